Context: an optimization exercise on an open-source flow, tuned for small area. The choices shown serve that exercise and are no tape-out recipe.
RTL that was checked went through simulation tests only; none was proved equivalent to the original.
Runs are listed by start time; runs that overlapped did not see each other's results, and the first one shown may already differ from the original design.
Some runs may be left out. An edit can pass the tests and still lose a function that they never use.
The RTL of run 12 was laid out without a check of its function.
Power and IR drop assume default switching activity. The flow treats the clock pin as an ideal source, which a real chip does not have.

**constraint.sdc**
```tcl
create_clock -name core_clock -period 5.0 [get_ports {clk}]
set_input_delay 1.0000 -clock core_clock [delete_from_list [all_inputs] [get_ports {clk}]]
set_output_delay 1.0000 -clock core_clock [all_outputs]
set_load 0.01 [all_outputs]
```
**run.sh**
```bash
#!/bin/bash
# synth_recipe.tcl (not shown) runs the flow's synth.tcl, then flattens the netlist and writes it again
# the make line also repeats each setting of config.mk as NAME=value (left out here)
make -C /OpenROAD-flow-scripts/flow DESIGN_CONFIG=/design/flow/config.mk WORK_HOME=/design/flow/orfs CLKGATE_MAP_FILE= SYNTH_SCRIPT=/design/flow/synth_recipe.tcl finish
```
**design.v**
```verilog
package jt51_pg_pkg;
    localparam int SLOT_N  = 32;
    localparam int STG_II  = 1;
    localparam int STG_III = 2;
    localparam int STG_VI  = 5;
    localparam int KC_W  = 7;
    localparam int KF_W  = 6;
    localparam int DT1_W = 3;
    localparam int MUL_W = 4;
    localparam int DT2_W = 2;
    localparam int PMS_W = 3;
    localparam logic [2:0] FLD_KC     = 3'd0;
    localparam logic [2:0] FLD_KF     = 3'd1;
    localparam logic [2:0] FLD_DT1MUL = 3'd2;
    localparam logic [2:0] FLD_DT2    = 3'd3;
    localparam logic [2:0] FLD_PMS    = 3'd4;
    typedef struct packed {
        logic [KC_W-1:0]  kc;
        logic [KF_W-1:0]  kf;
        logic [DT1_W-1:0] dt1;
        logic [MUL_W-1:0] mul;
        logic [DT2_W-1:0] dt2;
        logic [PMS_W-1:0] pms;
    } pg_param_t;
    function automatic logic [6:0] pg_field_read(input pg_param_t p, input logic [2:0] f);
        logic [6:0] v;
        v = 7'd0;
        case (f)
            FLD_KC:     v = p.kc;
            FLD_KF:     v = {1'b0, p.kf};
            FLD_DT1MUL: v = {p.dt1, p.mul};
            FLD_DT2:    v = {5'd0, p.dt2};
            FLD_PMS:    v = {4'd0, p.pms};
            default:    v = 7'd0;
        endcase
        pg_field_read = v;
    endfunction
endpackage
module jt51_sh #(
    parameter int width  = 5,
    parameter int stages = 2
) (
    input  logic             clk,
    input  logic             rst_n,
    input  logic             cen,
    input  logic [width-1:0] din,
    output logic [width-1:0] drop
);
    logic [width-1:0] bits_r [0:stages-1];
    always_ff @(posedge clk or negedge rst_n) begin
        if (!rst_n) begin
            for (int i = 0; i < stages; i++) bits_r[i] <= '0;
        end else if (cen) begin
            bits_r[0] <= din;
            for (int i = 1; i < stages; i++) bits_r[i] <= bits_r[i-1];
        end
    end
    assign drop = bits_r[stages-1];
endmodule
import jt51_pg_pkg::*;
module jt51_pg_slot_ctrl #(
    parameter int PG_RST_ROUNDS = 1
) (
    input  logic       clk,
    input  logic       rst_n,
    input  logic       cen,
    input  logic       wr_valid,
    output logic       wr_ready,
    input  logic [4:0] wr_slot,
    input  logic [2:0] wr_field,
    input  logic [6:0] wr_data,
    input  logic       keyon_req,
    input  logic [4:0] keyon_slot,
    output logic       zero,
    output logic [4:0] slot_I,
    output logic [6:0] kc_I,
    output logic [5:0] kf_I,
    output logic [1:0] dt2_I,
    output logic [2:0] pms_I,
    output logic [2:0] dt1_II,
    output logic [3:0] mul_VI,
    output logic       pg_rst_III
);
    localparam logic [1:0] ROUNDS    = 2'(PG_RST_ROUNDS);
    localparam logic [1:0] ROUNDS_M1 = 2'(PG_RST_ROUNDS - 1);
    logic [4:0]       cnt_r;
    logic [KC_W-1:0]  kc_r    [0:SLOT_N-1];
    logic [KF_W-1:0]  kf_r    [0:SLOT_N-1];
    logic [DT1_W-1:0] dt1_r   [0:SLOT_N-1];
    logic [MUL_W-1:0] mul_r   [0:SLOT_N-1];
    logic [DT2_W-1:0] dt2_r   [0:SLOT_N-1];
    logic [PMS_W-1:0] pms_r   [0:SLOT_N-1];
    logic [1:0]       pend_r  [0:SLOT_N-1];
    logic [DT1_W-1:0] dt1_I_r;
    logic [MUL_W-1:0] mul_I_r;
    logic             pg_rst_I_r;
    jt51_pg_pkg::pg_param_t cur_s;
    logic             wr_en_s;
    assign cur_s    = {kc_r[cnt_r], kf_r[cnt_r], dt1_r[cnt_r],
                        mul_r[cnt_r], dt2_r[cnt_r], pms_r[cnt_r]};
    assign wr_ready = rst_n & cen & (wr_slot != cnt_r);
    assign wr_en_s  = wr_valid & wr_ready;
    always_ff @(posedge clk or negedge rst_n) begin
        if (!rst_n) begin
            for (int i = 0; i < SLOT_N; i++) begin
                kc_r[i]  <= '0;
                kf_r[i]  <= '0;
                dt1_r[i] <= '0;
                mul_r[i] <= '0;
                dt2_r[i] <= '0;
                pms_r[i] <= '0;
            end
        end else if (wr_en_s) begin
            case (wr_field)
                FLD_KC:     kc_r[wr_slot] <= wr_data[6:0];
                FLD_KF:     kf_r[wr_slot] <= wr_data[5:0];
                FLD_DT1MUL: {dt1_r[wr_slot], mul_r[wr_slot]} <= wr_data[6:0];
                FLD_DT2:    dt2_r[wr_slot] <= wr_data[1:0];
                FLD_PMS:    pms_r[wr_slot] <= wr_data[2:0];
                default:    ;
            endcase
        end
    end
    always_ff @(posedge clk or negedge rst_n) begin
        if (!rst_n) begin
            cnt_r   <= 5'd0;
            slot_I  <= 5'd0;
            zero    <= 1'b0;
            kc_I    <= 7'd0;
            kf_I    <= 6'd0;
            dt2_I   <= 2'd0;
            pms_I   <= 3'd0;
            dt1_I_r <= 3'd0;
            mul_I_r <= 4'd0;
        end else if (cen) begin
            cnt_r   <= cnt_r + 5'd1;
            slot_I  <= cnt_r;
            zero    <= (cnt_r == 5'd0);
            kc_I    <= cur_s.kc;
            kf_I    <= cur_s.kf;
            dt2_I   <= cur_s.dt2;
            pms_I   <= cur_s.pms;
            dt1_I_r <= cur_s.dt1;
            mul_I_r <= cur_s.mul;
        end
    end
    always_ff @(posedge clk or negedge rst_n) begin
        if (!rst_n) begin
            for (int i = 0; i < SLOT_N; i++) pend_r[i] <= 2'd0;
            pg_rst_I_r <= 1'b0;
        end else if (cen) begin
            if (keyon_req && (keyon_slot == cnt_r)) begin
                pg_rst_I_r    <= 1'b1;
                pend_r[cnt_r] <= ROUNDS_M1;
            end else begin
                pg_rst_I_r <= (pend_r[cnt_r] != 2'd0);
                if (pend_r[cnt_r] != 2'd0) pend_r[cnt_r] <= pend_r[cnt_r] - 2'd1;
                if (keyon_req) pend_r[keyon_slot] <= ROUNDS;
            end
        end
    end
    jt51_sh #(.width(DT1_W), .stages(STG_II)) u_dt1_sh (
        .clk(clk), .rst_n(rst_n), .cen(cen), .din(dt1_I_r), .drop(dt1_II)
    );
    jt51_sh #(.width(1), .stages(STG_III)) u_pgrst_sh (
        .clk(clk), .rst_n(rst_n), .cen(cen), .din(pg_rst_I_r), .drop(pg_rst_III)
    );
    jt51_sh #(.width(MUL_W), .stages(STG_VI)) u_mul_sh (
        .clk(clk), .rst_n(rst_n), .cen(cen), .din(mul_I_r), .drop(mul_VI)
    );
endmodule
```
**config.mk**
```make
export PLATFORM = sky130hd
export DESIGN_NAME = jt51_pg_slot_ctrl
export DESIGN_NICKNAME = jt51_pg_slot_ctrl
export VERILOG_FILES = /design/flow/design.v
export SDC_FILE = /design/flow/constraint.sdc
export NUM_CORES = 4
export LEC_CHECK = 0
export CAP_MARGIN = 20
export CORE_MARGIN = 2
export CORE_UTILIZATION = 40
export SLEW_MARGIN = 20
```
==> flow_summary_export.csv, run 1 <==
group,metric,value,unit
status,outcome,"timing/DRC/antenna clean",
yosys,synth_area,43700,um^2
clock_tree,path_clk_slew,0.06,ns
place,portBuffers,57,
finish,insertedDiodeCount,0,
global_routing,antenna_found_initial,2,
power_and_ir_drop,ir_drop,0.418,mV
worst_setup_path,reg2regPathDepth,13,
yosys,synthDistinctLibCells,80,
timing,tns,0,ns
clock_tree,clk_path_buf_depth,3,
detailed_routing,wl_per_cell,34.1,um
power_and_ir_drop,seqPwrFrac,0.367,
timing,hold_viol,0,
finish,fillers,9969,
clock_tree,cts_tree,"done",
detailed_routing,antenna_left,0,
detailed_routing,drt_iter0_markers,4271,
yosys,syn_area_per_cell,12.5,um^2
yosys,synth_comb_area_leader,"multiplexers",
power_and_ir_drop,p_comb_frac,0.298,
clock_tree,cts_sinks,926,
global_routing,globalRouteTotalUtil,0.304,
worst_setup_path,startpoint_type,"flip-flop",
detailed_routing,vias_per_cell,6.50,
yosys,synthXorXnorAreaFrac,0.00260,
timing,grt_setup_unrepaired,"no",
worst_setup_path,cp_max_fo,26,
finish,layout_common_cells,"dfrtp_1 (923), mux2_2 (859), nand2_1 (208)",
global_routing,grt_overflow,0,
timing,clock.fmax,0.225,GHz
timing,period_share,0.890,
floorplanning,die_w,335,um
worst_setup_path,arrival,5.04,ns
clock_tree,ctsHoldBuffers,0,
detailed_routing,drt_wl_total,172000,um
worst_setup_path,cp_data_required_time,5.59,ns
yosys,synthCells,3504,
power_and_ir_drop,power.share.clock,0.335,
floorplanning,fp.dieH,335,um
global_routing,grt_pass1_wl,244000,um
yosys,yosys.area_share.simple,0.0821,
detailed_routing,route.detailed.drc,0,
power_and_ir_drop,power.density,462,nW/um^2
floorplanning,start_util,0.402,
place,place.gp.congestion,0.986,
flow_run,max_cap_viol_count,0,
timing,period_minus_slack,4.45,ns
timing,skew,0.0359,ns
global_routing,first_global_vias,31900,
floorplanning,dieArea,112000,um^2
min_path,hold_path.class,"input pin to async pin",
finish,mostFrequentLayoutCell,"dfrtp_1",
floorplanning,core,109000,um^2
timing,holdWs,0.228,ns
clock_tree,post_cts_resized,0,
clock_tree,cts_root_buf,"clkbuf_16",
yosys,ys_ff_latch,926,
yosys,synth_mux_area_frac,0.242,
timing,setup_viol,0,
power_and_ir_drop,intPower,14.1,mW
finish,fin_nets,3589,
yosys,ys_seq_area_frac,0.530,
worst_setup_path,end_kind,"flip-flop",
worst_setup_path,r2r-end,"pend_r[18][0]$_DFFE_PN0P_",
clock_tree,tritoncts.num_buffers,101,
yosys,synth_ff_type,"dfrtp_1",
yosys,synth_compound_area_frac,0.114,
yosys,synthAdderAreaFrac,0.00200,
clock_tree,cts_setup_buffers,0,
clock_tree,htreeDepth,3,
yosys,yosys_warnings,14,
yosys,async_flop_share,1.00,
global_routing,grt_max_degree,163,
detailed_routing,first_pass_iters,8,
power_and_ir_drop,p_leak,22.6,nW
yosys,synth-edff-count,0,
finish,syn_to_final_growth,13.6,%
power_and_ir_drop,swShare,0.386,
clock_tree,clk_latency,0.70,ns
timing,relSlewSlack,0.206,
worst_setup_path,r2r_slack,0.55,ns
timing,final_max_slew_viol_count,0,
worst_setup_path,critPathKind,"flip-flop to flip-flop",
timing,worst_slew_pin_slew,1.19,ns
place,dp_hpwl,115000,um
floorplanning,rows,121,
finish,drive_gt1_frac,0.369,
floorplanning,top_level_ports,58,
detailed_routing,num_vias,32800,
worst_setup_path,reg2reg_from,"cnt_r[0]$_DFFE_PN0P_",
power_and_ir_drop,p_switching,8.85,mW
-- cell type report --
type                    count  area [um^2]  area share
repair buffers            217         1870      0.0376
inverters                  10         37.5    0.000756
clock inverters            32          332     0.00668
multi-input cells        2301        19400       0.391
flip-flops and latches    926        23200       0.467
clock buffers             154         3030      0.0610
well taps                1414         1770      0.0356
-- sequential cells by signal, indices dropped and copies added, names as in the netlist --
signal / flops
cnt_r: 5
dt1_I_r: 3
dt1_r: 96
dt2_I: 2
dt2_r: 64
kc_I: 7
kc_r: 224
kf_I: 6
kf_r: 192
mul_I_r: 4
mul_r: 128
pend_r: 64
pg_rst_I_r: 1
pms_I: 3
pms_r: 96
slot_I: 5
u_dt1_sh.bits_r: 3
u_mul_sh.bits_r: 20
u_pgrst_sh.bits_r: 2
zero: 1
-- worst max-delay path by stage --
stage / start / slack [ns] / cells past startpoint / end
floorplan: cnt_r[3]$_DFFE_PN0P_ / 0.75 / 22 / pend_r[15][0]$_DFFE_PN0P_
global placement: wr_slot[2] / 0.81 / 8 / kf_r[16][3]$_DFFE_PN0P_
detailed placement: cnt_r[0]$_DFFE_PN0P_ / 0.78 / 13 / pend_r[18][0]$_DFFE_PN0P_
CTS: cnt_r[3]$_DFFE_PN0P_ / 0.61 / 4 / wr_ready
global route: cnt_r[0]$_DFFE_PN0P_ / 0.48 / 13 / pend_r[18][0]$_DFFE_PN0P_
finish: cnt_r[0]$_DFFE_PN0P_ / 0.55 / 13 / pend_r[18][0]$_DFFE_PN0P_
-- cells by family (layout without fill, tap and decap cells) --
logic type,after synthesis,after routing
buffers and inverters,277,413
and+or+nand+nor,653,653
adders and majority gates,7,7
AOI/OAI and AO/OA,682,682
muxes,946,946
xor gates and xnor gates,13,13
DFF,926,926
-- per-layer routing --
metal / track usage / share of wire
met1: 0.419 / 0.41
met2: 0.439 / 0.42
met3: 0.0820 / 0.11
met4: 0.154 / 0.059
met5: 0 / 0.00014
-- metrics by stage --
| stage | total power [mW] | area [um^2] | setup slack (ns) | utilization | instances |
|---|---|---|---|---|---|
| after floorplan | 11.7 | 43700 | 0.755 | - | 3504 |
| after global placement | 15.0 | 46300 | 0.814 | 0.426 | 4867 |
| after detailed placement | 15.0 | 46300 | 0.780 | 0.426 | 4867 |
| after CTS | 22.6 | 49600 | 0.608 | 0.456 | 5053 |
| after global routing | 23.3 | 49700 | 0.484 | 0.457 | 5054 |
| final | 22.9 | 49700 | 0.551 | 0.457 | 5054 |
-- critical path, stage by stage, from the launching register on --
cell and delay, ns:
dfrtp_1 0.50, inv_1 0.14, ha_1 0.25, buf_4 0.40
nor3b_1 0.97, a222oi_1 0.19, and4_1 0.31, nand2_1 0.09
a211oi_1 0.05, ha_1 0.22, nor2b_2 0.18, nand4_4 0.20
a211o_4 0.54, o221ai_1 0.27
-- synth_stat cells, types with 11 or more instances --
library cell / number / area, um^2
o221ai_1: 46 / 403
nand4_1: 31 / 194
a221o_1: 13 / 130
buf_6: 11 / 124
nor3_2: 20 / 200
a222oi_1: 11 / 110
mux2i_1: 82 / 821
o21a_1: 12 / 90.1
buf_1: 11 / 41.3
o21ai_0: 121 / 606
nor3_1: 26 / 130
nor2_2: 30 / 188
nand2_1: 209 / 785
a22o_1: 39 / 342
a22oi_1: 199 / 1490
a21oi_1: 60 / 300
nand3_1: 59 / 295
clkbuf_1: 193 / 724
nor2_1: 129 / 484
nor3_4: 17 / 277
mux2_2: 859 / 9670
a31oi_1: 23 / 144
a221oi_1: 11 / 96.3
nor4_1: 16 / 100
o22ai_1: 33 / 206
nand2b_1: 19 / 119
nor2b_1: 21 / 131
dfrtp_1: 926 / 23200
nor2_4: 25 / 282
a211oi_1: 12 / 90.1
o32ai_1: 13 / 114
a32oi_1: 11 / 96.3
buf_2: 37 / 185
buf_4: 15 / 113
and2_1: 11 / 68.8
-- power by group through the flow --
stage / Combinational (mW) / Sequential (mW) / Clock, mW
final: 6.84 / 8.40 / 7.68
after global routing: 6.87 / 8.44 / 8.03
after CTS: 6.52 / 8.39 / 7.73
after detailed placement: 6.50 / 8.52 / 0
after global placement: 6.52 / 8.51 / 0
after floorplan: 3.39 / 8.27 / 0
==> run 2: changes to the inputs <==
==> design.v (replaced) <==
package jt51_pg_pkg;
    localparam int SLOT_N  = 32;
    localparam int STG_II  = 1;
    localparam int STG_III = 2;
    localparam int STG_VI  = 5;
    localparam int KC_W  = 7;
    localparam int KF_W  = 6;
    localparam int DT1_W = 3;
    localparam int MUL_W = 4;
    localparam int DT2_W = 2;
    localparam int PMS_W = 3;
    localparam logic [2:0] FLD_KC     = 3'd0;
    localparam logic [2:0] FLD_KF     = 3'd1;
    localparam logic [2:0] FLD_DT1MUL = 3'd2;
    localparam logic [2:0] FLD_DT2    = 3'd3;
    localparam logic [2:0] FLD_PMS    = 3'd4;
    typedef struct packed {
        logic [KC_W-1:0]  kc;
        logic [KF_W-1:0]  kf;
        logic [DT1_W-1:0] dt1;
        logic [MUL_W-1:0] mul;
        logic [DT2_W-1:0] dt2;
        logic [PMS_W-1:0] pms;
    } pg_param_t;
    function automatic logic [6:0] pg_field_read(input pg_param_t p, input logic [2:0] f);
        logic [6:0] v;
        v = 7'd0;
        case (f)
            FLD_KC:     v = p.kc;
            FLD_KF:     v = {1'b0, p.kf};
            FLD_DT1MUL: v = {p.dt1, p.mul};
            FLD_DT2:    v = {5'd0, p.dt2};
            FLD_PMS:    v = {4'd0, p.pms};
            default:    v = 7'd0;
        endcase
        pg_field_read = v;
    endfunction
endpackage
module jt51_sh #(
    parameter int width  = 5,
    parameter int stages = 2
) (
    input  logic             clk,
    input  logic             rst_n,
    input  logic             cen,
    input  logic [width-1:0] din,
    output logic [width-1:0] drop
);
    logic [width-1:0] bits_r [0:stages-1];
    always_ff @(posedge clk or negedge rst_n) begin
        if (!rst_n) begin
            for (int i = 0; i < stages; i++) bits_r[i] <= '0;
        end else if (cen) begin
            bits_r[0] <= din;
            for (int i = 1; i < stages; i++) bits_r[i] <= bits_r[i-1];
        end
    end
    assign drop = bits_r[stages-1];
endmodule
module jt51_aoi222 (
    input  logic a0, b0, a1, b1, a2, b2,
    output logic y
);
    assign y = ~((a0 & b0) | (a1 & b1) | (a2 & b2));
endmodule
module jt51_aoi22 (
    input  logic a0, b0, a1, b1,
    output logic y
);
    assign y = ~((a0 & b0) | (a1 & b1));
endmodule
module jt51_rd32 (
    input  logic [31:0] sel,
    input  logic [31:0] d,
    output logic        q
);
    logic [10:0] y;
    for (genvar g = 0; g < 10; g++) begin : g_aoi
        jt51_aoi222 u_aoi (
            .a0(sel[3*g]),   .b0(d[3*g]),
            .a1(sel[3*g+1]), .b1(d[3*g+1]),
            .a2(sel[3*g+2]), .b2(d[3*g+2]),
            .y(y[g])
        );
    end
    jt51_aoi22 u_aoi_l (.a0(sel[30]), .b0(d[30]), .a1(sel[31]), .b1(d[31]), .y(y[10]));
    assign q = ~&y;
endmodule
import jt51_pg_pkg::*;
module jt51_pg_slot_ctrl #(
    parameter int PG_RST_ROUNDS = 1
) (
    input  logic       clk,
    input  logic       rst_n,
    input  logic       cen,
    input  logic       wr_valid,
    output logic       wr_ready,
    input  logic [4:0] wr_slot,
    input  logic [2:0] wr_field,
    input  logic [6:0] wr_data,
    input  logic       keyon_req,
    input  logic [4:0] keyon_slot,
    output logic       zero,
    output logic [4:0] slot_I,
    output logic [6:0] kc_I,
    output logic [5:0] kf_I,
    output logic [1:0] dt2_I,
    output logic [2:0] pms_I,
    output logic [2:0] dt1_II,
    output logic [3:0] mul_VI,
    output logic       pg_rst_III
);
    localparam int W = KC_W + KF_W + DT1_W + MUL_W + DT2_W + PMS_W;
    logic              started_r;
    logic [4:0]        cnt_s;
    logic [KC_W-1:0]   kc_r    [0:SLOT_N-1];
    logic [KF_W-1:0]   kf_r    [0:SLOT_N-1];
    logic [DT1_W-1:0]  dt1_r   [0:SLOT_N-1];
    logic [MUL_W-1:0]  mul_r   [0:SLOT_N-1];
    logic [DT2_W-1:0]  dt2_r   [0:SLOT_N-1];
    logic [PMS_W-1:0]  pms_r   [0:SLOT_N-1];
    logic [SLOT_N-1:0] vld_r;
    logic [SLOT_N-1:0] pendq_r;
    logic              pg_rst_I_r;
    logic              wr_en_s;
    logic [SLOT_N-1:0] rdec_s;
    logic [SLOT_N-1:0] rsel_s;
    logic [W-1:0]      rword_s;
    logic [DT1_W-1:0]  dt1_I_s;
    logic [MUL_W-1:0]  mul_I_s;
    logic [4:0]        fsel_s;
    logic              pend_rd_s;
    logic              ko_hit_s;
    assign cnt_s    = slot_I + {4'd0, started_r};
    assign zero     = started_r & (slot_I == 5'd0);
    assign wr_ready = rst_n & cen & (wr_slot != cnt_s);
    assign wr_en_s  = wr_valid & wr_ready;
    always_comb begin
        for (int f = 0; f < 5; f++) fsel_s[f] = (wr_field == 3'(f));
    end
    always_ff @(posedge clk) begin
        for (int i = 0; i < SLOT_N; i++) begin
            if (wr_en_s && wr_slot == 5'(i)) begin
                if (fsel_s[0] || !vld_r[i]) kc_r[i]  <= wr_data[6:0] & {KC_W{fsel_s[0]}};
                if (fsel_s[1] || !vld_r[i]) kf_r[i]  <= wr_data[5:0] & {KF_W{fsel_s[1]}};
                if (fsel_s[2] || !vld_r[i]) dt1_r[i] <= wr_data[6:4] & {DT1_W{fsel_s[2]}};
                if (fsel_s[2] || !vld_r[i]) mul_r[i] <= wr_data[3:0] & {MUL_W{fsel_s[2]}};
                if (fsel_s[3] || !vld_r[i]) dt2_r[i] <= wr_data[1:0] & {DT2_W{fsel_s[3]}};
                if (fsel_s[4] || !vld_r[i]) pms_r[i] <= wr_data[2:0] & {PMS_W{fsel_s[4]}};
            end
        end
    end
    always_ff @(posedge clk or negedge rst_n) begin
        if (!rst_n) vld_r <= '0;
        else if (wr_en_s) vld_r[wr_slot] <= 1'b1;
    end
    always_comb begin
        for (int i = 0; i < SLOT_N; i++) begin
            rdec_s[i] = (slot_I == 5'(i));
            rsel_s[i] = rdec_s[i] & vld_r[i];
        end
    end
    logic [SLOT_N*W-1:0] words_s;
    for (genvar i = 0; i < SLOT_N; i++) begin : g_word
        assign words_s[i*W +: W] = {kc_r[i], kf_r[i], dt1_r[i], mul_r[i], dt2_r[i], pms_r[i]};
    end
    for (genvar b = 0; b < W; b++) begin : g_rd
        logic [SLOT_N-1:0] col;
        for (genvar i = 0; i < SLOT_N; i++) begin : g_col
            assign col[i] = words_s[i*W + b];
        end
        jt51_rd32 u_rd (.sel(rsel_s), .d(col), .q(rword_s[b]));
    end
    assign {kc_I, kf_I, dt1_I_s, mul_I_s, dt2_I, pms_I} = rword_s;
    always_ff @(posedge clk or negedge rst_n) begin
        if (!rst_n) begin
            started_r <= 1'b0;
            slot_I    <= 5'd0;
        end else if (cen) begin
            started_r <= 1'b1;
            slot_I    <= cnt_s;
        end
    end
    jt51_rd32 u_pend_rd (.sel(rdec_s), .d(pendq_r), .q(pend_rd_s));
    assign ko_hit_s = keyon_req && (keyon_slot == cnt_s);
    always_ff @(posedge clk or negedge rst_n) begin
        if (!rst_n) begin
            pendq_r    <= '0;
            pg_rst_I_r <= 1'b0;
        end else if (cen) begin
            pg_rst_I_r <= ko_hit_s || pend_rd_s;
            for (int i = 0; i < SLOT_N; i++) begin
                if (keyon_req && !ko_hit_s && keyon_slot == 5'(i + 1)) pendq_r[i] <= 1'b1;
                else if (rdec_s[i]) pendq_r[i] <= 1'b0;
            end
        end
    end
    jt51_sh #(.width(DT1_W), .stages(1)) u_dt1_sh (
        .clk(clk), .rst_n(rst_n), .cen(cen), .din(dt1_I_s), .drop(dt1_II)
    );
    jt51_sh #(.width(1), .stages(STG_III)) u_pgrst_sh (
        .clk(clk), .rst_n(rst_n), .cen(cen), .din(pg_rst_I_r), .drop(pg_rst_III)
    );
    jt51_sh #(.width(MUL_W), .stages(STG_VI)) u_mul_sh (
        .clk(clk), .rst_n(rst_n), .cen(cen), .din(mul_I_s), .drop(mul_VI)
    );
endmodule
--- a/config.mk
+++ b/config.mk
@@ -9,3 +9,5 @@
 export CORE_MARGIN = 2
 export CORE_UTILIZATION = 40
 export SLEW_MARGIN = 20
+export SYNTH_HIERARCHICAL = 1
+export SYNTH_MINIMUM_KEEP_SIZE = 0
==> flow_summary_export.csv, run 2 <==
group,metric,value,unit
status,outcome,"timing/DRC/antenna clean",
timing,setup_viol,0,
finish,syn_to_final_growth,18.3,%
detailed_routing,first_pass_iters,10,
worst_setup_path,arrival,3.92,ns
timing,worst_slew_pin_slew,1.12,ns
power_and_ir_drop,ir_drop,0.281,mV
yosys,yosysMostFrequentCell,"edfxtp_1",
worst_setup_path,cp_max_fo,25,
finish,fin_nets,2172,
worst_setup_path,cp_data_required_time,4.00,ns
floorplanning,die_w,296,um
floorplanning,core,84000,um^2
finish,layout_common_cells,"edfxtp_1 (800), a222oi_1 (260), buf_4 (166)",
yosys,syn_area_per_cell,18.0,um^2
power_and_ir_drop,p_leak,13.2,nW
yosys,ys_seq_area_frac,0.777,
place,place.gp.congestion,0.956,
finish,fillers,6951,
global_routing,grt_overflow,0,
floorplanning,start_util,0.405,
yosys,async_flop_share,0.107,
floorplanning,top_level_ports,58,
global_routing,grt_pass1_wl,153000,um
clock_tree,htreeDepth,3,
yosys,synthTopCellsByArea,"edfxtp_1 (71%), a222oi_1 (7.6%), dfrtp_1 (7.1%)",
timing,skew,0.0332,ns
timing,period_minus_slack,4.92,ns
timing,clock.fmax,0.203,GHz
detailed_routing,antenna_left,0,
timing,grt_setup_unrepaired,"no",
yosys,ys_ff_latch,896,
place,dp_hpwl,71300,um
floorplanning,dieArea,87400,um^2
timing,hold_viol,0,
global_routing,grt_max_degree,67,
power_and_ir_drop,power.density,443,nW/um^2
global_routing,first_global_vias,21000,
finish,largest_register,"kc_r",
timing,relSlewSlack,0.253,
yosys,synthDistinctLibCells,44,
detailed_routing,drt_wl_total,109000,um
worst_setup_path,startpoint_type,"flip-flop",
clock_tree,tritoncts.num_buffers,89,
clock_tree,cts_tree,"done",
clock_tree,clk_path_buf_depth,3,
global_routing,antenna_found_initial,3,
detailed_routing,route.detailed.drc,0,
detailed_routing,num_vias,21600,
yosys,yosys.area.top_type,"edfxtp_1",
worst_setup_path,end_kind,"primary output",
floorplanning,fp.dieH,296,um
timing,final_max_slew_viol_count,0,
place,placed_area,37100,um^2
yosys,synth_commonest_cells,"edfxtp_1 (800), a222oi_1 (260), a211oi_1 (160)",
clock_tree,cts_sinks,896,
detailed_routing,vias_per_cell,6.45,
clock_tree,path_clk_slew,0.06,ns
floorplanning,rows,106,
timing,tns,0,ns
yosys,yosys_warnings,19,
global_routing,globalRouteTotalUtil,0.247,
yosys,synthCells,1890,
finish,largest_reg_flops,224,
place,portBuffers,57,
yosys,synth_area,34000,um^2
finish,mostFrequentLayoutCell,"edfxtp_1",
detailed_routing,wl_per_cell,32.5,um
timing,period_share,0.984,
finish,reg.largest.list,"kc_r (224), kf_r (192), mul_r (128)",
finish,drive_gt1_frac,0.201,
yosys,yosysTopAreaCellShare,0.706,
detailed_routing,drt_iter0_markers,3902,
flow_run,max_cap_viol_count,0,
min_path,hold_path.class,"input pin to async pin",
clock_tree,clk_latency,0.64,ns
finish,final_cell_area,40300,um^2
worst_setup_path,critPathKind,"flip-flop to primary output",
clock_tree,cts_setup_buffers,0,
yosys,synth-edff-count,800,
clock_tree,cts_root_buf,"clkbuf_16",
yosys,synth_ff_type,"edfxtp_1",
## run 2: cell types whose count changed in the layout (fill, tap and decap cells not counted), moves of 118 or more
cell      delta
nand2_1    -143
a222oi_1   +249
o21ai_0    -118
mux2_2     -852
a211oi_1   +138
a22oi_1    -199
dfrtp_1    -832
edfxtp_1   +800
## run 2: logic make-up (layout without fill, tap and decap cells)
logic type,Yosys count,after routing,synth area share
other cells,0,1,0
buf+inv,75,395,0.00945
mux,28,28,0.0114
simple gates,342,342,0.0522
xor+xnor,22,22,0.00607
compound gates,518,518,0.141
flops,896,896,0.777
fa+ha+maj,9,9,0.00331
## run 2: metrics by stage
stage	worst slack (ns)	total power [mW]	hold slack, ns	instances	util
floorplan	1.52	9.86	0.456	1890	-
global placement	0.475	10.9	0.474	3181	0.442
finish	0.0787	17.8	0.496	3345	0.479
CTS	0.0336	17.8	0.496	3344	0.479
global route	0.00300	18.3	0.508	3344	0.479
detailed placement	0.413	10.9	0.482	3181	0.442
## run 2: area by class of cell
| class | count | area (um^2) | share of cell area |
|---|---|---|---|
| Tap cell | 1134 | 1420 | 0.0353 |
| Sequential cell | 896 | 26400 | 0.657 |
| Clock buffer | 111 | 2470 | 0.0613 |
| Clock inverter | 52 | 612 | 0.0152 |
| Multi-Input combinational cell | 919 | 7400 | 0.184 |
| Timing Repair Buffer | 226 | 1900 | 0.0471 |
| Inverter | 6 | 22.5 | 0.000560 |
| Antenna cell | 1 | 2.50 | 0.0000622 |
## run 2: what timing repair did
item | 4_1_cts | 5_1_grt
pin swaps | 0 | 1
gates cloned | 0 | 0
hold buffers | 0 | 0
endpoints found under the setup margin | 18 | 13
gates resized for setup | 10 | 12
## run 2: critical path: stages (launching register included)
cell	delay (ns)
dfrtp_2	0.48
nand2b_2	0.30
nor2_1	0.47
and2_2	0.84
a222oi_1	0.19
nand3_1	0.20
or3_1	0.20
clkdlybuf4s50_1	0.57
## run 2: final timing paths
check | depth (start not counted) | start | endpoint | slack (ns)
max in group asynchronous | 3 | rst_n | slot_I[2]$_DFFE_PN0P_ | 3.18
min reg2reg | 1 | pendq_r[13]$_DFFE_PN0P_ | pendq_r[13]$_DFFE_PN0P_ | 0.50
min | 2 | rst_n | pendq_r[24]$_DFFE_PN0P_ | 0.50
min in group core_clock | 1 | pendq_r[13]$_DFFE_PN0P_ | pendq_r[13]$_DFFE_PN0P_ | 0.50
max | 7 | slot_I[2]$_DFFE_PN0P_ | pms_I[2] | 0.08
max reg2reg | 9 | slot_I[0]$_DFFE_PN0P_ | kc_r[18][3]$_DFFE_PP_ | 0.96
## run 2: per-module statistics from Yosys, one instance, submodules excluded, a selection
module	copies in the design	cell area, um^2	cells inside	flip-flops and latches
jt51_pg_slot_ctrl	1	29500	1448	871
jt51_rd32	26	23.8	4	0
jt51_aoi22	26	12.5	1	0
jt51_aoi222	260	10.0	1	0
## run 2: layer usage
metal	GRT usage	share of wire
met1	0.330	0.37
met2	0.387	0.46
met3	0.0640	0.12
met4	0.100	0.043
met5	0	0
## run 2: where the power goes
| group | internal (mW) | switching [mW] |
|---|---|---|
| logic | 0.886 | 1.15 |
| registers | 8.37 | 0.415 |
| clock network | 4.21 | 2.79 |
==> run 3: changes to the inputs <==
--- a/config.mk
+++ b/config.mk
@@ -7,7 +7,11 @@
 export LEC_CHECK = 0
 export CAP_MARGIN = 20
 export CORE_MARGIN = 2
-export CORE_UTILIZATION = 40
+export CORE_UTILIZATION = 60
+export CTS_CLUSTER_DIAMETER = 100
+export CTS_CLUSTER_SIZE = 30
+export GPL_TIMING_DRIVEN = 0
+export SETUP_SLACK_MARGIN = 0.15
 export SLEW_MARGIN = 20
 export SYNTH_HIERARCHICAL = 1
 export SYNTH_MINIMUM_KEEP_SIZE = 0
==> flow_summary_export.csv, run 3 <==
group,metric,value,unit
floorplanning,core,56300,um^2
finish,layout_common_cells,"edfxtp_1 (800), a222oi_1 (260), dfrtp_1 (94)",
yosys,yosys_warnings,19,
clock_tree,cts_sinks,896,
finish,fillers,3778,
clock_tree,htreeDepth,2,
place,portBuffers,55,
global_routing,grt_max_degree,76,
detailed_routing,first_pass_iters,8,
yosys,synth_commonest_cells,"edfxtp_1 (800), a222oi_1 (260), a211oi_1 (160)",
timing,period_share,0.964,
timing,grt_setup_unrepaired,"yes",
flow_run,max_cap_viol_count,0,
global_routing,grt_pass1_wl,147000,um
floorplanning,rows,87,
power_and_ir_drop,power.density,379,nW/um^2
yosys,synth_area,34000,um^2
finish,largest_reg_flops,224,
finish,fin_nets,2097,
worst_setup_path,critPathKind,"input pin to primary output",
yosys,synthCells,1890,
clock_tree,cts_root_buf,"clkbuf_16",
worst_setup_path,startpoint,"wr_slot[4]",
timing,skew,0.0348,ns
finish,largest_register,"kc_r",
status,outcome,"timing/DRC/antenna clean",
global_routing,globalRouteTotalUtil,0.356,
floorplanning,die_w,242,um
finish,drive_gt1_frac,0.181,
global_routing,first_global_vias,20500,
clock_tree,cts_tree,"done",
timing,tns,0,ns
power_and_ir_drop,totalPowerFinal,14.5,mW
yosys,ys_ff_latch,896,
yosys,synthDistinctLibCells,44,
yosys,synth-edff-count,800,
detailed_routing,wl_per_cell,36.7,um
detailed_routing,drt_iter0_markers,4268,
finish,mostFrequentLayoutCell,"edfxtp_1",
yosys,synth_ff_type,"edfxtp_1",
finish,syn_to_final_growth,12.7,%
place,dp_hpwl,69800,um
power_and_ir_drop,ir_drop,0.294,mV
worst_setup_path,arrival,3.82,ns
timing,period_minus_slack,4.82,ns
power_and_ir_drop,p_leak,12.0,nW
detailed_routing,drt_wl_total,104000,um
yosys,yosysMostFrequentCell,"edfxtp_1",
finish,insertedDiodeCount,0,
clock_tree,tritoncts.num_buffers,36,
global_routing,antenna_found_initial,1,
timing,worst_slew_pin_slew,1.20,ns
finish,final_cell_area,38300,um^2
timing,clock.fmax,0.207,GHz
worst_setup_path,startpoint_type,"input pin",
yosys,async_flop_share,0.107,
yosys,yosys.area.top_type,"edfxtp_1",
clock_tree,clk_path_buf_depth,3,
place,place.gp.congestion,0.966,
yosys,synthTopCellsByArea,"edfxtp_1 (71%), a222oi_1 (7.6%), dfrtp_1 (7.1%)",
clock_tree,clk_latency,0.62,ns
worst_setup_path,cp_max_fo,10,
floorplanning,fp.dieH,242,um
yosys,ys_seq_area_frac,0.777,
min_path,hold_path.class,"input pin to async pin",
floorplanning,start_util,0.605,
detailed_routing,antenna_left,0,
detailed_routing,num_vias,21400,
global_routing,grt_overflow,0,
timing,setup_viol,0,
worst_setup_path,end_kind,"primary output",
detailed_routing,vias_per_cell,7.53,
yosys,syn_area_per_cell,18.0,um^2
place,placed_area,37100,um^2
floorplanning,dieArea,58600,um^2
floorplanning,top_level_ports,58,
timing,relSlewSlack,0.197,
finish,reg.largest.list,"kc_r (224), kf_r (192), mul_r (128)",
timing,holdWs,0.240,ns
worst_setup_path,cp_data_required_time,4.00,ns
detailed_routing,route.detailed.drc,0,
timing,final_max_slew_viol_count,0,
worst_setup_path,reg2reg_from,"slot_I[0]$_DFFE_PN0P_",
timing,hold_viol,0,
clock_tree,path_clk_slew,0.10,ns
yosys,yosysTopAreaCellShare,0.706,
-- run 3: cell counts after synthesis --
Identical to the previous run, type by type.
-- run 3: final timing paths --
kind	slack, ns	cells after the start	end
max	0.18	8	wr_ready
min	0.24	1	u_mul_sh.bits_r[4][0]$_DFFE_PN0P_
max reg2reg	1.39	9	mul_r[15][2]$_DFFE_PP_
min reg2reg	0.51	1	pendq_r[4]$_DFFE_PN0P_
max in group asynchronous	4.04	2	vld_r[23]$_DFFE_PN0P_
min in group core_clock	0.51	1	pendq_r[4]$_DFFE_PN0P_
-- run 3: worst max-delay path: stages --
cell and delay, ns:
clkdlybuf4s50_1 0.49, inv_1 0.21, xnor3_1 0.48, o41ai_4 0.51, buf_4 0.31, buf_2 0.25, inv_2 0.07, clkdlybuf4s50_1 0.48
-- run 3: area by class of cell --
| cell class | instances | area, um^2 | area share |
|---|---|---|---|
| clock inverter | 4 | 40.0 | 0.00104 |
| buffer | 68 | 305 | 0.00796 |
| sequential | 896 | 26400 | 0.689 |
| multi-input combinational | 919 | 7860 | 0.205 |
| timing repair buffer | 136 | 1750 | 0.0456 |
| clock buffer | 53 | 986 | 0.0257 |
| inverter | 6 | 22.5 | 0.000587 |
| tap | 756 | 946 | 0.0247 |
-- run 3: through the flow --
step,cells,worst slack [ns],utilization
floorplan,1890,1.52,-
global placement,2701,-3.08,0.631
detailed placement,2771,-0.159,0.659
CTS,2829,0.161,0.678
global route,2838,0.149,0.681
finish,2838,0.178,0.681
-- run 3: report_power, final --
group	total (mW)	leakage [nW]	switching, mW	internal, mW
clock network	3.59	0.496	2.18	1.41
registers	8.80	8.40	0.449	8.36
logic	2.13	3.11	1.17	0.960
-- run 3: kinds of logic (layout without fill, tap and decap cells) --
family,Yosys count,count (layout),share of synthesized area
AOI/OAI and AO/OA,518,518,0.141
xor gates and xnor gates,22,22,0.00607
adders and majority gates,9,9,0.00331
buffers and inverters,75,267,0.00945
DFF,896,896,0.777
muxes,28,28,0.0114
and+or+nand+nor,342,342,0.0522
-- run 3: Yosys stat by module (local to each module, per instance), excerpt --
module             copies in the design  flip-flops and latches  area (um^2)
jt51_rd32                            26                       0         23.8
jt51_aoi222                         260                       0         10.0
jt51_aoi22                           26                       0         12.5
jt51_pg_slot_ctrl                     1                     871        29500
-- run 3: repair_timing --
| item | CTS | global route |
|---|---|---|
| setup endpoints to repair | 19 | 19 |
| hold buffers | 0 | 0 |
| resized for setup | 22 | 17 |
| setup buffers | 2 | 6 |
| pin swaps | 7 | 8 |
-- run 3: layer usage --
layer | vias up | share of wire | track usage
met4 | 2 | 0.049 | 0.142
li1 | 8641 | - | -
met2 | 1620 | 0.44 | 0.524
met5 | - | 0.00012 | 0
met3 | 291 | 0.14 | 0.110
met1 | 10800 | 0.37 | 0.503
==> run 4: changes to the inputs <==
--- a/design.v
+++ b/design.v
@@ -119,7 +119,7 @@
     logic [MUL_W-1:0]  mul_r   [0:SLOT_N-1];
     logic [DT2_W-1:0]  dt2_r   [0:SLOT_N-1];
     logic [PMS_W-1:0]  pms_r   [0:SLOT_N-1];
-    logic [SLOT_N-1:0] vld_r;
+    logic [SLOT_N/2-1:0] vld_r;
     logic [SLOT_N-1:0] pendq_r;
     logic              pg_rst_I_r;
     logic              wr_en_s;
@@ -138,26 +138,32 @@
     always_comb begin
         for (int f = 0; f < 5; f++) fsel_s[f] = (wr_field == 3'(f));
     end
+    logic [6:0] wd_s [0:1][0:4];
+    always_comb begin
+        for (int p = 0; p < 2; p++)
+            for (int f = 0; f < 5; f++)
+                wd_s[p][f] = wr_data & {7{fsel_s[f] & (wr_slot[0] == 1'(p))}};
+    end
     always_ff @(posedge clk) begin
         for (int i = 0; i < SLOT_N; i++) begin
-            if (wr_en_s && wr_slot == 5'(i)) begin
-                if (fsel_s[0] || !vld_r[i]) kc_r[i]  <= wr_data[6:0] & {KC_W{fsel_s[0]}};
-                if (fsel_s[1] || !vld_r[i]) kf_r[i]  <= wr_data[5:0] & {KF_W{fsel_s[1]}};
-                if (fsel_s[2] || !vld_r[i]) dt1_r[i] <= wr_data[6:4] & {DT1_W{fsel_s[2]}};
-                if (fsel_s[2] || !vld_r[i]) mul_r[i] <= wr_data[3:0] & {MUL_W{fsel_s[2]}};
-                if (fsel_s[3] || !vld_r[i]) dt2_r[i] <= wr_data[1:0] & {DT2_W{fsel_s[3]}};
-                if (fsel_s[4] || !vld_r[i]) pms_r[i] <= wr_data[2:0] & {PMS_W{fsel_s[4]}};
+            if (wr_en_s && wr_slot[4:1] == 4'(i / 2)) begin
+                if ((fsel_s[0] && wr_slot[0] == 1'(i % 2)) || !vld_r[i / 2]) kc_r[i]  <= wd_s[i % 2][0][6:0];
+                if ((fsel_s[1] && wr_slot[0] == 1'(i % 2)) || !vld_r[i / 2]) kf_r[i]  <= wd_s[i % 2][1][5:0];
+                if ((fsel_s[2] && wr_slot[0] == 1'(i % 2)) || !vld_r[i / 2]) dt1_r[i] <= wd_s[i % 2][2][6:4];
+                if ((fsel_s[2] && wr_slot[0] == 1'(i % 2)) || !vld_r[i / 2]) mul_r[i] <= wd_s[i % 2][2][3:0];
+                if ((fsel_s[3] && wr_slot[0] == 1'(i % 2)) || !vld_r[i / 2]) dt2_r[i] <= wd_s[i % 2][3][1:0];
+                if ((fsel_s[4] && wr_slot[0] == 1'(i % 2)) || !vld_r[i / 2]) pms_r[i] <= wd_s[i % 2][4][2:0];
             end
         end
     end
     always_ff @(posedge clk or negedge rst_n) begin
         if (!rst_n) vld_r <= '0;
-        else if (wr_en_s) vld_r[wr_slot] <= 1'b1;
+        else if (wr_en_s) vld_r[wr_slot[4:1]] <= 1'b1;
     end
     always_comb begin
         for (int i = 0; i < SLOT_N; i++) begin
             rdec_s[i] = (slot_I == 5'(i));
-            rsel_s[i] = rdec_s[i] & vld_r[i];
+            rsel_s[i] = rdec_s[i] & vld_r[i / 2];
         end
     end
     logic [SLOT_N*W-1:0] words_s;
==> config.mk (replaced) <==
export PLATFORM = sky130hd
export DESIGN_NAME = jt51_pg_slot_ctrl
export DESIGN_NICKNAME = jt51_pg_slot_ctrl
export VERILOG_FILES = /design/flow/design.v
export SDC_FILE = /design/flow/constraint.sdc
export NUM_CORES = 4
export LEC_CHECK = 0
export CAP_MARGIN = 10
export CORE_MARGIN = 2
export CORE_UTILIZATION = 60
export CTS_CLUSTER_DIAMETER = 80
export CTS_CLUSTER_SIZE = 24
export GPL_TIMING_DRIVEN = 0
export SETUP_SLACK_MARGIN = 0.15
export SLEW_MARGIN = 10
export SYNTH_HIERARCHICAL = 1
export SYNTH_MINIMUM_KEEP_SIZE = 0
==> flow_summary_export.csv, run 4 <==
group,metric,value,unit
detailed_routing,route.detailed.drc,0,
floorplanning,dieArea,57600,um^2
clock_tree,tritoncts.num_buffers,43,
yosys,yosysMostFrequentCell,"edfxtp_1",
yosys,yosys_warnings,20,
detailed_routing,num_vias,21300,
finish,mostFrequentLayoutCell,"edfxtp_1",
yosys,synthTopCellsByArea,"edfxtp_1 (72%), a222oi_1 (7.8%), dfrtp_1 (6.0%)",
timing,period_share,0.976,
global_routing,grt_pass1_wl,145000,um
detailed_routing,first_pass_iters,7,
clock_tree,clk_latency,0.62,ns
global_routing,grt_overflow,0,
finish,fin_nets,2024,
timing,holdWs,0.349,ns
detailed_routing,drt_iter0_markers,4110,
status,outcome,"timing/DRC/antenna clean",
worst_setup_path,r2r-end,"kc_r[0][2]$_DFFE_PP_",
finish,fin_util,0.670,
yosys,synthCells,1855,
worst_setup_path,startpoint_type,"flip-flop",
worst_setup_path,r2r_slack,1.06,ns
finish,largest_register,"kc_r",
floorplanning,die_w,240,um
timing,period_minus_slack,4.88,ns
power_and_ir_drop,ir_drop,0.381,mV
power_and_ir_drop,p_leak,11.7,nW
yosys,syn_area_per_cell,18.0,um^2
timing,grt_setup_unrepaired,"no",
yosys,ys_ff_latch,880,
clock_tree,cts_sinks,880,
flow_run,max_cap_viol_count,0,
worst_setup_path,reg2reg_from,"slot_I[0]$_DFFE_PN0P_",
power_and_ir_drop,power.density,414,nW/um^2
yosys,synth_area,33400,um^2
yosys,synthDistinctLibCells,51,
detailed_routing,antenna_left,0,
worst_setup_path,critPathBufInv,2,
clock_tree,clk_path_buf_depth,3,
place,dp_hpwl,64300,um
worst_setup_path,path_delay_family,"simple AND/OR/NAND/NOR gates",
place,portBuffers,55,
floorplanning,core,55100,um^2
worst_setup_path,cpPeakStageDelay,0.57,ns
clock_tree,cts_tree,"done",
global_routing,antenna_found_initial,5,
place,dp.cells,2682,
worst_setup_path,arrival,3.88,ns
global_routing,first_global_vias,20400,
floorplanning,rows,86,
worst_setup_path,critPathKind,"flip-flop to primary output",
timing,hold_viol,0,
timing,relSlewSlack,0.121,
worst_setup_path,end_kind,"primary output",
worst_setup_path,cp_data_required_time,4.00,ns
worst_setup_path,path_cells,"buf_2, or3_1, nor2_1, and2_4, a222oi_1, nand4_1, or3_1, clkdlybuf4s50_1",
finish,instances_no_fill,2761,
finish,layout_common_cells,"edfxtp_1 (800), a222oi_1 (260), a21oi_1 (110)",
timing,post-route-worst-setup-slack,0.119,ns
worst_setup_path,cp_max_fo,25,
detailed_routing,vias_per_cell,7.70,
global_routing,globalRouteTotalUtil,0.365,
yosys,ys_seq_area_frac,0.779,
yosys,yosysTopAreaCellShare,0.719,
timing,final_max_slew_viol_count,0,
place,pre_cts_ws,-0.339,ns
floorplanning,fp.dieH,240,um
global_routing,grt_max_degree,51,
detailed_routing,drt_wl_total,106000,um
timing,clock.fmax,0.205,GHz
timing,setup_viol,0,
finish,reg.largest.list,"kc_r (224), kf_r (192), mul_r (128)",
detailed_routing,wl_per_cell,38.5,um
yosys,synth_commonest_cells,"edfxtp_1 (800), a222oi_1 (260), a21oi_1 (110)",
worst_setup_path,cpMostUsedCell,"or3_1",
finish,drive_gt1_frac,0.135,
min_path,hold_path.class,"input pin to async pin",
yosys,yosys.area.top_type,"edfxtp_1",
clock_tree,htreeDepth,2,
finish,syn_to_final_growth,10.4,%
clock_tree,cts_root_buf,"clkbuf_16",
yosys,synth_ff_type,"edfxtp_1",
timing,worst_slew_pin_slew,1.31,ns
floorplanning,start_util,0.606,
floorplanning,top_level_ports,58,
worst_setup_path,reg2regPathDepth,7,
yosys,async_flop_share,0.0909,
worst_setup_path,cp_slowest_cell,"and2_4",
power_and_ir_drop,totalPowerFinal,15.3,mW
yosys,synth-edff-count,800,
clock_tree,path_clk_slew,0.09,ns
place,place.gp.congestion,0.899,
timing,skew,0.0216,ns
finish,largest_reg_flops,224,
## run 4: cell types whose count changed in the layout (fill, tap and decap cells not counted), moves of 15 or more
cell	previous run	this run
a21oi_1	1	110
a211oi_2	85	10
a211oi_1	74	20
buf_4	43	8
a31o_2	26	5
nand2_1	64	43
buf_16	23	3
nor2_2	7	24
dfrtp_1	94	79
## run 4: repair_timing
action / CTS / global route
gates cloned: 7 / 4
gates resized for setup: 47 / 23
setup buffers: 0 / 1
setup endpoints to repair: 18 / 19
pin swaps: 9 / 10
hold buffers: 0 / 0
## run 4: cells by family after synthesis
logic type      Yosys count  synth area share
flops                   880             0.779
fa+ha+maj                 7           0.00262
compound gates          511             0.136
xor+xnor                 19           0.00693
simple gates            334            0.0534
buf+inv                  76            0.0100
mux                      28            0.0116
## run 4: report_power, final
part           internal [mW]  total (mW)  switching [mW]
combinational           1.12        2.97            1.85
sequential              8.21        8.43           0.218
clock                   1.61        3.86            2.25
total                   10.9        15.3            4.31
## run 4: final cells by class
class	count	area, um^2
Antenna cell	3	7.51
Timing Repair Buffer	82	826
Tap cell	748	936
Buffer	68	312
Fill cell	3810	18200
Sequential cell	880	26000
Clock inverter	6	56.3
Multi-Input combinational cell	910	7570
Clock buffer	57	1130
Inverter	7	26.3
## run 4: modules after synthesis (local to each module, per instance), a selection
module	area (um^2)	times used	cells inside	flops+latches
jt51_pg_slot_ctrl	28900	1	1413	855
jt51_aoi22	12.5	26	1	0
jt51_aoi222	10.0	260	1	0
jt51_rd32	23.8	26	4	0
## run 4: how the worst max path moves through the flow
stage / start / to / slack [ns] / cells past startpoint
after floorplan: cen / dt1_r[2][0]$_DFFE_PP_ / 1.48 / 5
after detailed placement: cen / dt1_r[18][2]$_DFFE_PP_ / -0.34 / 6
after CTS: slot_I[3]$_DFFE_PN0P_ / kc_I[3] / 0.15 / 8
after global routing: slot_I[2]$_DFFE_PN0P_ / kc_I[5] / 0.15 / 9
after global placement: rst_n / dt1_r[3][0]$_DFFE_PP_ / -4.39 / 5
final: slot_I[3]$_DFFE_PN0P_ / kf_I[3] / 0.12 / 8
## run 4: worst reg2reg max path: cells and delay by family, from the launching register on
kind	cells	cell delay, ns
XOR/XNOR	1	0.43
buffers and inverters	1	0.50
adder cells (fa/ha/maj)	2	0.54
AND/OR/NAND/NOR	1	0.24
AO/OA/AOI/OAI	2	1.33
flip-flops	1	0.54
## run 4: routing by layer
metal  part of all wire  vias to the layer above  global-route usage  wire length (um)
li1                   -                     8429                   -                 -
met5            0.00054                        -                   0                57
met4              0.047                        8               0.152              4990
met2               0.45                     1694               0.558             48200
met1               0.36                    10800               0.504             38400
met3               0.14                      290              0.0967             14600
## run 4: stage by stage
step,setup TNS (ns),cell area (um^2)
6_report,0,36900
5_1_grt,0,36900
4_1_cts,0,36800
3_5_place_dp,-35.61,35400
3_3_place_gp,-1993.44,34900
2_1_floorplan,0,33400
==> run 5: changes to the inputs <==
==> flow/run.sh (new file) <==
#!/bin/bash
# Standard ORFS layout, with two changes: ports are buffered with buf_1 cells, and clock
# tree synthesis runs without dummy loads. Each tool's output goes to the ORFS logs and to
# standard.log here.
set -e
export BUFFER_PORTS_ARGS="-buffer_cell sky130_fd_sc_hd__buf_1"
export CTS_ARGS="-sink_clustering_enable -repair_clock_nets -dont_use_dummy_load -sink_clustering_size 24 -sink_clustering_max_diameter 80"
bash standard.sh > standard.log 2>&1
==> standard.sh (new file) <==
#!/bin/bash
# synth_recipe.tcl (not shown) runs the flow's synth.tcl, then flattens the netlist and writes it again
# the make line also repeats each setting of config.mk as NAME=value (left out here)
make -C /OpenROAD-flow-scripts/flow DESIGN_CONFIG=/design/flow/config.mk WORK_HOME=/design/flow/orfs CLKGATE_MAP_FILE= SYNTH_SCRIPT=/design/flow/synth_recipe.tcl "${@:-finish}"
--- a/config.mk
+++ b/config.mk
@@ -8,10 +8,8 @@
 export CAP_MARGIN = 10
 export CORE_MARGIN = 2
 export CORE_UTILIZATION = 60
-export CTS_CLUSTER_DIAMETER = 80
-export CTS_CLUSTER_SIZE = 24
 export GPL_TIMING_DRIVEN = 0
-export SETUP_SLACK_MARGIN = 0.15
+export SETUP_SLACK_MARGIN = 0.1
 export SLEW_MARGIN = 10
 export SYNTH_HIERARCHICAL = 1
 export SYNTH_MINIMUM_KEEP_SIZE = 0
removed: run.sh
==> flow_summary_export.csv, run 5 <==
group,metric,value,unit
worst_setup_path,cp_slowest_cell,"a222oi_1",
global_routing,first_global_vias,20100,
detailed_routing,first_pass_iters,10,
clock_tree,clk_path_buf_depth,3,
yosys,synthTopCellsByArea,"edfxtp_1 (72%), a222oi_1 (7.8%), dfrtp_1 (6.0%)",
floorplanning,top_level_ports,58,
finish,mostFrequentLayoutCell,"edfxtp_1",
yosys,async_flop_share,0.0909,
timing,worst_slew_pin_slew,1.34,ns
clock_tree,cts_root_buf,"clkbuf_16",
finish,largest_register,"kc_r",
timing,grt_setup_unrepaired,"yes",
floorplanning,start_util,0.606,
yosys,ys_seq_area_frac,0.779,
place,place.gp.congestion,0.900,
floorplanning,rows,86,
place,dp_hpwl,64000,um
detailed_routing,num_vias,20400,
clock_tree,tritoncts.num_buffers,43,
global_routing,globalRouteTotalUtil,0.351,
timing,period_share,0.970,
finish,syn_to_final_growth,8.60,%
finish,largest_reg_flops,224,
worst_setup_path,cpPeakStageDelay,0.67,ns
timing,final_max_slew_viol_count,0,
worst_setup_path,path_delay_family,"simple AND/OR/NAND/NOR gates",
worst_setup_path,critPathBufInv,3,
place,placed_area,35200,um^2
power_and_ir_drop,p_leak,11.4,nW
worst_setup_path,critPathKind,"flip-flop to primary output",
timing,hold_viol,0,
yosys,synth_commonest_cells,"edfxtp_1 (800), a222oi_1 (260), a21oi_1 (110)",
worst_setup_path,cp_data_required_time,4.00,ns
timing,clock.fmax,0.206,GHz
yosys,yosysMostFrequentCell,"edfxtp_1",
finish,layout_common_cells,"edfxtp_1 (800), a222oi_1 (260), a21oi_1 (110)",
floorplanning,dieArea,57600,um^2
detailed_routing,drt_iter0_markers,3743,
timing,relSlewSlack,0.103,
floorplanning,fp.dieH,240,um
finish,drive_gt1_frac,0.120,
yosys,synthDistinctLibCells,51,
clock_tree,ctsHoldBuffers,0,
detailed_routing,antenna_left,0,
clock_tree,clk_latency,0.62,ns
worst_setup_path,end_kind,"primary output",
yosys,synth_ff_type,"edfxtp_1",
worst_setup_path,path_cells,"buf_4, nand2b_1, clkbuf_1, nor2_1, and2_2, a222oi_1, nand4_1, or3_1, buf_1",
power_and_ir_drop,totalPowerFinal,14.7,mW
worst_setup_path,startpoint_type,"flip-flop",
global_routing,grt_overflow,0,
global_routing,antenna_found_initial,1,
finish,fillers,3929,
clock_tree,htreeDepth,2,
clock_tree,path_clk_slew,0.09,ns
clock_tree,cts_tree,"done",
global_routing,grt_max_degree,33,
floorplanning,die_w,240,um
detailed_routing,drt_wl_total,100000,um
min_path,hold_path.class,"input pin to async pin",
floorplanning,core,55100,um^2
finish,multi_input_area,7380,um^2
detailed_routing,wl_per_cell,36.6,um
global_routing,grt_pass1_wl,141000,um
timing,period_minus_slack,4.85,ns
clock_tree,cts_sinks,880,
timing,tns,0,ns
yosys,synth-edff-count,800,
finish,instances_no_fill,2732,
finish,final_cell_area,36300,um^2
detailed_routing,vias_per_cell,7.46,
yosys,ys_ff_latch,880,
finish,reg.largest.list,"kc_r (224), kf_r (192), mul_r (128)",
power_and_ir_drop,ir_drop,0.441,mV
timing,skew,0.0477,ns
yosys,yosysTopAreaCellShare,0.719,
yosys,yosys_warnings,20,
worst_setup_path,arrival,3.85,ns
yosys,yosys.area.top_type,"edfxtp_1",
yosys,synth_area,33400,um^2
detailed_routing,route.detailed.drc,0,
place,portBuffers,55,
flow_run,max_cap_viol_count,0,
timing,setup_viol,0,
clock_tree,cts_setup_buffers,0,
power_and_ir_drop,power.density,405,nW/um^2
status,outcome,"timing/DRC/antenna clean",
finish,fin_nets,2015,
place,dp.cells,2685,
yosys,synthCells,1855,
finish,regArea,26000,um^2
yosys,syn_area_per_cell,18.0,um^2
worst_setup_path,cp_max_fo,25,
## run 5: cell counts after synthesis
No cell type changed its count.
## run 5: report_power, final
group	total [mW]	switching [mW]	internal, mW
clock network	3.69	2.14	1.54
registers	8.40	0.191	8.21
logic	2.60	1.73	0.871
## run 5: cell type report
cell class | instances | area share
sequential | 880 | 0.717
multi-input combinational | 899 | 0.203
clock buffer | 43 | 0.0297
tap | 748 | 0.0258
timing repair buffer | 83 | 0.0144
buffer | 69 | 0.00848
inverter | 7 | 0.000724
antenna | 3 | 0.000207
## run 5: per-module statistics from Yosys, one instance, submodules excluded, a selection
module | cell area [um^2] | copies in the design | flops+latches
jt51_pg_slot_ctrl | 28900 | 1 | 855
jt51_rd32 | 23.8 | 26 | 0
jt51_aoi22 | 12.5 | 26 | 0
jt51_aoi222 | 10.0 | 260 | 0
## run 5: layer usage
metal | wire length, um | global-route usage | vias to the layer above
met5 | 64 | 0 | -
met2 | 46700 | 0.548 | 1405
met3 | 12100 | 0.0840 | 260
met1 | 36400 | 0.475 | 10300
li1 | - | - | 8380
met4 | 4650 | 0.152 | 4
## run 5: worst paths after layout
kind                                            start                                 to  slack (ns)  cells after the start
worst min-delay path                            rst_n   u_pgrst_sh.bits_r[1]$_DFFE_PN0P_        0.37                      1
worst max-delay path            slot_I[2]$_DFFE_PN0P_                            kf_I[2]        0.15                      9
min in group core_clock         started_r$_DFFE_PN0P_              started_r$_DFFE_PN0P_        0.49                      1
worst min register to register  started_r$_DFFE_PN0P_              started_r$_DFFE_PN0P_        0.49                      1
max in group asynchronous                       rst_n  u_mul_sh.bits_r[2][2]$_DFFE_PN0P_        4.02                      2
worst max register to register  slot_I[0]$_DFFE_PN0P_              kc_r[27][4]$_DFFE_PP_        0.99                      7
## run 5: cell families (layout without fill, tap and decap cells)
kind of cell,after synthesis,count (layout),synth area share
AOI/OAI and AO/OA,511,511,0.136
xor gates and xnor gates,19,19,0.00693
adders and majority gates,7,7,0.00262
buffers and inverters,76,202,0.0100
DFF,880,880,0.779
muxes,28,28,0.0116
other,0,3,0
and+or+nand+nor,334,334,0.0534
## run 5: stage by stage
step                      utilization  hold WS (ns)  setup WS (ns)
after floorplan                     -         0.456           1.48
after global routing            0.658         0.403         0.0900
after CTS                       0.658         0.376          0.120
after global placement          0.627         0.473          -4.57
final                           0.659         0.369          0.149
after detailed placement        0.638         0.477        -0.0491
## run 5: worst reg2reg max path: cells and delay by family, from the launching register on
kind / cells / cell delay, ns
AOI/OAI and AO/OA: 1 / 1.11
xor gates and xnor gates: 1 / 0.65
adders and majority gates: 2 / 0.53
DFF: 1 / 0.52
and+or+nand+nor: 2 / 0.46
buffers and inverters: 1 / 0.39
## run 5: repair_timing
action                     4_1_cts  5_1_grt
pin swaps                        0        1
resized for setup                1        5
setup endpoints to repair       18       18
==> run 6: changes to the inputs <==
--- a/flow/run.sh
+++ b/flow/run.sh
@@ -5,4 +5,5 @@
 set -e
 export BUFFER_PORTS_ARGS="-buffer_cell sky130_fd_sc_hd__buf_1"
 export CTS_ARGS="-sink_clustering_enable -repair_clock_nets -dont_use_dummy_load -sink_clustering_size 24 -sink_clustering_max_diameter 80"
+export RECOVER_POWER=100
 bash standard.sh > standard.log 2>&1
--- a/config.mk
+++ b/config.mk
@@ -7,7 +7,7 @@
 export LEC_CHECK = 0
 export CAP_MARGIN = 10
 export CORE_MARGIN = 2
-export CORE_UTILIZATION = 60
+export CORE_UTILIZATION = 70
 export GPL_TIMING_DRIVEN = 0
 export SETUP_SLACK_MARGIN = 0.1
 export SLEW_MARGIN = 10
==> flow_summary_export.csv, run 6 <==
group,metric,value,unit
status,outcome,"finished with violations",
status,violations,"capacitance limit, slew limit, setup timing",
global_routing,antenna_found_initial,3,
finish,syn_to_final_growth,6.49,%
yosys,yosys_warnings,20,
finish,largest_register,"kc_r",
worst_setup_path,cp_max_fo,11,
min_path,hold_path.class,"input pin to async pin",
clock_tree,clk_latency,0.62,ns
finish,drive_gt1_frac,0.0728,
finish,fin_util,0.750,
finish,reg.largest.list,"kc_r (224), kf_r (192), mul_r (128)",
worst_setup_path,startpoint_type,"flip-flop",
flow_run,max_cap_viol_count,21,
clock_tree,cts_sinks,880,
floorplanning,die_w,222,um
global_routing,grt_overflow,0,
worst_setup_path,cp_data_required_time,5.12,ns
floorplanning,dieArea,49500,um^2
timing,hold_viol,0,
yosys,ys_seq_area_frac,0.779,
global_routing,globalRouteTotalUtil,0.401,
clock_tree,htreeDepth,2,
floorplanning,fp.dieH,222,um
detailed_routing,drt_wl_total,99500,um
timing,skew,0.0357,ns
floorplanning,top_level_ports,58,
global_routing,grt_max_degree,32,
detailed_routing,first_pass_iters,7,
power_and_ir_drop,seqPwrFrac,0.581,
worst_setup_path,end_kind,"flip-flop",
power_and_ir_drop,ir_drop,0.438,mV
yosys,synth-edff-count,800,
finish,fin_nets,2013,
finish,largest_reg_flops,224,
global_routing,grt_pass1_wl,140000,um
worst_setup_path,arrival,5.23,ns
detailed_routing,vias_per_cell,8.21,
yosys,async_flop_share,0.0909,
timing,clock.fmax,0.196,GHz
finish,mostFrequentLayoutCell,"edfxtp_1",
power_and_ir_drop,power.share.clock,0.251,
floorplanning,rows,80,
detailed_routing,wl_per_cell,38.3,um
place,place.gp.congestion,0.913,
timing,final_max_slew_viol_count,157,
timing,grt_setup_unrepaired,"no",
timing,tns,-1.08,ns
yosys,synthTopCellsByArea,"edfxtp_1 (72%), a222oi_1 (7.8%), dfrtp_1 (6.0%)",
timing,relSlewSlack,-0.806,
clock_tree,tritoncts.num_buffers,42,
place,portBuffers,55,
detailed_routing,drt_iter0_markers,4683,
timing,setup_viol,14,
clock_tree,path_clk_slew,0.09,ns
clock_tree,cts_setup_buffers,0,
timing,period_share,1.02,
yosys,syn_area_per_cell,18.0,um^2
place,dp_hpwl,62800,um
power_and_ir_drop,p_leak,11.3,nW
floorplanning,start_util,0.704,
power_and_ir_drop,swShare,0.272,
power_and_ir_drop,p_comb_frac,0.168,
timing,post-route-worst-setup-slack,-0.112,ns
worst_setup_path,critPathKind,"flip-flop to flip-flop",
yosys,yosys.area.top_type,"edfxtp_1",
yosys,yosysTopAreaCellShare,0.719,
clock_tree,clk_path_buf_depth,3,
yosys,ys_ff_latch,880,
clock_tree,cts_tree,"done",
yosys,synthDistinctLibCells,51,
floorplanning,core,47400,um^2
detailed_routing,num_vias,21300,
detailed_routing,antenna_left,0,
timing,period_minus_slack,5.11,ns
power_and_ir_drop,power.density,406,nW/um^2
yosys,synth_area,33400,um^2
global_routing,first_global_vias,20500,
yosys,synth_ff_type,"edfxtp_1",
detailed_routing,route.detailed.drc,0,
yosys,synth_commonest_cells,"edfxtp_1 (800), a222oi_1 (260), a21oi_1 (110)",
clock_tree,ctsHoldBuffers,0,
power_and_ir_drop,p_switching,3.93,mW
yosys,yosysMostFrequentCell,"edfxtp_1",
power_and_ir_drop,intPower,10.5,mW
timing,worst_slew_pin_slew,2.68,ns
clock_tree,cts_root_buf,"clkbuf_16",
finish,layout_common_cells,"edfxtp_1 (800), a222oi_1 (260), a21oi_1 (110)",
yosys,synthCells,1855,
## run 6: kinds of logic after synthesis
logic type	share of synthesized area
simple gates	0.0534
buf+inv	0.0100
mux	0.0116
fa+ha+maj	0.00262
flops	0.779
compound gates	0.136
xor+xnor	0.00693
## run 6: cell type report
class	instances	area [um^2]
Sequential cell	880	26000
Multi-Input combinational cell	899	6970
Inverter	7	26.3
Antenna cell	3	7.51
Clock buffer	42	1050
Timing Repair Buffer	82	445
Buffer	69	282
Fill cell	2915	11900
Tap cell	615	769
## run 6: layer usage
layer / vias to the layer above / share of wire / global-route usage
met5: - / 0.00064 / 0.00391
met4: 2 / 0.057 / 0.196
met3: 298 / 0.17 / 0.120
met2: 2138 / 0.45 / 0.597
met1: 10500 / 0.33 / 0.553
li1: 8365 / - / -
## run 6: critical path: stages (launching register included)
cell and delay, ns:
dfrtp_1 0.50, ha_1 0.29, ha_1 0.26, xnor3_1 0.40, nand3_1 0.17, o311ai_0 2.14
a21oi_1 0.86
## run 6: what timing repair did
action / CTS / global route
resized for setup: 5 / 7
hold endpoints to repair: 0 / 0
gates cloned: 0 / 0
pin swaps: 0 / 2
endpoints found under the setup margin: 18 / 18
## run 6: final timing paths
kind / from / slack (ns) / end / depth (start not counted)
worst min-delay path: rst_n / 0.32 / u_dt1_sh.bits_r[0][2]$_DFFE_PN0P_ / 1
min in group core_clock: u_mul_sh.bits_r[2][1]$_DFFE_PN0P_ / 0.49 / u_mul_sh.bits_r[2][1]$_DFFE_PN0P_ / 1
max in group asynchronous: rst_n / 3.68 / slot_I[2]$_DFFE_PN0P_ / 4
worst min register to register: u_mul_sh.bits_r[2][1]$_DFFE_PN0P_ / 0.49 / u_mul_sh.bits_r[2][1]$_DFFE_PN0P_ / 1
worst max register to register: slot_I[0]$_DFFE_PN0P_ / -0.11 / mul_r[31][1]$_DFFE_PP_ / 6
worst max-delay path: slot_I[0]$_DFFE_PN0P_ / -0.11 / mul_r[31][1]$_DFFE_PP_ / 6
## run 6: power groups by stage
stage / clock, mW / sequential (mW) / combinational, mW
after floorplan: 0 / 8.52 / 1.50
after global placement: 0 / 8.55 / 2.36
after detailed placement: 0 / 8.57 / 2.50
after CTS: 3.61 / 8.40 / 2.52
after global routing: 3.82 / 8.43 / 2.51
final: 3.63 / 8.40 / 2.42
## run 6: metrics by stage
| step | setup WS [ns] | power, mW | cells | instance area (um^2) | hold slack [ns] |
|---|---|---|---|---|---|
| detailed placement | -0.0587 | 11.1 | 2550 | 34900 | 0.479 |
| CTS | 0.0541 | 14.5 | 2592 | 36000 | 0.205 |
| finish | -0.112 | 14.5 | 2597 | 35600 | 0.320 |
| floorplan | 1.48 | 10.0 | 1855 | 33400 | 0.456 |
| global placement | -4.52 | 10.9 | 2525 | 34400 | 0.473 |
| global route | 0.118 | 14.8 | 2597 | 35600 | 0.343 |
## run 6: Yosys stat by module, one instance, submodules excluded, excerpt
module             flops+latches  cells  area (um^2)
jt51_rd32                      0      4         23.8
jt51_pg_slot_ctrl            855   1413        28900
jt51_aoi222                    0      1         10.0
jt51_aoi22                     0      1         12.5
==> run 7: changes to the inputs <==
==> flow/run.sh (replaced) <==
#!/bin/bash
# Standard ORFS layout, with two changes: ports are buffered with buf_1 cells, and clock
# tree synthesis runs without dummy loads. Each tool's output goes to the ORFS logs and to
# standard.log here.
set -e
export BUFFER_PORTS_ARGS="-buffer_cell sky130_fd_sc_hd__buf_1"
export CTS_ARGS="-sink_clustering_enable -repair_clock_nets -dont_use_dummy_load -sink_clustering_size 28 -sink_clustering_max_diameter 100"
export RECOVER_POWER=100
bash standard.sh > standard.log 2>&1
--- a/config.mk
+++ b/config.mk
@@ -7,7 +7,7 @@
 export LEC_CHECK = 0
 export CAP_MARGIN = 10
 export CORE_MARGIN = 2
-export CORE_UTILIZATION = 70
+export CORE_UTILIZATION = 60
 export GPL_TIMING_DRIVEN = 0
 export SETUP_SLACK_MARGIN = 0.1
 export SLEW_MARGIN = 10
==> flow_summary_export.csv, run 7 <==
group,metric,value,unit
yosys,synth-edff-count,800,
detailed_routing,antenna_left,0,
yosys,yosys.area.top_type,"edfxtp_1",
floorplanning,top_level_ports,58,
yosys,synth_area,33400,um^2
yosys,yosysTopAreaCellShare,0.719,
yosys,synthTopCellsByArea,"edfxtp_1 (72%), a222oi_1 (7.8%), dfrtp_1 (6.0%)",
finish,regArea,26000,um^2
global_routing,globalRouteTotalUtil,0.350,
worst_setup_path,critPathKind,"flip-flop to primary output",
finish,fin_util,0.647,
timing,hold_viol,0,
finish,multi_input_area,7030,um^2
finish,fin_nets,2008,
worst_setup_path,arrival,3.81,ns
power_and_ir_drop,ir_drop,0.402,mV
timing,skew,0.0359,ns
detailed_routing,drt_wl_total,100000,um
worst_setup_path,end_kind,"primary output",
worst_setup_path,cpPeakStageDelay,0.81,ns
clock_tree,clk_latency,0.62,ns
timing,worst_slew_pin_slew,1.95,ns
timing,period_share,0.962,
detailed_routing,vias_per_cell,7.47,
floorplanning,rows,86,
worst_setup_path,startpoint_type,"flip-flop",
global_routing,antenna_found_initial,1,
floorplanning,fp.dieH,240,um
status,outcome,"finished with violations",
place,portBuffers,55,
floorplanning,dieArea,57600,um^2
power_and_ir_drop,p_leak,11.2,nW
detailed_routing,drt_iter0_markers,3755,
finish,largest_register,"kc_r",
yosys,synth_ff_type,"edfxtp_1",
finish,syn_to_final_growth,6.71,%
detailed_routing,wl_per_cell,36.7,um
global_routing,first_global_vias,20100,
timing,final_max_slew_viol_count,162,
timing,period_minus_slack,4.81,ns
timing,relSlewSlack,-0.302,
status,violations,"capacitance limit, slew limit",
yosys,ys_seq_area_frac,0.779,
worst_setup_path,cpMostUsedCell,"or3_1",
timing,grt_setup_unrepaired,"no",
clock_tree,cts_tree,"done",
worst_setup_path,path_cells,"clkbuf_1, or3_1, nor2_1, and2_2, a222oi_1, nand4_1, or3_1, buf_1",
timing,clock.fmax,0.208,GHz
finish,final_cell_area,35600,um^2
finish,reg.largest.list,"kc_r (224), kf_r (192), mul_r (128)",
place,place.gp.congestion,0.900,
power_and_ir_drop,power.density,400,nW/um^2
floorplanning,die_w,240,um
min_path,hold_path.class,"flip-flop to flip-flop",
place,placed_area,35200,um^2
clock_tree,clk_path_buf_depth,3,
yosys,synthDistinctLibCells,51,
global_routing,grt_pass1_wl,140000,um
clock_tree,cts_root_buf,"clkbuf_16",
timing,setup_viol,0,
detailed_routing,num_vias,20300,
yosys,ys_ff_latch,880,
detailed_routing,route.detailed.drc,0,
yosys,syn_area_per_cell,18.0,um^2
clock_tree,tritoncts.num_buffers,37,
power_and_ir_drop,totalPowerFinal,14.3,mW
worst_setup_path,cp_max_fo,25,
detailed_routing,first_pass_iters,8,
flow_run,max_cap_viol_count,16,
place,dp_hpwl,64000,um
floorplanning,start_util,0.606,
worst_setup_path,cp_data_required_time,4.00,ns
yosys,synth_commonest_cells,"edfxtp_1 (800), a222oi_1 (260), a21oi_1 (110)",
global_routing,grt_overflow,0,
finish,fillers,4027,
global_routing,grt_max_degree,33,
yosys,yosysMostFrequentCell,"edfxtp_1",
worst_setup_path,cp_slowest_cell,"and2_2",
finish,drive_gt1_frac,0.0724,
finish,layout_common_cells,"edfxtp_1 (800), a222oi_1 (260), a21oi_1 (110)",
clock_tree,path_clk_slew,0.11,ns
finish,largest_reg_flops,224,
yosys,synthCells,1855,
finish,mostFrequentLayoutCell,"edfxtp_1",
clock_tree,cts_setup_buffers,0,
clock_tree,cts_sinks,880,
clock_tree,htreeDepth,2,
floorplanning,core,55100,um^2
yosys,yosys_warnings,20,
yosys,async_flop_share,0.0909,
==> run 7: cell counts after synthesis <==
No cell type changed its count.
==> run 7: modules after synthesis, one instance, submodules excluded, a selection <==
module	copies in the design	cell area (um^2)	cells
jt51_aoi222	260	10.0	1
jt51_rd32	26	23.8	4
jt51_pg_slot_ctrl	1	28900	1413
jt51_aoi22	26	12.5	1
==> run 7: timing repair <==
action / CTS / global route
pin swaps: 0 / 3
endpoints found under the setup margin: 18 / 18
resized for setup: 1 / 7
hold buffers: 0 / 0
==> run 7: layer usage <==
metal / track usage / vias to the layer above / part of all wire
met5: 0 / - / 0.00046
met3: 0.0816 / 253 / 0.12
met2: 0.548 / 1461 / 0.47
met1: 0.476 / 10300 / 0.37
met4: 0.148 / 2 / 0.045
li1: - / 8348 / -
==> run 7: final timing paths <==
check	start	end	slack, ns	cells after the start
min reg2reg	u_mul_sh.bits_r[1][3]$_DFFE_PN0P_	u_mul_sh.bits_r[1][3]$_DFFE_PN0P_	0.49	1
max	slot_I[3]$_DFFE_PN0P_	kf_I[3]	0.19	8
min in group asynchronous	rst_n	pendq_r[15]$_DFFE_PN0P_	0.65	1
max in group asynchronous	rst_n	pendq_r[26]$_DFFE_PN0P_	1.91	2
max reg2reg	slot_I[0]$_DFFE_PN0P_	mul_r[20][3]$_DFFE_PP_	0.31	8
min	u_mul_sh.bits_r[1][3]$_DFFE_PN0P_	u_mul_sh.bits_r[1][3]$_DFFE_PN0P_	0.49	1
==> run 7: cell type report <==
type	count	share of cell area
Clock buffer	37	0.0260
Antenna cell	2	0.000140
Sequential cell	880	0.730
Buffer	69	0.00783
Tap cell	748	0.0263
Timing Repair Buffer	82	0.0118
Multi-Input combinational cell	899	0.197
Inverter	7	0.000737
==> run 7: report_power, final <==
part / internal, mW / leakage, nW / switching (mW) / total, mW
clock: 1.34 / 0.456 / 2.09 / 3.43
combinational: 0.810 / 2.50 / 1.63 / 2.44
sequential: 8.21 / 8.24 / 0.179 / 8.39
total: 10.4 / 11.2 / 3.90 / 14.3
==> run 7: logic make-up after synthesis <==
kind of cell | count (synthesis) | share of synthesized area
XOR/XNOR | 19 | 0.00693
adder cells (fa/ha/maj) | 7 | 0.00262
multiplexers | 28 | 0.0116
AO/OA/AOI/OAI | 511 | 0.136
flip-flops | 880 | 0.779
AND/OR/NAND/NOR | 334 | 0.0534
buffers and inverters | 76 | 0.0100
==> run 7: through the flow <==
stage               setup slack [ns]  instances  hold WS [ns]  setup TNS [ns]
finish                         0.190       2724         0.493               0
global route                  0.0660       2723         0.510               0
CTS                            0.108       2722         0.381               0
detailed placement           -0.0491       2685         0.477          -0.346
global placement               -4.57       2658         0.473        -2219.59
floorplan                       1.48       1855         0.456               0
==> run 7: critical path: cells and delay by family (launching register included) <==
kind,cells,cell delay (ns)
AND/OR/NAND/NOR,5,2.08
AO/OA/AOI/OAI,1,0.26
buffers and inverters,2,0.38
flip-flops,1,0.48
==> run 8: changes to the inputs <==
--- a/flow/run.sh
+++ b/flow/run.sh
@@ -5,5 +5,4 @@
 set -e
 export BUFFER_PORTS_ARGS="-buffer_cell sky130_fd_sc_hd__buf_1"
 export CTS_ARGS="-sink_clustering_enable -repair_clock_nets -dont_use_dummy_load -sink_clustering_size 28 -sink_clustering_max_diameter 100"
-export RECOVER_POWER=100
 bash standard.sh > standard.log 2>&1
--- a/config.mk
+++ b/config.mk
@@ -9,7 +9,7 @@
 export CORE_MARGIN = 2
 export CORE_UTILIZATION = 60
 export GPL_TIMING_DRIVEN = 0
-export SETUP_SLACK_MARGIN = 0.1
+export SETUP_SLACK_MARGIN = 0.04
 export SLEW_MARGIN = 10
 export SYNTH_HIERARCHICAL = 1
 export SYNTH_MINIMUM_KEEP_SIZE = 0
==> flow_summary_export.csv, run 8 <==
group,metric,value,unit
global_routing,grt_max_degree,33,
timing,relSlewSlack,0.0861,
place,place.gp.congestion,0.900,
yosys,synth_mux_area_frac,0.0116,
finish,instances_no_fill,2724,
power_and_ir_drop,p_leak,11.4,nW
power_and_ir_drop,ir_drop,0.437,mV
worst_setup_path,crit_end,"kf_I[3]",
yosys,synth_comb_area_leader,"compound AO/OA/AOI/OAI gates",
finish,layout_common_cells,"edfxtp_1 (800), a222oi_1 (260), a21oi_1 (110)",
clock_tree,cts_sinks,880,
clock_tree,cts_tree,"done",
yosys,synth_compound_area_frac,0.136,
floorplanning,dieArea,57600,um^2
yosys,synthTopCellsByArea,"edfxtp_1 (72%), a222oi_1 (7.8%), dfrtp_1 (6.0%)",
yosys,synth-edff-count,800,
worst_setup_path,startpoint,"slot_I[3]$_DFFE_PN0P_",
detailed_routing,vias_per_cell,7.44,
detailed_routing,route.detailed.drc,0,
detailed_routing,num_vias,20300,
detailed_routing,wl_per_cell,36.7,um
timing,hold_viol,0,
floorplanning,die_w,240,um
yosys,synthXorXnorAreaFrac,0.00693,
yosys,synthDistinctLibCells,51,
yosys,synthCells,1855,
timing,worst_slew_pin_slew,1.37,ns
min_path,hold_path.class,"input pin to async pin",
power_and_ir_drop,power.density,400,nW/um^2
place,dp_hpwl,64000,um
yosys,yosys.area.top_type,"edfxtp_1",
detailed_routing,drt_iter0_markers,3722,
yosys,ys_ff_latch,880,
detailed_routing,antenna_left,0,
finish,mostFrequentLayoutCell,"edfxtp_1",
clock_tree,clk_path_buf_depth,3,
worst_setup_path,cp_data_required_time,4.00,ns
yosys,synthAdderAreaFrac,0.00262,
place,dp.cells,2685,
worst_setup_path,r2r-end,"kc_r[27][3]$_DFFE_PP_",
floorplanning,top_level_ports,58,
global_routing,first_global_vias,20100,
yosys,ys_seq_area_frac,0.779,
timing,period_minus_slack,4.94,ns
floorplanning,fp.dieH,240,um
timing,period_share,0.989,
detailed_routing,drt_wl_total,100000,um
worst_setup_path,startpoint_type,"flip-flop",
yosys,synth_area,33400,um^2
yosys,yosysTopAreaCellShare,0.719,
finish,reg.largest.list,"kc_r (224), kf_r (192), mul_r (128)",
place,portBuffers,55,
detailed_routing,first_pass_iters,9,
global_routing,antenna_found_initial,1,
worst_setup_path,reg2reg_from,"slot_I[0]$_DFFE_PN0P_",
floorplanning,start_util,0.606,
status,outcome,"timing/DRC/antenna clean",
yosys,syn_area_per_cell,18.0,um^2
clock_tree,cts_root_buf,"clkbuf_16",
clock_tree,path_clk_slew,0.11,ns
timing,holdWs,0.386,ns
finish,fin_nets,2008,
timing,grt_setup_unrepaired,"no",
flow_run,max_cap_viol_count,0,
clock_tree,clk_latency,0.59,ns
yosys,yosysMostFrequentCell,"edfxtp_1",
timing,skew,0.0336,ns
worst_setup_path,reg2regPathDepth,7,
global_routing,grt_pass1_wl,140000,um
finish,fillers,3953,
worst_setup_path,r2r_slack,0.91,ns
timing,clock.fmax,0.202,GHz
place,placed_area,35200,um^2
finish,syn_to_final_growth,8.12,%
yosys,synth_ff_type,"edfxtp_1",
worst_setup_path,critPathKind,"flip-flop to primary output",
clock_tree,htreeDepth,2,
global_routing,globalRouteTotalUtil,0.350,
yosys,synth_commonest_cells,"edfxtp_1 (800), a222oi_1 (260), a21oi_1 (110)",
floorplanning,core,55100,um^2
worst_setup_path,end_kind,"primary output",
yosys,yosys_warnings,20,
timing,final_max_slew_viol_count,0,
worst_setup_path,cp_max_fo,25,
finish,largest_register,"kc_r",
global_routing,grt_overflow,0,
finish,largest_reg_flops,224,
timing,setup_viol,0,
yosys,async_flop_share,0.0909,
floorplanning,rows,86,
finish,final_cell_area,36100,um^2
worst_setup_path,arrival,3.94,ns
clock_tree,tritoncts.num_buffers,37,
yosys,yosys.area_share.simple,0.0534,
finish,drive_gt1_frac,0.117,
==> run 8: cell counts after synthesis <==
Identical to the previous run, type by type.
==> run 8: repair_timing <==
| item | 4_1_cts | 5_1_grt |
|---|---|---|
| endpoints found under the setup margin | 18 | 16 |
| hold buffers | 0 | 0 |
| endpoints found under the hold margin | 0 | 0 |
| setup buffers | 0 | 0 |
| gates resized for setup | 1 | 3 |
==> run 8: worst max-delay path, cell delays in order (launching register included) <==
cell	delay, ns
dfrtp_1	0.48
clkbuf_1	0.24
or3b_2	0.56
nor2_1	0.39
and2_2	0.81
a222oi_1	0.28
nand4_1	0.27
or3_1	0.16
buf_1	0.14
==> run 8: final cells by class <==
type	instances	area (um^2)	area share
clock buffer	37	926	0.0256
sequential	880	26000	0.721
multi-input combinational	899	7380	0.204
timing repair buffer	82	517	0.0143
buffer	69	308	0.00852
tap	748	936	0.0259
inverter	7	26.3	0.000727
antenna	2	5.00	0.000139
==> run 8: power breakdown <==
group	switching [mW]	internal [mW]	total [mW]
Combinational	1.74	0.870	2.61
Sequential	0.190	8.21	8.40
Clock	2.09	1.34	3.43
==> run 8: stage by stage <==
step	util	worst slack (ns)	TNS (ns)	total power, mW
after floorplan	-	1.48	0	10.0
after global placement	0.627	-4.57	-2219.59	10.9
after detailed placement	0.638	-0.0491	-0.346	11.1
after CTS	0.655	0.108	0	14.4
after global routing	0.656	0.0410	0	14.8
final	0.656	0.0559	0	14.4
==> run 8: worst min path at each step <==
stage / end / slack, ns / depth (start not counted)
2_1_floorplan: started_r$_DFFE_PN0P_ / 0.46 / 1
4_1_cts: pendq_r[15]$_DFFE_PN0P_ / 0.38 / 1
3_3_place_gp: pendq_r[7]$_DFFE_PN0P_ / 0.47 / 1
6_report: pendq_r[15]$_DFFE_PN0P_ / 0.39 / 1
3_5_place_dp: started_r$_DFFE_PN0P_ / 0.48 / 1
5_1_grt: pendq_r[15]$_DFFE_PN0P_ / 0.42 / 1
==> run 8: kinds of logic after synthesis <==
kind of cell,after synthesis
DFF,880
AOI/OAI and AO/OA,511
and+or+nand+nor,334
buffers and inverters,76
muxes,28
xor gates and xnor gates,19
adders and majority gates,7
==> run 8: routing by layer <==
layer | share of wire | up-vias | track usage
met3 | 0.12 | 238 | 0.0816
met4 | 0.046 | 0 | 0.148
met5 | 0 | - | 0
li1 | - | 8349 | -
met2 | 0.47 | 1363 | 0.548
met1 | 0.37 | 10300 | 0.476
==> run 8: per-module statistics from Yosys, one instance, submodules excluded, excerpt <==
module,times used,flops+latches,cell area [um^2]
jt51_pg_slot_ctrl,1,855,28900
jt51_rd32,26,0,23.8
jt51_aoi22,26,0,12.5
jt51_aoi222,260,0,10.0
==> run 9: changes to the inputs <==
--- a/config.mk
+++ b/config.mk
@@ -7,9 +7,9 @@
 export LEC_CHECK = 0
 export CAP_MARGIN = 10
 export CORE_MARGIN = 2
-export CORE_UTILIZATION = 60
+export CORE_UTILIZATION = 70
 export GPL_TIMING_DRIVEN = 0
-export SETUP_SLACK_MARGIN = 0.04
+export SETUP_SLACK_MARGIN = 0.1
 export SLEW_MARGIN = 10
 export SYNTH_HIERARCHICAL = 1
 export SYNTH_MINIMUM_KEEP_SIZE = 0
==> flow_summary_export.csv, run 9 <==
group,metric,value,unit
status,outcome,"timing/DRC/antenna clean",
power_and_ir_drop,power.density,402,nW/um^2
finish,layout_common_cells,"edfxtp_1 (800), a222oi_1 (260), a21oi_1 (110)",
global_routing,grt_max_degree,32,
yosys,synthCells,1855,
detailed_routing,first_pass_iters,10,
yosys,synthTopCellsByArea,"edfxtp_1 (72%), a222oi_1 (7.8%), dfrtp_1 (6.0%)",
worst_setup_path,cp_max_fo,25,
worst_setup_path,cp_data_required_time,4.00,ns
global_routing,grt_pass1_wl,139000,um
finish,syn_to_final_growth,7.52,%
worst_setup_path,cp_slowest_cell,"and2_2",
flow_run,max_cap_viol_count,0,
yosys,synth_comb_area_leader,"compound AO/OA/AOI/OAI gates",
yosys,ys_ff_latch,880,
worst_setup_path,cpPeakStageDelay,0.80,ns
yosys,synthDistinctLibCells,51,
yosys,syn_area_per_cell,18.0,um^2
yosys,synth_compound_area_frac,0.136,
place,pre_cts_ws,-0.0587,ns
clock_tree,path_clk_slew,0.11,ns
finish,drive_gt1_frac,0.113,
power_and_ir_drop,seqPwrFrac,0.583,
power_and_ir_drop,power.share.clock,0.237,
yosys,ys_seq_area_frac,0.779,
timing,post-route-worst-setup-slack,0.145,ns
yosys,yosysTopAreaCellShare,0.719,
detailed_routing,route.detailed.drc,0,
worst_setup_path,critPathBufInv,2,
global_routing,antenna_found_initial,3,
timing,worst_slew_pin_slew,1.46,ns
power_and_ir_drop,swShare,0.278,
power_and_ir_drop,intPower,10.4,mW
detailed_routing,antenna_left,0,
yosys,synth_commonest_cells,"edfxtp_1 (800), a222oi_1 (260), a21oi_1 (110)",
floorplanning,die_w,222,um
global_routing,globalRouteTotalUtil,0.399,
finish,reg.largest.list,"kc_r (224), kf_r (192), mul_r (128)",
worst_setup_path,r2r-end,"kc_r[27][3]$_DFFE_PP_",
yosys,yosysMostFrequentCell,"edfxtp_1",
timing,skew,0.0418,ns
timing,clock.fmax,0.206,GHz
global_routing,first_global_vias,20400,
clock_tree,cts_sinks,880,
yosys,yosys.area.top_type,"edfxtp_1",
finish,largest_reg_flops,224,
clock_tree,ctsHoldBuffers,0,
timing,final_max_slew_viol_count,0,
yosys,synthAdderAreaFrac,0.00262,
timing,relSlewSlack,0.0274,
place,place.gp.congestion,0.913,
floorplanning,rows,80,
power_and_ir_drop,ir_drop,0.523,mV
place,portBuffers,55,
clock_tree,tritoncts.num_buffers,37,
detailed_routing,drt_iter0_markers,4748,
yosys,synth_mux_area_frac,0.0116,
clock_tree,cts_root_buf,"clkbuf_16",
power_and_ir_drop,p_comb_frac,0.180,
timing,grt_setup_unrepaired,"no",
power_and_ir_drop,p_leak,11.4,nW
timing,setup_viol,0,
detailed_routing,vias_per_cell,8.18,
floorplanning,start_util,0.704,
finish,fin_nets,2007,
timing,period_minus_slack,4.86,ns
worst_setup_path,path_delay_family,"simple AND/OR/NAND/NOR gates",
clock_tree,cts_tree,"done",
floorplanning,fp.dieH,222,um
floorplanning,top_level_ports,58,
timing,period_share,0.971,
clock_tree,cts_setup_buffers,0,
finish,mostFrequentLayoutCell,"edfxtp_1",
power_and_ir_drop,totalPowerFinal,14.4,mW
worst_setup_path,arrival,3.86,ns
worst_setup_path,path_cells,"clkbuf_2, or3b_2, nor2_1, and2_2, a222oi_1, nand4_1, or3_1, buf_1",
floorplanning,core,47400,um^2
floorplanning,dieArea,49500,um^2
place,dp_hpwl,62800,um
yosys,async_flop_share,0.0909,
worst_setup_path,reg2reg_from,"slot_I[0]$_DFFE_PN0P_",
global_routing,grt_overflow,0,
yosys,synth_area,33400,um^2
clock_tree,clk_latency,0.60,ns
worst_setup_path,reg2regPathDepth,7,
worst_setup_path,r2r_slack,0.87,ns
power_and_ir_drop,p_switching,4.02,mW
finish,largest_register,"kc_r",
detailed_routing,num_vias,21200,
worst_setup_path,startpoint_type,"flip-flop",
yosys,synth_ff_type,"edfxtp_1",
detailed_routing,wl_per_cell,38.2,um
yosys,synth-edff-count,800,
yosys,synthXorXnorAreaFrac,0.00693,
clock_tree,clk_path_buf_depth,3,
yosys,yosys.area_share.simple,0.0534,
timing,hold_viol,0,
worst_setup_path,critPathKind,"flip-flop to primary output",
clock_tree,htreeDepth,2,
yosys,yosys_warnings,20,
worst_setup_path,end_kind,"primary output",
min_path,hold_path.class,"input pin to async pin",
detailed_routing,drt_wl_total,98900,um
[run 9: cell count changes in the layout (fill, tap and decap cells not counted), sizes merged]
cell   before  now
buf        99   98
diode       2    3
[run 9: kinds of logic (layout without fill, tap and decap cells)]
| logic type | count (synthesis) | in the layout |
|---|---|---|
| xor+xnor | 19 | 19 |
| other cells | 0 | 3 |
| mux | 28 | 28 |
| flops | 880 | 880 |
| buf+inv | 76 | 194 |
| simple gates | 334 | 334 |
| fa+ha+maj | 7 | 7 |
| compound gates | 511 | 511 |
[run 9: final cells by class]
| cell class | count | area (um^2) |
|---|---|---|
| flip-flops and latches | 880 | 26000 |
| fillers | 2838 | 11500 |
| multi-input cells | 899 | 7350 |
| clock buffers | 37 | 926 |
| well taps | 615 | 769 |
| repair buffers | 81 | 509 |
| plain buffers | 69 | 309 |
| inverters | 7 | 26.3 |
| diodes | 3 | 7.51 |
[run 9: per-stage QoR]
stage	utilization	hold slack, ns	instances	TNS [ns]	cell area [um^2]
floorplan	-	0.456	1855	0	33400
global placement	0.725	0.473	2525	-2229.97	34400
detailed placement	0.736	0.479	2550	-1.01	34900
CTS	0.756	0.224	2587	0	35800
global route	0.757	0.229	2591	0	35900
finish	0.757	0.236	2591	0	35900
[run 9: how the worst max path moves through the flow]
stage                          start                endpoint  slack (ns)  cells after the start
3_5_place_dp                     cen  mul_r[18][0]$_DFFE_PP_       -0.06                      6
6_report       slot_I[3]$_DFFE_PN0P_                 kc_I[1]        0.14                      8
5_1_grt        slot_I[2]$_DFFE_PN0P_                 kc_I[2]        0.11                      9
2_1_floorplan                    cen   dt1_r[2][0]$_DFFE_PP_        1.48                      5
3_3_place_gp                   rst_n   dt1_r[3][1]$_DFFE_PP_       -4.52                      5
4_1_cts        slot_I[3]$_DFFE_PN0P_                 kf_I[5]        0.04                      8
[run 9: power groups by stage]
stage / clock network, mW / registers, mW / logic, mW
floorplan: 0 / 8.52 / 1.50
global placement: 0 / 8.55 / 2.36
detailed placement: 0 / 8.57 / 2.50
CTS: 3.41 / 8.41 / 2.52
global route: 3.61 / 8.44 / 2.69
finish: 3.42 / 8.42 / 2.60
[run 9: routing by layer]
metal,global-route usage,routed length [um],vias up
li1,-,-,8341
met3,0.121,15900,319
met2,0.599,44200,2029
met1,0.546,33000,10500
met4,0.193,5760,0
met5,0,0,-
[run 9: per-module statistics from Yosys (local to each module, per instance), excerpt]
module,cell area (um^2),flip-flops and latches
jt51_aoi222,10.0,0
jt51_pg_slot_ctrl,28900,855
jt51_aoi22,12.5,0
jt51_rd32,23.8,0
[run 9: what timing repair did]
| action | in CTS | in global routing |
|---|---|---|
| cloned | 0 | 0 |
| endpoints found under the hold margin | 0 | 0 |
| pin swaps | 0 | 3 |
| endpoints found under the setup margin | 18 | 18 |
| resized for setup | 5 | 9 |
==> run 10: changes to the inputs <==
==> flow/run.sh (replaced) <==
#!/bin/bash
# Standard ORFS layout with these changes: the synthesized netlist's combinational cells are
# set to their family's smallest drive strength before floorplanning (the placement and
# timing repairs then size up what needs it), ports are buffered with buf_1 cells, and clock
# tree synthesis runs without dummy loads. Each tool's output goes to the ORFS logs and to
# synth.log / standard.log here.
set -e
export BUFFER_PORTS_ARGS="-buffer_cell sky130_fd_sc_hd__buf_1"
export CTS_ARGS="-sink_clustering_enable -repair_clock_nets -dont_use_dummy_load -sink_clustering_size 28 -sink_clustering_max_diameter 100"
bash standard.sh synth > synth.log 2>&1
R=orfs/results/sky130hd/jt51_pg_slot_ctrl/base
cp $R/1_2_yosys.v yosys_before_downsize.v
sed -i -f flow/downsize.sed $R/1_2_yosys.v
rm -f $R/1_synth.odb $R/1_synth.sdc
bash standard.sh > standard.log 2>&1
==> flow/downsize.sed (new file) <==
s/\bsky130_fd_sc_hd__a2111o_2\b/sky130_fd_sc_hd__a2111o_1/g
s/\bsky130_fd_sc_hd__a2111o_4\b/sky130_fd_sc_hd__a2111o_1/g
s/\bsky130_fd_sc_hd__a2111oi_1\b/sky130_fd_sc_hd__a2111oi_0/g
s/\bsky130_fd_sc_hd__a2111oi_2\b/sky130_fd_sc_hd__a2111oi_0/g
s/\bsky130_fd_sc_hd__a2111oi_4\b/sky130_fd_sc_hd__a2111oi_0/g
s/\bsky130_fd_sc_hd__a211o_2\b/sky130_fd_sc_hd__a211o_1/g
s/\bsky130_fd_sc_hd__a211o_4\b/sky130_fd_sc_hd__a211o_1/g
s/\bsky130_fd_sc_hd__a211oi_2\b/sky130_fd_sc_hd__a211oi_1/g
s/\bsky130_fd_sc_hd__a211oi_4\b/sky130_fd_sc_hd__a211oi_1/g
s/\bsky130_fd_sc_hd__a21bo_4\b/sky130_fd_sc_hd__a21bo_1/g
s/\bsky130_fd_sc_hd__a21boi_2\b/sky130_fd_sc_hd__a21boi_0/g
s/\bsky130_fd_sc_hd__a21boi_4\b/sky130_fd_sc_hd__a21boi_0/g
s/\bsky130_fd_sc_hd__a21o_2\b/sky130_fd_sc_hd__a21o_1/g
s/\bsky130_fd_sc_hd__a21o_4\b/sky130_fd_sc_hd__a21o_1/g
s/\bsky130_fd_sc_hd__a21oi_2\b/sky130_fd_sc_hd__a21oi_1/g
s/\bsky130_fd_sc_hd__a21oi_4\b/sky130_fd_sc_hd__a21oi_1/g
s/\bsky130_fd_sc_hd__a221o_2\b/sky130_fd_sc_hd__a221o_1/g
s/\bsky130_fd_sc_hd__a221o_4\b/sky130_fd_sc_hd__a221o_1/g
s/\bsky130_fd_sc_hd__a221oi_2\b/sky130_fd_sc_hd__a221oi_1/g
s/\bsky130_fd_sc_hd__a221oi_4\b/sky130_fd_sc_hd__a221oi_1/g
s/\bsky130_fd_sc_hd__a22o_2\b/sky130_fd_sc_hd__a22o_1/g
s/\bsky130_fd_sc_hd__a22o_4\b/sky130_fd_sc_hd__a22o_1/g
s/\bsky130_fd_sc_hd__a22oi_2\b/sky130_fd_sc_hd__a22oi_1/g
s/\bsky130_fd_sc_hd__a22oi_4\b/sky130_fd_sc_hd__a22oi_1/g
s/\bsky130_fd_sc_hd__a2bb2o_2\b/sky130_fd_sc_hd__a2bb2o_1/g
s/\bsky130_fd_sc_hd__a2bb2o_4\b/sky130_fd_sc_hd__a2bb2o_1/g
s/\bsky130_fd_sc_hd__a2bb2oi_2\b/sky130_fd_sc_hd__a2bb2oi_1/g
s/\bsky130_fd_sc_hd__a2bb2oi_4\b/sky130_fd_sc_hd__a2bb2oi_1/g
s/\bsky130_fd_sc_hd__a311o_2\b/sky130_fd_sc_hd__a311o_1/g
s/\bsky130_fd_sc_hd__a311o_4\b/sky130_fd_sc_hd__a311o_1/g
s/\bsky130_fd_sc_hd__a311oi_2\b/sky130_fd_sc_hd__a311oi_1/g
s/\bsky130_fd_sc_hd__a311oi_4\b/sky130_fd_sc_hd__a311oi_1/g
s/\bsky130_fd_sc_hd__a31o_4\b/sky130_fd_sc_hd__a31o_1/g
s/\bsky130_fd_sc_hd__a31oi_2\b/sky130_fd_sc_hd__a31oi_1/g
s/\bsky130_fd_sc_hd__a31oi_4\b/sky130_fd_sc_hd__a31oi_1/g
s/\bsky130_fd_sc_hd__a32o_2\b/sky130_fd_sc_hd__a32o_1/g
s/\bsky130_fd_sc_hd__a32o_4\b/sky130_fd_sc_hd__a32o_1/g
s/\bsky130_fd_sc_hd__a32oi_2\b/sky130_fd_sc_hd__a32oi_1/g
s/\bsky130_fd_sc_hd__a32oi_4\b/sky130_fd_sc_hd__a32oi_1/g
s/\bsky130_fd_sc_hd__a41o_2\b/sky130_fd_sc_hd__a41o_1/g
s/\bsky130_fd_sc_hd__a41o_4\b/sky130_fd_sc_hd__a41o_1/g
s/\bsky130_fd_sc_hd__a41oi_2\b/sky130_fd_sc_hd__a41oi_1/g
s/\bsky130_fd_sc_hd__a41oi_4\b/sky130_fd_sc_hd__a41oi_1/g
s/\bsky130_fd_sc_hd__and2_2\b/sky130_fd_sc_hd__and2_0/g
s/\bsky130_fd_sc_hd__and2_4\b/sky130_fd_sc_hd__and2_0/g
s/\bsky130_fd_sc_hd__and2b_2\b/sky130_fd_sc_hd__and2b_1/g
s/\bsky130_fd_sc_hd__and2b_4\b/sky130_fd_sc_hd__and2b_1/g
s/\bsky130_fd_sc_hd__and3_2\b/sky130_fd_sc_hd__and3_1/g
s/\bsky130_fd_sc_hd__and3_4\b/sky130_fd_sc_hd__and3_1/g
s/\bsky130_fd_sc_hd__and3b_2\b/sky130_fd_sc_hd__and3b_1/g
s/\bsky130_fd_sc_hd__and3b_4\b/sky130_fd_sc_hd__and3b_1/g
s/\bsky130_fd_sc_hd__and4_2\b/sky130_fd_sc_hd__and4_1/g
s/\bsky130_fd_sc_hd__and4_4\b/sky130_fd_sc_hd__and4_1/g
s/\bsky130_fd_sc_hd__and4b_2\b/sky130_fd_sc_hd__and4b_1/g
s/\bsky130_fd_sc_hd__and4b_4\b/sky130_fd_sc_hd__and4b_1/g
s/\bsky130_fd_sc_hd__and4bb_4\b/sky130_fd_sc_hd__and4bb_1/g
s/\bsky130_fd_sc_hd__buf_12\b/sky130_fd_sc_hd__buf_1/g
s/\bsky130_fd_sc_hd__buf_16\b/sky130_fd_sc_hd__buf_1/g
s/\bsky130_fd_sc_hd__buf_2\b/sky130_fd_sc_hd__buf_1/g
s/\bsky130_fd_sc_hd__buf_4\b/sky130_fd_sc_hd__buf_1/g
s/\bsky130_fd_sc_hd__buf_6\b/sky130_fd_sc_hd__buf_1/g
s/\bsky130_fd_sc_hd__buf_8\b/sky130_fd_sc_hd__buf_1/g
s/\bsky130_fd_sc_hd__bufinv_16\b/sky130_fd_sc_hd__bufinv_8/g
s/\bsky130_fd_sc_hd__ebufn_2\b/sky130_fd_sc_hd__ebufn_1/g
s/\bsky130_fd_sc_hd__ebufn_4\b/sky130_fd_sc_hd__ebufn_1/g
s/\bsky130_fd_sc_hd__ebufn_8\b/sky130_fd_sc_hd__ebufn_1/g
s/\bsky130_fd_sc_hd__einvn_1\b/sky130_fd_sc_hd__einvn_0/g
s/\bsky130_fd_sc_hd__einvn_2\b/sky130_fd_sc_hd__einvn_0/g
s/\bsky130_fd_sc_hd__einvn_4\b/sky130_fd_sc_hd__einvn_0/g
s/\bsky130_fd_sc_hd__einvn_8\b/sky130_fd_sc_hd__einvn_0/g
s/\bsky130_fd_sc_hd__einvp_2\b/sky130_fd_sc_hd__einvp_1/g
s/\bsky130_fd_sc_hd__einvp_4\b/sky130_fd_sc_hd__einvp_1/g
s/\bsky130_fd_sc_hd__einvp_8\b/sky130_fd_sc_hd__einvp_1/g
s/\bsky130_fd_sc_hd__fa_2\b/sky130_fd_sc_hd__fa_1/g
s/\bsky130_fd_sc_hd__fa_4\b/sky130_fd_sc_hd__fa_1/g
s/\bsky130_fd_sc_hd__ha_2\b/sky130_fd_sc_hd__ha_1/g
s/\bsky130_fd_sc_hd__ha_4\b/sky130_fd_sc_hd__ha_1/g
s/\bsky130_fd_sc_hd__inv_12\b/sky130_fd_sc_hd__inv_1/g
s/\bsky130_fd_sc_hd__inv_16\b/sky130_fd_sc_hd__inv_1/g
s/\bsky130_fd_sc_hd__inv_4\b/sky130_fd_sc_hd__inv_1/g
s/\bsky130_fd_sc_hd__inv_6\b/sky130_fd_sc_hd__inv_1/g
s/\bsky130_fd_sc_hd__inv_8\b/sky130_fd_sc_hd__inv_1/g
s/\bsky130_fd_sc_hd__maj3_2\b/sky130_fd_sc_hd__maj3_1/g
s/\bsky130_fd_sc_hd__maj3_4\b/sky130_fd_sc_hd__maj3_1/g
s/\bsky130_fd_sc_hd__mux2_4\b/sky130_fd_sc_hd__mux2_1/g
s/\bsky130_fd_sc_hd__mux2_8\b/sky130_fd_sc_hd__mux2_1/g
s/\bsky130_fd_sc_hd__mux2i_2\b/sky130_fd_sc_hd__mux2i_1/g
s/\bsky130_fd_sc_hd__mux2i_4\b/sky130_fd_sc_hd__mux2i_1/g
s/\bsky130_fd_sc_hd__mux4_1\b/sky130_fd_sc_hd__mux4_2/g
s/\bsky130_fd_sc_hd__mux4_4\b/sky130_fd_sc_hd__mux4_2/g
s/\bsky130_fd_sc_hd__nand2_2\b/sky130_fd_sc_hd__nand2_1/g
s/\bsky130_fd_sc_hd__nand2_4\b/sky130_fd_sc_hd__nand2_1/g
s/\bsky130_fd_sc_hd__nand2_8\b/sky130_fd_sc_hd__nand2_1/g
s/\bsky130_fd_sc_hd__nand2b_2\b/sky130_fd_sc_hd__nand2b_1/g
s/\bsky130_fd_sc_hd__nand2b_4\b/sky130_fd_sc_hd__nand2b_1/g
s/\bsky130_fd_sc_hd__nand3_2\b/sky130_fd_sc_hd__nand3_1/g
s/\bsky130_fd_sc_hd__nand3_4\b/sky130_fd_sc_hd__nand3_1/g
s/\bsky130_fd_sc_hd__nand3b_2\b/sky130_fd_sc_hd__nand3b_1/g
s/\bsky130_fd_sc_hd__nand3b_4\b/sky130_fd_sc_hd__nand3b_1/g
s/\bsky130_fd_sc_hd__nand4_2\b/sky130_fd_sc_hd__nand4_1/g
s/\bsky130_fd_sc_hd__nand4_4\b/sky130_fd_sc_hd__nand4_1/g
s/\bsky130_fd_sc_hd__nand4b_2\b/sky130_fd_sc_hd__nand4b_1/g
s/\bsky130_fd_sc_hd__nand4b_4\b/sky130_fd_sc_hd__nand4b_1/g
s/\bsky130_fd_sc_hd__nand4bb_2\b/sky130_fd_sc_hd__nand4bb_1/g
s/\bsky130_fd_sc_hd__nand4bb_4\b/sky130_fd_sc_hd__nand4bb_1/g
s/\bsky130_fd_sc_hd__nor2_2\b/sky130_fd_sc_hd__nor2_1/g
s/\bsky130_fd_sc_hd__nor2_4\b/sky130_fd_sc_hd__nor2_1/g
s/\bsky130_fd_sc_hd__nor2_8\b/sky130_fd_sc_hd__nor2_1/g
s/\bsky130_fd_sc_hd__nor2b_2\b/sky130_fd_sc_hd__nor2b_1/g
s/\bsky130_fd_sc_hd__nor2b_4\b/sky130_fd_sc_hd__nor2b_1/g
s/\bsky130_fd_sc_hd__nor3_2\b/sky130_fd_sc_hd__nor3_1/g
s/\bsky130_fd_sc_hd__nor3_4\b/sky130_fd_sc_hd__nor3_1/g
s/\bsky130_fd_sc_hd__nor3b_2\b/sky130_fd_sc_hd__nor3b_1/g
s/\bsky130_fd_sc_hd__nor3b_4\b/sky130_fd_sc_hd__nor3b_1/g
s/\bsky130_fd_sc_hd__nor4_2\b/sky130_fd_sc_hd__nor4_1/g
s/\bsky130_fd_sc_hd__nor4_4\b/sky130_fd_sc_hd__nor4_1/g
s/\bsky130_fd_sc_hd__nor4b_2\b/sky130_fd_sc_hd__nor4b_1/g
s/\bsky130_fd_sc_hd__nor4b_4\b/sky130_fd_sc_hd__nor4b_1/g
s/\bsky130_fd_sc_hd__nor4bb_2\b/sky130_fd_sc_hd__nor4bb_1/g
s/\bsky130_fd_sc_hd__nor4bb_4\b/sky130_fd_sc_hd__nor4bb_1/g
s/\bsky130_fd_sc_hd__o2111a_2\b/sky130_fd_sc_hd__o2111a_1/g
s/\bsky130_fd_sc_hd__o2111a_4\b/sky130_fd_sc_hd__o2111a_1/g
s/\bsky130_fd_sc_hd__o2111ai_2\b/sky130_fd_sc_hd__o2111ai_1/g
s/\bsky130_fd_sc_hd__o2111ai_4\b/sky130_fd_sc_hd__o2111ai_1/g
s/\bsky130_fd_sc_hd__o211a_4\b/sky130_fd_sc_hd__o211a_1/g
s/\bsky130_fd_sc_hd__o211ai_2\b/sky130_fd_sc_hd__o211ai_1/g
s/\bsky130_fd_sc_hd__o211ai_4\b/sky130_fd_sc_hd__o211ai_1/g
s/\bsky130_fd_sc_hd__o21a_2\b/sky130_fd_sc_hd__o21a_1/g
s/\bsky130_fd_sc_hd__o21a_4\b/sky130_fd_sc_hd__o21a_1/g
s/\bsky130_fd_sc_hd__o21ai_2\b/sky130_fd_sc_hd__o21ai_0/g
s/\bsky130_fd_sc_hd__o21ai_4\b/sky130_fd_sc_hd__o21ai_0/g
s/\bsky130_fd_sc_hd__o21ba_4\b/sky130_fd_sc_hd__o21ba_1/g
s/\bsky130_fd_sc_hd__o21bai_2\b/sky130_fd_sc_hd__o21bai_1/g
s/\bsky130_fd_sc_hd__o21bai_4\b/sky130_fd_sc_hd__o21bai_1/g
s/\bsky130_fd_sc_hd__o221a_4\b/sky130_fd_sc_hd__o221a_1/g
s/\bsky130_fd_sc_hd__o221ai_2\b/sky130_fd_sc_hd__o221ai_1/g
s/\bsky130_fd_sc_hd__o221ai_4\b/sky130_fd_sc_hd__o221ai_1/g
s/\bsky130_fd_sc_hd__o22a_2\b/sky130_fd_sc_hd__o22a_1/g
s/\bsky130_fd_sc_hd__o22a_4\b/sky130_fd_sc_hd__o22a_1/g
s/\bsky130_fd_sc_hd__o22ai_2\b/sky130_fd_sc_hd__o22ai_1/g
s/\bsky130_fd_sc_hd__o22ai_4\b/sky130_fd_sc_hd__o22ai_1/g
s/\bsky130_fd_sc_hd__o2bb2a_2\b/sky130_fd_sc_hd__o2bb2a_1/g
s/\bsky130_fd_sc_hd__o2bb2a_4\b/sky130_fd_sc_hd__o2bb2a_1/g
s/\bsky130_fd_sc_hd__o2bb2ai_2\b/sky130_fd_sc_hd__o2bb2ai_1/g
s/\bsky130_fd_sc_hd__o2bb2ai_4\b/sky130_fd_sc_hd__o2bb2ai_1/g
s/\bsky130_fd_sc_hd__o311a_2\b/sky130_fd_sc_hd__o311a_1/g
s/\bsky130_fd_sc_hd__o311a_4\b/sky130_fd_sc_hd__o311a_1/g
s/\bsky130_fd_sc_hd__o311ai_2\b/sky130_fd_sc_hd__o311ai_0/g
s/\bsky130_fd_sc_hd__o311ai_4\b/sky130_fd_sc_hd__o311ai_0/g
s/\bsky130_fd_sc_hd__o31a_2\b/sky130_fd_sc_hd__o31a_1/g
s/\bsky130_fd_sc_hd__o31a_4\b/sky130_fd_sc_hd__o31a_1/g
s/\bsky130_fd_sc_hd__o31ai_2\b/sky130_fd_sc_hd__o31ai_1/g
s/\bsky130_fd_sc_hd__o31ai_4\b/sky130_fd_sc_hd__o31ai_1/g
s/\bsky130_fd_sc_hd__o32a_2\b/sky130_fd_sc_hd__o32a_1/g
s/\bsky130_fd_sc_hd__o32a_4\b/sky130_fd_sc_hd__o32a_1/g
s/\bsky130_fd_sc_hd__o32ai_2\b/sky130_fd_sc_hd__o32ai_1/g
s/\bsky130_fd_sc_hd__o32ai_4\b/sky130_fd_sc_hd__o32ai_1/g
s/\bsky130_fd_sc_hd__o41a_2\b/sky130_fd_sc_hd__o41a_1/g
s/\bsky130_fd_sc_hd__o41a_4\b/sky130_fd_sc_hd__o41a_1/g
s/\bsky130_fd_sc_hd__o41ai_2\b/sky130_fd_sc_hd__o41ai_1/g
s/\bsky130_fd_sc_hd__o41ai_4\b/sky130_fd_sc_hd__o41ai_1/g
s/\bsky130_fd_sc_hd__or2_4\b/sky130_fd_sc_hd__or2_0/g
s/\bsky130_fd_sc_hd__or2b_2\b/sky130_fd_sc_hd__or2b_1/g
s/\bsky130_fd_sc_hd__or2b_4\b/sky130_fd_sc_hd__or2b_1/g
s/\bsky130_fd_sc_hd__or3_2\b/sky130_fd_sc_hd__or3_1/g
s/\bsky130_fd_sc_hd__or3_4\b/sky130_fd_sc_hd__or3_1/g
s/\bsky130_fd_sc_hd__or3b_4\b/sky130_fd_sc_hd__or3b_1/g
s/\bsky130_fd_sc_hd__or4_2\b/sky130_fd_sc_hd__or4_1/g
s/\bsky130_fd_sc_hd__or4_4\b/sky130_fd_sc_hd__or4_1/g
s/\bsky130_fd_sc_hd__or4b_4\b/sky130_fd_sc_hd__or4b_1/g
s/\bsky130_fd_sc_hd__or4bb_2\b/sky130_fd_sc_hd__or4bb_1/g
s/\bsky130_fd_sc_hd__or4bb_4\b/sky130_fd_sc_hd__or4bb_1/g
s/\bsky130_fd_sc_hd__sedfxbp_2\b/sky130_fd_sc_hd__sedfxbp_1/g
s/\bsky130_fd_sc_hd__sedfxtp_2\b/sky130_fd_sc_hd__sedfxtp_1/g
s/\bsky130_fd_sc_hd__sedfxtp_4\b/sky130_fd_sc_hd__sedfxtp_1/g
s/\bsky130_fd_sc_hd__xnor2_2\b/sky130_fd_sc_hd__xnor2_1/g
s/\bsky130_fd_sc_hd__xnor2_4\b/sky130_fd_sc_hd__xnor2_1/g
s/\bsky130_fd_sc_hd__xnor3_2\b/sky130_fd_sc_hd__xnor3_1/g
s/\bsky130_fd_sc_hd__xnor3_4\b/sky130_fd_sc_hd__xnor3_1/g
s/\bsky130_fd_sc_hd__xor2_2\b/sky130_fd_sc_hd__xor2_1/g
s/\bsky130_fd_sc_hd__xor2_4\b/sky130_fd_sc_hd__xor2_1/g
s/\bsky130_fd_sc_hd__xor3_2\b/sky130_fd_sc_hd__xor3_1/g
s/\bsky130_fd_sc_hd__xor3_4\b/sky130_fd_sc_hd__xor3_1/g
--- a/config.mk
+++ b/config.mk
@@ -7,7 +7,7 @@
 export LEC_CHECK = 0
 export CAP_MARGIN = 10
 export CORE_MARGIN = 2
-export CORE_UTILIZATION = 70
+export CORE_UTILIZATION = 65
 export GPL_TIMING_DRIVEN = 0
 export SETUP_SLACK_MARGIN = 0.1
 export SLEW_MARGIN = 10
==> flow_summary_export.csv, run 10 <==
group,metric,value,unit
finish,fin_nets,2014,
floorplanning,fp.dieH,229,um
yosys,syn_area_per_cell,17.8,um^2
detailed_routing,drt_wl_total,100000,um
yosys,synth_area,33000,um^2
power_and_ir_drop,p_switching,3.92,mW
finish,mostFrequentLayoutCell,"edfxtp_1",
power_and_ir_drop,seqPwrFrac,0.590,
yosys,synthCells,1855,
timing,final_max_slew_viol_count,0,
status,outcome,"timing/DRC/antenna clean",
finish,syn_to_final_growth,7.80,%
power_and_ir_drop,totalPowerFinal,14.2,mW
power_and_ir_drop,intPower,10.3,mW
clock_tree,clk_path_buf_depth,3,
finish,drive_gt1_frac,0.0848,
power_and_ir_drop,power.density,400,nW/um^2
min_path,hold_path.class,"input pin to async pin",
finish,fillers,3204,
clock_tree,ctsHoldBuffers,0,
finish,reg.largest.list,"kc_r (224), kf_r (192), mul_r (128)",
clock_tree,clk_latency,0.62,ns
flow_run,max_cap_viol_count,0,
worst_setup_path,critPathKind,"flip-flop to primary output",
global_routing,grt_overflow,0,
power_and_ir_drop,power.share.clock,0.241,
floorplanning,top_level_ports,58,
detailed_routing,drt_iter0_markers,4534,
timing,clock.fmax,0.206,GHz
global_routing,grt_max_degree,33,
detailed_routing,wl_per_cell,37.8,um
worst_setup_path,arrival,3.86,ns
floorplanning,rows,82,
finish,largest_reg_flops,224,
clock_tree,tritoncts.num_buffers,37,
detailed_routing,route.detailed.drc,0,
global_routing,antenna_found_initial,5,
power_and_ir_drop,swShare,0.275,
worst_setup_path,end_kind,"primary output",
floorplanning,start_util,0.658,
detailed_routing,antenna_left,0,
global_routing,grt_pass1_wl,142000,um
place,dp_hpwl,63400,um
floorplanning,dieArea,52600,um^2
global_routing,globalRouteTotalUtil,0.382,
clock_tree,cts_setup_buffers,0,
place,place.gp.congestion,0.968,
floorplanning,core,50200,um^2
timing,grt_setup_unrepaired,"no",
power_and_ir_drop,p_comb_frac,0.169,
finish,layout_common_cells,"edfxtp_1 (800), a222oi_1 (260), a21oi_1 (110)",
worst_setup_path,path_cells,"buf_2, nand2b_1, clkbuf_1, nor2_1, and2_2, a222oi_1, nand4_1, or3_1, buf_1",
detailed_routing,vias_per_cell,7.87,
detailed_routing,first_pass_iters,10,
clock_tree,cts_root_buf,"clkbuf_16",
worst_setup_path,startpoint_type,"flip-flop",
place,portBuffers,55,
timing,skew,0.0514,ns
worst_setup_path,cp_max_fo,25,
global_routing,first_global_vias,20300,
timing,relSlewSlack,0.0901,
clock_tree,cts_sinks,880,
worst_setup_path,cpPeakStageDelay,0.63,ns
place,placed_area,34600,um^2
yosys,yosys_warnings,20,
timing,worst_slew_pin_slew,1.36,ns
timing,hold_viol,0,
clock_tree,path_clk_slew,0.11,ns
worst_setup_path,cp_data_required_time,4.00,ns
clock_tree,htreeDepth,2,
worst_setup_path,cp_slowest_cell,"a222oi_1",
timing,period_share,0.973,
floorplanning,die_w,229,um
worst_setup_path,critPathBufInv,3,
timing,setup_viol,0,
timing,period_minus_slack,4.86,ns
finish,largest_register,"kc_r",
power_and_ir_drop,ir_drop,0.341,mV
detailed_routing,num_vias,20900,
finish,final_cell_area,35600,um^2
worst_setup_path,path_delay_family,"simple AND/OR/NAND/NOR gates",
power_and_ir_drop,p_leak,11.3,nW
clock_tree,cts_tree,"done",
[run 10: path summary, 6_finish.rpt]
| path | depth (start not counted) | slack (ns) | to | from |
|---|---|---|---|---|
| worst min-delay path | 1 | 0.38 | u_dt1_sh.bits_r[0][1]$_DFFE_PN0P_ | rst_n |
| worst max register to register | 8 | 0.74 | dt1_r[4][1]$_DFFE_PP_ | slot_I[0]$_DFFE_PN0P_ |
| min in group core_clock | 1 | 0.49 | u_mul_sh.bits_r[0][0]$_DFFE_PN0P_ | u_mul_sh.bits_r[0][0]$_DFFE_PN0P_ |
| max in group asynchronous | 3 | 3.79 | pendq_r[18]$_DFFE_PN0P_ | rst_n |
| worst min register to register | 1 | 0.49 | u_mul_sh.bits_r[0][0]$_DFFE_PN0P_ | u_mul_sh.bits_r[0][0]$_DFFE_PN0P_ |
| worst max-delay path | 9 | 0.14 | pms_I[2] | slot_I[2]$_DFFE_PN0P_ |
[run 10: metrics by stage]
step / setup TNS (ns) / util / instances / setup WS (ns) / hold WS (ns)
global route: 0 / 0.710 / 2653 / 0.127 / 0.413
global placement: -3075.26 / 0.679 / 2582 / -4.91 / 0.463
CTS: 0 / 0.708 / 2651 / 0.146 / 0.382
floorplan: 0 / - / 1855 / 1.29 / 0.454
finish: 0 / 0.710 / 2655 / 0.137 / 0.377
detailed placement: -7.65 / 0.689 / 2614 / -0.228 / 0.473
[run 10: routing by layer]
layer / vias up / share of wire / track usage
li1: 8363 / - / -
met1: 10500 / 0.35 / 0.526
met2: 1732 / 0.45 / 0.567
met3: 284 / 0.15 / 0.117
met4: 6 / 0.051 / 0.177
met5: - / 0.00087 / 0.00643
[run 10: cell type report]
cell class	count	area, um^2	share of cell area
tap	672	841	0.0236
buffer	68	259	0.00727
antenna	3	7.51	0.000211
inverter	7	26.3	0.000738
sequential	880	26000	0.731
multi-input combinational	899	7010	0.197
timing repair buffer	89	512	0.0144
clock buffer	37	926	0.0260
[run 10: power groups by stage]
| stage | registers, mW | clock network (mW) | logic, mW |
|---|---|---|---|
| after floorplan | 8.51 | 0 | 1.33 |
| after global placement | 8.54 | 0 | 2.19 |
| after detailed placement | 8.56 | 0 | 2.32 |
| after CTS | 8.40 | 3.42 | 2.33 |
| after global routing | 8.43 | 3.68 | 2.50 |
| final | 8.41 | 3.43 | 2.41 |
[run 10: what timing repair did]
action	in CTS	in global routing
resized for setup	6	8
endpoints found under the setup margin	12	6
pin swaps	2	4
==> run 11: changes to the inputs <==
--- a/flow/run.sh
+++ b/flow/run.sh
@@ -6,7 +6,7 @@
 # synth.log / standard.log here.
 set -e
 export BUFFER_PORTS_ARGS="-buffer_cell sky130_fd_sc_hd__buf_1"
-export CTS_ARGS="-sink_clustering_enable -repair_clock_nets -dont_use_dummy_load -sink_clustering_size 28 -sink_clustering_max_diameter 100"
+export CTS_ARGS="-sink_clustering_enable -repair_clock_nets -dont_use_dummy_load -sink_clustering_size 30 -sink_clustering_max_diameter 110"
 bash standard.sh synth > synth.log 2>&1
 R=orfs/results/sky130hd/jt51_pg_slot_ctrl/base
 cp $R/1_2_yosys.v yosys_before_downsize.v
--- a/config.mk
+++ b/config.mk
@@ -7,7 +7,7 @@
 export LEC_CHECK = 0
 export CAP_MARGIN = 10
 export CORE_MARGIN = 2
-export CORE_UTILIZATION = 65
+export CORE_UTILIZATION = 70
 export GPL_TIMING_DRIVEN = 0
 export SETUP_SLACK_MARGIN = 0.1
 export SLEW_MARGIN = 10
==> flow_summary_export.csv, run 11 <==
group,metric,value,unit
detailed_routing,drt_iter0_markers,4745,
floorplanning,start_util,0.709,
timing,grt_setup_unrepaired,"yes",
timing,relSlewSlack,0.0618,
global_routing,first_global_vias,20200,
yosys,synth_area,33000,um^2
timing,final_max_slew_viol_count,0,
worst_setup_path,cp_max_fo,25,
finish,reg.largest.list,"kc_r (224), kf_r (192), mul_r (128)",
timing,worst_slew_pin_slew,1.40,ns
timing,hold_viol,0,
floorplanning,fp.dieH,221,um
yosys,syn_area_per_cell,17.8,um^2
finish,largest_reg_flops,224,
worst_setup_path,cpMostUsedCell,"buf_1",
detailed_routing,num_vias,21000,
timing,skew,0.0696,ns
finish,layout_common_cells,"edfxtp_1 (800), a222oi_1 (260), a21oi_1 (110)",
floorplanning,core,46600,um^2
global_routing,grt_max_degree,37,
global_routing,grt_overflow,0,
clock_tree,htreeDepth,2,
place,dp_hpwl,60300,um
power_and_ir_drop,ir_drop,0.429,mV
clock_tree,cts_root_buf,"clkbuf_16",
timing,setup_viol,0,
worst_setup_path,cp_slowest_cell,"a222oi_1",
timing,period_share,0.963,
clock_tree,ctsHoldBuffers,0,
timing,clock.fmax,0.208,GHz
min_path,hold_path.class,"input pin to async pin",
detailed_routing,drt_wl_total,95400,um
clock_tree,clk_latency,0.62,ns
place,portBuffers,55,
clock_tree,cts_sinks,880,
detailed_routing,wl_per_cell,36.9,um
finish,instances_no_fill,2586,
power_and_ir_drop,power.density,397,nW/um^2
clock_tree,cts_tree,"done",
clock_tree,clk_path_buf_depth,3,
worst_setup_path,arrival,3.82,ns
finish,fin_nets,2009,
detailed_routing,vias_per_cell,8.11,
place,pre_cts_ws,0.0830,ns
power_and_ir_drop,totalPowerFinal,14.1,mW
global_routing,antenna_found_initial,7,
yosys,synthCells,1855,
finish,largest_register,"kc_r",
flow_run,max_cap_viol_count,0,
detailed_routing,antenna_left,0,
place,place.gp.congestion,0.939,
yosys,yosys_warnings,20,
global_routing,grt_pass1_wl,135000,um
status,outcome,"timing/DRC/antenna clean",
finish,fin_util,0.761,
floorplanning,die_w,221,um
floorplanning,top_level_ports,58,
finish,mostFrequentLayoutCell,"edfxtp_1",
timing,period_minus_slack,4.82,ns
worst_setup_path,critPathKind,"flip-flop to primary output",
worst_setup_path,cpPeakStageDelay,0.62,ns
finish,syn_to_final_growth,7.32,%
detailed_routing,first_pass_iters,9,
finish,drive_gt1_frac,0.0800,
worst_setup_path,cp_data_required_time,4.00,ns
worst_setup_path,path_cells,"buf_1, nand2b_1, clkbuf_1, nor2_1, and2_2, a222oi_1, nand4_1, or3_1, buf_1",
clock_tree,tritoncts.num_buffers,35,
place,dp.cells,2544,
worst_setup_path,end_kind,"primary output",
power_and_ir_drop,p_leak,11.2,nW
global_routing,globalRouteTotalUtil,0.387,
clock_tree,path_clk_slew,0.11,ns
floorplanning,rows,79,
floorplanning,dieArea,48900,um^2
timing,post-route-worst-setup-slack,0.184,ns
detailed_routing,route.detailed.drc,0,
worst_setup_path,startpoint_type,"flip-flop",
## run 11: cell types whose count changed in the layout (fill, tap and decap cells not counted), moves of 2 or more
cell	previous run	this run
buf_4	14	5
buf_6	6	11
clkbuf_1	50	52
clkbuf_16	37	35
## run 11: worst max-delay path, delay by kind of cell (launching register included)
kind	cells	cell delay (ns)
AND/OR/NAND/NOR	5	1.49
buffers and inverters	3	0.75
AO/OA/AOI/OAI	1	0.62
flip-flops	1	0.36
## run 11: worst paths after layout
| path | from | end | slack [ns] | cells past startpoint |
|---|---|---|---|---|
| max in group asynchronous | rst_n | u_mul_sh.bits_r[0][0]$_DFFE_PN0P_ | 3.95 | 2 |
| min in group core_clock | u_mul_sh.bits_r[3][1]$_DFFE_PN0P_ | u_mul_sh.bits_r[4][1]$_DFFE_PN0P_ | 0.49 | 1 |
| worst max-delay path | slot_I[4]$_DFFE_PN0P_ | kf_I[4] | 0.18 | 9 |
| worst min-delay path | rst_n | pendq_r[16]$_DFFE_PN0P_ | 0.42 | 1 |
| worst min register to register | u_mul_sh.bits_r[3][1]$_DFFE_PN0P_ | u_mul_sh.bits_r[4][1]$_DFFE_PN0P_ | 0.49 | 1 |
| worst max register to register | slot_I[0]$_DFFE_PN0P_ | kc_r[14][5]$_DFFE_PP_ | 0.69 | 8 |
## run 11: timing repair
action | in CTS | in global routing
endpoints found under the setup margin | 18 | 18
gates cloned | 0 | 0
pin swaps | 1 | 1
resized for setup | 4 | 9
setup buffers | 0 | 0
## run 11: per-layer routing
| layer | global-route usage | vias to the layer above | wire length, um |
|---|---|---|---|
| met3 | 0.128 | 335 | 15200 |
| met1 | 0.522 | 10400 | 32000 |
| met4 | 0.168 | 8 | 4910 |
| met5 | 0 | - | 44 |
| met2 | 0.588 | 1931 | 43300 |
| li1 | - | 8345 | - |
## run 11: cell type report
type	instances	area [um^2]
diodes	4	10.0
plain buffers	69	260
clock buffers	35	876
fillers	2730	11100
inverters	7	26.3
multi-input cells	899	7000
flip-flops and latches	880	26000
well taps	607	759
repair buffers	85	487
## run 11: per-stage QoR
stage / TNS, ns / cell area (um^2) / hold WS [ns]
6_report: 0 / 35400 / 0.415
5_1_grt: 0 / 35400 / 0.436
4_1_cts: 0 / 35300 / 0.413
2_1_floorplan: 0 / 33000 / 0.454
3_5_place_dp: 0 / 34400 / 0.473
3_3_place_gp: -2698.55 / 34000 / 0.464
## run 11: power breakdown
| group | internal (mW) | switching [mW] |
|---|---|---|
| logic | 0.768 | 1.58 |
| registers | 8.21 | 0.206 |
| clock network | 1.27 | 2.04 |
| total | 10.3 | 3.83 |
==> run 12: changes to the inputs <==
--- a/design.v
+++ b/design.v
@@ -120,8 +120,8 @@
     logic [DT2_W-1:0]  dt2_r   [0:SLOT_N-1];
     logic [PMS_W-1:0]  pms_r   [0:SLOT_N-1];
     logic [SLOT_N/2-1:0] vld_r;
-    logic [SLOT_N-1:0] pendq_r;
-    logic              pg_rst_I_r;
+    logic [SLOT_N-1:0] pend_r;
+    logic              pg_rst_II_r;
     logic              wr_en_s;
     logic [SLOT_N-1:0] rdec_s;
     logic [SLOT_N-1:0] rsel_s;
@@ -130,7 +130,6 @@
     logic [MUL_W-1:0]  mul_I_s;
     logic [4:0]        fsel_s;
     logic              pend_rd_s;
-    logic              ko_hit_s;
     assign cnt_s    = slot_I + {4'd0, started_r};
     assign zero     = started_r & (slot_I == 5'd0);
     assign wr_ready = rst_n & cen & (wr_slot != cnt_s);
@@ -187,25 +186,24 @@
             slot_I    <= cnt_s;
         end
     end
-    jt51_rd32 u_pend_rd (.sel(rdec_s), .d(pendq_r), .q(pend_rd_s));
-    assign ko_hit_s = keyon_req && (keyon_slot == cnt_s);
+    jt51_rd32 u_pend_rd (.sel(rdec_s), .d(pend_r), .q(pend_rd_s));
     always_ff @(posedge clk or negedge rst_n) begin
         if (!rst_n) begin
-            pendq_r    <= '0;
-            pg_rst_I_r <= 1'b0;
+            pend_r      <= '0;
+            pg_rst_II_r <= 1'b0;
         end else if (cen) begin
-            pg_rst_I_r <= ko_hit_s || pend_rd_s;
+            pg_rst_II_r <= pend_rd_s;
             for (int i = 0; i < SLOT_N; i++) begin
-                if (keyon_req && !ko_hit_s && keyon_slot == 5'(i + 1)) pendq_r[i] <= 1'b1;
-                else if (rdec_s[i]) pendq_r[i] <= 1'b0;
+                if (keyon_req && keyon_slot == 5'(i)) pend_r[i] <= 1'b1;
+                else if (rdec_s[i]) pend_r[i] <= 1'b0;
             end
         end
     end
     jt51_sh #(.width(DT1_W), .stages(1)) u_dt1_sh (
         .clk(clk), .rst_n(rst_n), .cen(cen), .din(dt1_I_s), .drop(dt1_II)
     );
-    jt51_sh #(.width(1), .stages(STG_III)) u_pgrst_sh (
-        .clk(clk), .rst_n(rst_n), .cen(cen), .din(pg_rst_I_r), .drop(pg_rst_III)
+    jt51_sh #(.width(1), .stages(STG_III - 1)) u_pgrst_sh (
+        .clk(clk), .rst_n(rst_n), .cen(cen), .din(pg_rst_II_r), .drop(pg_rst_III)
     );
     jt51_sh #(.width(MUL_W), .stages(STG_VI)) u_mul_sh (
         .clk(clk), .rst_n(rst_n), .cen(cen), .din(mul_I_s), .drop(mul_VI)
==> flow_summary_export.csv, run 12 <==
group,metric,value,unit
status,outcome,"timing/DRC/antenna clean",
timing,period_share,0.970,
power_and_ir_drop,power.density,386,nW/um^2
timing,setup_viol,0,
clock_tree,path_clk_slew,0.11,ns
floorplanning,rows,79,
clock_tree,tritoncts.num_buffers,35,
yosys,syn_area_per_cell,17.8,um^2
place,dp_hpwl,62100,um
global_routing,globalRouteTotalUtil,0.398,
finish,final_cell_area,35900,um^2
place,portBuffers,54,
yosys,yosys_warnings,20,
finish,layout_common_cells,"edfxtp_1 (800), a222oi_1 (260), dfrtp_1 (79)",
global_routing,antenna_found_initial,5,
clock_tree,ctsHoldBuffers,0,
worst_setup_path,cp_data_required_time,4.00,ns
timing,relSlewSlack,0.104,
detailed_routing,wl_per_cell,37.4,um
timing,final_max_slew_viol_count,0,
min_path,hold_path.class,"input pin to async pin",
clock_tree,clk_latency,0.59,ns
detailed_routing,first_pass_iters,19,
place,place.gp.congestion,0.998,
finish,mostFrequentLayoutCell,"edfxtp_1",
timing,period_minus_slack,4.85,ns
yosys,synth_area,33100,um^2
power_and_ir_drop,ir_drop,0.375,mV
timing,worst_slew_pin_slew,1.34,ns
global_routing,first_global_vias,20600,
timing,skew,0.0469,ns
floorplanning,start_util,0.710,
floorplanning,die_w,221,um
detailed_routing,vias_per_cell,8.07,
timing,hold_viol,0,
clock_tree,htreeDepth,2,
yosys,synthCells,1856,
worst_setup_path,startpoint_type,"flip-flop",
detailed_routing,route.detailed.drc,0,
detailed_routing,drt_wl_total,97600,um
timing,clock.fmax,0.206,GHz
place,placed_area,34900,um^2
power_and_ir_drop,p_leak,11.6,nW
clock_tree,cts_sinks,879,
global_routing,grt_pass1_wl,138000,um
finish,fin_util,0.770,
floorplanning,dieArea,49100,um^2
flow_run,max_cap_viol_count,0,
finish,fin_nets,2031,
worst_setup_path,critPathKind,"flip-flop to primary output",
finish,largest_register,"kc_r",
worst_setup_path,cp_max_fo,25,
clock_tree,cts_tree,"done",
finish,largest_reg_flops,224,
global_routing,grt_overflow,0,
detailed_routing,antenna_left,0,
finish,reg.largest.list,"kc_r (224), kf_r (192), mul_r (128)",
clock_tree,cts_setup_buffers,0,
floorplanning,top_level_ports,58,
clock_tree,clk_path_buf_depth,3,
global_routing,grt_max_degree,31,
floorplanning,fp.dieH,221,um
clock_tree,cts_root_buf,"clkbuf_16",
power_and_ir_drop,totalPowerFinal,13.9,mW
floorplanning,core,46700,um^2
timing,grt_setup_unrepaired,"no",
detailed_routing,drt_iter0_markers,4374,
finish,drive_gt1_frac,0.111,
detailed_routing,num_vias,21100,
worst_setup_path,arrival,3.85,ns
finish,syn_to_final_growth,8.45,%
worst_setup_path,end_kind,"primary output",
run 12: worst paths after layout:
check,from,endpoint,slack (ns),depth (start not counted)
min in group core_clock,pend_r[16]$_DFFE_PN0P_,pend_r[16]$_DFFE_PN0P_,0.49,1
setup / recovery,slot_I[4]$_DFFE_PN0P_,kc_I[6],0.15,8
setup reg to reg,slot_I[0]$_DFFE_PN0P_,mul_r[16][2]$_DFFE_PP_,0.59,9
hold reg to reg,pend_r[16]$_DFFE_PN0P_,pend_r[16]$_DFFE_PN0P_,0.49,1
hold / removal,rst_n,u_dt1_sh.bits_r[0][2]$_DFFE_PN0P_,0.47,1
max in group asynchronous,rst_n,vld_r[11]$_DFFE_PN0P_,3.68,3
run 12: what timing repair did:
item	CTS	global route
gates resized for setup	2	3
pin swaps	1	2
setup endpoints to repair	12	17
run 12: critical path: stages, from the launching register on:
cell      delay [ns]
dfrtp_1         0.39
buf_1           0.38
nand3b_1        0.25
nor2_1          0.13
and2_2          0.51
a222oi_1        0.76
nand4_1         0.25
or3_1           0.43
buf_1           0.14
run 12: final cells by class:
type,instances,area (um^2)
flip-flops and latches,879,26000
clock buffers,35,876
multi-input cells,893,7300
plain buffers,79,302
repair buffers,106,637
well taps,607,759
diodes,6,15.0
fillers,2677,10700
inverters,5,18.8
run 12: power by group:
| group | internal (mW) | switching (mW) | leakage, nW |
|---|---|---|---|
| combinational | 0.698 | 1.48 | 2.64 |
| clock | 1.27 | 2.01 | 0.431 |
| sequential | 8.20 | 0.213 | 8.50 |
run 12: through the flow:
step	setup TNS [ns]	hold WS, ns	setup slack, ns	std cells
after floorplan	0	0.449	1.14	1856
after global placement	-2683.32	0.463	-5.11	2517
after detailed placement	-4.01	0.466	-0.185	2568
after CTS	0	0.462	0.0456	2603
after global routing	0	0.484	0.100	2607
final	0	0.466	0.151	2610
run 12: layer usage:
metal	wire length, um	up-vias	track usage	part of all wire
met5	0	-	0	0
met4	5440	0	0.192	0.056
met3	15400	317	0.113	0.16
met2	43800	1940	0.602	0.45
met1	33000	10300	0.547	0.34
li1	-	8457	-	-
==> run 13: changes to the inputs <==
--- a/design.v
+++ b/design.v
@@ -120,8 +120,8 @@
     logic [DT2_W-1:0]  dt2_r   [0:SLOT_N-1];
     logic [PMS_W-1:0]  pms_r   [0:SLOT_N-1];
     logic [SLOT_N/2-1:0] vld_r;
-    logic [SLOT_N-1:0] pend_r;
-    logic              pg_rst_II_r;
+    logic [SLOT_N-1:0] pendq_r;
+    logic              pg_rst_I_r;
     logic              wr_en_s;
     logic [SLOT_N-1:0] rdec_s;
     logic [SLOT_N-1:0] rsel_s;
@@ -130,6 +130,7 @@
     logic [MUL_W-1:0]  mul_I_s;
     logic [4:0]        fsel_s;
     logic              pend_rd_s;
+    logic              ko_hit_s;
     assign cnt_s    = slot_I + {4'd0, started_r};
     assign zero     = started_r & (slot_I == 5'd0);
     assign wr_ready = rst_n & cen & (wr_slot != cnt_s);
@@ -186,24 +187,25 @@
             slot_I    <= cnt_s;
         end
     end
-    jt51_rd32 u_pend_rd (.sel(rdec_s), .d(pend_r), .q(pend_rd_s));
+    jt51_rd32 u_pend_rd (.sel(rdec_s), .d(pendq_r), .q(pend_rd_s));
+    assign ko_hit_s = keyon_req && (keyon_slot == cnt_s);
     always_ff @(posedge clk or negedge rst_n) begin
         if (!rst_n) begin
-            pend_r      <= '0;
-            pg_rst_II_r <= 1'b0;
+            pendq_r    <= '0;
+            pg_rst_I_r <= 1'b0;
         end else if (cen) begin
-            pg_rst_II_r <= pend_rd_s;
+            pg_rst_I_r <= ko_hit_s || pend_rd_s;
             for (int i = 0; i < SLOT_N; i++) begin
-                if (keyon_req && keyon_slot == 5'(i)) pend_r[i] <= 1'b1;
-                else if (rdec_s[i]) pend_r[i] <= 1'b0;
+                if (keyon_req && !ko_hit_s && keyon_slot == 5'(i + 1)) pendq_r[i] <= 1'b1;
+                else if (rdec_s[i]) pendq_r[i] <= 1'b0;
             end
         end
     end
     jt51_sh #(.width(DT1_W), .stages(1)) u_dt1_sh (
         .clk(clk), .rst_n(rst_n), .cen(cen), .din(dt1_I_s), .drop(dt1_II)
     );
-    jt51_sh #(.width(1), .stages(STG_III - 1)) u_pgrst_sh (
-        .clk(clk), .rst_n(rst_n), .cen(cen), .din(pg_rst_II_r), .drop(pg_rst_III)
+    jt51_sh #(.width(1), .stages(STG_III)) u_pgrst_sh (
+        .clk(clk), .rst_n(rst_n), .cen(cen), .din(pg_rst_I_r), .drop(pg_rst_III)
     );
     jt51_sh #(.width(MUL_W), .stages(STG_VI)) u_mul_sh (
         .clk(clk), .rst_n(rst_n), .cen(cen), .din(mul_I_s), .drop(mul_VI)
--- a/flow/run.sh
+++ b/flow/run.sh
@@ -6,7 +6,7 @@
 # synth.log / standard.log here.
 set -e
 export BUFFER_PORTS_ARGS="-buffer_cell sky130_fd_sc_hd__buf_1"
-export CTS_ARGS="-sink_clustering_enable -repair_clock_nets -dont_use_dummy_load -sink_clustering_size 30 -sink_clustering_max_diameter 110"
+export CTS_ARGS="-sink_clustering_enable -repair_clock_nets -dont_use_dummy_load -sink_clustering_size 30 -sink_clustering_max_diameter 110 -buf_list \"sky130_fd_sc_hd__clkbuf_4 sky130_fd_sc_hd__clkbuf_8 sky130_fd_sc_hd__clkbuf_16\" -sink_clustering_buffer sky130_fd_sc_hd__clkbuf_16 -root_buf sky130_fd_sc_hd__clkbuf_8"
 bash standard.sh synth > synth.log 2>&1
 R=orfs/results/sky130hd/jt51_pg_slot_ctrl/base
 cp $R/1_2_yosys.v yosys_before_downsize.v
==> flow_summary_export.csv, run 13 <==
group,metric,value,unit
detailed_routing,drt_wl_total,95500,um
worst_setup_path,cp_slowest_cell,"and2_2",
clock_tree,clk_latency,0.72,ns
clock_tree,path_clk_slew,0.11,ns
global_routing,antenna_found_initial,7,
detailed_routing,wl_met2,43300,um
floorplanning,rows,79,
global_routing,grt_max_degree,37,
global_routing,globalRouteTotalUtil,0.387,
clock_tree,clk_path_buf_depth,3,
status,outcome,"timing/DRC/antenna clean",
place,portBuffers,55,
timing,relSlewSlack,0.0673,
power_and_ir_drop,ir_drop,0.431,mV
timing,period_share,0.980,
floorplanning,start_util,0.709,
worst_setup_path,end_kind,"primary output",
finish,largest_reg_flops,224,
power_and_ir_drop,p_leak,11.2,nW
place,dp.cells,2544,
worst_setup_path,cpPeakStageDelay,0.72,ns
finish,largest_register,"kc_r",
timing,worst_slew_pin_slew,1.39,ns
place,dp_hpwl,60300,um
worst_setup_path,critPathKind,"flip-flop to primary output",
yosys,yosys_warnings,20,
worst_setup_path,cp_max_fo,25,
yosys,synthCells,1855,
worst_setup_path,path_cells,"clkbuf_1, or3b_2, nor2_1, and2_2, a222oi_1, nand4_1, or3_1, buf_1",
floorplanning,die_w,221,um
detailed_routing,num_vias,20900,
timing,grt_setup_unrepaired,"no",
detailed_routing,met3_length,15300,um
finish,reg.largest.list,"kc_r (224), kf_r (192), mul_r (128)",
detailed_routing,vias_per_cell,8.09,
worst_setup_path,arrival,3.90,ns
worst_setup_path,startpoint_type,"flip-flop",
detailed_routing,first_pass_iters,10,
finish,syn_to_final_growth,7.13,%
global_routing,first_global_vias,20300,
floorplanning,dieArea,48900,um^2
timing,period_minus_slack,4.90,ns
finish,drive_gt1_frac,0.0800,
floorplanning,core,46600,um^2
timing,clock.fmax,0.204,GHz
detailed_routing,wl_per_cell,37.0,um
finish,fin_nets,2008,
yosys,syn_area_per_cell,17.8,um^2
global_routing,grt_pass1_wl,135000,um
detailed_routing,drt_iter0_markers,4615,
floorplanning,fp.dieH,221,um
detailed_routing,route.detailed.drc,0,
flow_run,max_cap_viol_count,0,
clock_tree,htreeDepth,2,
global_routing,grt_overflow,0,
yosys,synth_area,33000,um^2
finish,instances_no_fill,2583,
min_path,hold_path.class,"input pin to async pin",
clock_tree,tritoncts.num_buffers,35,
power_and_ir_drop,power.density,395,nW/um^2
timing,setup_viol,0,
detailed_routing,top_layer,"met5",
clock_tree,cts_tree,"done",
finish,mostFrequentLayoutCell,"edfxtp_1",
clock_tree,cts_root_buf,"clkbuf_8",
clock_tree,cts_setup_buffers,0,
floorplanning,top_level_ports,58,
place,place.gp.congestion,0.939,
worst_setup_path,cp_data_required_time,4.00,ns
timing,skew,0.0788,ns
clock_tree,cts_sinks,880,
timing,hold_viol,0,
finish,layout_common_cells,"edfxtp_1 (800), a222oi_1 (260), a21oi_1 (110)",
detailed_routing,wl_met1,32000,um
timing,final_max_slew_viol_count,0,
finish,fin_util,0.760,
detailed_routing,antenna_left,0,
[run 13: metrics by stage]
stage	worst slack, ns	hold slack, ns	instance area (um^2)	TNS [ns]	total power, mW
global route	0.101	0.326	35400	0	14.3
global placement	-4.62	0.464	34000	-2698.55	10.7
detailed placement	0.0830	0.473	34400	0	10.8
floorplan	1.29	0.454	33000	0	9.84
CTS	0.0994	0.304	35300	0	13.9
finish	0.0996	0.314	35400	0	14.0
[run 13: final timing paths]
check,startpoint,end,slack [ns],depth (start not counted)
max in group asynchronous,rst_n,u_mul_sh.bits_r[0][0]$_DFFE_PN0P_,4.06,2
hold / removal,rst_n,pendq_r[3]$_DFFE_PN0P_,0.31,1
setup / recovery,slot_I[1]$_DFFE_PN0P_,pms_I[2],0.1,8
min in group core_clock,u_mul_sh.bits_r[1][2]$_DFFE_PN0P_,u_mul_sh.bits_r[1][2]$_DFFE_PN0P_,0.49,1
hold reg to reg,u_mul_sh.bits_r[1][2]$_DFFE_PN0P_,u_mul_sh.bits_r[1][2]$_DFFE_PN0P_,0.49,1
setup reg to reg,slot_I[0]$_DFFE_PN0P_,kc_r[14][5]$_DFFE_PP_,0.73,8
[run 13: where the power goes]
group	switching [mW]	internal (mW)	leakage [nW]
combinational	1.58	0.771	2.56
sequential	0.206	8.21	8.24
clock	2.04	1.17	0.406
total	3.82	10.2	11.2
[run 13: timing repair]
item,4_1_cts,5_1_grt
hold endpoints to repair,0,0
hold buffers,0,0
setup endpoints to repair,18,18
pin swaps,1,4
gates resized for setup,8,16
[run 13: layout make-up]
| class | count | area, um^2 |
|---|---|---|
| well taps | 607 | 759 |
| plain buffers | 69 | 262 |
| inverters | 7 | 26.3 |
| flip-flops and latches | 880 | 26000 |
| multi-input cells | 899 | 7010 |
| diodes | 2 | 5.00 |
| clock buffers | 35 | 820 |
| repair buffers | 84 | 475 |
| fillers | 2752 | 11200 |
[run 13: layer usage]
layer / vias to the layer above / track usage
met5: - / 0
met4: 10 / 0.173
met3: 308 / 0.130
met2: 1919 / 0.587
met1: 10300 / 0.519
li1: 8349 / -
[run 13: critical path: cells and delay by family, from the launching register on]
family	cells	cell delay, ns
AND/OR/NAND/NOR	5	1.95
buffers and inverters	2	0.52
flip-flops	1	0.42
AO/OA/AOI/OAI	1	0.30
==> run 14: changes to the inputs <==
==> flow/run.sh (replaced) <==
#!/bin/bash
# Standard ORFS layout with these changes: the synthesized netlist's combinational cells that
# drive at most 3 pins are set to their family's smallest drive strength before floorplanning
# (the placement and timing repairs then size up what needs it), ports are buffered with
# buf_1 cells, and clock tree synthesis runs without dummy loads. Each tool's output goes to the ORFS logs and to
# synth.log / standard.log here.
set -e
export BUFFER_PORTS_ARGS="-buffer_cell sky130_fd_sc_hd__buf_1"
export CTS_ARGS="-sink_clustering_enable -repair_clock_nets -dont_use_dummy_load -sink_clustering_size 30 -sink_clustering_max_diameter 110"
bash standard.sh synth > synth.log 2>&1
R=orfs/results/sky130hd/jt51_pg_slot_ctrl/base
cp $R/1_2_yosys.v yosys_before_downsize.v
python3 flow/downsize.py flow/downsize_map.txt $R/1_2_yosys.v 3 > downsize.log 2>&1
rm -f $R/1_synth.odb $R/1_synth.sdc
bash standard.sh > standard.log 2>&1
==> flow/downsize.py (new file) <==
# Sets each combinational cell of the synthesized netlist whose output drives at most
# MAX_FANOUT pins to its family's smallest drive strength (map in downsize_map.txt).
# Usage: python3 downsize.py MAP NETLIST MAX_FANOUT
import re, sys, collections
cmap = dict(l.split() for l in open(sys.argv[1]) if l.strip())
path = sys.argv[2]
maxfo = int(sys.argv[3])
text = open(path).read()
inst_re = re.compile(r'^(\s*)(sky130_fd_sc_hd__\w+)(\s+\S+\s*\()(.*?)(\);)', re.M | re.S)
outs = ('X', 'Y', 'Q', 'Q_N', 'HI', 'LO', 'COUT', 'SUM')
fanout = collections.Counter()
for m in inst_re.finditer(text):
    for p, n in re.findall(r'\.(\w+)\(([^()]*)\)', m.group(4)):
        if p not in outs:
            fanout[n.strip()] += 1
changed = collections.Counter()
def sub(m):
    cell = m.group(2)
    if cell in cmap:
        pins = dict(re.findall(r'\.(\w+)\(([^()]*)\)', m.group(4)))
        o = [pins[p].strip() for p in outs if p in pins]
        if o and max(fanout[n] for n in o) <= maxfo:
            changed[cell] += 1
            return m.group(1) + cmap[cell] + m.group(3) + m.group(4) + m.group(5)
    return m.group(0)
text = inst_re.sub(sub, text)
open(path, 'w').write(text)
for c, n in sorted(changed.items()):
    print('downsized %d %s -> %s' % (n, c, cmap[c]))
==> flow/downsize_map.txt (new file) <==
sky130_fd_sc_hd__a2111o_2 sky130_fd_sc_hd__a2111o_1
sky130_fd_sc_hd__a2111o_4 sky130_fd_sc_hd__a2111o_1
sky130_fd_sc_hd__a2111oi_1 sky130_fd_sc_hd__a2111oi_0
sky130_fd_sc_hd__a2111oi_2 sky130_fd_sc_hd__a2111oi_0
sky130_fd_sc_hd__a2111oi_4 sky130_fd_sc_hd__a2111oi_0
sky130_fd_sc_hd__a211o_2 sky130_fd_sc_hd__a211o_1
sky130_fd_sc_hd__a211o_4 sky130_fd_sc_hd__a211o_1
sky130_fd_sc_hd__a211oi_2 sky130_fd_sc_hd__a211oi_1
sky130_fd_sc_hd__a211oi_4 sky130_fd_sc_hd__a211oi_1
sky130_fd_sc_hd__a21bo_4 sky130_fd_sc_hd__a21bo_1
sky130_fd_sc_hd__a21boi_2 sky130_fd_sc_hd__a21boi_0
sky130_fd_sc_hd__a21boi_4 sky130_fd_sc_hd__a21boi_0
sky130_fd_sc_hd__a21o_2 sky130_fd_sc_hd__a21o_1
sky130_fd_sc_hd__a21o_4 sky130_fd_sc_hd__a21o_1
sky130_fd_sc_hd__a21oi_2 sky130_fd_sc_hd__a21oi_1
sky130_fd_sc_hd__a21oi_4 sky130_fd_sc_hd__a21oi_1
sky130_fd_sc_hd__a221o_2 sky130_fd_sc_hd__a221o_1
sky130_fd_sc_hd__a221o_4 sky130_fd_sc_hd__a221o_1
sky130_fd_sc_hd__a221oi_2 sky130_fd_sc_hd__a221oi_1
sky130_fd_sc_hd__a221oi_4 sky130_fd_sc_hd__a221oi_1
sky130_fd_sc_hd__a22o_2 sky130_fd_sc_hd__a22o_1
sky130_fd_sc_hd__a22o_4 sky130_fd_sc_hd__a22o_1
sky130_fd_sc_hd__a22oi_2 sky130_fd_sc_hd__a22oi_1
sky130_fd_sc_hd__a22oi_4 sky130_fd_sc_hd__a22oi_1
sky130_fd_sc_hd__a2bb2o_2 sky130_fd_sc_hd__a2bb2o_1
sky130_fd_sc_hd__a2bb2o_4 sky130_fd_sc_hd__a2bb2o_1
sky130_fd_sc_hd__a2bb2oi_2 sky130_fd_sc_hd__a2bb2oi_1
sky130_fd_sc_hd__a2bb2oi_4 sky130_fd_sc_hd__a2bb2oi_1
sky130_fd_sc_hd__a311o_2 sky130_fd_sc_hd__a311o_1
sky130_fd_sc_hd__a311o_4 sky130_fd_sc_hd__a311o_1
sky130_fd_sc_hd__a311oi_2 sky130_fd_sc_hd__a311oi_1
sky130_fd_sc_hd__a311oi_4 sky130_fd_sc_hd__a311oi_1
sky130_fd_sc_hd__a31o_4 sky130_fd_sc_hd__a31o_1
sky130_fd_sc_hd__a31oi_2 sky130_fd_sc_hd__a31oi_1
sky130_fd_sc_hd__a31oi_4 sky130_fd_sc_hd__a31oi_1
sky130_fd_sc_hd__a32o_2 sky130_fd_sc_hd__a32o_1
sky130_fd_sc_hd__a32o_4 sky130_fd_sc_hd__a32o_1
sky130_fd_sc_hd__a32oi_2 sky130_fd_sc_hd__a32oi_1
sky130_fd_sc_hd__a32oi_4 sky130_fd_sc_hd__a32oi_1
sky130_fd_sc_hd__a41o_2 sky130_fd_sc_hd__a41o_1
sky130_fd_sc_hd__a41o_4 sky130_fd_sc_hd__a41o_1
sky130_fd_sc_hd__a41oi_2 sky130_fd_sc_hd__a41oi_1
sky130_fd_sc_hd__a41oi_4 sky130_fd_sc_hd__a41oi_1
sky130_fd_sc_hd__and2_2 sky130_fd_sc_hd__and2_0
sky130_fd_sc_hd__and2_4 sky130_fd_sc_hd__and2_0
sky130_fd_sc_hd__and2b_2 sky130_fd_sc_hd__and2b_1
sky130_fd_sc_hd__and2b_4 sky130_fd_sc_hd__and2b_1
sky130_fd_sc_hd__and3_2 sky130_fd_sc_hd__and3_1
sky130_fd_sc_hd__and3_4 sky130_fd_sc_hd__and3_1
sky130_fd_sc_hd__and3b_2 sky130_fd_sc_hd__and3b_1
sky130_fd_sc_hd__and3b_4 sky130_fd_sc_hd__and3b_1
sky130_fd_sc_hd__and4_2 sky130_fd_sc_hd__and4_1
sky130_fd_sc_hd__and4_4 sky130_fd_sc_hd__and4_1
sky130_fd_sc_hd__and4b_2 sky130_fd_sc_hd__and4b_1
sky130_fd_sc_hd__and4b_4 sky130_fd_sc_hd__and4b_1
sky130_fd_sc_hd__and4bb_4 sky130_fd_sc_hd__and4bb_1
sky130_fd_sc_hd__buf_12 sky130_fd_sc_hd__buf_1
sky130_fd_sc_hd__buf_16 sky130_fd_sc_hd__buf_1
sky130_fd_sc_hd__buf_2 sky130_fd_sc_hd__buf_1
sky130_fd_sc_hd__buf_4 sky130_fd_sc_hd__buf_1
sky130_fd_sc_hd__buf_6 sky130_fd_sc_hd__buf_1
sky130_fd_sc_hd__buf_8 sky130_fd_sc_hd__buf_1
sky130_fd_sc_hd__bufinv_16 sky130_fd_sc_hd__bufinv_8
sky130_fd_sc_hd__ebufn_2 sky130_fd_sc_hd__ebufn_1
sky130_fd_sc_hd__ebufn_4 sky130_fd_sc_hd__ebufn_1
sky130_fd_sc_hd__ebufn_8 sky130_fd_sc_hd__ebufn_1
sky130_fd_sc_hd__einvn_1 sky130_fd_sc_hd__einvn_0
sky130_fd_sc_hd__einvn_2 sky130_fd_sc_hd__einvn_0
sky130_fd_sc_hd__einvn_4 sky130_fd_sc_hd__einvn_0
sky130_fd_sc_hd__einvn_8 sky130_fd_sc_hd__einvn_0
sky130_fd_sc_hd__einvp_2 sky130_fd_sc_hd__einvp_1
sky130_fd_sc_hd__einvp_4 sky130_fd_sc_hd__einvp_1
sky130_fd_sc_hd__einvp_8 sky130_fd_sc_hd__einvp_1
sky130_fd_sc_hd__fa_2 sky130_fd_sc_hd__fa_1
sky130_fd_sc_hd__fa_4 sky130_fd_sc_hd__fa_1
sky130_fd_sc_hd__ha_2 sky130_fd_sc_hd__ha_1
sky130_fd_sc_hd__ha_4 sky130_fd_sc_hd__ha_1
sky130_fd_sc_hd__inv_12 sky130_fd_sc_hd__inv_1
sky130_fd_sc_hd__inv_16 sky130_fd_sc_hd__inv_1
sky130_fd_sc_hd__inv_4 sky130_fd_sc_hd__inv_1
sky130_fd_sc_hd__inv_6 sky130_fd_sc_hd__inv_1
sky130_fd_sc_hd__inv_8 sky130_fd_sc_hd__inv_1
sky130_fd_sc_hd__maj3_2 sky130_fd_sc_hd__maj3_1
sky130_fd_sc_hd__maj3_4 sky130_fd_sc_hd__maj3_1
sky130_fd_sc_hd__mux2_4 sky130_fd_sc_hd__mux2_1
sky130_fd_sc_hd__mux2_8 sky130_fd_sc_hd__mux2_1
sky130_fd_sc_hd__mux2i_2 sky130_fd_sc_hd__mux2i_1
sky130_fd_sc_hd__mux2i_4 sky130_fd_sc_hd__mux2i_1
sky130_fd_sc_hd__mux4_1 sky130_fd_sc_hd__mux4_2
sky130_fd_sc_hd__mux4_4 sky130_fd_sc_hd__mux4_2
sky130_fd_sc_hd__nand2_2 sky130_fd_sc_hd__nand2_1
sky130_fd_sc_hd__nand2_4 sky130_fd_sc_hd__nand2_1
sky130_fd_sc_hd__nand2_8 sky130_fd_sc_hd__nand2_1
sky130_fd_sc_hd__nand2b_2 sky130_fd_sc_hd__nand2b_1
sky130_fd_sc_hd__nand2b_4 sky130_fd_sc_hd__nand2b_1
sky130_fd_sc_hd__nand3_2 sky130_fd_sc_hd__nand3_1
sky130_fd_sc_hd__nand3_4 sky130_fd_sc_hd__nand3_1
sky130_fd_sc_hd__nand3b_2 sky130_fd_sc_hd__nand3b_1
sky130_fd_sc_hd__nand3b_4 sky130_fd_sc_hd__nand3b_1
sky130_fd_sc_hd__nand4_2 sky130_fd_sc_hd__nand4_1
sky130_fd_sc_hd__nand4_4 sky130_fd_sc_hd__nand4_1
sky130_fd_sc_hd__nand4b_2 sky130_fd_sc_hd__nand4b_1
sky130_fd_sc_hd__nand4b_4 sky130_fd_sc_hd__nand4b_1
sky130_fd_sc_hd__nand4bb_2 sky130_fd_sc_hd__nand4bb_1
sky130_fd_sc_hd__nand4bb_4 sky130_fd_sc_hd__nand4bb_1
sky130_fd_sc_hd__nor2_2 sky130_fd_sc_hd__nor2_1
sky130_fd_sc_hd__nor2_4 sky130_fd_sc_hd__nor2_1
sky130_fd_sc_hd__nor2_8 sky130_fd_sc_hd__nor2_1
sky130_fd_sc_hd__nor2b_2 sky130_fd_sc_hd__nor2b_1
sky130_fd_sc_hd__nor2b_4 sky130_fd_sc_hd__nor2b_1
sky130_fd_sc_hd__nor3_2 sky130_fd_sc_hd__nor3_1
sky130_fd_sc_hd__nor3_4 sky130_fd_sc_hd__nor3_1
sky130_fd_sc_hd__nor3b_2 sky130_fd_sc_hd__nor3b_1
sky130_fd_sc_hd__nor3b_4 sky130_fd_sc_hd__nor3b_1
sky130_fd_sc_hd__nor4_2 sky130_fd_sc_hd__nor4_1
sky130_fd_sc_hd__nor4_4 sky130_fd_sc_hd__nor4_1
sky130_fd_sc_hd__nor4b_2 sky130_fd_sc_hd__nor4b_1
sky130_fd_sc_hd__nor4b_4 sky130_fd_sc_hd__nor4b_1
sky130_fd_sc_hd__nor4bb_2 sky130_fd_sc_hd__nor4bb_1
sky130_fd_sc_hd__nor4bb_4 sky130_fd_sc_hd__nor4bb_1
sky130_fd_sc_hd__o2111a_2 sky130_fd_sc_hd__o2111a_1
sky130_fd_sc_hd__o2111a_4 sky130_fd_sc_hd__o2111a_1
sky130_fd_sc_hd__o2111ai_2 sky130_fd_sc_hd__o2111ai_1
sky130_fd_sc_hd__o2111ai_4 sky130_fd_sc_hd__o2111ai_1
sky130_fd_sc_hd__o211a_4 sky130_fd_sc_hd__o211a_1
sky130_fd_sc_hd__o211ai_2 sky130_fd_sc_hd__o211ai_1
sky130_fd_sc_hd__o211ai_4 sky130_fd_sc_hd__o211ai_1
sky130_fd_sc_hd__o21a_2 sky130_fd_sc_hd__o21a_1
sky130_fd_sc_hd__o21a_4 sky130_fd_sc_hd__o21a_1
sky130_fd_sc_hd__o21ai_2 sky130_fd_sc_hd__o21ai_0
sky130_fd_sc_hd__o21ai_4 sky130_fd_sc_hd__o21ai_0
sky130_fd_sc_hd__o21ba_4 sky130_fd_sc_hd__o21ba_1
sky130_fd_sc_hd__o21bai_2 sky130_fd_sc_hd__o21bai_1
sky130_fd_sc_hd__o21bai_4 sky130_fd_sc_hd__o21bai_1
sky130_fd_sc_hd__o221a_4 sky130_fd_sc_hd__o221a_1
sky130_fd_sc_hd__o221ai_2 sky130_fd_sc_hd__o221ai_1
sky130_fd_sc_hd__o221ai_4 sky130_fd_sc_hd__o221ai_1
sky130_fd_sc_hd__o22a_2 sky130_fd_sc_hd__o22a_1
sky130_fd_sc_hd__o22a_4 sky130_fd_sc_hd__o22a_1
sky130_fd_sc_hd__o22ai_2 sky130_fd_sc_hd__o22ai_1
sky130_fd_sc_hd__o22ai_4 sky130_fd_sc_hd__o22ai_1
sky130_fd_sc_hd__o2bb2a_2 sky130_fd_sc_hd__o2bb2a_1
sky130_fd_sc_hd__o2bb2a_4 sky130_fd_sc_hd__o2bb2a_1
sky130_fd_sc_hd__o2bb2ai_2 sky130_fd_sc_hd__o2bb2ai_1
sky130_fd_sc_hd__o2bb2ai_4 sky130_fd_sc_hd__o2bb2ai_1
sky130_fd_sc_hd__o311a_2 sky130_fd_sc_hd__o311a_1
sky130_fd_sc_hd__o311a_4 sky130_fd_sc_hd__o311a_1
sky130_fd_sc_hd__o311ai_2 sky130_fd_sc_hd__o311ai_0
sky130_fd_sc_hd__o311ai_4 sky130_fd_sc_hd__o311ai_0
sky130_fd_sc_hd__o31a_2 sky130_fd_sc_hd__o31a_1
sky130_fd_sc_hd__o31a_4 sky130_fd_sc_hd__o31a_1
sky130_fd_sc_hd__o31ai_2 sky130_fd_sc_hd__o31ai_1
sky130_fd_sc_hd__o31ai_4 sky130_fd_sc_hd__o31ai_1
sky130_fd_sc_hd__o32a_2 sky130_fd_sc_hd__o32a_1
sky130_fd_sc_hd__o32a_4 sky130_fd_sc_hd__o32a_1
sky130_fd_sc_hd__o32ai_2 sky130_fd_sc_hd__o32ai_1
sky130_fd_sc_hd__o32ai_4 sky130_fd_sc_hd__o32ai_1
sky130_fd_sc_hd__o41a_2 sky130_fd_sc_hd__o41a_1
sky130_fd_sc_hd__o41a_4 sky130_fd_sc_hd__o41a_1
sky130_fd_sc_hd__o41ai_2 sky130_fd_sc_hd__o41ai_1
sky130_fd_sc_hd__o41ai_4 sky130_fd_sc_hd__o41ai_1
sky130_fd_sc_hd__or2_4 sky130_fd_sc_hd__or2_0
sky130_fd_sc_hd__or2b_2 sky130_fd_sc_hd__or2b_1
sky130_fd_sc_hd__or2b_4 sky130_fd_sc_hd__or2b_1
sky130_fd_sc_hd__or3_2 sky130_fd_sc_hd__or3_1
sky130_fd_sc_hd__or3_4 sky130_fd_sc_hd__or3_1
sky130_fd_sc_hd__or3b_4 sky130_fd_sc_hd__or3b_1
sky130_fd_sc_hd__or4_2 sky130_fd_sc_hd__or4_1
sky130_fd_sc_hd__or4_4 sky130_fd_sc_hd__or4_1
sky130_fd_sc_hd__or4b_4 sky130_fd_sc_hd__or4b_1
sky130_fd_sc_hd__or4bb_2 sky130_fd_sc_hd__or4bb_1
sky130_fd_sc_hd__or4bb_4 sky130_fd_sc_hd__or4bb_1
sky130_fd_sc_hd__sedfxbp_2 sky130_fd_sc_hd__sedfxbp_1
sky130_fd_sc_hd__sedfxtp_2 sky130_fd_sc_hd__sedfxtp_1
sky130_fd_sc_hd__sedfxtp_4 sky130_fd_sc_hd__sedfxtp_1
sky130_fd_sc_hd__xnor2_2 sky130_fd_sc_hd__xnor2_1
sky130_fd_sc_hd__xnor2_4 sky130_fd_sc_hd__xnor2_1
sky130_fd_sc_hd__xnor3_2 sky130_fd_sc_hd__xnor3_1
sky130_fd_sc_hd__xnor3_4 sky130_fd_sc_hd__xnor3_1
sky130_fd_sc_hd__xor2_2 sky130_fd_sc_hd__xor2_1
sky130_fd_sc_hd__xor2_4 sky130_fd_sc_hd__xor2_1
sky130_fd_sc_hd__xor3_2 sky130_fd_sc_hd__xor3_1
sky130_fd_sc_hd__xor3_4 sky130_fd_sc_hd__xor3_1
removed: flow/downsize.sed
==> flow_summary_export.csv, run 14 <==
group,metric,value,unit
worst_setup_path,r2r_slack,0.98,ns
finish,layout_common_cells,"edfxtp_1 (800), a222oi_1 (260), a21oi_1 (110)",
power_and_ir_drop,totalPowerFinal,14.2,mW
timing,clock.fmax,0.208,GHz
worst_setup_path,reg2reg_from,"slot_I[0]$_DFFE_PN0P_",
worst_setup_path,reg2regPathDepth,8,
detailed_routing,vias_per_cell,8.15,
yosys,synth_commonest_cells,"edfxtp_1 (800), a222oi_1 (260), a21oi_1 (110)",
yosys,synthAdderAreaFrac,0.00262,
worst_setup_path,end_kind,"primary output",
place,dp_hpwl,59600,um
yosys,synthXorXnorAreaFrac,0.00693,
global_routing,grt_overflow,0,
clock_tree,path_clk_slew,0.12,ns
yosys,yosysTopAreaCellShare,0.719,
yosys,syn_area_per_cell,17.9,um^2
yosys,synth_ff_type,"edfxtp_1",
yosys,yosys_warnings,20,
detailed_routing,num_vias,21100,
timing,tns,0,ns
global_routing,antenna_found_initial,6,
timing,skew,0.0774,ns
floorplanning,die_w,222,um
status,outcome,"timing/DRC/antenna clean",
global_routing,globalRouteTotalUtil,0.387,
clock_tree,tritoncts.num_buffers,35,
floorplanning,top_level_ports,58,
yosys,ys_ff_latch,880,
floorplanning,core,46700,um^2
detailed_routing,drt_wl_total,95100,um
yosys,synth-edff-count,800,
global_routing,grt_max_degree,37,
floorplanning,fp.dieH,222,um
min_path,hold_path.class,"input pin to async pin",
timing,worst_slew_pin_slew,1.36,ns
place,place.gp.congestion,0.925,
detailed_routing,route.detailed.drc,0,
global_routing,grt_pass1_wl,135000,um
worst_setup_path,critPathKind,"flip-flop to primary output",
yosys,synth_comb_area_leader,"compound AO/OA/AOI/OAI gates",
worst_setup_path,cp_max_fo,25,
timing,final_max_slew_viol_count,0,
worst_setup_path,startpoint_type,"flip-flop",
detailed_routing,wl_per_cell,36.8,um
power_and_ir_drop,ir_drop,0.372,mV
detailed_routing,drt_iter0_markers,4799,
clock_tree,clk_latency,0.61,ns
finish,drive_gt1_frac,0.0907,
finish,fin_nets,2008,
global_routing,first_global_vias,20400,
clock_tree,cts_sinks,880,
yosys,synth_compound_area_frac,0.136,
timing,grt_setup_unrepaired,"no",
clock_tree,cts_tree,"done",
clock_tree,cts_root_buf,"clkbuf_16",
timing,relSlewSlack,0.0927,
clock_tree,htreeDepth,2,
floorplanning,start_util,0.711,
floorplanning,dieArea,49200,um^2
clock_tree,cts_setup_buffers,0,
yosys,synthTopCellsByArea,"edfxtp_1 (72%), a222oi_1 (7.8%), dfrtp_1 (6.0%)",
yosys,ys_area,33400,um^2
timing,setup_viol,0,
finish,syn_to_final_growth,7.17,%
finish,largest_register,"kc_r",
detailed_routing,antenna_left,0,
clock_tree,clk_path_buf_depth,3,
clock_tree,ctsHoldBuffers,0,
finish,fillers,2718,
floorplanning,rows,79,
power_and_ir_drop,p_leak,11.3,nW
yosys,async_flop_share,0.0909,
finish,multi_input_area,7100,um^2
timing,holdWs,0.383,ns
yosys,synth_area,33200,um^2
worst_setup_path,arrival,3.81,ns
worst_setup_path,r2r-end,"kc_r[18][1]$_DFFE_PP_",
finish,largest_reg_flops,224,
yosys,ys_seq_area_frac,0.779,
yosys,synthCells,1855,
yosys,synthDistinctLibCells,51,
yosys,yosys.area.top_type,"edfxtp_1",
timing,period_minus_slack,4.81,ns
place,portBuffers,55,
finish,reg.largest.list,"kc_r (224), kf_r (192), mul_r (128)",
power_and_ir_drop,power.density,398,nW/um^2
timing,period_share,0.963,
flow_run,max_cap_viol_count,0,
yosys,yosysMostFrequentCell,"edfxtp_1",
detailed_routing,first_pass_iters,19,
yosys,yosys.area_share.simple,0.0534,
finish,mostFrequentLayoutCell,"edfxtp_1",
yosys,synth_mux_area_frac,0.0116,
finish,regArea,26000,um^2
worst_setup_path,cp_data_required_time,4.00,ns
timing,hold_viol,0,
-- run 14: changes by cell type in the layout (fill, tap and decap cells not counted), moves of 7 or more --
cell,before,now
o311ai_2,11,4
buf_1,69,59
o311ai_4,0,7
and2_2,15,31
buf_2,13,20
and2_4,16,1
-- run 14: repair_timing --
| item | CTS | global route |
|---|---|---|
| setup endpoints to repair | 18 | 3 |
| cloned | 0 | 0 |
| gates resized for setup | 1 | 1 |
| pin swaps | 0 | 1 |
-- run 14: layout make-up --
type	instances	area share
Antenna cell	3	0.000211
Buffer	69	0.00865
Clock buffer	35	0.0246
Inverter	7	0.000739
Multi-Input combinational cell	899	0.200
Sequential cell	880	0.732
Tap cell	607	0.0213
Timing Repair Buffer	84	0.0132
-- run 14: Yosys stat by module, one instance, submodules excluded, excerpt --
module | cells inside | flip-flops and latches
jt51_pg_slot_ctrl | 1413 | 855
jt51_aoi22 | 1 | 0
jt51_aoi222 | 1 | 0
jt51_rd32 | 4 | 0
-- run 14: worst max path at each step --
stage / startpoint / endpoint / cells after the start
detailed placement: cen / kc_r[18][0]$_DFFE_PP_ / 7
global route: slot_I[2]$_DFFE_PN0P_ / kc_I[1] / 9
finish: slot_I[2]$_DFFE_PN0P_ / kf_I[3] / 9
global placement: rst_n / kc_r[7][3]$_DFFE_PP_ / 5
CTS: slot_I[3]$_DFFE_PN0P_ / kf_I[0] / 8
floorplan: cen / dt1_r[2][0]$_DFFE_PP_ / 5
-- run 14: power breakdown --
part | leakage [nW] | internal [mW] | switching (mW)
sequential | 8.24 | 8.21 | 0.194
clock | 0.431 | 1.27 | 2.06
combinational | 2.60 | 0.805 | 1.63
total | 11.3 | 10.3 | 3.88
-- run 14: metrics by stage --
step | setup slack, ns | utilization | cell area (um^2) | std cells
2_1_floorplan | 1.48 | - | 33200 | 1855
3_3_place_gp | -4.15 | 0.732 | 34200 | 2517
3_5_place_dp | 0.192 | 0.741 | 34600 | 2542
4_1_cts | 0.205 | 0.760 | 35400 | 2577
5_1_grt | 0.110 | 0.762 | 35600 | 2581
6_report | 0.187 | 0.762 | 35600 | 2584
-- run 14: kinds of logic after synthesis --
logic type                 count (synthesis)
DFF                                      880
AOI/OAI and AO/OA                        511
muxes                                     28
and+or+nand+nor                          334
xor gates and xnor gates                  19
buffers and inverters                     76
adders and majority gates                  7
-- run 14: layer usage --
layer,vias up,share of wire,GRT usage
met3,318,0.16,0.108
li1,8342,-,-
met1,10400,0.34,0.531
met2,1959,0.45,0.594
met4,6,0.053,0.168
met5,-,0.00045,0
-- run 14: worst max-delay path, stage by stage, from the launching register on --
cell and delay (ns):
dfrtp_1 0.41, buf_4 0.20, or2_2 0.12, clkbuf_1 0.31, nor2_1 0.14, and2_2 0.48
a222oi_1 0.69, nand4_1 0.31, or3_1 0.43, buf_1 0.14
==> run 15: changes to the inputs <==
==> flow/run.sh (replaced) <==
#!/bin/bash
# Standard ORFS layout with these changes: the synthesized netlist's combinational cells are
# set to their family's smallest drive strength before floorplanning (the placement and
# timing repairs then size up what needs it), ports are buffered with buf_1 cells, and clock
# tree synthesis runs without dummy loads. Each tool's output goes to the ORFS logs and to
# synth.log / standard.log here.
set -e
export BUFFER_PORTS_ARGS="-buffer_cell sky130_fd_sc_hd__buf_1"
export CTS_ARGS="-sink_clustering_enable -repair_clock_nets -dont_use_dummy_load -sink_clustering_size 30 -sink_clustering_max_diameter 110"
bash standard.sh synth > synth.log 2>&1
R=orfs/results/sky130hd/jt51_pg_slot_ctrl/base
cp $R/1_2_yosys.v yosys_before_downsize.v
sed -i -f flow/downsize.sed $R/1_2_yosys.v
rm -f $R/1_synth.odb $R/1_synth.sdc
bash standard.sh > standard.log 2>&1
==> flow/downsize.sed: back to that of run 10 <==
--- a/config.mk
+++ b/config.mk
@@ -7,7 +7,7 @@
 export LEC_CHECK = 0
 export CAP_MARGIN = 10
 export CORE_MARGIN = 2
-export CORE_UTILIZATION = 70
+export CORE_UTILIZATION = 75
 export GPL_TIMING_DRIVEN = 0
 export SETUP_SLACK_MARGIN = 0.1
 export SLEW_MARGIN = 10
removed: flow/downsize.py
removed: flow/downsize_map.txt
==> flow_summary_export.csv, run 15 <==
group,metric,value,unit
worst_setup_path,arrival,3.89,ns
timing,tns,0,ns
worst_setup_path,end_kind,"primary output",
floorplanning,die_w,214,um
clock_tree,htreeDepth,2,
clock_tree,ctsHoldBuffers,0,
worst_setup_path,r2r-end,"kc_r[20][6]$_DFFE_PP_",
finish,largest_register,"kc_r",
finish,mostFrequentLayoutCell,"edfxtp_1",
status,outcome,"timing/DRC/antenna clean",
power_and_ir_drop,p_comb_frac,0.167,
clock_tree,path_clk_slew,0.11,ns
flow_run,max_cap_viol_count,0,
detailed_routing,route.detailed.drc,0,
clock_tree,clk_path_buf_depth,3,
worst_setup_path,reg2regPathDepth,8,
floorplanning,top_level_ports,58,
power_and_ir_drop,power.share.clock,0.235,
finish,largest_reg_flops,224,
timing,clock.fmax,0.204,GHz
worst_setup_path,critPathKind,"flip-flop to primary output",
finish,instances_no_fill,2567,
clock_tree,tritoncts.num_buffers,35,
worst_setup_path,r2r_slack,0.76,ns
place,place.gp.congestion,0.954,
power_and_ir_drop,seqPwrFrac,0.597,
power_and_ir_drop,power.density,397,nW/um^2
power_and_ir_drop,swShare,0.272,
detailed_routing,wl_per_cell,37.5,um
floorplanning,rows,76,
power_and_ir_drop,intPower,10.3,mW
timing,period_minus_slack,4.89,ns
timing,setup_viol,0,
floorplanning,dieArea,45700,um^2
timing,grt_setup_unrepaired,"no",
place,dp.cells,2525,
detailed_routing,drt_iter0_markers,5919,
global_routing,globalRouteTotalUtil,0.430,
detailed_routing,drt_wl_total,96300,um
power_and_ir_drop,totalPowerFinal,14.1,mW
detailed_routing,first_pass_iters,12,
finish,fin_nets,2011,
timing,relSlewSlack,0.108,
finish,syn_to_final_growth,7.34,%
global_routing,grt_pass1_wl,136000,um
worst_setup_path,cp_max_fo,25,
worst_setup_path,cp_data_required_time,4.00,ns
clock_tree,cts_sinks,880,
worst_setup_path,reg2reg_from,"slot_I[0]$_DFFE_PN0P_",
yosys,syn_area_per_cell,17.8,um^2
clock_tree,cts_tree,"done",
min_path,hold_path.class,"input pin to async pin",
global_routing,first_global_vias,20800,
power_and_ir_drop,p_switching,3.83,mW
finish,reg.largest.list,"kc_r (224), kf_r (192), mul_r (128)",
power_and_ir_drop,p_leak,11.2,nW
floorplanning,start_util,0.763,
timing,period_share,0.978,
clock_tree,cts_root_buf,"clkbuf_16",
detailed_routing,num_vias,21400,
floorplanning,core,43300,um^2
global_routing,grt_overflow,0,
finish,drive_gt1_frac,0.0824,
global_routing,grt_max_degree,39,
clock_tree,clk_latency,0.61,ns
power_and_ir_drop,ir_drop,0.395,mV
worst_setup_path,startpoint_type,"flip-flop",
timing,holdWs,0.256,ns
detailed_routing,vias_per_cell,8.32,
finish,layout_common_cells,"edfxtp_1 (800), a222oi_1 (260), a21oi_1 (110)",
global_routing,antenna_found_initial,7,
timing,skew,0.0493,ns
timing,hold_viol,0,
floorplanning,fp.dieH,214,um
detailed_routing,antenna_left,0,
place,portBuffers,55,
timing,final_max_slew_viol_count,0,
timing,worst_slew_pin_slew,1.33,ns
yosys,yosys_warnings,20,
yosys,synthCells,1855,
finish,fillers,2182,
clock_tree,cts_setup_buffers,0,
place,dp_hpwl,60000,um
yosys,synth_area,33000,um^2
==> run 15: what timing repair did <==
item	in CTS	in global routing
cloned	0	0
gates resized for setup	2	7
pin swaps	0	3
endpoints found under the setup margin	18	18
==> run 15: final cells by class <==
class	count	area [um^2]	share of cell area
Antenna cell	5	12.5	0.000353
Buffer	69	260	0.00734
Clock buffer	35	876	0.0247
Inverter	7	26.3	0.000741
Multi-Input combinational cell	899	7000	0.198
Sequential cell	880	26000	0.734
Tap cell	585	732	0.0206
Timing Repair Buffer	87	512	0.0144
==> run 15: worst max-delay path: stages, from the launching register on <==
cell and delay, ns:
dfrtp_1 0.46, clkbuf_1 0.36, or3_1 0.31, nor2_1 0.13, and2_2 0.54, a222oi_1 0.57
nand4_1 0.31, or3_1 0.45, buf_1 0.14
==> run 15: worst max-delay path by stage <==
stage                          startpoint                     to
detailed placement                    cen  kc_r[20][2]$_DFFE_PP_
global placement                    rst_n   kc_r[6][0]$_DFFE_PP_
floorplan                             cen  dt1_r[2][0]$_DFFE_PP_
CTS                 slot_I[4]$_DFFE_PN0P_                kf_I[4]
finish              slot_I[3]$_DFFE_PN0P_               pms_I[0]
global route        slot_I[3]$_DFFE_PN0P_               pms_I[0]
==> run 15: power by group through the flow <==
stage,combinational (mW),sequential (mW),clock [mW]
2_1_floorplan,1.33,8.51,0
3_3_place_gp,2.11,8.54,0
3_5_place_dp,2.26,8.57,0
4_1_cts,2.28,8.40,3.26
5_1_grt,2.46,8.44,3.49
6_report,2.36,8.41,3.31
==> run 15: stage by stage <==
step	util	setup slack (ns)	instance area [um^2]
after floorplan	-	1.29	33000
after global placement	0.785	-4.48	34000
after detailed placement	0.797	0.0714	34500
after CTS	0.818	0.169	35400
after global routing	0.819	0.104	35400
final	0.819	0.108	35400
==> run 15: per-layer routing <==
metal	part of all wire	track usage
met2	0.45	0.645
met4	0.063	0.239
met3	0.16	0.123
met5	0.00032	0
met1	0.32	0.580
==> run 16: changes to the inputs <==
--- a/config.mk
+++ b/config.mk
@@ -7,7 +7,7 @@
 export LEC_CHECK = 0
 export CAP_MARGIN = 10
 export CORE_MARGIN = 2
-export CORE_UTILIZATION = 75
+export CORE_UTILIZATION = 80
 export GPL_TIMING_DRIVEN = 0
 export SETUP_SLACK_MARGIN = 0.1
 export SLEW_MARGIN = 10
==> flow_summary_export.csv, run 16 <==
group,metric,value,unit
detailed_routing,antenna_left,0,
power_and_ir_drop,power.share.clock,0.235,
clock_tree,clk_path_buf_depth,3,
detailed_routing,drt_iter0_markers,5519,
floorplanning,dieArea,42900,um^2
clock_tree,tritoncts.num_buffers,35,
finish,final_cell_area,35400,um^2
worst_setup_path,critPathKind,"flip-flop to primary output",
place,dp_hpwl,60800,um
finish,drive_gt1_frac,0.0809,
detailed_routing,route.detailed.drc,0,
place,portBuffers,55,
power_and_ir_drop,totalPowerFinal,14.1,mW
yosys,yosys_warnings,20,
global_routing,grt_pass1_wl,141000,um
flow_run,max_cap_viol_count,0,
floorplanning,fp.dieH,207,um
power_and_ir_drop,p_leak,11.2,nW
place,place.gp.congestion,0.937,
finish,multi_input_area,6990,um^2
finish,largest_register,"kc_r",
global_routing,first_global_vias,21700,
floorplanning,start_util,0.809,
floorplanning,core,40800,um^2
timing,worst_slew_pin_slew,1.34,ns
global_routing,grt_overflow,0,
yosys,syn_area_per_cell,17.8,um^2
power_and_ir_drop,seqPwrFrac,0.596,
finish,layout_common_cells,"edfxtp_1 (800), a222oi_1 (260), a21oi_1 (110)",
worst_setup_path,end_kind,"primary output",
detailed_routing,wl_per_cell,38.9,um
global_routing,antenna_found_initial,7,
clock_tree,clk_latency,0.62,ns
clock_tree,cts_tree,"done",
place,dp.cells,2473,
global_routing,grt_max_degree,38,
timing,final_max_slew_viol_count,0,
finish,fin_nets,2012,
timing,relSlewSlack,0.106,
power_and_ir_drop,swShare,0.274,
worst_setup_path,cp_data_required_time,4.00,ns
detailed_routing,first_pass_iters,14,
worst_setup_path,cp_max_fo,25,
worst_setup_path,startpoint,"slot_I[3]$_DFFE_PN0P_",
timing,grt_setup_unrepaired,"no",
global_routing,globalRouteTotalUtil,0.459,
finish,instances_no_fill,2514,
finish,fillers,1726,
finish,regArea,26000,um^2
timing,period_share,0.972,
finish,largest_reg_flops,224,
clock_tree,cts_setup_buffers,0,
power_and_ir_drop,ir_drop,0.465,mV
detailed_routing,vias_per_cell,8.66,
detailed_routing,num_vias,21800,
finish,syn_to_final_growth,7.15,%
timing,clock.fmax,0.206,GHz
min_path,hold_path.class,"input pin to async pin",
floorplanning,top_level_ports,58,
timing,setup_viol,0,
power_and_ir_drop,power.density,399,nW/um^2
worst_setup_path,startpoint_type,"flip-flop",
finish,mostFrequentLayoutCell,"edfxtp_1",
timing,hold_viol,0,
power_and_ir_drop,p_comb_frac,0.170,
yosys,synth_area,33000,um^2
worst_setup_path,arrival,3.86,ns
floorplanning,die_w,207,um
clock_tree,htreeDepth,2,
timing,period_minus_slack,4.86,ns
detailed_routing,drt_wl_total,97900,um
floorplanning,rows,74,
yosys,synthCells,1855,
power_and_ir_drop,p_switching,3.87,mW
clock_tree,cts_sinks,880,
timing,skew,0.0558,ns
clock_tree,cts_root_buf,"clkbuf_16",
place,placed_area,34400,um^2
worst_setup_path,reg2reg_from,"slot_I[0]$_DFFE_PN0P_",
finish,reg.largest.list,"kc_r (224), kf_r (192), mul_r (128)",
clock_tree,path_clk_slew,0.11,ns
status,outcome,"timing/DRC/antenna clean",
power_and_ir_drop,intPower,10.3,mW
-- run 16: metal layers --
layer  part of all wire  global-route usage  up-vias
met4              0.071               0.265        8
met2               0.45               0.682     2634
met1               0.29               0.601    10300
met3               0.18               0.162      523
met5             0.0012                   0        -
li1                   -                   -     8351
-- run 16: worst paths after layout --
| kind | to | slack (ns) | cells past startpoint |
|---|---|---|---|
| min | pendq_r[5]$_DFFE_PN0P_ | 0.35 | 1 |
| max reg2reg | kc_r[18][3]$_DFFE_PP_ | 0.70 | 8 |
| min in group core_clock | u_mul_sh.bits_r[4][1]$_DFFE_PN0P_ | 0.49 | 1 |
| max in group asynchronous | vld_r[15]$_DFFE_PN0P_ | 4.01 | 2 |
| min reg2reg | u_mul_sh.bits_r[4][1]$_DFFE_PN0P_ | 0.49 | 1 |
| max | pms_I[1] | 0.14 | 8 |
-- run 16: power groups by stage --
stage	Sequential, mW	Combinational (mW)	Clock (mW)
6_report	8.42	2.40	3.31
5_1_grt	8.44	2.48	3.46
4_1_cts	8.40	2.28	3.25
3_5_place_dp	8.57	2.26	0
3_3_place_gp	8.54	2.08	0
2_1_floorplan	8.51	1.33	0
-- run 16: per-stage QoR --
step	hold slack (ns)	utilization	TNS, ns	setup WS [ns]
6_report	0.348	0.867	0	0.138
5_1_grt	0.386	0.867	0	0.100
4_1_cts	0.362	0.865	0	0.177
3_5_place_dp	0.471	0.843	0	0.178
3_3_place_gp	0.463	0.830	-2603.52	-4.40
2_1_floorplan	0.454	-	0	1.29
-- run 16: critical path, stage by stage (launching register included) --
cell and delay, ns:
dfrtp_1 0.44, clkbuf_1 0.35, or3b_2 0.55, nor2_1 0.33, and2_2 0.76, a222oi_1 0.28
nand4_1 0.24, or3_1 0.17, buf_1 0.15
-- run 16: final cells by class --
| type | instances | share of cell area |
|---|---|---|
| buffer | 69 | 0.00736 |
| clock buffer | 35 | 0.0248 |
| antenna | 4 | 0.000283 |
| inverter | 7 | 0.000743 |
| timing repair buffer | 88 | 0.0151 |
| sequential | 880 | 0.736 |
| tap | 532 | 0.0188 |
| multi-input combinational | 899 | 0.197 |
-- run 16: repair_timing --
action / CTS / global route
setup endpoints to repair: 18 / 16
pin swaps: 0 / 1
hold buffers: 0 / 0
resized for setup: 6 / 2
==> run 17: changes to the inputs <==
--- a/flow/run.sh
+++ b/flow/run.sh
@@ -7,6 +7,7 @@
 set -e
 export BUFFER_PORTS_ARGS="-buffer_cell sky130_fd_sc_hd__buf_1"
 export CTS_ARGS="-sink_clustering_enable -repair_clock_nets -dont_use_dummy_load -sink_clustering_size 30 -sink_clustering_max_diameter 110"
+export REMOVE_ABC_BUFFERS=1
 bash standard.sh synth > synth.log 2>&1
 R=orfs/results/sky130hd/jt51_pg_slot_ctrl/base
 cp $R/1_2_yosys.v yosys_before_downsize.v
--- a/config.mk
+++ b/config.mk
@@ -7,7 +7,7 @@
 export LEC_CHECK = 0
 export CAP_MARGIN = 10
 export CORE_MARGIN = 2
-export CORE_UTILIZATION = 80
+export CORE_UTILIZATION = 65
 export GPL_TIMING_DRIVEN = 0
 export SETUP_SLACK_MARGIN = 0.1
 export SLEW_MARGIN = 10
==> flow_summary_export.csv, run 17 <==
group,metric,value,unit
status,outcome,"timing/DRC/antenna clean",
clock_tree,clk_path_buf_depth,3,
detailed_routing,vias_per_cell,7.90,
min_path,hold_path.class,"input pin to async pin",
power_and_ir_drop,swShare,0.276,
finish,mostFrequentLayoutCell,"edfxtp_1",
detailed_routing,wl_per_cell,37.2,um
power_and_ir_drop,totalPowerFinal,14.1,mW
finish,syn_to_final_growth,6.89,%
power_and_ir_drop,p_comb_frac,0.149,
finish,largest_reg_flops,224,
power_and_ir_drop,seqPwrFrac,0.616,
clock_tree,clk_latency,0.60,ns
timing,period_share,0.963,
clock_tree,cts_tree,"done",
power_and_ir_drop,p_switching,3.89,mW
floorplanning,rows,82,
power_and_ir_drop,intPower,10.2,mW
worst_setup_path,r2r_slack,0.76,ns
global_routing,grt_pass1_wl,137000,um
worst_setup_path,cp_data_required_time,4.00,ns
global_routing,grt_max_degree,41,
worst_setup_path,reg2regPathDepth,9,
finish,fillers,3270,
detailed_routing,route.detailed.drc,0,
timing,clock.fmax,0.208,GHz
flow_run,max_cap_viol_count,0,
detailed_routing,drt_wl_total,96100,um
floorplanning,fp.dieH,229,um
place,portBuffers,57,
floorplanning,dieArea,52600,um^2
power_and_ir_drop,p_leak,11.2,nW
detailed_routing,drt_iter0_markers,4285,
floorplanning,top_level_ports,58,
timing,grt_setup_unrepaired,"no",
detailed_routing,num_vias,20400,
finish,multi_input_area,6990,um^2
timing,final_max_slew_viol_count,0,
global_routing,globalRouteTotalUtil,0.368,
timing,hold_viol,0,
yosys,synthCells,1855,
worst_setup_path,arrival,3.82,ns
worst_setup_path,critPathKind,"flip-flop to primary output",
clock_tree,htreeDepth,2,
worst_setup_path,end_kind,"primary output",
timing,setup_viol,0,
power_and_ir_drop,power.share.clock,0.235,
worst_setup_path,startpoint_type,"flip-flop",
global_routing,antenna_found_initial,3,
power_and_ir_drop,power.density,400,nW/um^2
timing,skew,0.0559,ns
detailed_routing,first_pass_iters,8,
floorplanning,die_w,229,um
power_and_ir_drop,ir_drop,0.343,mV
floorplanning,start_util,0.658,
finish,layout_common_cells,"edfxtp_1 (800), a222oi_1 (260), a21oi_1 (110)",
place,place.gp.congestion,0.905,
timing,relSlewSlack,0.0707,
global_routing,grt_overflow,0,
worst_setup_path,cp_max_fo,25,
yosys,synth_area,33000,um^2
clock_tree,tritoncts.num_buffers,35,
clock_tree,cts_root_buf,"clkbuf_16",
yosys,syn_area_per_cell,17.8,um^2
finish,drive_gt1_frac,0.0868,
finish,largest_register,"kc_r",
clock_tree,path_clk_slew,0.12,ns
detailed_routing,antenna_left,0,
yosys,yosys_warnings,20,
finish,fin_nets,1946,
global_routing,first_global_vias,20000,
timing,worst_slew_pin_slew,1.39,ns
timing,period_minus_slack,4.82,ns
timing,holdWs,0.355,ns
place,dp_hpwl,59200,um
floorplanning,core,50200,um^2
clock_tree,cts_setup_buffers,0,
finish,reg.largest.list,"kc_r (224), kf_r (192), mul_r (128)",
finish,regArea,26000,um^2
clock_tree,cts_sinks,880,
run 17: area by class of cell:
cell class                 count  share of cell area
multi-input combinational    899               0.198
clock buffer                  35              0.0248
timing repair buffer          91              0.0152
antenna                        2            0.000142
inverter                       7            0.000744
tap                          672              0.0238
sequential                   880               0.737
run 17: critical path, stage by stage (launching register included):
cell	delay [ns]
dfrtp_1	0.71
nand3b_1	0.34
nor2_1	0.13
and2_2	0.45
a222oi_1	0.68
nand4_1	0.30
or3_1	0.43
buf_1	0.13
run 17: path summary, 6_finish.rpt:
kind | start | endpoint
max in group asynchronous | rst_n | u_mul_sh.bits_r[0][3]$_DFFE_PN0P_
hold reg to reg | u_mul_sh.bits_r[1][0]$_DFFE_PN0P_ | u_mul_sh.bits_r[1][0]$_DFFE_PN0P_
min in group core_clock | u_mul_sh.bits_r[1][0]$_DFFE_PN0P_ | u_mul_sh.bits_r[1][0]$_DFFE_PN0P_
setup / recovery | slot_I[3]$_DFFE_PN0P_ | kc_I[5]
setup reg to reg | slot_I[0]$_DFFE_PN0P_ | kc_r[3][4]$_DFFE_PP_
hold / removal | rst_n | slot_I[2]$_DFFE_PN0P_
run 17: layer usage:
metal | track usage | up-vias | wire length, um
li1 | - | 8229 | -
met1 | 0.511 | 10300 | 34400
met2 | 0.557 | 1638 | 43600
met3 | 0.108 | 252 | 14000
met4 | 0.148 | 6 | 4110
met5 | 0 | - | 45
run 17: repair_timing:
| item | in CTS | in global routing |
|---|---|---|
| hold buffers | 0 | 0 |
| resized for setup | 1 | 0 |
| endpoints found under the setup margin | 1 | 0 |
run 17: power groups by stage:
stage / clock [mW] / sequential, mW / combinational [mW]
floorplan: 0 / 8.60 / 1.18
global route: 3.56 / 8.70 / 2.21
global placement: 0 / 8.79 / 1.91
detailed placement: 0 / 8.82 / 2.05
finish: 3.32 / 8.69 / 2.11
CTS: 3.32 / 8.65 / 2.06
run 17: metrics by stage:
step | area [um^2] | std cells | setup TNS, ns | setup WS (ns) | util
2_1_floorplan | 32800 | 1786 | 0 | 0.940 | -
3_3_place_gp | 33800 | 2515 | -2916.17 | -4.72 | 0.674
3_5_place_dp | 34400 | 2548 | 0 | 0.418 | 0.685
4_1_cts | 35200 | 2583 | 0 | 0.265 | 0.703
5_1_grt | 35300 | 2584 | 0 | 0.144 | 0.704
6_report | 35300 | 2586 | 0 | 0.184 | 0.704
==> run 18: changes to the inputs <==
==> flow/run.sh (replaced) <==
#!/bin/bash
# Standard ORFS layout with these changes: the synthesized netlist's combinational cells are
# set to their family's smallest drive strength, and floorplanning removes the buffers
# synthesis inserted (the placement and timing repairs then buffer and size up what needs
# it); ports are buffered with buf_1 cells; clock tree synthesis runs without dummy loads. Each tool's output goes to the ORFS logs and to
# synth.log / standard.log here.
set -e
export BUFFER_PORTS_ARGS="-buffer_cell sky130_fd_sc_hd__buf_1"
export CTS_ARGS="-sink_clustering_enable -repair_clock_nets -dont_use_dummy_load -sink_clustering_size 28 -sink_clustering_max_diameter 100"
export REMOVE_ABC_BUFFERS=1
bash standard.sh synth > synth.log 2>&1
R=orfs/results/sky130hd/jt51_pg_slot_ctrl/base
cp $R/1_2_yosys.v yosys_before_downsize.v
sed -i -f flow/downsize.sed $R/1_2_yosys.v
rm -f $R/1_synth.odb $R/1_synth.sdc
bash standard.sh > standard.log 2>&1
--- a/config.mk
+++ b/config.mk
@@ -7,7 +7,7 @@
 export LEC_CHECK = 0
 export CAP_MARGIN = 10
 export CORE_MARGIN = 2
-export CORE_UTILIZATION = 65
+export CORE_UTILIZATION = 70
 export GPL_TIMING_DRIVEN = 0
 export SETUP_SLACK_MARGIN = 0.1
 export SLEW_MARGIN = 10
==> flow_summary_export.csv, run 18 <==
group,metric,value,unit
status,outcome,"timing/DRC/antenna clean",
global_routing,grtUsageMet3,0.125,
clock_tree,tritoncts.num_buffers,37,
timing,final_max_slew_viol_count,0,
floorplanning,top_level_ports,58,
global_routing,busiest_layer,"met2",
worst_setup_path,reg2reg_from,"slot_I[0]$_DFFE_PN0P_",
worst_setup_path,cp_slowest_cell,"and2_2",
finish,final_cell_area,35300,um^2
clock_tree,htreeDepth,2,
finish,fin_util,0.757,
detailed_routing,drt_wl_total,96300,um
timing,grt_setup_unrepaired,"no",
worst_setup_path,cp_data_required_time,4.00,ns
yosys,yosys_warnings,20,
global_routing,antenna_found_initial,4,
worst_setup_path,crit_cells,7,
floorplanning,fp.dieH,221,um
worst_setup_path,cp_max_fo,25,
finish,drive_gt1_frac,0.0910,
floorplanning,start_util,0.709,
detailed_routing,route.detailed.drc,0,
timing,clock.fmax,0.211,GHz
worst_setup_path,end_kind,"primary output",
yosys,synthCells,1855,
worst_setup_path,reg2regPathDepth,9,
worst_setup_path,path_delay_family,"simple AND/OR/NAND/NOR gates",
power_and_ir_drop,ir_drop,0.322,mV
finish,mostFrequentLayoutCell,"edfxtp_1",
worst_setup_path,cpPeakStageDelay,0.75,ns
floorplanning,core,46600,um^2
flow_run,max_cap_viol_count,0,
floorplanning,die_w,221,um
clock_tree,clk_path_buf_depth,3,
detailed_routing,first_pass_iters,9,
worst_setup_path,path_cells,"or3b_2, nor2_1, and2_2, a222oi_1, nand3_1, or3_1, buf_1",
global_routing,grt_overflow,0,
floorplanning,dieArea,48900,um^2
timing,setup_viol,0,
worst_setup_path,startpoint,"slot_I[3]$_DFFE_PN0P_",
timing,holdWs,0.395,ns
clock_tree,path_clk_slew,0.12,ns
finish,largest_register,"kc_r",
finish,fin_nets,1947,
worst_setup_path,r2r-end,"kc_r[27][3]$_DFFE_PP_",
finish,layout_common_cells,"edfxtp_1 (800), a222oi_1 (260), a21oi_1 (110)",
timing,period_minus_slack,4.74,ns
worst_setup_path,crit_end,"kf_I[5]",
timing,skew,0.0524,ns
worst_setup_path,r2r_slack,0.78,ns
place,placed_area,34300,um^2
global_routing,first_global_vias,20200,
worst_setup_path,startpoint_type,"flip-flop",
detailed_routing,antenna_left,0,
clock_tree,cts_sinks,880,
place,place.gp.congestion,0.871,
detailed_routing,vias_per_cell,8.28,
power_and_ir_drop,power.density,402,nW/um^2
timing,period_share,0.948,
min_path,hold_path.class,"input pin to async pin",
global_routing,met1_usage,0.555,
timing,relSlewSlack,0.0970,
timing,hold_viol,0,
yosys,syn_area_per_cell,17.8,um^2
finish,fillers,2687,
global_routing,grt_pass1_wl,137000,um
global_routing,globalRouteTotalUtil,0.393,
clock_tree,cts_root_buf,"clkbuf_16",
detailed_routing,num_vias,20900,
detailed_routing,wl_per_cell,38.2,um
floorplanning,rows,79,
timing,worst_slew_pin_slew,1.35,ns
worst_setup_path,critPathKind,"flip-flop to primary output",
yosys,synth_area,33000,um^2
finish,syn_to_final_growth,6.79,%
global_routing,grt_max_degree,42,
clock_tree,cts_tree,"done",
global_routing,met2_usage,0.571,
place,portBuffers,57,
detailed_routing,drt_iter0_markers,4734,
worst_setup_path,critPathBufInv,1,
power_and_ir_drop,p_leak,11.2,nW
finish,largest_reg_flops,224,
place,dp_hpwl,58600,um
worst_setup_path,arrival,3.74,ns
finish,reg.largest.list,"kc_r (224), kf_r (192), mul_r (128)",
clock_tree,clk_latency,0.60,ns
-- run 18: final cells by class --
type,instances,area (um^2),area share
timing repair buffer,90,513,0.0145
clock buffer,37,926,0.0263
antenna,1,2.50,0.0000710
multi-input combinational,899,7010,0.199
tap,607,759,0.0215
inverter,7,26.3,0.000745
sequential,880,26000,0.738
-- run 18: through the flow --
stage / setup TNS [ns] / power (mW) / worst slack (ns) / std cells
after detailed placement: 0 / 10.8 / 0.323 / 2482
after floorplan: 0 / 9.77 / 0.940 / 1786
after CTS: 0 / 14.1 / 0.148 / 2519
after global placement: -2797.51 / 10.7 / -4.69 / 2450
final: 0 / 14.2 / 0.261 / 2521
after global routing: 0 / 14.5 / 0.138 / 2521
-- run 18: worst reg2reg max path, cell delays in order (launching register included) --
cell and delay [ns]:
dfrtp_1 0.57, ha_1 0.26, ha_1 0.26, xnor3_1 0.42, nand3_1 0.56, nor3_2 0.23, buf_6 0.23, buf_6 0.15
buf_4 0.20, a211oi_1 0.95
-- run 18: power by group --
part,internal [mW],switching (mW),total [mW],leakage (nW)
clock,1.34,2.07,3.41,0.456
sequential,8.20,0.481,8.68,8.24
combinational,0.751,1.33,2.08,2.48
-- run 18: worst min path at each step --
stage                                      startpoint                           endpoint  slack [ns]
floorplan           u_mul_sh.bits_r[0][0]$_DFFE_PN0P_  u_mul_sh.bits_r[0][0]$_DFFE_PN0P_        0.45
global placement    u_mul_sh.bits_r[3][3]$_DFFE_PN0P_  u_mul_sh.bits_r[3][3]$_DFFE_PN0P_        0.46
detailed placement  u_mul_sh.bits_r[0][0]$_DFFE_PN0P_  u_mul_sh.bits_r[0][0]$_DFFE_PN0P_        0.47
CTS                                             rst_n            pendq_r[20]$_DFFE_PN0P_        0.40
global route                                    rst_n            pendq_r[20]$_DFFE_PN0P_        0.43
finish                                          rst_n            pendq_r[20]$_DFFE_PN0P_        0.39
-- run 18: layer usage --
layer / wire, um / up-vias
li1: - / 8211
met1: 32800 / 10300
met3: 16100 / 309
met5: 28 / -
met4: 5260 / 6
met2: 42200 / 1994
-- run 18: timing repair --
action,4_1_cts,5_1_grt
setup buffers,0,0
resized for setup,0,1
endpoints found under the setup margin,0,1
hold buffers,0,0
==> run 19: changes to the inputs <==
--- a/flow/run.sh
+++ b/flow/run.sh
@@ -6,7 +6,7 @@
 # synth.log / standard.log here.
 set -e
 export BUFFER_PORTS_ARGS="-buffer_cell sky130_fd_sc_hd__buf_1"
-export CTS_ARGS="-sink_clustering_enable -repair_clock_nets -dont_use_dummy_load -sink_clustering_size 28 -sink_clustering_max_diameter 100"
+export CTS_ARGS="-sink_clustering_enable -repair_clock_nets -dont_use_dummy_load -sink_clustering_size 24 -sink_clustering_max_diameter 80"
 export REMOVE_ABC_BUFFERS=1
 bash standard.sh synth > synth.log 2>&1
 R=orfs/results/sky130hd/jt51_pg_slot_ctrl/base
==> flow_summary_export.csv, run 19 <==
group,metric,value,unit
timing,final_max_slew_viol_count,0,
worst_setup_path,cp_data_required_time,4.00,ns
power_and_ir_drop,p_leak,11.2,nW
yosys,synth_area,33000,um^2
global_routing,globalRouteTotalUtil,0.394,
finish,layout_common_cells,"edfxtp_1 (800), a222oi_1 (260), a21oi_1 (110)",
worst_setup_path,reg2regPathDepth,9,
finish,reg.largest.list,"kc_r (224), kf_r (192), mul_r (128)",
worst_setup_path,critPathKind,"flip-flop to primary output",
floorplanning,start_util,0.709,
worst_setup_path,r2r_slack,0.81,ns
floorplanning,dieArea,48900,um^2
detailed_routing,wl_per_cell,38.2,um
place,place.gp.congestion,0.871,
clock_tree,cts_tree,"done",
worst_setup_path,cp_max_fo,25,
worst_setup_path,end_kind,"primary output",
detailed_routing,antenna_left,0,
detailed_routing,route.detailed.drc,0,
finish,largest_reg_flops,224,
clock_tree,tritoncts.num_buffers,43,
yosys,yosys_warnings,20,
worst_setup_path,crit_end,"dt2_I[1]",
worst_setup_path,startpoint,"slot_I[3]$_DFFE_PN0P_",
detailed_routing,first_pass_iters,10,
detailed_routing,drt_iter0_markers,4589,
clock_tree,cts_sinks,880,
power_and_ir_drop,totalPowerFinal,14.4,mW
place,portBuffers,57,
worst_setup_path,cpPeakStageDelay,0.81,ns
flow_run,max_cap_viol_count,0,
yosys,syn_area_per_cell,17.8,um^2
timing,hold_viol,0,
detailed_routing,drt_wl_total,96500,um
finish,largest_register,"kc_r",
global_routing,grt_max_degree,42,
floorplanning,core,46600,um^2
power_and_ir_drop,power.density,407,nW/um^2
timing,period_share,0.955,
clock_tree,clk_path_buf_depth,3,
worst_setup_path,cpMostUsedCell,"or3_1",
finish,fin_nets,1953,
worst_setup_path,path_cells,"or3_1, nor2_1, and2_2, a222oi_1, nand4_1, or3_1, buf_1",
worst_setup_path,cp_slowest_cell,"and2_2",
place,dp_hpwl,58600,um
global_routing,grt_overflow,0,
status,outcome,"timing/DRC/antenna clean",
detailed_routing,vias_per_cell,8.25,
timing,worst_slew_pin_slew,1.30,ns
global_routing,first_global_vias,20300,
floorplanning,rows,79,
global_routing,grt_pass1_wl,137000,um
floorplanning,top_level_ports,58,
clock_tree,clk_latency,0.60,ns
worst_setup_path,arrival,3.77,ns
clock_tree,htreeDepth,2,
timing,clock.fmax,0.210,GHz
clock_tree,path_clk_slew,0.09,ns
worst_setup_path,startpoint_type,"flip-flop",
timing,relSlewSlack,0.129,
finish,instances_no_fill,2527,
min_path,hold_path.class,"input pin to async pin",
place,dp.cells,2482,
clock_tree,cts_setup_buffers,0,
finish,drive_gt1_frac,0.0933,
timing,period_minus_slack,4.77,ns
yosys,synthCells,1855,
worst_setup_path,r2r-end,"kc_r[27][1]$_DFFE_PP_",
finish,mostFrequentLayoutCell,"edfxtp_1",
detailed_routing,num_vias,20900,
timing,skew,0.0541,ns
timing,setup_viol,0,
clock_tree,cts_root_buf,"clkbuf_16",
global_routing,antenna_found_initial,3,
timing,grt_setup_unrepaired,"no",
timing,tns,0,ns
floorplanning,die_w,221,um
floorplanning,fp.dieH,221,um
finish,syn_to_final_growth,7.23,%
power_and_ir_drop,ir_drop,0.334,mV
worst_setup_path,reg2reg_from,"slot_I[0]$_DFFE_PN0P_",
run 19: cell types whose count changed in the layout (fill, tap and decap cells not counted):
cell / delta
clkbuf_16: +6
a211oi_1: +1
a211oi_2: -1
run 19: through the flow:
step	area, um^2	utilization	hold slack [ns]	setup slack, ns
finish	35400	0.761	0.380	0.227
global route	35400	0.761	0.422	0.200
CTS	35400	0.759	0.374	0.166
detailed placement	34300	0.736	0.471	0.323
global placement	33700	0.725	0.465	-4.69
floorplan	32800	-	0.454	0.940
run 19: worst max-delay path: cells and delay by family, from the launching register on:
family,cells,cell delay [ns]
buffers and inverters,1,0.18
AO/OA/AOI/OAI,1,0.33
flip-flops,1,0.57
AND/OR/NAND/NOR,5,2.10
run 19: how the worst min path moves through the flow:
stage                                      start                                end  slack, ns  cells past startpoint
2_1_floorplan  u_mul_sh.bits_r[0][0]$_DFFE_PN0P_  u_mul_sh.bits_r[0][0]$_DFFE_PN0P_       0.45                      1
3_3_place_gp   u_mul_sh.bits_r[3][3]$_DFFE_PN0P_  u_mul_sh.bits_r[3][3]$_DFFE_PN0P_       0.46                      1
3_5_place_dp   u_mul_sh.bits_r[0][0]$_DFFE_PN0P_  u_mul_sh.bits_r[0][0]$_DFFE_PN0P_       0.47                      1
4_1_cts                                    rst_n            pendq_r[15]$_DFFE_PN0P_       0.37                      1
5_1_grt                                    rst_n   u_pgrst_sh.bits_r[0]$_DFFE_PN0P_       0.42                      1
6_report                                   rst_n   u_pgrst_sh.bits_r[0]$_DFFE_PN0P_       0.38                      1
run 19: where the power goes:
| part | switching, mW | total, mW | internal (mW) |
|---|---|---|---|
| registers | 0.479 | 8.68 | 8.20 |
| clock network | 2.10 | 3.64 | 1.54 |
| logic | 1.33 | 2.09 | 0.751 |
run 19: cell type report:
class	instances	area, um^2
timing repair buffer	90	513
sequential	880	26000
tap	607	759
clock buffer	43	1080
antenna	1	2.50
inverter	7	26.3
fill	2682	11100
multi-input combinational	899	7010
run 19: what timing repair did:
action / in CTS / in global routing
setup endpoints to repair: 0 / 1
hold buffers: 0 / 0
hold endpoints to repair: 0 / 0
gates resized for setup: 0 / 1
run 19: routing by layer:
layer / vias up / track usage / share of wire
met1: 10300 / 0.553 / 0.34
met2: 1934 / 0.566 / 0.44
met3: 339 / 0.123 / 0.17
met4: 2 / 0.202 / 0.059
met5: - / 0 / 0.000083
li1: 8234 / - / -
==> run 20: changes to the inputs <==
==> flow/run.sh (replaced) <==
#!/bin/bash
# Standard ORFS layout with these changes: the synthesized netlist's combinational cells are
# set to their family's smallest drive strength, and floorplanning removes the buffers
# synthesis inserted (the placement and timing repairs then buffer and size up what needs
# it); ports are buffered with buf_1 cells; clock tree synthesis runs without dummy loads, with clkbuf_16 leaf buffers and smaller ones allowed above them. Each tool's output goes to the ORFS logs and to
# synth.log / standard.log here.
set -e
export BUFFER_PORTS_ARGS="-buffer_cell sky130_fd_sc_hd__buf_1"
export CTS_ARGS="-sink_clustering_enable -repair_clock_nets -dont_use_dummy_load -sink_clustering_size 28 -sink_clustering_max_diameter 100 -buf_list \"sky130_fd_sc_hd__clkbuf_4 sky130_fd_sc_hd__clkbuf_8 sky130_fd_sc_hd__clkbuf_16\" -sink_clustering_buffer sky130_fd_sc_hd__clkbuf_16 -root_buf sky130_fd_sc_hd__clkbuf_8"
export REMOVE_ABC_BUFFERS=1
bash standard.sh synth > synth.log 2>&1
R=orfs/results/sky130hd/jt51_pg_slot_ctrl/base
cp $R/1_2_yosys.v yosys_before_downsize.v
sed -i -f flow/downsize.sed $R/1_2_yosys.v
rm -f $R/1_synth.odb $R/1_synth.sdc
bash standard.sh > standard.log 2>&1
==> flow_summary_export.csv, run 20 <==
group,metric,value,unit
worst_setup_path,critPathKind,"flip-flop to primary output",
finish,drive_gt1_frac,0.0920,
power_and_ir_drop,seqPwrFrac,0.617,
power_and_ir_drop,p_leak,11.2,nW
worst_setup_path,startpoint,"slot_I[3]$_DFFE_PN0P_",
floorplanning,core,46600,um^2
clock_tree,path_clk_slew,0.12,ns
worst_setup_path,end_kind,"primary output",
detailed_routing,drt_iter0_markers,4973,
finish,reg.largest.list,"kc_r (224), kf_r (192), mul_r (128)",
clock_tree,cts_sinks,880,
floorplanning,dieArea,48900,um^2
clock_tree,htreeDepth,2,
finish,largest_reg_flops,224,
clock_tree,cts_root_buf,"clkbuf_8",
worst_setup_path,arrival,3.83,ns
global_routing,grt_overflow,0,
yosys,syn_area_per_cell,17.8,um^2
place,dp_hpwl,58600,um
clock_tree,clk_latency,0.74,ns
clock_tree,ctsHoldBuffers,0,
timing,worst_slew_pin_slew,1.36,ns
power_and_ir_drop,totalPowerFinal,14.1,mW
timing,grt_setup_unrepaired,"no",
finish,mostFrequentLayoutCell,"edfxtp_1",
detailed_routing,num_vias,20800,
floorplanning,top_level_ports,58,
power_and_ir_drop,p_comb_frac,0.149,
timing,setup_viol,0,
floorplanning,start_util,0.709,
power_and_ir_drop,swShare,0.276,
detailed_routing,drt_wl_total,96400,um
timing,holdWs,0.299,ns
timing,hold_viol,0,
worst_setup_path,cp_data_required_time,4.00,ns
detailed_routing,wl_per_cell,38.2,um
global_routing,antenna_found_initial,4,
timing,final_max_slew_viol_count,0,
finish,syn_to_final_growth,6.65,%
global_routing,grt_pass1_wl,137000,um
worst_setup_path,cp_max_fo,25,
power_and_ir_drop,p_switching,3.88,mW
finish,layout_common_cells,"edfxtp_1 (800), a222oi_1 (260), a21oi_1 (110)",
status,outcome,"timing/DRC/antenna clean",
yosys,synthCells,1855,
power_and_ir_drop,intPower,10.2,mW
detailed_routing,route.detailed.drc,0,
finish,fin_nets,1947,
clock_tree,tritoncts.num_buffers,37,
min_path,hold_path.class,"input pin to async pin",
finish,largest_register,"kc_r",
clock_tree,cts_tree,"done",
worst_setup_path,startpoint_type,"flip-flop",
timing,skew,0.0579,ns
flow_run,max_cap_viol_count,0,
timing,relSlewSlack,0.0924,
worst_setup_path,reg2reg_from,"slot_I[0]$_DFFE_PN0P_",
timing,period_minus_slack,4.83,ns
global_routing,grt_max_degree,42,
yosys,synth_area,33000,um^2
power_and_ir_drop,power.density,400,nW/um^2
floorplanning,fp.dieH,221,um
global_routing,first_global_vias,20200,
global_routing,globalRouteTotalUtil,0.393,
timing,clock.fmax,0.207,GHz
detailed_routing,first_pass_iters,9,
power_and_ir_drop,power.share.clock,0.234,
power_and_ir_drop,ir_drop,0.330,mV
yosys,yosys_warnings,20,
place,place.gp.congestion,0.871,
detailed_routing,antenna_left,0,
floorplanning,rows,79,
place,portBuffers,57,
clock_tree,clk_path_buf_depth,3,
detailed_routing,vias_per_cell,8.25,
timing,period_share,0.966,
floorplanning,die_w,221,um
## run 20: layout make-up
class / count / area (um^2)
tap: 607 / 759
multi-input combinational: 899 / 7020
inverter: 7 / 26.3
fill: 2692 / 11300
sequential: 880 / 26000
clock buffer: 37 / 870
antenna: 2 / 5.00
timing repair buffer: 90 / 513
## run 20: path summary, 6_finish.rpt
check,slack [ns],to,depth (start not counted)
hold / removal,0.30,pendq_r[20]$_DFFE_PN0P_,1
min in group core_clock,0.47,u_mul_sh.bits_r[1][1]$_DFFE_PN0P_,1
setup reg to reg,1.03,kc_r[27][1]$_DFFE_PP_,8
setup / recovery,0.17,kc_I[0],7
max in group asynchronous,3.92,u_mul_sh.bits_r[2][2]$_DFFE_PN0P_,3
hold reg to reg,0.47,u_mul_sh.bits_r[1][1]$_DFFE_PN0P_,1
## run 20: metal layers
metal / GRT usage / wire, um / vias to the layer above
met5: 0 / 16 / -
met4: 0.181 / 5080 / 4
met3: 0.125 / 16000 / 294
met2: 0.569 / 42400 / 1960
met1: 0.555 / 33000 / 10300
li1: - / - / 8215
## run 20: power by group through the flow
| stage | sequential [mW] | combinational, mW | clock, mW |
|---|---|---|---|
| 2_1_floorplan | 8.60 | 1.18 | 0 |
| 3_3_place_gp | 8.78 | 1.88 | 0 |
| 3_5_place_dp | 8.81 | 2.03 | 0 |
| 4_1_cts | 8.64 | 2.04 | 3.28 |
| 5_1_grt | 8.69 | 2.20 | 3.50 |
| 6_report | 8.68 | 2.10 | 3.30 |
## run 20: what timing repair did
item	4_1_cts	5_1_grt
resized for setup	1	3
setup buffers	0	0
endpoints found under the setup margin	1	5
## run 20: through the flow
step / utilization / cells / area [um^2] / setup slack (ns) / TNS, ns
4_1_cts: 0.755 / 2519 / 35200 / 0.247 / 0
5_1_grt: 0.756 / 2521 / 35200 / 0.150 / 0
3_3_place_gp: 0.725 / 2450 / 33700 / -4.69 / -2797.51
2_1_floorplan: - / 1786 / 32800 / 0.940 / 0
6_report: 0.756 / 2522 / 35200 / 0.172 / 0
3_5_place_dp: 0.736 / 2482 / 34300 / 0.323 / 0
## run 20: critical path: stages (launching register included)
cell and delay, ns:
dfrtp_1 0.68, nand3b_1 0.29, nor2_1 0.11, and2_2 0.49, a222oi_1 0.67, nand4_1 0.29
or3_1 0.43, buf_1 0.14

[re-timing with driven ports]
No port has a modelled driver above. Below, the same layouts with a new extraction and two added sets of constraints. Step 1, drivers: a clkbuf_16 drives clk and a buf_2 each remaining input, both assumed. Step 2 times the ports against the registers' clock, not the clock port: input delays grow and output delays shrink by t, the midpoint of the rising clock arrivals with the driver on. a / b / c = no drivers / after step 1 / after step 2; a / b = the first two.
run	t, ns	setup slack, ns	latest minus earliest clock arrival (ns)
run 1	0.757	0.551 / 0.551 / 0.551	0.043 / 0.042
run 2	0.693	0.079 / 0.014 / 0.260	0.034 / 0.034
run 3	0.661	0.178 / 0.126 / 0.155	0.035 / 0.035
run 4	0.669	0.119 / 0.057 / 0.035	0.021 / 0.021
run 5	0.663	0.149 / 0.087 / 0.336	0.049 / 0.048
run 6	0.661	-0.112 / -0.112 / -0.258	0.039 / 0.039
run 7	0.652	0.190 / 0.128 / -0.326	0.063 / 0.062
run 8	0.647	0.056 / -0.006 / 0.345	0.061 / 0.061
run 9	0.641	0.145 / 0.089 / -0.139	0.045 / 0.045
run 10	0.649	0.137 / 0.078 / -0.307	0.052 / 0.053
run 11	0.638	0.184 / 0.127 / -0.009	0.070 / 0.070
run 12	0.645	0.151 / 0.089 / -0.198	0.078 / 0.077
run 13	0.741	0.100 / 0.041 / 0.029	0.080 / 0.080
run 14	0.627	0.187 / 0.128 / 0.041	0.078 / 0.078
run 15	0.647	0.108 / 0.045 / -0.042	0.050 / 0.049
run 16	0.649	0.138 / 0.079 / -0.147	0.056 / 0.056
run 17	0.639	0.184 / 0.122 / 0.143	0.058 / 0.057
run 18	0.647	0.261 / 0.203 / 0.293	0.073 / 0.073
run 19	0.641	0.227 / 0.167 / 0.265	0.072 / 0.072
run 20	0.752	0.172 / 0.113 / 0.253	0.087 / 0.086
The setup slack of run 7, which loses most, moves by -0.062 ns with the drivers and by -0.516 ns with both steps.
